Context: an optimization exercise on an open-source flow, tuned for small area, a short achievable clock period and few clock cycles per item. The choices shown serve that exercise and are no tape-out recipe. In this exercise RTL edits were held to simulation tests only and were not proved equivalent to the original. Runs are listed by start time; runs that overlapped did not see each other's results, and the first one shown may already differ from the original design. Some runs may be left out. An edit can pass the tests and still lose a function that they never use. Power is estimated from default activity; no workload was simulated.

==> flow/design.v <==
`default_nettype none
package esckm_pkg;
    localparam int PATTERN_MAX = 5;
    localparam int PADDR_W     = 3;
    localparam logic [2:0] LEN_MAX = 3'd5;
    localparam logic [1:0] CNT_MAX = 2'd2;
    localparam logic CMD_LOAD = 1'b0;
    localparam logic CMD_KEY  = 1'b1;
    localparam logic KIND_KEY = 1'b0;
    localparam logic KIND_ERR = 1'b1;
    localparam logic [0:0] REG_ENTRIES_IN_USE = 1'b0;
    typedef struct packed {
        logic       cmd;
        logic [6:0] entry_index;
        logic [7:0] pattern_byte0;
        logic [7:0] pattern_byte1;
        logic [7:0] pattern_byte2;
        logic [7:0] pattern_byte3;
        logic [7:0] pattern_byte4;
        logic [2:0] pattern_length;
        logic [1:0] keycode_count;
        logic [7:0] first_keycode;
        logic [7:0] second_keycode;
        logic [7:0] key_byte;
    } in_item_t;
    typedef struct packed {
        logic       result_kind;
        logic [7:0] keycode;
        logic       last_of_run;
    } out_item_t;
    typedef struct packed {
        logic [PATTERN_MAX-1:0][7:0] pattern;
        logic [2:0]                  length;
        logic [7:0]                  key1;
        logic [7:0]                  key0;
        logic [1:0]                  count;
    } entry_t;
endpackage
`default_nettype wire
`default_nettype none
module esckm_apb (
    input  wire logic                         aclk,
    input  wire logic                         aresetn,
    input  wire logic                         psel,
    input  wire logic                         penable,
    input  wire logic                         pwrite,
    input  wire logic [esckm_pkg::PADDR_W-1:0] paddr,
    input  wire logic [31:0]                  pwdata,
    output logic      [31:0]                  prdata,
    output logic                              pready,
    output logic      [7:0]                   entries_in_use
);
    logic [7:0] entries_reg;
    logic       sel_entries;
    assign sel_entries    = (paddr[2] == esckm_pkg::REG_ENTRIES_IN_USE);
    assign pready         = 1'b1;
    assign entries_in_use = entries_reg;
    assign prdata         = sel_entries ? {24'd0, entries_reg} : 32'd0;
    always_ff @(posedge aclk) begin
        if (!aresetn) begin
            entries_reg <= 8'd0;
        end else if (psel && penable && pwrite && sel_entries) begin
            entries_reg <= pwdata[7:0];
        end
    end
endmodule
`default_nettype wire
`default_nettype none
module esckm_out_queue (
    input  wire logic                  aclk,
    input  wire logic                  aresetn,
    input  wire logic                  load,
    input  wire logic [1:0]            load_cnt,
    input  wire esckm_pkg::out_item_t  item0,
    input  wire esckm_pkg::out_item_t  item1,
    output logic                       empty,
    output logic                       m_valid,
    input  wire logic                  m_ready,
    output esckm_pkg::out_item_t       m_item
);
    logic [1:0] count_reg;
    esckm_pkg::out_item_t  slot0_reg;
    esckm_pkg::out_item_t  slot1_reg;
    logic       pop;
    assign empty   = (count_reg == 2'd0);
    assign m_valid = !empty;
    assign m_item  = slot0_reg;
    assign pop     = m_valid && m_ready;
    always_ff @(posedge aclk) begin
        if (!aresetn) begin
            count_reg <= 2'd0;
        end else if (load) begin
            count_reg <= load_cnt;
        end else if (pop) begin
            count_reg <= count_reg - 2'd1;
        end
    end
    always_ff @(posedge aclk) begin
        if (load) begin
            slot0_reg <= item0;
            slot1_reg <= item1;
        end else if (pop) begin
            slot0_reg <= slot1_reg;
        end
    end
endmodule
`default_nettype wire
`default_nettype none
module esckm_table #(
    parameter int DEPTH = 128,
    parameter int AW    = 7
) (
    input  wire logic                aclk,
    input  wire logic                wr_en,
    input  wire logic [AW-1:0]       wr_addr,
    input  wire esckm_pkg::entry_t   wr_data,
    input  wire logic                cand_we,
    input  wire logic [AW-1:0]       cand_waddr,
    input  wire logic                cand_wdata,
    input  wire logic                rd_en,
    input  wire logic [AW-1:0]       rd_addr,
    output esckm_pkg::entry_t        rd_data,
    output logic                     cand_rd_data
);
    logic [60:0] entry_mem [DEPTH];   
    logic   cand_mem  [DEPTH];
    always_ff @(posedge aclk) begin
        if (wr_en) begin
            entry_mem[wr_addr] <= wr_data;
        end
        if (rd_en) begin
            rd_data <= entry_mem[rd_addr];
        end
    end
    always_ff @(posedge aclk) begin
        if (cand_we) begin
            cand_mem[cand_waddr] <= cand_wdata;
        end
        if (rd_en) begin
            cand_rd_data <= cand_mem[rd_addr];
        end
    end
endmodule
`default_nettype wire
`default_nettype none
module escape_sequence_keycode_matcher_core #(
    parameter int TABLE_ENTRIES = 128
) (
    input  wire logic                          aclk,
    input  wire logic                          aresetn,
    input  wire logic                          s_valid,
    output logic                               s_ready,
    input  wire esckm_pkg::in_item_t           s_item,
    output logic                               m_valid,
    input  wire logic                          m_ready,
    output esckm_pkg::out_item_t               m_item,
    input  wire logic                          psel,
    input  wire logic                          penable,
    input  wire logic                          pwrite,
    input  wire logic [esckm_pkg::PADDR_W-1:0] paddr,
    input  wire logic [31:0]                   pwdata,
    output logic      [31:0]                   prdata,
    output logic                               pready
);
    localparam int IDX_W = $clog2(TABLE_ENTRIES);
    localparam int CNT_W = $clog2(TABLE_ENTRIES + 1);
    localparam logic [IDX_W-1:0] LAST_IDX = IDX_W'(TABLE_ENTRIES - 1);
    localparam logic [1:0] ST_IDLE = 2'd0;
    localparam logic [1:0] ST_SCAN = 2'd1;
    localparam logic [1:0] ST_EMIT = 2'd2;
    logic [7:0] entries_in_use;
    logic [1:0]       state_reg, state_next;
    logic [2:0]       pos_reg, pos_next;
    logic [7:0]       key_reg, key_next;
    logic [2:0]       scan_pos_reg, scan_pos_next;
    logic             pos_zero_reg, pos_zero_next;
    logic [CNT_W-1:0] scan_lim_reg, scan_lim_next;
    logic [IDX_W-1:0] issue_idx_reg, issue_idx_next;
    logic             issue_on_reg, issue_on_next;
    logic [IDX_W-1:0] cmp_idx_reg, cmp_idx_next;
    logic             cmp_valid_reg, cmp_valid_next;
    logic             matched_reg, matched_next;
    esckm_pkg::out_item_t        res0_reg, res0_next;
    esckm_pkg::out_item_t        res1_reg, res1_next;
    logic [1:0]       res_cnt_reg, res_cnt_next;
    logic       in_acc;
    logic       load_fire;
    esckm_pkg::entry_t     wr_entry;
    esckm_pkg::entry_t     rd_entry;
    logic       cand_rd;
    logic       cand;
    logic       in_scan;
    logic       hit;
    logic       complete;
    logic       cand_we;
    logic       cand_wdata;
    logic       rd_en;
    logic [2:0] pos_eff;
    logic       q_empty;
    logic       q_load;
    esckm_apb u_apb (
        .aclk           (aclk),
        .aresetn        (aresetn),
        .psel           (psel),
        .penable        (penable),
        .pwrite         (pwrite),
        .paddr          (paddr),
        .pwdata         (pwdata),
        .prdata         (prdata),
        .pready         (pready),
        .entries_in_use (entries_in_use)
    );
    assign s_ready   = (state_reg == ST_IDLE);
    assign in_acc    = s_valid && s_ready;
    assign load_fire = in_acc && (s_item.cmd == esckm_pkg::CMD_LOAD) &&
                       (32'(s_item.entry_index) < 32'(TABLE_ENTRIES));
    always_comb begin
        wr_entry.pattern[0] = s_item.pattern_byte0;
        wr_entry.pattern[1] = s_item.pattern_byte1;
        wr_entry.pattern[2] = s_item.pattern_byte2;
        wr_entry.pattern[3] = s_item.pattern_byte3;
        wr_entry.pattern[4] = s_item.pattern_byte4;
        wr_entry.length     = (s_item.pattern_length > esckm_pkg::LEN_MAX) ? esckm_pkg::LEN_MAX
                                                                : s_item.pattern_length;
        wr_entry.count      = (s_item.keycode_count > esckm_pkg::CNT_MAX) ? esckm_pkg::CNT_MAX
                                                               : s_item.keycode_count;
        wr_entry.key0       = s_item.first_keycode;
        wr_entry.key1       = s_item.second_keycode;
    end
    assign rd_en = (state_reg == ST_SCAN) && issue_on_reg;
    assign cand     = pos_zero_reg || cand_rd;
    assign in_scan  = (CNT_W'(cmp_idx_reg) < scan_lim_reg);
    assign hit      = cand && (rd_entry.length > scan_pos_reg) &&
                      (rd_entry.pattern[scan_pos_reg] == key_reg);
    assign complete = hit && (rd_entry.length == scan_pos_reg + 3'd1);
    assign cand_we    = (state_reg == ST_SCAN) && cmp_valid_reg;
    assign cand_wdata = in_scan ? hit : cand;
    esckm_table #(
        .DEPTH (TABLE_ENTRIES),
        .AW    (IDX_W)
    ) u_table (
        .aclk         (aclk),
        .wr_en        (load_fire),
        .wr_addr      (IDX_W'(s_item.entry_index)),
        .wr_data      (wr_entry),
        .cand_we      (cand_we),
        .cand_waddr   (cmp_idx_reg),
        .cand_wdata   (cand_wdata),
        .rd_en        (rd_en),
        .rd_addr      (issue_idx_reg),
        .rd_data      (rd_entry),
        .cand_rd_data (cand_rd)
    );
    assign pos_eff = (pos_reg >= esckm_pkg::LEN_MAX) ? 3'd0 : pos_reg;
    always_comb begin
        state_next     = state_reg;
        pos_next       = pos_reg;
        key_next       = key_reg;
        scan_pos_next  = scan_pos_reg;
        pos_zero_next  = pos_zero_reg;
        scan_lim_next  = scan_lim_reg;
        issue_idx_next = issue_idx_reg;
        issue_on_next  = issue_on_reg;
        cmp_idx_next   = cmp_idx_reg;
        cmp_valid_next = 1'b0;
        matched_next   = matched_reg;
        res0_next      = res0_reg;
        res1_next      = res1_reg;
        res_cnt_next   = res_cnt_reg;
        q_load         = 1'b0;
        case (state_reg)
            ST_IDLE: begin
                if (in_acc && (s_item.cmd == esckm_pkg::CMD_KEY)) begin
                    key_next       = s_item.key_byte;
                    scan_pos_next  = pos_eff;
                    pos_zero_next  = (pos_eff == 3'd0);
                    if (32'(entries_in_use) > 32'(TABLE_ENTRIES)) begin
                        scan_lim_next = CNT_W'(TABLE_ENTRIES);
                    end else begin
                        scan_lim_next = CNT_W'(entries_in_use);
                    end
                    issue_idx_next = '0;
                    issue_on_next  = 1'b1;
                    matched_next   = 1'b0;
                    state_next     = ST_SCAN;
                end
            end
            ST_SCAN: begin
                if (issue_on_reg) begin
                    cmp_idx_next   = issue_idx_reg;
                    cmp_valid_next = 1'b1;
                    if (issue_idx_reg == LAST_IDX) begin
                        issue_on_next = 1'b0;
                    end else begin
                        issue_idx_next = issue_idx_reg + IDX_W'(1);
                    end
                end
                if (cmp_valid_reg) begin
                    if (in_scan && hit) begin
                        matched_next = 1'b1;
                    end
                    if (in_scan && complete) begin
                        pos_next       = 3'd0;
                        issue_on_next  = 1'b0;
                        cmp_valid_next = 1'b0;
                        res0_next.result_kind = esckm_pkg::KIND_KEY;
                        res0_next.keycode     = rd_entry.key0;
                        res0_next.last_of_run = (rd_entry.count == 2'd1);
                        res1_next.result_kind = esckm_pkg::KIND_KEY;
                        res1_next.keycode     = rd_entry.key1;
                        res1_next.last_of_run = 1'b1;
                        res_cnt_next   = rd_entry.count;
                        state_next     = (rd_entry.count == 2'd0) ? ST_IDLE : ST_EMIT;
                    end else if (cmp_idx_reg == LAST_IDX) begin
                        cmp_valid_next = 1'b0;
                        if (matched_reg || (in_scan && hit)) begin
                            pos_next   = scan_pos_reg + 3'd1;
                            state_next = ST_IDLE;
                        end else begin
                            pos_next     = 3'd0;
                            res0_next.result_kind = esckm_pkg::KIND_ERR;
                            res0_next.keycode     = 8'd0;
                            res0_next.last_of_run = 1'b1;
                            res_cnt_next = 2'd1;
                            state_next   = ST_EMIT;
                        end
                    end
                end
            end
            ST_EMIT: begin
                if (q_empty) begin
                    q_load     = 1'b1;
                    state_next = ST_IDLE;
                end
            end
            default: begin
                state_next = ST_IDLE;
            end
        endcase
    end
    always_ff @(posedge aclk) begin
        if (!aresetn) begin
            state_reg     <= ST_IDLE;
            pos_reg       <= 3'd0;
            issue_on_reg  <= 1'b0;
            cmp_valid_reg <= 1'b0;
            matched_reg   <= 1'b0;
            res_cnt_reg   <= 2'd0;
        end else begin
            state_reg     <= state_next;
            pos_reg       <= pos_next;
            issue_on_reg  <= issue_on_next;
            cmp_valid_reg <= cmp_valid_next;
            matched_reg   <= matched_next;
            res_cnt_reg   <= res_cnt_next;
        end
    end
    always_ff @(posedge aclk) begin
        key_reg       <= key_next;
        scan_pos_reg  <= scan_pos_next;
        pos_zero_reg  <= pos_zero_next;
        scan_lim_reg  <= scan_lim_next;
        issue_idx_reg <= issue_idx_next;
        cmp_idx_reg   <= cmp_idx_next;
        res0_reg      <= res0_next;
        res1_reg      <= res1_next;
    end
    esckm_out_queue u_out_queue (
        .aclk     (aclk),
        .aresetn  (aresetn),
        .load     (q_load),
        .load_cnt (res_cnt_reg),
        .item0    (res0_reg),
        .item1    (res1_reg),
        .empty    (q_empty),
        .m_valid  (m_valid),
        .m_ready  (m_ready),
        .m_item   (m_item)
    );
endmodule
`default_nettype wire
`default_nettype none
module esckm_top (
    input  wire logic        aclk,
    input  wire logic        aresetn,
    input  wire logic        s_valid,
    output logic             s_ready,
    input  wire logic        s_cmd,
    input  wire logic [6:0]  s_entry_index,
    input  wire logic [7:0]  s_pattern_byte0,
    input  wire logic [7:0]  s_pattern_byte1,
    input  wire logic [7:0]  s_pattern_byte2,
    input  wire logic [7:0]  s_pattern_byte3,
    input  wire logic [7:0]  s_pattern_byte4,
    input  wire logic [2:0]  s_pattern_length,
    input  wire logic [1:0]  s_keycode_count,
    input  wire logic [7:0]  s_first_keycode,
    input  wire logic [7:0]  s_second_keycode,
    input  wire logic [7:0]  s_key_byte,
    output logic             m_valid,
    input  wire logic        m_ready,
    output logic             m_result_kind,
    output logic [7:0]       m_keycode,
    output logic             m_last_of_run,
    input  wire logic        psel,
    input  wire logic        penable,
    input  wire logic        pwrite,
    input  wire logic [2:0]  paddr,
    input  wire logic [31:0] pwdata,
    output logic      [31:0] prdata,
    output logic             pready
);
    esckm_pkg::in_item_t  s_item;
    esckm_pkg::out_item_t m_item;
    assign s_item.cmd            = s_cmd;
    assign s_item.entry_index    = s_entry_index;
    assign s_item.pattern_byte0  = s_pattern_byte0;
    assign s_item.pattern_byte1  = s_pattern_byte1;
    assign s_item.pattern_byte2  = s_pattern_byte2;
    assign s_item.pattern_byte3  = s_pattern_byte3;
    assign s_item.pattern_byte4  = s_pattern_byte4;
    assign s_item.pattern_length = s_pattern_length;
    assign s_item.keycode_count  = s_keycode_count;
    assign s_item.first_keycode  = s_first_keycode;
    assign s_item.second_keycode = s_second_keycode;
    assign s_item.key_byte       = s_key_byte;
    assign m_result_kind = m_item.result_kind;
    assign m_keycode     = m_item.keycode;
    assign m_last_of_run = m_item.last_of_run;
    escape_sequence_keycode_matcher_core #(
        .TABLE_ENTRIES (64)
    ) u_core (
        .aclk    (aclk),
        .aresetn (aresetn),
        .s_valid (s_valid),
        .s_ready (s_ready),
        .s_item  (s_item),
        .m_valid (m_valid),
        .m_ready (m_ready),
        .m_item  (m_item),
        .psel    (psel),
        .penable (penable),
        .pwrite  (pwrite),
        .paddr   (paddr),
        .pwdata  (pwdata),
        .prdata  (prdata),
        .pready  (pready)
    );
endmodule
`default_nettype wire
==> flow/run.sh <==
#!/bin/bash
# synth_recipe.tcl (not shown) runs the flow's synth.tcl, then flattens the netlist and writes it again
# the make line also repeats each setting of config.mk as NAME=value (left out here)
make -C /OpenROAD-flow-scripts/flow DESIGN_CONFIG=/design/flow/config.mk WORK_HOME=/design/flow/orfs CLKGATE_MAP_FILE= SYNTH_SCRIPT=/design/flow/synth_recipe.tcl finish
==> flow/config.mk <==
export PLATFORM = sky130hd
export DESIGN_NAME = esckm_top
export DESIGN_NICKNAME = esckm_top
export VERILOG_FILES = /design/flow/design.v
export SDC_FILE = /design/flow/constraint.sdc
export NUM_CORES = 4
export LEC_CHECK = 0
export CAP_MARGIN = 20
export CORE_MARGIN = 2
export CORE_UTILIZATION = 40
export SLEW_MARGIN = 20
==> flow/constraint.sdc <==
create_clock -name core_clock -period 5.5 [get_ports {aclk}]
set_input_delay 1.1000 -clock core_clock [delete_from_list [all_inputs] [get_ports {aclk}]]
set_output_delay 1.1000 -clock core_clock [all_outputs]
set_load 0.01 [all_outputs]
==> summary.txt, run 1 <==
Vias = 71,600
Pwr Density = 368 nW/µm²
Fin crit share = 68.5%
Max reg flops = 3,904
Worst Setup End Kind = flip-flop
Most frequent cell after synthesis = edfxtp_1
Cells after DPL = 11,500
Internal power = 52.3 mW
GRT met2 Usage = 33.8%
GRT Total Usage = 20.4%
DRT Pass-1 Iters = 5
Switch Pwr = 14.1 mW
Post-DP HPWL = 218 mm
Fmax = 265 MHz
Top reg by flops = u_core.u_table.entry_mem
Slew Viols, Final = 0
Worst slew pin tran = 1.09 ns
WP data required = 6.05 ns
Net Sw Frac = 21.3%
Global route hottest layer = met2
Global-route wire length before repair = 570 mm
Routed wire per std cell = 33.3 µm
Post-synth top flop = edfxtp_1
Setup CP Type = flip-flop to flip-flop
Clk pwr share = 41.5%
Via-to-Cell Ratio = 5.83
Yosys warns = 4
Clock Sink Count = 4,117
Die ar. = 397,000 µm²
Pin count of the biggest net entering global routing = 116
Vias in the first global route = 72,400
Gp weighted congestion = 0.803
Register area share after synthesis = 78.7%
Final setup fails = 0
Number of library cell types mapped by synthesis = 58
Worst-path maximum fanout = 24
Post-CTS setup buffers = 0
Routed WL = 410 mm
Root Driver = clkbuf_16
Post-synth top area share = 78.4%
Die W = 630 µm
Mapped Cells = 6,234
Core ar. = 390,000 µm²
Initial antenna violation count = 28
Fill cell count = 31,500
Setup TNS = 0 ns
Reg2Reg Setup Slack = 1.73 ns
Max-Cap Viols = 0
Initial core utilization = 40.2%
IO buf count = 112
Fin Clk Skew = 0.0749 ns
Insertion delay to the later sink of the worst-skew pair = 0.98 ns
Max Root-Sink Buffers = 4
Final hold viol count = 0
Asr flop ratio synth = 0%
Synth cell count leaders = 4,097 x edfxtp_1, 1,302 x mux4_2, 175 x clkbuf_1, 155 x nor2_1, 81 x buf_2
Drt drc = 0
Grt total ovfl = 0
Crit path arrival time = 4.32 ns
Tmin final = 3.77 ns
Hold/Removal Path Class = flip-flop to flip-flop
Top cell type by total area after synthesis = edfxtp_1
DIE HEIGHT = 630 µm
EDFF count, synth = 4,097
Fraction of layout cells with a size suffix above 1 = 32.6%
Total chip power = 66.4 mW
Post-synthesis register bit count = 4,117
Flop pwr share = 52.2%
Ports = 164
Post-Layout Cell Count = 12,300
Avg Cell Area, Syn = 25.2 µm²
Initial drt markers = 9,200
Met3 Use GR = 2.98%
Outcome = timing/DRC/antenna clean
P_leak = 55.2 nW
Post-CTS Resized = 0
Area added between synthesis and finish = 15.1%
Hold-fix buffers, CTS = 0
Max VDD drop = 261 µV
CTS tree = done
RSZ-0062 raised after global routing = false
ANT nets after route = 0
Site row count = 229
Largest registers = u_core.u_table.entry_mem: 3904 flops, u_core.u_table.cand_mem: 64 flops, u_core.u_table.rd_data: 61 flops
Syn Std Cell Area = 157,000 µm²
Worst-path clk slew = 0.06 ns
Nets = 6,858
Cts bufs inserted = 415
Headroom to the max-slew limit = 27.1%
Dominant cells by area after synthesis = edfxtp_1 78%, mux4_2 19%, clkbuf_1 0.42%
Met1 Usage GRT = 28.2%
H-tree levels = 5
Comb pwr share = 6.3%
Startpoint types = flip-flop
per-layer routing:
layer,share of wire [%],vias to the layer above
li1,-,28100
met1,40,39800
met2,50,3002
met3,7.1,588
met4,2.9,12
met5,0.015,-
path summary, 6_finish.rpt:
check / startpoint / endpoint / depth (start not counted)
worst max-delay path: u_core.scan_pos_reg[2] / u_core.res0_reg[3] / 10
worst min-delay path: u_core.res1_reg[5] / u_core.u_out_queue.slot1_reg[5] / 0
worst max register to register: u_core.scan_pos_reg[2] / u_core.res0_reg[3] / 10
worst min register to register: u_core.res1_reg[5] / u_core.u_out_queue.slot1_reg[5] / 0
power by group through the flow:
| stage | logic [mW] | registers [mW] | clock network (mW) |
|---|---|---|---|
| global route | 4.41 | 34.6 | 29.2 |
| global placement | 4.18 | 35.3 | 0 |
| finish | 4.18 | 34.6 | 27.6 |
| floorplan | 2.53 | 35.3 | 0 |
| CTS | 4.25 | 34.7 | 28.1 |
| detailed placement | 4.24 | 35.3 | 0 |
through the flow:
step / hold WS, ns / utilization (%) / cell area, µm² / setup slack, ns
final: 0.418 / 46.3 / 180000 / 1.73
after global routing: 0.426 / 46.3 / 180000 / 1.58
after CTS: 0.419 / 46.3 / 180000 / 1.62
after detailed placement: 0.405 / 42.9 / 167000 / 0.991
after global placement: 0.404 / 42.9 / 167000 / 0.504
after floorplan: 0.400 / - / 157000 / 0.503
logic make-up (layout without fill, tap and decap cells):
family | after synthesis | count (layout) | synth area share (%)
mux | 1323 | 1323 | 18.8
buf+inv | 368 | 1184 | 1.02
compound gates | 69 | 69 | 0.290
xor+xnor | 10 | 10 | 0.0558
simple gates | 334 | 334 | 1.00
flops | 4117 | 4117 | 78.7
other cells | 2 | 38 | 0.00479
fa+ha+maj | 11 | 11 | 0.0878
cell usage in the layout (no fill, tap or decap), drive strengths merged, types with 3 or more instances in the layout:
| master | Yosys | final |
|---|---|---|
| edfxtp | 4097 | 4097 |
| mux4 | 1303 | 1303 |
| clkbuf | 175 | 521 |
| buf | 171 | 345 |
| clkinv | 0 | 187 |
| nor2 | 156 | 156 |
| nand2 | 68 | 68 |
| clkdlybuf4s50 | 0 | 55 |
| bufinv | 0 | 34 |
| inv | 22 | 34 |
| conb | 2 | 25 |
| nand3 | 20 | 20 |
| dfxtp | 20 | 20 |
| nor2b | 19 | 19 |
| and2 | 18 | 18 |
| a21oi | 17 | 17 |
| mux2i | 17 | 17 |
| diode | 0 | 13 |
| nand2b | 12 | 12 |
| a21boi | 12 | 12 |
| o21ai | 12 | 12 |
| ha | 11 | 11 |
| nand3b | 10 | 10 |
| clkinvlp | 0 | 8 |
| xnor2 | 6 | 6 |
| o22ai | 5 | 5 |
| or3 | 5 | 5 |
| a21o | 5 | 5 |
| o221ai | 4 | 4 |
| xor2 | 4 | 4 |
| or3b | 4 | 4 |
| nor3 | 4 | 4 |
| mux2 | 3 | 3 |
| o31ai | 3 | 3 |
| and3 | 3 | 3 |
layout make-up:
cell class	count	area, µm²	area share [%]
Multi-Input combinational cell	1772	32400	18.0
Tap cell	5197	6500	3.60
Timing Repair Buffer	400	4790	2.66
Clock buffer	521	11000	6.11
Sequential cell	4117	123000	68.4
Antenna cell	13	32.5	0.0180
Clock inverter	241	2200	1.22
Inverter	22	82.6	0.0458
worst max-delay path, cell delays in order, from the launching register on:
cell	delay, ns
edfxtp_1	0.87
inv_1	0.30
ha_1	0.39
o22ai_1	0.09
nor4bb_1	0.29
o211ai_1	0.17
nor4_2	0.31
buf_4	0.24
nand3_1	0.10
buf_4	0.20
nand2_1	0.41
Testbench counts, summed over its fixed seeds: cycles 105,356, keys 1,935.
==> run 2, diff against run 1 <==
==> flow/design.v (replaced) <==
`default_nettype none
package esckm_pkg;
    localparam int PATTERN_MAX = 5;
    localparam int PADDR_W     = 3;
    localparam logic [2:0] LEN_MAX = 3'd5;
    localparam logic [1:0] CNT_MAX = 2'd2;
    localparam logic CMD_LOAD = 1'b0;
    localparam logic CMD_KEY  = 1'b1;
    localparam logic KIND_KEY = 1'b0;
    localparam logic KIND_ERR = 1'b1;
    localparam logic [0:0] REG_ENTRIES_IN_USE = 1'b0;
    typedef struct packed {
        logic       cmd;
        logic [6:0] entry_index;
        logic [7:0] pattern_byte0;
        logic [7:0] pattern_byte1;
        logic [7:0] pattern_byte2;
        logic [7:0] pattern_byte3;
        logic [7:0] pattern_byte4;
        logic [2:0] pattern_length;
        logic [1:0] keycode_count;
        logic [7:0] first_keycode;
        logic [7:0] second_keycode;
        logic [7:0] key_byte;
    } in_item_t;
    typedef struct packed {
        logic       result_kind;
        logic [7:0] keycode;
        logic       last_of_run;
    } out_item_t;
    typedef struct packed {
        logic [PATTERN_MAX-1:0][7:0] pattern;
        logic [3:0]                  code;
        logic [7:0]                  key1;
        logic [7:0]                  key0;
    } entry_t;
endpackage
`default_nettype wire
`default_nettype none
module esckm_apb (
    input  wire logic                         aclk,
    input  wire logic                         aresetn,
    input  wire logic                         psel,
    input  wire logic                         penable,
    input  wire logic                         pwrite,
    input  wire logic [esckm_pkg::PADDR_W-1:0] paddr,
    input  wire logic [31:0]                  pwdata,
    output logic      [31:0]                  prdata,
    output logic                              pready,
    output logic      [7:0]                   entries_in_use
);
    logic [7:0] entries_reg, entries_next;
    logic [7:0] rd_reg;
    logic       sel_entries;
    assign sel_entries    = (paddr[2] == esckm_pkg::REG_ENTRIES_IN_USE);
    assign pready         = 1'b1;
    assign entries_in_use = entries_reg;
    assign prdata         = {24'd0, rd_reg};
    always_comb begin
        entries_next = entries_reg;
        if (!aresetn) begin
            entries_next = 8'd0;
        end else if (psel && penable && pwrite && sel_entries) begin
            entries_next = pwdata[7:0];
        end
    end
    always_ff @(posedge aclk) begin
        entries_reg <= entries_next;
        rd_reg      <= sel_entries ? entries_next : 8'd0;
    end
endmodule
`default_nettype wire
`default_nettype none
module esckm_out_queue #(
    parameter int DEPTH = 10,
    parameter int CW    = 4
) (
    input  wire logic                  aclk,
    input  wire logic                  aresetn,
    input  wire logic                  push,
    input  wire logic [1:0]            push_cnt,
    input  wire esckm_pkg::out_item_t  item0,
    input  wire esckm_pkg::out_item_t  item1,
    output logic [CW-1:0]              count_left,
    output logic                       m_valid,
    input  wire logic                  m_ready,
    output esckm_pkg::out_item_t       m_item
);
    logic [CW-1:0] count_reg, count_next;
    logic          valid_reg;
    logic [DEPTH-1:0][9:0] slot_reg;
    logic [DEPTH-1:0][9:0] slot_next;
    logic          pop;
    logic [CW-1:0] wpos;
    assign m_valid    = valid_reg;
    assign m_item     = slot_reg[0];
    assign pop        = valid_reg && m_ready;
    assign wpos       = count_reg - CW'(pop);
    assign count_left = wpos;
    always_comb begin
        count_next = wpos + CW'(push ? push_cnt : 2'd0);
        if (!aresetn) count_next = '0;
    end
    always_comb begin
        for (int i = 0; i < DEPTH; i++) begin
            if (push && (wpos == CW'(i))) begin
                slot_next[i] = item0;
            end else if (push && (wpos + CW'(1) == CW'(i))) begin
                slot_next[i] = item1;
            end else if (pop && (i + 1 < DEPTH)) begin
                slot_next[i] = slot_reg[(i + 1 < DEPTH) ? i + 1 : i];
            end else begin
                slot_next[i] = slot_reg[i];
            end
        end
    end
    always_ff @(posedge aclk) begin
        count_reg <= count_next;
        valid_reg <= aresetn && ((wpos != '0) || (push && (push_cnt != 2'd0)));
        slot_reg  <= slot_next;
    end
endmodule
`default_nettype wire
`default_nettype none
module esckm_table #(
    parameter int DEPTH = 64
) (
    input  wire logic                aclk,
    input  wire logic [7:0]          wr_grp,
    input  wire logic [7:0]          wr_ent,
    input  wire esckm_pkg::entry_t   wr_data,
    output logic [DEPTH-1:0][39:0]   pat,
    output logic [DEPTH-1:0][3:0]    code,
    output logic [DEPTH-1:0][7:0]    key0,
    output logic [DEPTH-1:0][7:0]    key1
);
    for (genvar j = 0; j < DEPTH; j++) begin : g_ent
        always_ff @(posedge aclk) begin
            if (wr_grp[j / 8] && wr_ent[j % 8]) begin
                pat[j]  <= wr_data.pattern;
                code[j] <= wr_data.code;
                key0[j] <= wr_data.key0;
                key1[j] <= wr_data.key1;
            end
        end
    end
endmodule
`default_nettype wire
`default_nettype none
module escape_sequence_keycode_matcher_core #(
    parameter int TABLE_ENTRIES = 64
) (
    input  wire logic                          aclk,
    input  wire logic                          aresetn,
    input  wire logic                          s_valid,
    output logic                               s_ready,
    input  wire esckm_pkg::in_item_t           s_item,
    output logic                               m_valid,
    input  wire logic                          m_ready,
    output esckm_pkg::out_item_t               m_item,
    input  wire logic                          psel,
    input  wire logic                          penable,
    input  wire logic                          pwrite,
    input  wire logic [esckm_pkg::PADDR_W-1:0] paddr,
    input  wire logic [31:0]                   pwdata,
    output logic      [31:0]                   prdata,
    output logic                               pready
);
    localparam int N  = 64;
    localparam int QD = 10;
    localparam int QW = 4;
    logic [7:0] entries_in_use;
    esckm_apb u_apb (
        .aclk           (aclk),
        .aresetn        (aresetn),
        .psel           (psel),
        .penable        (penable),
        .pwrite         (pwrite),
        .paddr          (paddr),
        .pwdata         (pwdata),
        .prdata         (prdata),
        .pready         (pready),
        .entries_in_use (entries_in_use)
    );
    logic ready_reg;
    logic in_acc, acc_key, acc_load;
    assign s_ready  = ready_reg;
    assign in_acc   = s_valid && ready_reg;
    assign acc_key  = in_acc && (s_item.cmd == esckm_pkg::CMD_KEY);
    assign acc_load = in_acc && (s_item.cmd == esckm_pkg::CMD_LOAD) && !s_item.entry_index[6];
    logic [7:0]        ld_grp, ld_ent;
    esckm_pkg::entry_t ld_entry;
    logic [2:0]        ld_len;
    logic [1:0]        ld_cnt;
    logic [3:0]        ld_code;
    always_comb begin
        ld_len = (s_item.pattern_length > esckm_pkg::LEN_MAX) ? esckm_pkg::LEN_MAX
                                                              : s_item.pattern_length;
        ld_cnt = (s_item.keycode_count > esckm_pkg::CNT_MAX) ? esckm_pkg::CNT_MAX
                                                             : s_item.keycode_count;
        if (ld_len == 3'd0) begin
            ld_code = 4'b1111;
        end else if (ld_len == 3'd5) begin
            ld_code = {ld_cnt, 2'b11};
        end else begin
            ld_code = {2'(ld_len - 3'd1), ld_cnt};
        end
    end
    always_ff @(posedge aclk) begin
        for (int g = 0; g < 8; g++) begin
            ld_grp[g] <= acc_load && (s_item.entry_index[5:3] == 3'(g));
            ld_ent[g] <= (s_item.entry_index[2:0] == 3'(g));
        end
        ld_entry.pattern[0] <= s_item.pattern_byte0;
        ld_entry.pattern[1] <= s_item.pattern_byte1;
        ld_entry.pattern[2] <= s_item.pattern_byte2;
        ld_entry.pattern[3] <= s_item.pattern_byte3;
        ld_entry.pattern[4] <= s_item.pattern_byte4;
        ld_entry.code   <= ld_code;
        ld_entry.key0   <= s_item.first_keycode;
        ld_entry.key1   <= s_item.second_keycode;
    end
    logic [N-1:0][39:0] t_pat;
    logic [N-1:0][3:0]  t_code;
    logic [N-1:0][7:0]  t_key0;
    logic [N-1:0][7:0]  t_key1;
    esckm_table #(
        .DEPTH (N)
    ) u_table (
        .aclk    (aclk),
        .wr_grp  (ld_grp),
        .wr_ent  (ld_ent),
        .wr_data (ld_entry),
        .pat     (t_pat),
        .code    (t_code),
        .key0    (t_key0),
        .key1    (t_key1)
    );
    logic [N-1:0][4:0] len_gt, len_eq;
    always_comb begin
        for (int j = 0; j < N; j++) begin
            logic lo3, hi3;
            lo3 = (t_code[j][1:0] == 2'd3);
            hi3 = (t_code[j][3:2] == 2'd3);
            len_gt[j][0] = !(lo3 && hi3);
            for (int p = 1; p < 5; p++) begin
                len_gt[j][p] = (lo3 && !hi3) || (!lo3 && (t_code[j][3:2] >= 2'(p)));
            end
            for (int p = 0; p < 4; p++) begin
                len_eq[j][p] = !lo3 && (t_code[j][3:2] == 2'(p));
            end
            len_eq[j][4] = lo3 && !hi3;
        end
    end
    logic       kv;
    logic [4:0] pos_oh;      
    logic [N-1:0] cand;
    logic [N-1:0] m0, ma;    
    logic [4:0]   pos_ahead;   
    logic [N-1:0] m0_next, ma_next;
    assign pos_ahead = kv ? {pos_oh[3:0], 1'b0} : pos_oh;
    always_comb begin
        for (int j = 0; j < N; j++) begin
            logic [7:0] b;
            logic       gt;
            b  = 8'd0;
            gt = 1'b0;
            for (int p = 1; p < 5; p++) begin
                b  = b | ({8{pos_ahead[p]}} & t_pat[j][8*p +: 8]);
                gt = gt | (pos_ahead[p] && len_gt[j][p]);
            end
            m0_next[j] = len_gt[j][0] && (t_pat[j][7:0] == s_item.key_byte);
            ma_next[j] = gt && (b == s_item.key_byte);
        end
    end
    logic [N-1:0] in_use, hit, comp, hit_u, comp_u, cand_next;
    logic         any_hit, any_comp;
    logic [4:0]   pos_oh_next;
    always_comb begin
        for (int j = 0; j < N; j++) begin
            logic leq;
            in_use[j] = (entries_in_use[7:6] != 2'd0) || (entries_in_use[5:0] > 6'(j));
            leq = 1'b0;
            for (int p = 0; p < 5; p++) begin
                leq = leq | (pos_oh[p] && len_eq[j][p]);
            end
            hit[j]  = pos_oh[0] ? m0[j] : (cand[j] && ma[j]);
            comp[j] = hit[j] && leq;
        end
        hit_u     = hit & in_use;
        comp_u    = comp & in_use;
        any_hit   = |hit_u;
        any_comp  = |comp_u;
        cand_next = (in_use & hit) | (~in_use & (cand | {N{pos_oh[0]}}));
        if (any_hit && !any_comp) begin
            pos_oh_next = {pos_oh[3:0], 1'b0};
        end else begin
            pos_oh_next = 5'b00001;
        end
    end
    always_ff @(posedge aclk) begin
        if (!aresetn) begin
            kv     <= 1'b0;
            pos_oh <= 5'b00001;
        end else begin
            kv <= acc_key;
            if (kv) pos_oh <= pos_oh_next;
        end
        m0 <= m0_next;
        ma <= ma_next;
        if (kv) cand <= cand_next;
    end
    logic [N-1:0] comp_first;
    logic [7:0]   comp_grp;
    always_comb begin
        for (int g = 0; g < 8; g++) begin
            comp_grp[g] = |comp_u[8*g +: 8];
            for (int i = 0; i < 8; i++) begin
                comp_first[8*g+i] = comp_u[8*g+i] &&
                                    ((comp_u[8*g +: 8] & ((8'd1 << i) - 8'd1)) == 8'd0);
            end
        end
    end
    logic         rv;
    logic         r_err;
    logic [N-1:0] r_comp;
    logic [7:0]   r_grp;
    always_ff @(posedge aclk) begin
        if (!aresetn) begin
            rv <= 1'b0;
        end else begin
            rv <= kv && (any_comp || !any_hit);
        end
        r_err  <= !any_hit;
        r_comp <= comp_first;
        r_grp  <= comp_grp;
    end
    logic [7:0]       grp_first;
    logic [19:0]      sel_data;
    logic [1:0]       sel_cnt;
    logic [7:0]       sel_k0, sel_k1;
    always_comb begin
        sel_data = 20'd0;
        for (int g = 0; g < 8; g++) begin
            logic [19:0] d;
            grp_first[g] = r_grp[g] && ((r_grp & ((8'd1 << g) - 8'd1)) == 8'd0);
            d = 20'd0;
            for (int i = 0; i < 8; i++) begin
                d = d | ({20{r_comp[8*g+i]}} & {t_code[8*g+i], t_key1[8*g+i], t_key0[8*g+i]});
            end
            sel_data = sel_data | ({20{grp_first[g]}} & d);
        end
        sel_k0  = sel_data[7:0];
        sel_k1  = sel_data[15:8];
        sel_cnt = (sel_data[17:16] == 2'd3) ? sel_data[19:18] : sel_data[17:16];
    end
    logic [1:0]           push_cnt;
    esckm_pkg::out_item_t item0, item1;
    always_comb begin
        item1.result_kind = esckm_pkg::KIND_KEY;
        item1.keycode     = sel_k1;
        item1.last_of_run = 1'b1;
        if (r_err) begin
            item0.result_kind = esckm_pkg::KIND_ERR;
            item0.keycode     = 8'd0;
            item0.last_of_run = 1'b1;
            push_cnt          = 2'd1;
        end else begin
            item0.result_kind = esckm_pkg::KIND_KEY;
            item0.keycode     = sel_k0;
            item0.last_of_run = (sel_cnt == 2'd1);
            push_cnt          = sel_cnt;
        end
    end
    logic [QW-1:0] q_count_left;
    esckm_out_queue #(
        .DEPTH (QD),
        .CW    (QW)
    ) u_out_queue (
        .aclk       (aclk),
        .aresetn    (aresetn),
        .push       (rv),
        .push_cnt   (push_cnt),
        .item0      (item0),
        .item1      (item1),
        .count_left (q_count_left),
        .m_valid    (m_valid),
        .m_ready    (m_ready),
        .m_item     (m_item)
    );
    always_ff @(posedge aclk) begin
        if (!aresetn) begin
            ready_reg <= 1'b1;
        end else begin
            ready_reg <= !acc_load &&
                         ((5'(q_count_left) + (acc_key ? 5'd2 : 5'd0) + (kv ? 5'd2 : 5'd0)
                           + (rv ? 5'd2 : 5'd0) + 5'd2) <= 5'(QD));
        end
    end
endmodule
`default_nettype wire
`default_nettype none
module esckm_top (
    input  wire logic        aclk,
    input  wire logic        aresetn,
    input  wire logic        s_valid,
    output logic             s_ready,
    input  wire logic        s_cmd,
    input  wire logic [6:0]  s_entry_index,
    input  wire logic [7:0]  s_pattern_byte0,
    input  wire logic [7:0]  s_pattern_byte1,
    input  wire logic [7:0]  s_pattern_byte2,
    input  wire logic [7:0]  s_pattern_byte3,
    input  wire logic [7:0]  s_pattern_byte4,
    input  wire logic [2:0]  s_pattern_length,
    input  wire logic [1:0]  s_keycode_count,
    input  wire logic [7:0]  s_first_keycode,
    input  wire logic [7:0]  s_second_keycode,
    input  wire logic [7:0]  s_key_byte,
    output logic             m_valid,
    input  wire logic        m_ready,
    output logic             m_result_kind,
    output logic [7:0]       m_keycode,
    output logic             m_last_of_run,
    input  wire logic        psel,
    input  wire logic        penable,
    input  wire logic        pwrite,
    input  wire logic [2:0]  paddr,
    input  wire logic [31:0] pwdata,
    output logic      [31:0] prdata,
    output logic             pready
);
    esckm_pkg::in_item_t  s_item;
    esckm_pkg::out_item_t m_item;
    assign s_item.cmd            = s_cmd;
    assign s_item.entry_index    = s_entry_index;
    assign s_item.pattern_byte0  = s_pattern_byte0;
    assign s_item.pattern_byte1  = s_pattern_byte1;
    assign s_item.pattern_byte2  = s_pattern_byte2;
    assign s_item.pattern_byte3  = s_pattern_byte3;
    assign s_item.pattern_byte4  = s_pattern_byte4;
    assign s_item.pattern_length = s_pattern_length;
    assign s_item.keycode_count  = s_keycode_count;
    assign s_item.first_keycode  = s_first_keycode;
    assign s_item.second_keycode = s_second_keycode;
    assign s_item.key_byte       = s_key_byte;
    assign m_result_kind = m_item.result_kind;
    assign m_keycode     = m_item.keycode;
    assign m_last_of_run = m_item.last_of_run;
    escape_sequence_keycode_matcher_core #(
        .TABLE_ENTRIES (64)
    ) u_core (
        .aclk    (aclk),
        .aresetn (aresetn),
        .s_valid (s_valid),
        .s_ready (s_ready),
        .s_item  (s_item),
        .m_valid (m_valid),
        .m_ready (m_ready),
        .m_item  (m_item),
        .psel    (psel),
        .penable (penable),
        .pwrite  (pwrite),
        .paddr   (paddr),
        .pwdata  (pwdata),
        .prdata  (prdata),
        .pready  (pready)
    );
endmodule
`default_nettype wire
--- a/flow/config.mk
+++ b/flow/config.mk
@@ -8,4 +8,6 @@
 export CAP_MARGIN = 20
 export CORE_MARGIN = 2
-export CORE_UTILIZATION = 40
+export CORE_UTILIZATION = 35
+export PLACE_DENSITY = 0.42
+export SETUP_SLACK_MARGIN = 2.5
 export SLEW_MARGIN = 20
==> summary.txt, run 2 <==
P_leak = 65.4 nW (+18%)
Area added between synthesis and finish = 19.5%
Outcome = timing/DRC/antenna clean
Crit path arrival time = 4.40 ns (+0.08 ns)
Worst path slowest cell = or4_4
Final setup fails = 0 (unchanged)
Cts bufs inserted = 467 (+13%)
WP data required = 6.44 ns (+0.39 ns)
Critical Path Sink = u_core.pos_oh[1]
Fin crit share = 62.8% (-5.7 points)
Most frequent cells in the layout = 4,004 x edfxtp_1, 629 x a22o_1, 554 x xor2_1
Worst slew pin tran = 1.16 ns (+0.0673 ns)
Vias in the first global route = 102,000 (+41%)
Nets = 11,700 (+71%)
Hold/Removal Path Class = primary input to flip-flop
Site row count = 256 (+12%)
Post-DP HPWL = 365 mm (+68%)
Max Root-Sink Buffers = 4 (unchanged)
DRT Pass-1 Iters = 8 (+3)
Post-synthesis register bit count = 4,310 (+4.7%)
Most frequent cell after synthesis = edfxtp_1
Setup CP Type = flip-flop to flip-flop
Worst-path clk slew = 0.06 ns (about the same)
Initial antenna violation count = 54 (+93%)
Total chip power = 71.4 mW (+7.5%)
Gp weighted congestion = 1.02 (+27%)
CTS tree = done
Max VDD drop = 266 µV (+1.6%)
Post-synth top flop = edfxtp_1
Setup TNS = 0 ns (unchanged)
Cells after DPL = 17,000 (+48%)
Post-synth top area share = 70.3% (-8.1 points)
Ports = 164 (unchanged)
Avg Cell Area, Syn = 16.0 µm² (-36%)
Asr flop ratio synth = 0% (unchanged)
Routed WL = 643 mm (+57%)
Initial drt markers = 11,900 (+30%)
Final hold viol count = 0 (unchanged)
Pwr Density = 349 nW/µm² (-5.0%)
Register area share after synthesis = 73.9% (-4.8 points)
Startpoint types = flip-flop
Pin count of the biggest net entering global routing = 73 (-37%)
RSZ-0062 raised after global routing = true
Top cell type by total area after synthesis = edfxtp_1
Synth cell count leaders = 4,004 x edfxtp_1, 631 x a22o_1, 592 x a221oi_1, 557 x xor2_1, 552 x a22oi_1
Dominant cells by area after synthesis = edfxtp_1 70%, dfxtp_1 3.6%, a22o_1 3.2%
Largest registers = u_core.u_table.pat: 2560 flops, u_core.u_table.key0: 512 flops, u_core.u_table.key1: 512 flops
FF-to-FF Start = u_core.u_apb.entries_reg[1]
EDFF count, synth = 4,004 (-2.3%)
Reg2Reg Setup Slack = 2.05 ns (+0.32 ns)
Post-route cell area = 204,000 µm² (+13%)
Number of library cell types mapped by synthesis = 86 (+48%)
Routed wire per std cell = 35.3 µm (+5.9%)
Tmin final = 3.45 ns (-0.316 ns)
Via-to-Cell Ratio = 5.75 (-1.3%)
Max reg flops = 2,560 (-34%)
Vias = 105,000 (+46%)
CP cell instances = buf_12, a211oi_4, buf_4, o21a_1, a311o_1, nand4b_1, nand4bb_4, or4_4, or3_4, o31ai_2
Initial core utilization = 35.2% (-5.1 points)
Commonest non-fill, non-tap cell in the layout = edfxtp_1
Mapped Cells = 10,700 (+72%)
Worst setup startpoint = u_core.u_apb.entries_reg[1]
ANT nets after route = 0 (unchanged)
Fraction of layout cells with a size suffix above 1 = 16.8% (-16 points)
Worst reg2reg endpoint = u_core.pos_oh[1]
Placed inst area = 182,000 µm² (+9.0%)
Slew Viols, Final = 0 (unchanged)
Drt drc = 0 (unchanged)
Worst Setup End Kind = flip-flop
Worst-path maximum fanout = 14 (-42%)
Max-Cap Viols = 0 (unchanged)
Fin Clk Skew = 0.0691 ns (-0.00579 ns)
Grt total ovfl = 0 (unchanged)
Root Driver = clkbuf_16
Reg2Reg Depth = 10 (unchanged)
Clock Sink Count = 4,310 (+4.7%)
Syn Std Cell Area = 171,000 µm² (+9.0%)
Final core utilization = 42.0% (-4.3 points)
Core ar. = 486,000 µm² (+25%)
Yosys warns = 4 (unchanged)
H-tree levels = 5 (unchanged)
DIE HEIGHT = 703 µm (+12%)
Headroom to the max-slew limit = 22.1% (-5.0 points)
Crit-path max cell delay = 0.51 ns (-0.36 ns)
Insertion delay to the later sink of the worst-skew pair = 1.05 ns (+0.07 ns)
Top reg by flops = u_core.u_table.pat
GRT Total Usage = 25.1% (+4.7 points)
Global-route wire length before repair = 865 mm (+52%)
IO buf count = 112 (unchanged)
Fmax = 290 MHz (+9.1%)
Die W = 703 µm (+12%)
Post-Layout Cell Count = 18,200 (+48%)
Die ar. = 494,000 µm² (+24%)
==> run 2: cell count changes in the layout (fill, tap and decap cells not counted), sizes merged, moves of 467 or more <==
cell	delta
xor2	+553
mux4	-1303
a22o	+630
a221oi	+592
a22oi	+552
xnor2	+467
==> run 2: area by class of cell <==
type / instances / area (µm²)
Antenna cell: 26 / 65.1
Tap cell: 6450 / 8070
Timing Repair Buffer: 787 / 8900
Inverter: 179 / 691
Multi-Input combinational cell: 5575 / 44700
Sequential cell: 4310 / 127000
Clock inverter: 267 / 2700
Fill cell: 43600 / 282000
Clock buffer: 615 / 12600
==> run 2: logic make-up after synthesis <==
logic type	synth area share (%)
adders and majority gates	1.99
xor gates and xnor gates	5.27
muxes	0.453
buffers and inverters	1.97
and+or+nand+nor	4.55
DFF	73.9
AOI/OAI and AO/OA	11.9
other	0.00439
==> run 2: metal layers <==
layer | routed length, µm | track usage, % | share of wire [%] | vias to the layer above
li1 | - | - | - | 44100
met1 | 283000 | 35.7 | 44 | 55900
met2 | 300000 | 40.3 | 47 | 3915
met3 | 38000 | 2.90 | 5.9 | 812
met4 | 21600 | 7.44 | 3.4 | 2
met5 | 13 | 0 | 0.0020 | -
==> run 2: worst min-delay path by stage <==
stage / cells after the start / startpoint / end
after global routing: 1 / s_pattern_byte3[2] / u_core.ld_entry[46]
after floorplan: 2 / u_core.u_out_queue.slot_reg[22] / u_core.u_out_queue.slot_reg[12]
after CTS: 1 / s_pattern_byte4[2] / u_core.ld_entry[54]
after global placement: 2 / u_core.u_out_queue.slot_reg[28] / u_core.u_out_queue.slot_reg[18]
final: 1 / s_pattern_byte4[2] / u_core.ld_entry[54]
after detailed placement: 2 / u_core.u_out_queue.slot_reg[23] / u_core.u_out_queue.slot_reg[13]
==> run 2: stage by stage <==
stage / setup slack [ns] / hold slack, ns
2_1_floorplan: 2.26 / 0.504
3_3_place_gp: 0.885 / 0.519
3_5_place_dp: 0.810 / 0.522
4_1_cts: 2.11 / 0.382
5_1_grt: 2.02 / 0.450
6_report: 2.05 / 0.493
==> run 2: power by group <==
part           internal (mW)  switching, mW  leakage [nW]
clock network           18.1           13.5          7.48
logic                  0.999           2.17          19.4
registers               36.1          0.467          38.5
total                   55.2           16.2          65.4
==> run 2: critical path: cells and delay by family (launching register included) <==
| family | cells | cell delay (ns) |
|---|---|---|
| compound gates | 4 | 1.11 |
| buf+inv | 2 | 0.46 |
| flops | 1 | 0.44 |
| simple gates | 4 | 1.33 |
==> run 2: timing repair <==
item | in CTS | in global routing
setup buffers | 132 | 70
setup endpoints to repair | 299 | 142
resized for setup | 413 | 277
hold buffers | 0 | 0
cloned | 38 | 30
pin swaps | 85 | 96
Testbench counts for the RTL of run 2, summed over its fixed seeds: cycles 1,959, keys 1,935.
==> run 3, diff against run 2 <==
--- a/flow/design.v
+++ b/flow/design.v
@@ -73,6 +73,5 @@
 `default_nettype none
 module esckm_out_queue #(
-    parameter int DEPTH = 10,
-    parameter int CW    = 4
+    parameter int DEPTH = 10
 ) (
     input  wire logic                  aclk,
@@ -82,29 +81,32 @@
     input  wire esckm_pkg::out_item_t  item0,
     input  wire esckm_pkg::out_item_t  item1,
-    output logic [CW-1:0]              count_left,
+    output logic [DEPTH-1:0]           occ_left,
     output logic                       m_valid,
     input  wire logic                  m_ready,
     output esckm_pkg::out_item_t       m_item
 );
-    logic [CW-1:0] count_reg, count_next;
-    logic          valid_reg;
+    logic [DEPTH-1:0]      occ_reg, occ_next;
+    logic [DEPTH-1:0]      wr0, wr1;
     logic [DEPTH-1:0][9:0] slot_reg;
     logic [DEPTH-1:0][9:0] slot_next;
-    logic          pop;
-    logic [CW-1:0] wpos;
-    assign m_valid    = valid_reg;
-    assign m_item     = slot_reg[0];
-    assign pop        = valid_reg && m_ready;
-    assign wpos       = count_reg - CW'(pop);
-    assign count_left = wpos;
+    logic                  pop;
+    assign m_valid  = occ_reg[0];
+    assign m_item   = slot_reg[0];
+    assign pop      = occ_reg[0] && m_ready;
+    assign occ_left = pop ? (occ_reg >> 1) : occ_reg;
     always_comb begin
-        count_next = wpos + CW'(push ? push_cnt : 2'd0);
-        if (!aresetn) count_next = '0;
+        for (int i = 0; i < DEPTH; i++) begin
+            wr0[i] = !occ_left[i] && ((i == 0) || occ_left[(i == 0) ? 0 : i - 1]);
+            wr1[i] = (i != 0) && wr0[(i == 0) ? 0 : i - 1];
+        end
+        occ_next = occ_left | ({DEPTH{push && (push_cnt != 2'd0)}} & wr0)
+                            | ({DEPTH{push && (push_cnt == 2'd2)}} & wr1);
+        if (!aresetn) occ_next = '0;
     end
     always_comb begin
         for (int i = 0; i < DEPTH; i++) begin
-            if (push && (wpos == CW'(i))) begin
+            if (push && wr0[i]) begin
                 slot_next[i] = item0;
-            end else if (push && (wpos + CW'(1) == CW'(i))) begin
+            end else if (push && wr1[i]) begin
                 slot_next[i] = item1;
             end else if (pop && (i + 1 < DEPTH)) begin
@@ -116,7 +118,6 @@
     end
     always_ff @(posedge aclk) begin
-        count_reg <= count_next;
-        valid_reg <= aresetn && ((wpos != '0) || (push && (push_cnt != 2'd0)));
-        slot_reg  <= slot_next;
+        occ_reg  <= occ_next;
+        slot_reg <= slot_next;
     end
 endmodule
@@ -169,5 +170,4 @@
     localparam int N  = 64;
     localparam int QD = 10;
-    localparam int QW = 4;
     logic [7:0] entries_in_use;
     esckm_apb u_apb (
@@ -237,31 +237,56 @@
         .key1    (t_key1)
     );
+    logic       eiu_all;
+    logic [7:0] eiu_grp_gt, eiu_grp_eq, eiu_ent_gt;
+    function automatic logic [7:0] thermo8(input logic [2:0] x);
+        case (x)
+            3'd0:    thermo8 = 8'b0000_0000;
+            3'd1:    thermo8 = 8'b0000_0001;
+            3'd2:    thermo8 = 8'b0000_0011;
+            3'd3:    thermo8 = 8'b0000_0111;
+            3'd4:    thermo8 = 8'b0000_1111;
+            3'd5:    thermo8 = 8'b0001_1111;
+            3'd6:    thermo8 = 8'b0011_1111;
+            default: thermo8 = 8'b0111_1111;
+        endcase
+    endfunction
+    always_comb begin
+        eiu_all    = (entries_in_use[7:6] != 2'd0);
+        eiu_grp_gt = thermo8(entries_in_use[5:3]);
+        eiu_ent_gt = thermo8(entries_in_use[2:0]);
+        for (int g = 0; g < 8; g++) begin
+            eiu_grp_eq[g] = (entries_in_use[5:3] == 3'(g));
+        end
+    end
     logic [N-1:0][4:0] len_gt, len_eq;
     always_comb begin
         for (int j = 0; j < N; j++) begin
-            logic lo3, hi3;
-            lo3 = (t_code[j][1:0] == 2'd3);
-            hi3 = (t_code[j][3:2] == 2'd3);
+            logic lo3, hi3, nl, l5;
+            lo3 = t_code[j][1] && t_code[j][0];
+            hi3 = t_code[j][3] && t_code[j][2];
+            nl  = !lo3;
+            l5  = lo3 && !hi3;
             len_gt[j][0] = !(lo3 && hi3);
-            for (int p = 1; p < 5; p++) begin
-                len_gt[j][p] = (lo3 && !hi3) || (!lo3 && (t_code[j][3:2] >= 2'(p)));
-            end
+            len_gt[j][1] = l5 || (nl && (t_code[j][3] || t_code[j][2]));
+            len_gt[j][2] = l5 || (nl && t_code[j][3]);
+            len_gt[j][3] = l5 || (nl && hi3);
+            len_gt[j][4] = l5;
             for (int p = 0; p < 4; p++) begin
-                len_eq[j][p] = !lo3 && (t_code[j][3:2] == 2'(p));
+                len_eq[j][p] = len_gt[j][p] && !len_gt[j][p + 1];
             end
-            len_eq[j][4] = lo3 && !hi3;
+            len_eq[j][4] = l5;
         end
     end
     logic       kv;
     logic [4:0] pos_oh;      
+    logic [4:0] pos_ahead;   
     logic [N-1:0] cand;
     logic [N-1:0] m0, ma;    
-    logic [4:0]   pos_ahead;   
-    logic [N-1:0] m0_next, ma_next;
-    assign pos_ahead = kv ? {pos_oh[3:0], 1'b0} : pos_oh;
+    logic [N-1:0] in_use, m0_next, ma_next;
     always_comb begin
         for (int j = 0; j < N; j++) begin
             logic [7:0] b;
             logic       gt;
+            in_use[j] = eiu_all || eiu_grp_gt[j / 8] || (eiu_grp_eq[j / 8] && eiu_ent_gt[j % 8]);
             b  = 8'd0;
             gt = 1'b0;
@@ -270,40 +295,50 @@
                 gt = gt | (pos_ahead[p] && len_gt[j][p]);
             end
-            m0_next[j] = len_gt[j][0] && (t_pat[j][7:0] == s_item.key_byte);
-            ma_next[j] = gt && (b == s_item.key_byte);
+            m0_next[j] = in_use[j] && len_gt[j][0] && (t_pat[j][7:0] == s_item.key_byte);
+            ma_next[j] = in_use[j] && gt && (b == s_item.key_byte);
         end
     end
-    logic [N-1:0] in_use, hit, comp, hit_u, comp_u, cand_next;
-    logic         any_hit, any_comp;
-    logic [4:0]   pos_oh_next;
+    logic [N-1:0] hit_c, comp_z, comp_c, hit, comp, cand_next;
+    logic         any_hit_z, any_hit_c, any_comp_z, any_comp_c;
+    logic         any_hit, any_comp, go_on;
+    logic [4:0]   pos_new;
     always_comb begin
         for (int j = 0; j < N; j++) begin
             logic leq;
-            in_use[j] = (entries_in_use[7:6] != 2'd0) || (entries_in_use[5:0] > 6'(j));
             leq = 1'b0;
-            for (int p = 0; p < 5; p++) begin
+            for (int p = 1; p < 5; p++) begin
                 leq = leq | (pos_oh[p] && len_eq[j][p]);
             end
-            hit[j]  = pos_oh[0] ? m0[j] : (cand[j] && ma[j]);
-            comp[j] = hit[j] && leq;
-        end
-        hit_u     = hit & in_use;
-        comp_u    = comp & in_use;
-        any_hit   = |hit_u;
-        any_comp  = |comp_u;
-        cand_next = (in_use & hit) | (~in_use & (cand | {N{pos_oh[0]}}));
-        if (any_hit && !any_comp) begin
-            pos_oh_next = {pos_oh[3:0], 1'b0};
+            hit_c[j]  = cand[j] && ma[j];
+            comp_c[j] = hit_c[j] && leq;
+            comp_z[j] = m0[j] && len_eq[j][0];
+        end
+        any_hit_z  = |m0;
+        any_hit_c  = |hit_c;
+        any_comp_z = |comp_z;
+        any_comp_c = |comp_c;
+        any_hit    = pos_oh[0] ? any_hit_z : any_hit_c;
+        any_comp   = pos_oh[0] ? any_comp_z : any_comp_c;
+        go_on      = any_hit && !any_comp;
+        hit        = pos_oh[0] ? m0 : hit_c;
+        comp       = pos_oh[0] ? comp_z : comp_c;
+        cand_next  = (in_use & hit) | (~in_use & (cand | {N{pos_oh[0]}}));
+        if (!kv) begin
+            pos_new = pos_oh;
+        end else if (go_on) begin
+            pos_new = {pos_oh[3:0], 1'b0};
         end else begin
-            pos_oh_next = 5'b00001;
+            pos_new = 5'b00001;
         end
     end
     always_ff @(posedge aclk) begin
         if (!aresetn) begin
-            kv     <= 1'b0;
-            pos_oh <= 5'b00001;
+            kv        <= 1'b0;
+            pos_oh    <= 5'b00001;
+            pos_ahead <= 5'b00001;
         end else begin
-            kv <= acc_key;
-            if (kv) pos_oh <= pos_oh_next;
+            kv        <= acc_key;
+            pos_oh    <= pos_new;
+            pos_ahead <= acc_key ? {pos_new[3:0], 1'b0} : pos_new;
         end
         m0 <= m0_next;
@@ -315,8 +350,8 @@
     always_comb begin
         for (int g = 0; g < 8; g++) begin
-            comp_grp[g] = |comp_u[8*g +: 8];
+            comp_grp[g] = |comp[8*g +: 8];
             for (int i = 0; i < 8; i++) begin
-                comp_first[8*g+i] = comp_u[8*g+i] &&
-                                    ((comp_u[8*g +: 8] & ((8'd1 << i) - 8'd1)) == 8'd0);
+                comp_first[8*g+i] = comp[8*g+i] &&
+                                    ((comp[8*g +: 8] & ((8'd1 << i) - 8'd1)) == 8'd0);
             end
         end
@@ -373,8 +408,7 @@
         end
     end
-    logic [QW-1:0] q_count_left;
+    logic [QD-1:0] q_occ_left;
     esckm_out_queue #(
-        .DEPTH (QD),
-        .CW    (QW)
+        .DEPTH (QD)
     ) u_out_queue (
         .aclk       (aclk),
@@ -384,16 +418,25 @@
         .item0      (item0),
         .item1      (item1),
-        .count_left (q_count_left),
+        .occ_left   (q_occ_left),
         .m_valid    (m_valid),
         .m_ready    (m_ready),
         .m_item     (m_item)
     );
+    logic [1:0] in_flight;
+    logic       room;
+    always_comb begin
+        in_flight = 2'(acc_key) + 2'(kv) + 2'(rv);
+        case (in_flight)
+            2'd0:    room = !q_occ_left[QD-2];
+            2'd1:    room = !q_occ_left[QD-4];
+            2'd2:    room = !q_occ_left[QD-6];
+            default: room = !q_occ_left[QD-8];
+        endcase
+    end
     always_ff @(posedge aclk) begin
         if (!aresetn) begin
             ready_reg <= 1'b1;
         end else begin
-            ready_reg <= !acc_load &&
-                         ((5'(q_count_left) + (acc_key ? 5'd2 : 5'd0) + (kv ? 5'd2 : 5'd0)
-                           + (rv ? 5'd2 : 5'd0) + 5'd2) <= 5'(QD));
+            ready_reg <= !acc_load && room;
         end
     end
--- a/flow/config.mk
+++ b/flow/config.mk
@@ -8,6 +8,6 @@
 export CAP_MARGIN = 20
 export CORE_MARGIN = 2
-export CORE_UTILIZATION = 35
-export PLACE_DENSITY = 0.42
+export CORE_UTILIZATION = 30
+export PLACE_DENSITY = 0.36
 export SETUP_SLACK_MARGIN = 2.5
 export SLEW_MARGIN = 20
==> summary.txt, run 3 <==
Outcome = timing/DRC/antenna clean
Post-route cell area = 207,000 µm² (+1.2%)
Drt drc = 0 (unchanged)
PnR worst setup slack = 2.26 ns (+0.213 ns)
Final setup fails = 0 (unchanged)
Pwr Density = 352 nW/µm² (+0.84%)
XOR/XNOR Fraction of Synth Area = 5.22% (-0.056 points)
IO buf count = 112 (unchanged)
Vias = 108,000 (+2.8%)
Fraction of layout cells with a size suffix above 1 = 16.7% (-0.11 points)
Routed WL = 711 mm (+11%)
ANT nets after route = 0 (unchanged)
Adder-cell area share of the yosys netlist = 1.41% (-0.58 points)
EDFF count, synth = 4,004 (unchanged)
Asr flop ratio synth = 0% (unchanged)
Clock Sink Count = 4,319 (+0.21%)
WP data required = 6.41 ns (-0.03 ns)
Fin Clk Skew = 0.0524 ns (-0.0168 ns)
Root Driver = clkbuf_16
Max-Cap Viols = 0 (unchanged)
Pin count of the biggest net entering global routing = 96 (+32%)
Final hold viol count = 0 (unchanged)
Synth cell count leaders = 4,004 x edfxtp_1, 713 x xor2_1, 707 x a22oi_1, 589 x a221oi_1, 536 x a22o_1
Hold/Removal Path Class = primary input to flip-flop
CTS tree = done
Avg Cell Area, Syn = 15.8 µm² (-1.4%)
DP Worst Slack = 0.989 ns (+0.179 ns)
Number of library cell types mapped by synthesis = 79 (-8.1%)
Vias in the first global route = 107,000 (+4.5%)
Syn Std Cell Area = 172,000 µm² (+0.59%)
DIE HEIGHT = 761 µm (+8.3%)
Area added between synthesis and finish = 20.2%
Post-synthesis register bit count = 4,319 (+0.21%)
Site row count = 278 (+8.6%)
Routed wire per std cell = 36.2 µm (+2.4%)
Max Root-Sink Buffers = 4 (unchanged)
Most frequent cell after synthesis = edfxtp_1
Headroom to the max-slew limit = 17.9% (-4.2 points)
P_leak = 66.1 nW (+1.1%)
Die ar. = 579,000 µm² (+17%)
Dominant cells by area after synthesis = edfxtp_1 70%, dfxtp_1 3.7%, xor2_1 3.6%
Startpoint types = flip-flop
Initial core utilization = 30.1% (-5.1 points)
Via-to-Cell Ratio = 5.48 (-4.7%)
Die W = 761 µm (+8.3%)
Largest family of logic cells by synthesized area = compound AO/OA/AOI/OAI gates
Nets = 12,000 (+2.1%)
Global-route wire length before repair = 948 mm (+9.7%)
Core ar. = 572,000 µm² (+18%)
Placed inst area = 184,000 µm² (+1.2%)
Max reg flops = 2,560 (unchanged)
Fin crit share = 58.9% (-3.9 points)
Register area share after synthesis = 73.6% (-0.33 points)
Grt total ovfl = 0 (unchanged)
Max VDD drop = 272 µV (+2.3%)
Slew Viols, Final = 0 (unchanged)
Worst-path clk slew = 0.06 ns (about the same)
Worst slew pin tran = 1.23 ns (+0.0705 ns)
Initial drt markers = 11,200 (-5.9%)
Setup TNS = 0 ns (unchanged)
Commonest non-fill, non-tap cell in the layout = edfxtp_1
Most frequent cells in the layout = 4,004 x edfxtp_1, 712 x xor2_1, 688 x a22oi_1
RSZ-0062 raised after global routing = true
Area fraction in compound gates after synthesis = 11.7% (-0.17 points)
Hold WS = 0.437 ns (-0.0562 ns)
GRT Total Usage = 23.6% (-1.4 points)
Yosys warns = 4 (unchanged)
Gp weighted congestion = 0.926 (-9.4%)
Cts bufs inserted = 526 (+13%)
Fill cell count = 53,900 (+24%)
Ports = 164 (unchanged)
Crit path arrival time = 4.15 ns (-0.25 ns)
Top reg by flops = u_core.u_table.pat
H-tree levels = 6 (+1)
Post-synth top area share = 69.9% (-0.41 points)
Worst-path maximum fanout = 7 (-7)
Insertion delay to the later sink of the worst-skew pair = 1.10 ns (+0.05 ns)
Worst Setup End Kind = flip-flop
Tmin final = 3.24 ns (-0.213 ns)
Final core utilization = 36.1% (-5.9 points)
Top cell type by total area after synthesis = edfxtp_1
Fmax = 309 MHz (+6.6%)
Simple-Gate Fraction of Synth Area = 5.73% (+1.2 points)
Mapped Cells = 10,900 (+2.0%)
Setup CP Type = flip-flop to flip-flop
Post-DP HPWL = 437 mm (+20%)
DRT Pass-1 Iters = 6 (-2)
Largest registers = u_core.u_table.pat: 2560 flops, u_core.u_table.key0: 512 flops, u_core.u_table.key1: 512 flops
Initial antenna violation count = 74 (+37%)
Post-synth top flop = edfxtp_1
Mux share of post-synthesis cell area = 0.399% (-0.054 points)
run 3: cell count changes in the layout (fill, tap and decap cells not counted), sizes merged, moves of 68 or more:
cell,delta
ha,-76
clkbuf,+81
o21ai,+84
a22oi,+155
a22o,-95
xnor2,-161
xor2,+156
nor4,+172
nand3,-74
nand4,+68
run 3: logic make-up (layout without fill, tap and decap cells):
family | count (synthesis) | count (layout)
buffers and inverters | 868 | 2005
xor gates and xnor gates | 1025 | 1025
DFF | 4319 | 4319
and+or+nand+nor | 1807 | 1807
other | 2 | 50
AOI/OAI and AO/OA | 2634 | 2634
adders and majority gates | 193 | 193
muxes | 63 | 63
run 3: cell type report:
cell class | count | area, µm² | share of cell area [%]
Clock inverter | 250 | 2090 | 1.01
Clock buffer | 708 | 14300 | 6.92
Antenna cell | 25 | 62.6 | 0.0303
Tap cell | 7560 | 9460 | 4.58
Timing Repair Buffer | 836 | 8740 | 4.23
Multi-Input combinational cell | 5747 | 44500 | 21.5
Sequential cell | 4319 | 127000 | 61.3
Inverter | 211 | 796 | 0.385
run 3: worst max-delay path, stage by stage, from the launching register on:
cell and delay (ns):
edfxtp_1 0.43, buf_4 0.17, and4_4 0.19, o21ai_2 0.17, buf_6 0.18, nand4_1 0.36, nor4_4 0.54, nand4_1 0.22
nor4_4 0.24, buf_4 0.19, a31oi_4 0.07, mux2i_1 0.22, nand2_1 0.08
run 3: layer usage:
layer,vias to the layer above,track usage (%),wire length (µm)
met3,936,2.41,33600
met4,0,9.25,31800
met2,3952,38.5,333000
met1,57400,32.4,312000
met5,-,0,0
li1,45500,-,-
run 3: final timing paths:
kind / start / to / slack [ns] / cells after the start
setup / recovery: u_core.u_table.code[218] / u_core.pos_oh[0] / 2.26 / 12
hold / removal: s_pattern_byte3[5] / u_core.ld_entry[49] / 0.44 / 1
setup reg to reg: u_core.u_table.code[218] / u_core.pos_oh[0] / 2.26 / 12
hold reg to reg: u_core.u_out_queue.slot_reg[18] / u_core.u_out_queue.slot_reg[8] / 0.52 / 2
run 3: what timing repair did:
item,in CTS,in global routing
setup buffers,152,99
gates cloned,18,14
pin swaps,124,87
hold buffers,0,0
endpoints found under the setup margin,299,203
resized for setup,430,196
run 3: stage by stage:
step                power (mW)  std cells
floorplan                 38.2      10900
global placement          40.0      18400
detailed placement        40.0      18400
CTS                       73.6      19500
global route              75.0      19600
finish                    72.8      19700
run 3: power breakdown:
group          switching, mW  leakage, nW  total [mW]  internal, mW
Clock                   14.2         7.98        33.3          19.1
Sequential             0.379         38.6        36.3          36.0
Combinational           2.22         19.5        3.14         0.918
Testbench counts for the RTL of run 3, summed over its fixed seeds: cycles 1,959, keys 1,935.
==> run 4, diff against run 3 <==
==> flow/flow/run.sh (new file) <==
#!/bin/bash
# Standard layout (standard.sh, ORFS synth .. finish) with one change:
# the port buffers that global placement inserts are buf_4 cells instead of
# the cell buffer_ports picks by default (a delay buffer), so the output
# ports are driven by a regular buffer. Every port is still buffered.
set -euo pipefail
bash standard.sh finish "BUFFER_PORTS_ARGS=-buffer_cell sky130_fd_sc_hd__buf_4" > flow_make.log 2>&1
==> flow/standard.sh (new file) <==
#!/bin/bash
# synth_recipe.tcl (not shown) runs the flow's synth.tcl, then flattens the netlist and writes it again
# the make line also repeats each setting of config.mk as NAME=value (left out here)
make -C /OpenROAD-flow-scripts/flow DESIGN_CONFIG=/design/flow/config.mk WORK_HOME=/design/flow/orfs CLKGATE_MAP_FILE= SYNTH_SCRIPT=/design/flow/synth_recipe.tcl "${@:-finish}"
--- a/flow/config.mk
+++ b/flow/config.mk
@@ -8,6 +8,6 @@
 export CAP_MARGIN = 20
 export CORE_MARGIN = 2
-export CORE_UTILIZATION = 30
-export PLACE_DENSITY = 0.36
+export CORE_UTILIZATION = 35
+export PLACE_DENSITY = 0.42
 export SETUP_SLACK_MARGIN = 2.5
 export SLEW_MARGIN = 20
removed: flow/run.sh
==> summary.txt, run 4 <==
Top cell type by total area after synthesis = edfxtp_1
Worst slew pin tran = 1.32 ns (+0.0883 ns)
Cts bufs inserted = 476 (-9.5%)
Hold WS = 0.151 ns (-0.286 ns)
Initial core utilization = 35.1% (+5.1 points)
CP cell instances = a222oi_1, nand4_1, nor4_2, nand3_1, o31ai_4, buf_6, nor4_4, buf_6, a31oi_4, buf_12, nor2_4, o31a_1
Worst Setup End Kind = flip-flop
Grt total ovfl = 0 (unchanged)
Largest registers = u_core.u_table.pat: 2560 flops, u_core.u_table.key0: 512 flops, u_core.u_table.key1: 512 flops
Pin count of the biggest net entering global routing = 133 (+39%)
Number of library cell types mapped by synthesis = 79 (unchanged)
DRT Pass-1 Iters = 9 (+3)
Worst path slowest cell = a222oi_1
Gp weighted congestion = 0.935 (+0.92%)
Asr flop ratio synth = 0% (unchanged)
Most frequent cells in the layout = 4,004 x edfxtp_1, 713 x xor2_1, 690 x a22oi_1
Headroom to the max-slew limit = 12.0% (-5.9 points)
Site row count = 257 (-7.6%)
Die W = 705 µm (-7.4%)
Routed wire per std cell = 36.2 µm (+0.14%)
Initial antenna violation count = 66 (-11%)
Mapped Cells = 10,900 (unchanged)
Nets = 11,800 (-1.4%)
Worst path most repeated cell = buf_6
GRT Total Usage = 25.6% (+2.0 points)
Startpoint types = flip-flop
Final hold viol count = 0 (unchanged)
Top reg by flops = u_core.u_table.pat
IO buf count = 112 (unchanged)
Clock Sink Count = 4,319 (unchanged)
Hold-fix buffers, CTS = 0 (unchanged)
Global-route wire length before repair = 891 mm (-6.1%)
Post-synth top area share = 69.9% (unchanged)
Commonest non-fill, non-tap cell in the layout = edfxtp_1
Area added between synthesis and finish = 17.5%
Hold/Removal Path Class = primary input to flip-flop
Fin crit share = 60.2% (+1.3 points)
Syn Std Cell Area = 172,000 µm² (unchanged)
Synth cell count leaders = 4,004 x edfxtp_1, 713 x xor2_1, 707 x a22oi_1, 589 x a221oi_1, 536 x a22o_1
Critical path buffers and inverters = 3 (unchanged)
Core ar. = 490,000 µm² (-14%)
Max reg flops = 2,560 (unchanged)
H-tree levels = 5 (-1)
Vias = 108,000 (-0.17%)
Root Driver = clkbuf_16
CP delay by family, top = compound AO/OA/AOI/OAI gates
DIE HEIGHT = 705 µm (-7.4%)
Most frequent cell after synthesis = edfxtp_1
Crit-path max cell delay = 0.78 ns (+0.24 ns)
Drt drc = 0 (unchanged)
Fraction of layout cells with a size suffix above 1 = 15.5% (-1.2 points)
Crit path arrival time = 4.24 ns (+0.09 ns)
Outcome = timing/DRC/antenna clean
Fin Clk Skew = 0.0646 ns (+0.0123 ns)
Initial drt markers = 13,600 (+21%)
EDFF count, synth = 4,004 (unchanged)
Max Root-Sink Buffers = 4 (unchanged)
Pwr Density = 348 nW/µm² (-1.2%)
Die ar. = 497,000 µm² (-14%)
Max-Cap Viols = 0 (unchanged)
Tmin final = 3.31 ns (+0.0720 ns)
Setup CP Type = flip-flop to flip-flop
Fill cell count = 44,300 (-18%)
Via-to-Cell Ratio = 5.85 (+6.7%)
P_leak = 64.7 nW (-2.1%)
Fmax = 302 MHz (-2.2%)
CTS tree = done
WP data required = 6.42 ns (about the same)
Routed WL = 666 mm (-6.3%)
Max VDD drop = 280 µV (+2.9%)
RSZ-0062 raised after global routing = true
Slew Viols, Final = 0 (unchanged)
Post-synth top flop = edfxtp_1
ANT nets after route = 0 (unchanged)
Final setup fails = 0 (unchanged)
Vias in the first global route = 104,000 (-2.6%)
Avg Cell Area, Syn = 15.8 µm² (unchanged)
Setup TNS = 0 ns (unchanged)
Ports = 164 (unchanged)
Post-synthesis register bit count = 4,319 (unchanged)
Worst-path clk slew = 0.06 ns (about the same)
Yosys warns = 4 (unchanged)
Insertion delay to the later sink of the worst-skew pair = 1.05 ns (-0.05 ns)
Register area share after synthesis = 73.6% (unchanged)
Worst-path maximum fanout = 7 (unchanged)
Dominant cells by area after synthesis = edfxtp_1 70%, dfxtp_1 3.7%, xor2_1 3.6%
Post-DP HPWL = 397 mm (-9.1%)
run 4: cell counts after synthesis:
Identical to the previous run, type by type.
run 4: what timing repair did:
item / in CTS / in global routing
gates resized for setup: 297 / 173
cloned: 6 / 23
setup endpoints to repair: 247 / 174
setup buffers: 119 / 70
endpoints found under the hold margin: 0 / 0
pin swaps: 89 / 74
run 4: routing by layer:
layer / track usage, % / up-vias / wire length, µm
li1: - / 45100 / -
met1: 35.9 / 57100 / 289000
met2: 40.8 / 4466 / 308000
met3: 2.90 / 934 / 39400
met4: 10.4 / 4 / 29900
met5: 0 / - / 25
run 4: final cells by class:
cell class	count	area (µm²)	area share (%)
flip-flops and latches	4319	127000	62.7
multi-input cells	5748	44100	21.8
clock buffers	648	12900	6.36
well taps	6475	8100	4.01
repair buffers	718	7270	3.60
clock inverters	238	2090	1.03
inverters	211	796	0.394
diodes	39	97.6	0.0483
run 4: worst register-to-register path: cells and delay by family, from the launching register on:
kind                   cells  cell delay (ns)
AO/OA/AOI/OAI              4             1.37
buffers and inverters      3             0.47
flip-flops                 1             0.51
AND/OR/NAND/NOR            5             0.85
run 4: through the flow:
step                area [µm²]  utilization, %  total power, mW  std cells  setup slack, ns
floorplan               172000               -             38.2      10900             2.57
detailed placement      182000            37.3             39.9      17300             1.23
finish                  202000            41.3             70.4      18400             2.19
CTS                     200000            40.8             70.9      18300             2.20
global route            202000            41.3             72.3      18400             2.14
global placement        182000            37.2             39.9      17300            0.805
run 4: path summary, 6_finish.rpt:
kind / depth (start not counted) / start / slack [ns] / endpoint
worst max-delay path: 12 / u_core.cand[22] / 2.19 / u_core.pos_ahead[2]
worst min-delay path: 1 / s_second_keycode[0] / 0.15 / u_core.ld_entry[8]
worst max register to register: 12 / u_core.cand[22] / 2.19 / u_core.pos_ahead[2]
worst min register to register: 2 / u_core.u_out_queue.slot_reg[11] / 0.53 / u_core.u_out_queue.slot_reg[1]
run 4: kinds of logic after synthesis:
| kind of cell | share of synthesized area [%] |
|---|---|
| adder cells (fa/ha/maj) | 1.41 |
| flip-flops | 73.6 |
| buffers and inverters | 1.97 |
| multiplexers | 0.399 |
| other | 0.00437 |
| XOR/XNOR | 5.22 |
| AND/OR/NAND/NOR | 5.73 |
| AO/OA/AOI/OAI | 11.7 |
run 4: power breakdown:
part | internal, mW | switching, mW
clock network | 17.7 | 13.4
logic | 0.855 | 2.10
registers | 36.0 | 0.403
==> run 5, diff against run 4 <==
--- a/flow/design.v
+++ b/flow/design.v
@@ -149,4 +149,67 @@
 `default_nettype wire
 `default_nettype none
+module esckm_nor4 (
+    input  wire logic [3:0] a,
+    output logic            y
+);
+    assign y = !(|a);
+endmodule
+module esckm_aoi22 (
+    input  wire logic a0,
+    input  wire logic a1,
+    input  wire logic b0,
+    input  wire logic b1,
+    output logic      y
+);
+    assign y = !((a0 && a1) || (b0 && b1));
+endmodule
+module esckm_nand2 (
+    input  wire logic [1:0] a,
+    output logic            y
+);
+    assign y = !(&a);
+endmodule
+module esckm_nand4 (
+    input  wire logic [3:0] a,
+    output logic            y
+);
+    assign y = !(&a);
+endmodule
+module esckm_nor64 (
+    input  wire logic [63:0] a,
+    output logic             y
+);
+    logic [15:0] l1;
+    logic [3:0]  l2;
+    for (genvar i = 0; i < 16; i++) begin : g_l1
+        esckm_nor4 u_g (.a(a[4*i +: 4]), .y(l1[i]));
+    end
+    for (genvar i = 0; i < 4; i++) begin : g_l2
+        esckm_nand4 u_g (.a(l1[4*i +: 4]), .y(l2[i]));
+    end
+    esckm_nor4 u_l3 (.a(l2), .y(y));
+endmodule
+module esckm_sel64 (
+    input  wire logic [63:0] sel,
+    input  wire logic [63:0] d,
+    output logic             y
+);
+    logic [31:0] l1;
+    logic [7:0]  l2;
+    logic [1:0]  l3;
+    for (genvar i = 0; i < 32; i++) begin : g_l1
+        esckm_aoi22 u_g (.a0(sel[2*i]), .a1(d[2*i]), .b0(sel[2*i+1]), .b1(d[2*i+1]),
+                         .y(l1[i]));
+    end
+    for (genvar i = 0; i < 8; i++) begin : g_l2
+        esckm_nand4 u_g (.a(l1[4*i +: 4]), .y(l2[i]));
+    end
+    for (genvar i = 0; i < 2; i++) begin : g_l3
+        esckm_nor4 u_g (.a(l2[4*i +: 4]), .y(l3[i]));
+    end
+    esckm_nand2 u_l4 (.a(l3), .y(y));
+endmodule
+`default_nettype wire
+`default_nettype none
 module escape_sequence_keycode_matcher_core #(
     parameter int TABLE_ENTRIES = 64
@@ -169,5 +232,5 @@
 );
     localparam int N  = 64;
-    localparam int QD = 10;
+    localparam int QD = 9;
     logic [7:0] entries_in_use;
     esckm_apb u_apb (
@@ -282,40 +345,44 @@
     logic [4:0] pos_ahead;   
     logic [N-1:0] cand;
+    logic [N-1:0] mac;       
     logic [N-1:0] m0, ma;    
-    logic [N-1:0] in_use, m0_next, ma_next;
+    logic [N-1:0] in_use, m0_next, ma_next, mac_next;
     always_comb begin
         for (int j = 0; j < N; j++) begin
             logic [7:0] b;
-            logic       gt;
+            logic       gt, eq;
             in_use[j] = eiu_all || eiu_grp_gt[j / 8] || (eiu_grp_eq[j / 8] && eiu_ent_gt[j % 8]);
             b  = 8'd0;
             gt = 1'b0;
+            eq = 1'b0;
             for (int p = 1; p < 5; p++) begin
                 b  = b | ({8{pos_ahead[p]}} & t_pat[j][8*p +: 8]);
                 gt = gt | (pos_ahead[p] && len_gt[j][p]);
+                eq = eq | (pos_ahead[p] && len_eq[j][p]);
             end
             m0_next[j] = in_use[j] && len_gt[j][0] && (t_pat[j][7:0] == s_item.key_byte);
             ma_next[j] = in_use[j] && gt && (b == s_item.key_byte);
+            mac_next[j] = ma_next[j] && eq;
         end
     end
     logic [N-1:0] hit_c, comp_z, comp_c, hit, comp, cand_next;
     logic         any_hit_z, any_hit_c, any_comp_z, any_comp_c;
+    logic         none_hit_z, none_hit_c, none_comp_z, none_comp_c;
+    esckm_nor64 u_or_hz (.a(m0),     .y(none_hit_z));
+    esckm_nor64 u_or_hc (.a(hit_c),  .y(none_hit_c));
+    esckm_nor64 u_or_cz (.a(comp_z), .y(none_comp_z));
+    esckm_nor64 u_or_cc (.a(comp_c), .y(none_comp_c));
     logic         any_hit, any_comp, go_on;
     logic [4:0]   pos_new;
     always_comb begin
         for (int j = 0; j < N; j++) begin
-            logic leq;
-            leq = 1'b0;
-            for (int p = 1; p < 5; p++) begin
-                leq = leq | (pos_oh[p] && len_eq[j][p]);
-            end
             hit_c[j]  = cand[j] && ma[j];
-            comp_c[j] = hit_c[j] && leq;
+            comp_c[j] = cand[j] && mac[j];
             comp_z[j] = m0[j] && len_eq[j][0];
         end
-        any_hit_z  = |m0;
-        any_hit_c  = |hit_c;
-        any_comp_z = |comp_z;
-        any_comp_c = |comp_c;
+        any_hit_z  = !none_hit_z;
+        any_hit_c  = !none_hit_c;
+        any_comp_z = !none_comp_z;
+        any_comp_c = !none_comp_c;
         any_hit    = pos_oh[0] ? any_hit_z : any_hit_c;
         any_comp   = pos_oh[0] ? any_comp_z : any_comp_c;
@@ -342,15 +409,19 @@
             pos_ahead <= acc_key ? {pos_new[3:0], 1'b0} : pos_new;
         end
-        m0 <= m0_next;
+        m0  <= m0_next;
+        mac <= mac_next;
         ma <= ma_next;
         if (kv) cand <= cand_next;
     end
     logic [N-1:0] comp_first;
-    logic [7:0]   comp_grp;
+    logic [7:0]   comp_grp, grp_first;
     always_comb begin
         for (int g = 0; g < 8; g++) begin
             comp_grp[g] = |comp[8*g +: 8];
+        end
+        for (int g = 0; g < 8; g++) begin
+            grp_first[g] = comp_grp[g] && ((comp_grp & ((8'd1 << g) - 8'd1)) == 8'd0);
             for (int i = 0; i < 8; i++) begin
-                comp_first[8*g+i] = comp[8*g+i] &&
+                comp_first[8*g+i] = grp_first[g] && comp[8*g+i] &&
                                     ((comp[8*g +: 8] & ((8'd1 << i) - 8'd1)) == 8'd0);
             end
@@ -360,5 +431,4 @@
     logic         r_err;
     logic [N-1:0] r_comp;
-    logic [7:0]   r_grp;
     always_ff @(posedge aclk) begin
         if (!aresetn) begin
@@ -369,25 +439,19 @@
         r_err  <= !any_hit;
         r_comp <= comp_first;
-        r_grp  <= comp_grp;
     end
-    logic [7:0]       grp_first;
     logic [19:0]      sel_data;
     logic [1:0]       sel_cnt;
     logic [7:0]       sel_k0, sel_k1;
-    always_comb begin
-        sel_data = 20'd0;
-        for (int g = 0; g < 8; g++) begin
-            logic [19:0] d;
-            grp_first[g] = r_grp[g] && ((r_grp & ((8'd1 << g) - 8'd1)) == 8'd0);
-            d = 20'd0;
-            for (int i = 0; i < 8; i++) begin
-                d = d | ({20{r_comp[8*g+i]}} & {t_code[8*g+i], t_key1[8*g+i], t_key0[8*g+i]});
-            end
-            sel_data = sel_data | ({20{grp_first[g]}} & d);
+    for (genvar k = 0; k < 20; k++) begin : g_sel
+        logic [N-1:0] d;
+        for (genvar j = 0; j < N; j++) begin : g_d
+            assign d[j] = (k < 8) ? t_key0[j][k % 8] : (k < 16) ? t_key1[j][k % 8]
+                                                     : t_code[j][k % 4];
         end
-        sel_k0  = sel_data[7:0];
-        sel_k1  = sel_data[15:8];
-        sel_cnt = (sel_data[17:16] == 2'd3) ? sel_data[19:18] : sel_data[17:16];
+        esckm_sel64 u_sel (.sel(r_comp), .d(d), .y(sel_data[k]));
     end
+    assign sel_k0  = sel_data[7:0];
+    assign sel_k1  = sel_data[15:8];
+    assign sel_cnt = (sel_data[17:16] == 2'd3) ? sel_data[19:18] : sel_data[17:16];
     logic [1:0]           push_cnt;
     esckm_pkg::out_item_t item0, item1;
--- a/flow/config.mk
+++ b/flow/config.mk
@@ -12,2 +12,4 @@
 export SETUP_SLACK_MARGIN = 2.5
 export SLEW_MARGIN = 20
+export SYNTH_HIERARCHICAL = 1
+export SYNTH_MINIMUM_KEEP_SIZE = 0
==> summary.txt, run 5 <==
Outcome = timing/DRC/antenna clean
Clock Sink Count = 4,364 (+1.0%)
Crit-path max cell delay = 0.54 ns (-0.24 ns)
P_leak = 67.9 nW (+5.0%)
Flop pwr share = 51.3% (-0.4 points)
Pwr Density = 338 nW/µm² (-2.9%)
Met3 routed WL = 37.8 mm (-4.1%)
Fill cell count = 45,200 (+2.2%)
Initial antenna violation count = 57 (-14%)
Crit path arrival time = 4.33 ns (+0.09 ns)
Fmax = 294 MHz (-2.8%)
Largest registers = u_core.u_table.pat: 2560 flops, u_core.u_table.key0: 512 flops, u_core.u_table.key1: 512 flops
Mapped Cells = 10,900 (+0.055%)
Fin Clk Skew = 0.0602 ns (-0.00443 ns)
Post-Layout Cell Count = 18,900 (+2.6%)
Vias in the first global route = 104,000 (-0.27%)
DIE HEIGHT = 716 µm (+1.6%)
Max reg flops = 2,560 (unchanged)
Area added between synthesis and finish = 18.9%
ANT nets after route = 0 (unchanged)
Commonest non-fill, non-tap cell in the layout = edfxtp_1
Vias = 106,000 (-1.4%)
Internal power = 55.3 mW (+1.5%)
Initial core utilization = 35.1% (about the same)
Initial drt markers = 11,500 (-15%)
H-tree levels = 5 (unchanged)
Most frequent cells in the layout = 3,994 x edfxtp_1, 640 x a22oi_2, 640 x buf_4
Final hold viol count = 0 (unchanged)
Avg Cell Area, Syn = 16.3 µm² (+3.1%)
Headroom to the max-slew limit = 8.30% (-3.7 points)
Comb pwr share = 4.6% (+0.4 points)
Via-to-Cell Ratio = 5.62 (-3.9%)
Grt total ovfl = 0 (unchanged)
Max layer used = met5
CP cell instances = nand2_1, inv_1, ha_2, inv_1, o211a_1, nor4_4, nand4_1, nor4_2, nand2_2, a21oi_4, nor2_4, nor2_4, nand2_2, a21boi_1
Drt drc = 0 (unchanged)
IO buf count = 112 (unchanged)
Top reg by flops = u_core.u_table.pat
Worst Setup End Kind = flip-flop
Clk pwr share = 44.1% (about the same)
Insertion delay to the later sink of the worst-skew pair = 1.05 ns (about the same)
Tmin final = 3.41 ns (+0.0955 ns)
Worst-path maximum fanout = 5 (-2)
Routed WL = 630 mm (-5.5%)
GRT Total Usage = 23.7% (-2.0 points)
WP data required = 6.42 ns (about the same)
Setup CP Type = flip-flop to flip-flop
Worst path slowest cell = nand4_1
Hold-fix buffers, CTS = 0 (unchanged)
Max Root-Sink Buffers = 4 (unchanged)
CTS tree = done
Fraction of layout cells with a size suffix above 1 = 24.8% (+9.3 points)
Max-Cap Viols = 0 (unchanged)
Gp weighted congestion = 0.889 (-4.9%)
Net Sw Frac = 22.6% (about the same)
Cells after DPL = 17,700 (+2.5%)
Routed wire per std cell = 33.4 µm (-7.9%)
Global-route wire length before repair = 855 mm (-4.1%)
Routed length on met2 = 286 mm (-7.2%)
Yosys warns = 10 (+6)
Site row count = 261 (+1.6%)
Syn Std Cell Area = 177,000 µm² (+3.2%)
Met1 wire length = 289 mm (+0.27%)
Final setup fails = 0 (unchanged)
Die ar. = 513,000 µm² (+3.2%)
Hold/Removal Path Class = primary input to flip-flop
Die W = 716 µm (+1.6%)
Pin count of the biggest net entering global routing = 84 (-37%)
Worst-path clk slew = 0.06 ns (about the same)
Root Driver = clkbuf_16
Core ar. = 505,000 µm² (+3.2%)
Post-DP HPWL = 380 mm (-4.3%)
Max VDD drop = 298 µV (+6.5%)
DRT Pass-1 Iters = 6 (-3)
Ports = 164 (unchanged)
Setup TNS = 0 ns (unchanged)
Startpoint types = flip-flop
Fin crit share = 61.9% (+1.7 points)
Switch Pwr = 16.1 mW (+1.4%)
Slew Viols, Final = 0 (unchanged)
RSZ-0062 raised after global routing = true
Nets = 12,000 (+2.2%)
Worst slew pin tran = 1.37 ns (+0.0534 ns)
Cts bufs inserted = 476 (unchanged)
run 5: power groups by stage:
stage          clock network, mW  registers (mW)  logic [mW]
2_1_floorplan                  0            37.3        1.34
3_3_place_gp                   0            37.4        2.81
3_5_place_dp                   0            37.4        2.84
4_1_cts                     32.1            36.7        3.13
5_1_grt                     33.4            36.7        3.44
6_report                    31.5            36.7        3.28
run 5: metal layers:
metal	global-route usage [%]	vias to the layer above
li1	-	45400
met1	35.0	56200
met2	37.2	3672
met3	2.98	705
met4	5.26	2
met5	0	-
run 5: critical path: cells and delay by family (launching register included):
kind	cells	cell delay, ns
simple gates	8	1.95
buf+inv	2	0.17
flops	1	0.42
fa+ha+maj	1	0.22
compound gates	3	0.51
run 5: worst paths after layout:
path	start	to	cells past startpoint	slack, ns
max	u_core.u_table.code[8]	u_core.pos_ahead[3]	14	2.09
min	s_pattern_byte1[3]	u_core.ld_entry[31]	1	0.14
max reg2reg	u_core.u_table.code[8]	u_core.pos_ahead[3]	14	2.09
min reg2reg	u_core.mac[2]	u_core.r_comp[2]	2	0.54
run 5: stage by stage:
stage          util, %  total power, mW  area, µm²  setup slack (ns)  hold WS (ns)
3_3_place_gp      37.3             40.2     189000              1.52         0.529
3_5_place_dp      37.3             40.2     189000              1.54         0.519
2_1_floorplan        -             38.6     178000              2.53         0.456
4_1_cts           41.2             71.9     208000              2.11        0.0483
5_1_grt           41.8             73.5     211000              2.06        0.0957
6_report          41.8             71.4     211000              2.09         0.143
run 5: cell type report:
type,instances,area (µm²),area share (%)
diodes,33,82.6,0.0391
clock buffers,642,12900,6.09
clock inverters,237,2250,1.06
inverters,216,823,0.390
multi-input cells,5824,50400,23.9
flip-flops and latches,4364,128000,60.4
well taps,6706,8390,3.97
repair buffers,846,8790,4.16
run 5: what timing repair did:
item	CTS	global route
gates cloned	19	15
setup buffers	175	73
gates resized for setup	437	364
endpoints found under the setup margin	297	222
pin swaps	116	168
Testbench counts for the RTL of run 5, summed over its fixed seeds: cycles 1,962, keys 1,935.
==> run 6, diff against run 5 <==
--- a/flow/design.v
+++ b/flow/design.v
@@ -149,67 +149,4 @@
 `default_nettype wire
 `default_nettype none
-module esckm_nor4 (
-    input  wire logic [3:0] a,
-    output logic            y
-);
-    assign y = !(|a);
-endmodule
-module esckm_aoi22 (
-    input  wire logic a0,
-    input  wire logic a1,
-    input  wire logic b0,
-    input  wire logic b1,
-    output logic      y
-);
-    assign y = !((a0 && a1) || (b0 && b1));
-endmodule
-module esckm_nand2 (
-    input  wire logic [1:0] a,
-    output logic            y
-);
-    assign y = !(&a);
-endmodule
-module esckm_nand4 (
-    input  wire logic [3:0] a,
-    output logic            y
-);
-    assign y = !(&a);
-endmodule
-module esckm_nor64 (
-    input  wire logic [63:0] a,
-    output logic             y
-);
-    logic [15:0] l1;
-    logic [3:0]  l2;
-    for (genvar i = 0; i < 16; i++) begin : g_l1
-        esckm_nor4 u_g (.a(a[4*i +: 4]), .y(l1[i]));
-    end
-    for (genvar i = 0; i < 4; i++) begin : g_l2
-        esckm_nand4 u_g (.a(l1[4*i +: 4]), .y(l2[i]));
-    end
-    esckm_nor4 u_l3 (.a(l2), .y(y));
-endmodule
-module esckm_sel64 (
-    input  wire logic [63:0] sel,
-    input  wire logic [63:0] d,
-    output logic             y
-);
-    logic [31:0] l1;
-    logic [7:0]  l2;
-    logic [1:0]  l3;
-    for (genvar i = 0; i < 32; i++) begin : g_l1
-        esckm_aoi22 u_g (.a0(sel[2*i]), .a1(d[2*i]), .b0(sel[2*i+1]), .b1(d[2*i+1]),
-                         .y(l1[i]));
-    end
-    for (genvar i = 0; i < 8; i++) begin : g_l2
-        esckm_nand4 u_g (.a(l1[4*i +: 4]), .y(l2[i]));
-    end
-    for (genvar i = 0; i < 2; i++) begin : g_l3
-        esckm_nor4 u_g (.a(l2[4*i +: 4]), .y(l3[i]));
-    end
-    esckm_nand2 u_l4 (.a(l3), .y(y));
-endmodule
-`default_nettype wire
-`default_nettype none
 module escape_sequence_keycode_matcher_core #(
     parameter int TABLE_ENTRIES = 64
@@ -345,44 +282,40 @@
     logic [4:0] pos_ahead;   
     logic [N-1:0] cand;
-    logic [N-1:0] mac;       
     logic [N-1:0] m0, ma;    
-    logic [N-1:0] in_use, m0_next, ma_next, mac_next;
+    logic [N-1:0] in_use, m0_next, ma_next;
     always_comb begin
         for (int j = 0; j < N; j++) begin
             logic [7:0] b;
-            logic       gt, eq;
+            logic       gt;
             in_use[j] = eiu_all || eiu_grp_gt[j / 8] || (eiu_grp_eq[j / 8] && eiu_ent_gt[j % 8]);
             b  = 8'd0;
             gt = 1'b0;
-            eq = 1'b0;
             for (int p = 1; p < 5; p++) begin
                 b  = b | ({8{pos_ahead[p]}} & t_pat[j][8*p +: 8]);
                 gt = gt | (pos_ahead[p] && len_gt[j][p]);
-                eq = eq | (pos_ahead[p] && len_eq[j][p]);
             end
             m0_next[j] = in_use[j] && len_gt[j][0] && (t_pat[j][7:0] == s_item.key_byte);
             ma_next[j] = in_use[j] && gt && (b == s_item.key_byte);
-            mac_next[j] = ma_next[j] && eq;
         end
     end
     logic [N-1:0] hit_c, comp_z, comp_c, hit, comp, cand_next;
     logic         any_hit_z, any_hit_c, any_comp_z, any_comp_c;
-    logic         none_hit_z, none_hit_c, none_comp_z, none_comp_c;
-    esckm_nor64 u_or_hz (.a(m0),     .y(none_hit_z));
-    esckm_nor64 u_or_hc (.a(hit_c),  .y(none_hit_c));
-    esckm_nor64 u_or_cz (.a(comp_z), .y(none_comp_z));
-    esckm_nor64 u_or_cc (.a(comp_c), .y(none_comp_c));
     logic         any_hit, any_comp, go_on;
     logic [4:0]   pos_new;
     always_comb begin
         for (int j = 0; j < N; j++) begin
+            logic leq;
+            leq = 1'b0;
+            for (int p = 1; p < 5; p++) begin
+                leq = leq | (pos_oh[p] && len_eq[j][p]);
+            end
             hit_c[j]  = cand[j] && ma[j];
-            comp_c[j] = cand[j] && mac[j];
+            comp_c[j] = hit_c[j] && leq;
             comp_z[j] = m0[j] && len_eq[j][0];
         end
-        any_hit_z  = !none_hit_z;
-        any_hit_c  = !none_hit_c;
-        any_comp_z = !none_comp_z;
-        any_comp_c = !none_comp_c;
+        any_hit_z  = |m0;
+        any_hit_c  = |hit_c;
+        any_comp_z = |comp_z;
+        any_comp_c = |comp_c;
         any_hit    = pos_oh[0] ? any_hit_z : any_hit_c;
         any_comp   = pos_oh[0] ? any_comp_z : any_comp_c;
@@ -409,6 +342,5 @@
             pos_ahead <= acc_key ? {pos_new[3:0], 1'b0} : pos_new;
         end
-        m0  <= m0_next;
-        mac <= mac_next;
+        m0 <= m0_next;
         ma <= ma_next;
         if (kv) cand <= cand_next;
@@ -443,15 +375,13 @@
     logic [1:0]       sel_cnt;
     logic [7:0]       sel_k0, sel_k1;
-    for (genvar k = 0; k < 20; k++) begin : g_sel
-        logic [N-1:0] d;
-        for (genvar j = 0; j < N; j++) begin : g_d
-            assign d[j] = (k < 8) ? t_key0[j][k % 8] : (k < 16) ? t_key1[j][k % 8]
-                                                     : t_code[j][k % 4];
+    always_comb begin
+        sel_data = 20'd0;
+        for (int j = 0; j < N; j++) begin
+            sel_data = sel_data | ({20{r_comp[j]}} & {t_code[j], t_key1[j], t_key0[j]});
         end
-        esckm_sel64 u_sel (.sel(r_comp), .d(d), .y(sel_data[k]));
+        sel_k0  = sel_data[7:0];
+        sel_k1  = sel_data[15:8];
+        sel_cnt = (sel_data[17:16] == 2'd3) ? sel_data[19:18] : sel_data[17:16];
     end
-    assign sel_k0  = sel_data[7:0];
-    assign sel_k1  = sel_data[15:8];
-    assign sel_cnt = (sel_data[17:16] == 2'd3) ? sel_data[19:18] : sel_data[17:16];
     logic [1:0]           push_cnt;
     esckm_pkg::out_item_t item0, item1;
--- a/flow/config.mk
+++ b/flow/config.mk
@@ -12,4 +12,2 @@
 export SETUP_SLACK_MARGIN = 2.5
 export SLEW_MARGIN = 20
-export SYNTH_HIERARCHICAL = 1
-export SYNTH_MINIMUM_KEEP_SIZE = 0
==> summary.txt, run 6 <==
Hold WS = 0.0891 ns (-0.0540 ns)
Worst-path maximum fanout = 6 (+1)
Clock Sink Count = 4,300 (-1.5%)
Routed wire per std cell = 43.4 µm (+30%)
Worst-path clk slew = 0.06 ns (about the same)
Hold-fix buffers, CTS = 0 (unchanged)
Die W = 703 µm (-1.8%)
Slew Viols, Final = 0 (unchanged)
Commonest non-fill, non-tap cell in the layout = edfxtp_1
Avg Cell Area, Syn = 15.9 µm² (-2.1%)
Setup TNS = 0 ns (unchanged)
Fmax = 291 MHz (-0.81%)
Max reg flops = 2,560 (unchanged)
Vias in the first global route = 107,000 (+3.3%)
Fin Clk Skew = 0.0900 ns (+0.0298 ns)
DRT Pass-1 Iters = 17 (+11)
Largest registers = u_core.u_table.pat: 2560 flops, u_core.u_table.key0: 512 flops, u_core.u_table.key1: 512 flops
Global-route wire length before repair = 1040 mm (+21%)
CTS tree = done
Initial drt markers = 16,600 (+44%)
Gp weighted congestion = 1.02 (+15%)
H-tree levels = 5 (unchanged)
Routed WL = 807 mm (+28%)
Drt drc = 0 (unchanged)
IO buf count = 112 (unchanged)
Startpoint types = flip-flop
Most frequent cell after synthesis = edfxtp_1
P_leak = 67.6 nW (-0.52%)
Setup CP Type = flip-flop to flip-flop
Final setup fails = 0 (unchanged)
Asr flop ratio synth = 0%
Most frequent cells in the layout = 3,994 x edfxtp_1, 818 x buf_4, 762 x a22o_1
Reg area = 126,000 µm² (-0.97%)
Mapped Cells = 10,800 (-1.5%)
Fin crit share = 62.4% (+0.50 points)
Syn Std Cell Area = 171,000 µm² (-3.6%)
Worst Setup End Kind = flip-flop
Post-synth top flop = edfxtp_1
Root Driver = clkbuf_16
Max Root-Sink Buffers = 4 (unchanged)
Max VDD drop = 359 µV (+21%)
Worst slew pin tran = 1.22 ns (-0.154 ns)
Area added between synthesis and finish = 20.6%
Insertion delay to the later sink of the worst-skew pair = 1.10 ns (+0.05 ns)
GRT Total Usage = 31.3% (+7.7 points)
Final hold viol count = 0 (unchanged)
Synth cell count leaders = 3,994 x edfxtp_1, 782 x a221oi_1, 766 x a22o_1, 728 x xor2_1, 417 x clkbuf_1
RSZ-0062 raised after global routing = true
Headroom to the max-slew limit = 18.7% (+10 points)
Max-Cap Viols = 0 (unchanged)
Site row count = 256 (-1.9%)
Crit path arrival time = 4.43 ns (+0.10 ns)
Fraction of layout cells with a size suffix above 1 = 20.0% (-4.8 points)
Initial antenna violation count = 108 (+89%)
Register area share after synthesis = 73.7%
Area fraction in compound gates after synthesis = 11.8%
Via-to-Cell Ratio = 6.13 (+9.2%)
Pin count of the biggest net entering global routing = 92 (+9.5%)
Ports = 164 (unchanged)
ANT nets after route = 0 (unchanged)
XOR/XNOR Fraction of Synth Area = 5.25%
Outcome = timing/DRC/antenna clean
Top reg by flops = u_core.u_table.pat
Fill cell count = 43,500 (-3.8%)
Simple-Gate Fraction of Synth Area = 5.62%
Vias = 114,000 (+7.5%)
Die ar. = 495,000 µm² (-3.6%)
Largest family of logic cells by synthesized area = compound AO/OA/AOI/OAI gates
DIE HEIGHT = 703 µm (-1.8%)
WP data required = 6.49 ns (+0.07 ns)
Initial core utilization = 35.2% (+0.039 points)
Mux share of post-synthesis cell area = 0.325%
Adder-cell area share of the yosys netlist = 1.42%
Nets = 12,000 (-0.50%)
Tmin final = 3.43 ns (+0.0277 ns)
Dominant cells by area after synthesis = edfxtp_1 70%, a221oi_1 4.0%, a22o_1 3.9%
Yosys warns = 4 (-6)
Grt total ovfl = 0 (unchanged)
Core ar. = 487,000 µm² (-3.7%)
Post-DP HPWL = 480 mm (+26%)
Post-synth top area share = 70.1%
EDFF count, synth = 3,994
Hold/Removal Path Class = primary input to flip-flop
Number of library cell types mapped by synthesis = 82
Pwr Density = 347 nW/µm² (+2.5%)
Post-synthesis register bit count = 4,300
Top cell type by total area after synthesis = edfxtp_1
Cts bufs inserted = 472 (-0.84%)
Area of the multi-input gates = 45,000 µm² (-11%)
-- run 6: cell count changes in the layout (fill, tap and decap cells not counted), sizes merged, moves of 203 or more --
cell    before   now
a22o       513   766
a22oi      671   227
xnor2      504   297
a221oi     533   782
xor2       521   728
buf        819  1022
-- run 6: logic make-up after synthesis --
logic type	count (synthesis)
adders and majority gates	193
muxes	51
buffers and inverters	839
and+or+nand+nor	1745
DFF	4300
other	2
AOI/OAI and AO/OA	2595
xor gates and xnor gates	1025
-- run 6: path summary, 6_finish.rpt --
check,start,cells past startpoint,end,slack [ns]
max,u_core.u_table.code[170],8,u_core.pos_ahead[2],2.07
min,s_second_keycode[5],1,u_core.ld_entry[13],0.09
max reg2reg,u_core.u_table.code[170],8,u_core.pos_ahead[2],2.07
min reg2reg,u_core.u_table.pat[644],3,u_core.m0[16],0.52
-- run 6: cell type report --
class	instances	area share, %
Multi-Input combinational cell	5636	21.8
Sequential cell	4300	61.2
Inverter	189	0.345
Clock buffer	609	6.13
Timing Repair Buffer	1069	5.28
Tap cell	6450	3.91
Antenna cell	41	0.0497
Clock inverter	277	1.28
-- run 6: worst max-delay path, cell delays in order, from the launching register on --
cell and delay (ns):
edfxtp_1 0.58, and4_1 0.33, o21ai_0 0.48, nand2_1 0.34, nor3_1 0.39, nand4_1 0.20, or4_4 0.53, or3_1 0.33
a31oi_1 0.18
-- run 6: repair_timing --
action                     4_1_cts  5_1_grt
resized for setup              432      350
setup endpoints to repair      290      199
pin swaps                      118      144
setup buffers                  309      150
gates cloned                    17       33
-- run 6: metal layers --
layer  global-route usage (%)  wire (µm)  part of all wire (%)
met5                        0         92                 0.011
met3                     4.85      66600                   8.3
met2                     49.0     364000                    45
met1                     43.7     337000                    42
met4                     12.8      38700                   4.8
-- run 6: through the flow --
stage / instance area [µm²] / cells / setup slack, ns / util (%) / total power [mW]
2_1_floorplan: 171000 / 10800 / 2.51 / - / 38.1
3_3_place_gp: 182000 / 17100 / 1.11 / 37.4 / 40.0
3_5_place_dp: 182000 / 17100 / 1.11 / 37.4 / 40.1
4_1_cts: 203000 / 18300 / 2.12 / 41.6 / 71.8
5_1_grt: 206000 / 18500 / 2.05 / 42.4 / 73.2
6_report: 206000 / 18600 / 2.07 / 42.4 / 71.6
-- run 6: power by group --
part | internal (mW) | switching (mW)
sequential | 35.8 | 0.493
combinational | 1.03 | 2.44
clock | 17.9 | 13.8
total | 54.8 | 16.8
Testbench counts for the RTL of run 6, summed over its fixed seeds: cycles 1,962, keys 1,935.
==> run 7, diff against run 6 <==
--- a/flow/design.v
+++ b/flow/design.v
@@ -169,5 +169,5 @@
 );
     localparam int N  = 64;
-    localparam int QD = 9;
+    localparam int QD = 10;
     logic [7:0] entries_in_use;
     esckm_apb u_apb (
@@ -283,18 +283,24 @@
     logic [N-1:0] cand;
     logic [N-1:0] m0, ma;    
-    logic [N-1:0] in_use, m0_next, ma_next;
+    logic [N-1:0] mac;       
+    logic         hz, cz;    
+    logic [N-1:0] in_use, m0_next, ma_next, mac_next, m0c_next;
     always_comb begin
         for (int j = 0; j < N; j++) begin
             logic [7:0] b;
-            logic       gt;
+            logic       gt, eq;
             in_use[j] = eiu_all || eiu_grp_gt[j / 8] || (eiu_grp_eq[j / 8] && eiu_ent_gt[j % 8]);
             b  = 8'd0;
             gt = 1'b0;
+            eq = 1'b0;
             for (int p = 1; p < 5; p++) begin
                 b  = b | ({8{pos_ahead[p]}} & t_pat[j][8*p +: 8]);
                 gt = gt | (pos_ahead[p] && len_gt[j][p]);
+                eq = eq | (pos_ahead[p] && len_eq[j][p]);
             end
-            m0_next[j] = in_use[j] && len_gt[j][0] && (t_pat[j][7:0] == s_item.key_byte);
-            ma_next[j] = in_use[j] && gt && (b == s_item.key_byte);
+            m0_next[j]  = in_use[j] && len_gt[j][0] && (t_pat[j][7:0] == s_item.key_byte);
+            m0c_next[j] = m0_next[j] && len_eq[j][0];
+            ma_next[j]  = in_use[j] && gt && (b == s_item.key_byte);
+            mac_next[j] = ma_next[j] && eq;
         end
     end
@@ -305,16 +311,11 @@
     always_comb begin
         for (int j = 0; j < N; j++) begin
-            logic leq;
-            leq = 1'b0;
-            for (int p = 1; p < 5; p++) begin
-                leq = leq | (pos_oh[p] && len_eq[j][p]);
-            end
             hit_c[j]  = cand[j] && ma[j];
-            comp_c[j] = hit_c[j] && leq;
+            comp_c[j] = cand[j] && mac[j];
             comp_z[j] = m0[j] && len_eq[j][0];
         end
-        any_hit_z  = |m0;
+        any_hit_z  = hz;
         any_hit_c  = |hit_c;
-        any_comp_z = |comp_z;
+        any_comp_z = cz;
         any_comp_c = |comp_c;
         any_hit    = pos_oh[0] ? any_hit_z : any_hit_c;
@@ -342,18 +343,18 @@
             pos_ahead <= acc_key ? {pos_new[3:0], 1'b0} : pos_new;
         end
-        m0 <= m0_next;
-        ma <= ma_next;
+        m0  <= m0_next;
+        ma  <= ma_next;
+        mac <= mac_next;
+        hz  <= |m0_next;
+        cz  <= |m0c_next;
         if (kv) cand <= cand_next;
     end
     logic [N-1:0] comp_first;
-    logic [7:0]   comp_grp, grp_first;
+    logic [7:0]   comp_grp;
     always_comb begin
         for (int g = 0; g < 8; g++) begin
             comp_grp[g] = |comp[8*g +: 8];
-        end
-        for (int g = 0; g < 8; g++) begin
-            grp_first[g] = comp_grp[g] && ((comp_grp & ((8'd1 << g) - 8'd1)) == 8'd0);
             for (int i = 0; i < 8; i++) begin
-                comp_first[8*g+i] = grp_first[g] && comp[8*g+i] &&
+                comp_first[8*g+i] = comp[8*g+i] &&
                                     ((comp[8*g +: 8] & ((8'd1 << i) - 8'd1)) == 8'd0);
             end
@@ -363,4 +364,5 @@
     logic         r_err;
     logic [N-1:0] r_comp;
+    logic [7:0]   r_grp;
     always_ff @(posedge aclk) begin
         if (!aresetn) begin
@@ -371,5 +373,7 @@
         r_err  <= !any_hit;
         r_comp <= comp_first;
+        r_grp  <= comp_grp;
     end
+    logic [7:0]       grp_first;
     logic [19:0]      sel_data;
     logic [1:0]       sel_cnt;
@@ -377,11 +381,29 @@
     always_comb begin
         sel_data = 20'd0;
-        for (int j = 0; j < N; j++) begin
-            sel_data = sel_data | ({20{r_comp[j]}} & {t_code[j], t_key1[j], t_key0[j]});
+        for (int g = 0; g < 8; g++) begin
+            logic [19:0] d;
+            grp_first[g] = r_grp[g] && ((r_grp & ((8'd1 << g) - 8'd1)) == 8'd0);
+            d = 20'd0;
+            for (int i = 0; i < 8; i++) begin
+                d = d | ({20{r_comp[8*g+i]}} & {t_code[8*g+i], t_key1[8*g+i], t_key0[8*g+i]});
+            end
+            sel_data = sel_data | ({20{grp_first[g]}} & d);
         end
-        sel_k0  = sel_data[7:0];
-        sel_k1  = sel_data[15:8];
-        sel_cnt = (sel_data[17:16] == 2'd3) ? sel_data[19:18] : sel_data[17:16];
     end
+    logic         sv;
+    logic         s_err;
+    logic [19:0]  s_data;
+    always_ff @(posedge aclk) begin
+        if (!aresetn) begin
+            sv <= 1'b0;
+        end else begin
+            sv <= rv;
+        end
+        s_err  <= r_err;
+        s_data <= sel_data;
+    end
+    assign sel_k0  = s_data[7:0];
+    assign sel_k1  = s_data[15:8];
+    assign sel_cnt = (s_data[17:16] == 2'd3) ? s_data[19:18] : s_data[17:16];
     logic [1:0]           push_cnt;
     esckm_pkg::out_item_t item0, item1;
@@ -390,5 +412,5 @@
         item1.keycode     = sel_k1;
         item1.last_of_run = 1'b1;
-        if (r_err) begin
+        if (s_err) begin
             item0.result_kind = esckm_pkg::KIND_ERR;
             item0.keycode     = 8'd0;
@@ -408,5 +430,5 @@
         .aclk       (aclk),
         .aresetn    (aresetn),
-        .push       (rv),
+        .push       (sv),
         .push_cnt   (push_cnt),
         .item0      (item0),
@@ -417,14 +439,13 @@
         .m_item     (m_item)
     );
-    logic [1:0] in_flight;
+    logic [3:0] need;
     logic       room;
     always_comb begin
-        in_flight = 2'(acc_key) + 2'(kv) + 2'(rv);
-        case (in_flight)
-            2'd0:    room = !q_occ_left[QD-2];
-            2'd1:    room = !q_occ_left[QD-4];
-            2'd2:    room = !q_occ_left[QD-6];
-            default: room = !q_occ_left[QD-8];
-        endcase
+        need = 4'd2 + (acc_key ? 4'd2 : 4'd0) + (kv ? 4'd2 : 4'd0) + (rv ? 4'd2 : 4'd0)
+                    + (sv ? 4'(push_cnt) : 4'd0);
+        room = 1'b0;
+        for (int n = 2; n <= QD; n++) begin
+            if (need == 4'(n)) room = !q_occ_left[QD - n];
+        end
     end
     always_ff @(posedge aclk) begin
--- a/flow/config.mk
+++ b/flow/config.mk
@@ -8,6 +8,6 @@
 export CAP_MARGIN = 20
 export CORE_MARGIN = 2
-export CORE_UTILIZATION = 35
-export PLACE_DENSITY = 0.42
-export SETUP_SLACK_MARGIN = 2.5
+export CORE_UTILIZATION = 30
+export PLACE_DENSITY = 0.36
+export SETUP_SLACK_MARGIN = 2.6
 export SLEW_MARGIN = 20
==> summary.txt, run 7 <==
Switch Pwr = 17.5 mW (+4.3%)
Most frequent cells in the layout = 4,004 x edfxtp_1, 715 x buf_4, 611 x nand2_1
Max VDD drop = 346 µV (-3.9%)
Worst-path clk slew = 0.05 ns (about the same)
Final core utilization = 36.9% (-5.5 points)
Fmax = 308 MHz (+5.7%)
Hold/Removal Path Class = primary input to flip-flop
Total chip power = 74.5 mW (+4.2%)
Max-Cap Viols = 0 (unchanged)
Headroom to the max-slew limit = 21.3% (+2.6 points)
Clk pwr share = 46.1% (+1.7 points)
Initial core utilization = 30.1% (-5.0 points)
Routed WL = 770 mm (-4.5%)
Setup CP Type = flip-flop to flip-flop
Initial drt markers = 13,500 (-19%)
Setup TNS = 0 ns (unchanged)
GRT Total Usage = 25.1% (-6.2 points)
Crit-path max cell delay = 0.56 ns (-0.02 ns)
Mapped Cells = 11,300 (+4.7%)
Max reg flops = 2,560 (unchanged)
Final setup fails = 0 (unchanged)
Net Sw Frac = 23.5% (+0.037 points)
Startpoint types = flip-flop
Critical path buffers and inverters = 3 (+3)
Commonest non-fill, non-tap cell in the layout = edfxtp_1
Crit path arrival time = 4.27 ns (-0.16 ns)
Ports = 164 (unchanged)
Die ar. = 590,000 µm² (+19%)
Grt total ovfl = 0 (unchanged)
Final hold viol count = 0 (unchanged)
ANT nets after route = 0 (unchanged)
Post-synthesis register bit count = 4,407 (+2.5%)
Top reg by flops = u_core.u_table.pat
Slew Viols, Final = 0 (unchanged)
Drt drc = 0 (unchanged)
Global-route wire length before repair = 1010 mm (-2.1%)
Routed wire per std cell = 37.8 µm (-13%)
Number of library cell types mapped by synthesis = 91 (+11%)
Site row count = 280 (+9.4%)
CP cell instances = buf_12, buf_16, a22o_1, a221oi_2, xor2_1, nand4_1, or3_4, nor4_4, buf_6, nor2b_1
Fraction of layout cells with a size suffix above 1 = 20.1% (+0.11 points)
Post-route cell area = 215,000 µm² (+4.0%)
Cts bufs inserted = 531 (+13%)
DIE HEIGHT = 768 µm (+9.2%)
Internal power = 57.1 mW (+4.1%)
Post-synth top area share = 68.6% (-1.5 points)
WP data required = 6.52 ns (+0.03 ns)
Avg Cell Area, Syn = 15.6 µm² (-2.2%)
Worst slew pin tran = 1.17 ns (-0.0501 ns)
Outcome = timing/DRC/antenna clean
Most frequent cell after synthesis = edfxtp_1
Yosys warns = 4 (unchanged)
Pin count of the biggest net entering global routing = 85 (-7.6%)
Via-to-Cell Ratio = 5.54 (-9.7%)
Clock Sink Count = 4,407 (+2.5%)
Dominant cells by area after synthesis = edfxtp_1 69%, dfxtp_1 4.6%, a221oi_1 3.2%
DRT Pass-1 Iters = 6 (-11)
Placed inst area = 188,000 µm² (+3.3%)
Tmin final = 3.25 ns (-0.184 ns)
Synth cell count leaders = 4,004 x edfxtp_1, 646 x a221oi_1, 614 x nand2_1, 602 x a22o_1, 563 x xnor2_1
Nets = 12,500 (+4.0%)
Worst path slowest cell = or3_4
IO buf count = 112 (unchanged)
Die W = 768 µm (+9.2%)
P_leak = 69.6 nW (+3.0%)
Largest registers = u_core.u_table.pat: 2560 flops, u_core.u_table.key0: 512 flops, u_core.u_table.key1: 512 flops
Core ar. = 582,000 µm² (+20%)
Vias in the first global route = 110,000 (+2.7%)
Vias = 113,000 (-0.98%)
H-tree levels = 6 (+1)
Register area share after synthesis = 73.2% (-0.45 points)
Gp weighted congestion = 0.929 (-9.0%)
Hold-fix buffers, CTS = 0 (unchanged)
Max Root-Sink Buffers = 4 (unchanged)
Area added between synthesis and finish = 22.6%
RSZ-0062 raised after global routing = true
CP delay by family, top = simple AND/OR/NAND/NOR gates
Fin crit share = 59.1% (-3.3 points)
Worst-path maximum fanout = 51 (+45)
Top cell type by total area after synthesis = edfxtp_1
EDFF count, synth = 4,004 (+0.25%)
Pwr Density = 347 nW/µm² (+0.13%)
Comb pwr share = 4.3% (-0.6 points)
Post-DP HPWL = 467 mm (-2.7%)
Flop pwr share = 49.6% (-1.2 points)
Root Driver = clkbuf_16
Worst Setup End Kind = flip-flop
Post-synth top flop = edfxtp_1
Syn Std Cell Area = 175,000 µm² (+2.4%)
Asr flop ratio synth = 0% (unchanged)
Initial antenna violation count = 116 (+7.4%)
Fin Clk Skew = 0.0859 ns (-0.00406 ns)
CTS tree = done
Insertion delay to the later sink of the worst-skew pair = 1.12 ns (+0.02 ns)
## run 7: changes by cell type in the layout (fill, tap and decap cells not counted), sizes merged, moves of 102 or more
cell    change
a21oi     +120
a221oi    -135
a22o      -164
a22oi     +310
a31oi     +149
nand2     +201
nand4     -103
nor2      +102
xnor2     +266
xor2      -264
## run 7: logic make-up after synthesis
logic type | share of synthesized area (%)
other | 0.00429
AOI/OAI and AO/OA | 12.2
and+or+nand+nor | 5.38
DFF | 73.2
xor gates and xnor gates | 5.13
muxes | 0.402
adders and majority gates | 1.43
buffers and inverters | 2.26
## run 7: path summary, 6_finish.rpt
| kind | startpoint | endpoint | slack (ns) | depth (start not counted) |
|---|---|---|---|---|
| worst max-delay path | u_core.pos_ahead[2] | u_core.mac[55] | 2.25 | 10 |
| worst min-delay path | s_second_keycode[3] | u_core.ld_entry[11] | 0.11 | 1 |
| worst max register to register | u_core.pos_ahead[2] | u_core.mac[55] | 2.25 | 10 |
| worst min register to register | u_core.r_err | u_core.s_err | 0.42 | 0 |
## run 7: layout make-up
type	instances	area, µm²
Clock buffer	709	14400
Sequential cell	4407	129000
Inverter	186	709
Tap cell	7755	9700
Multi-Input combinational cell	6007	47300
Timing Repair Buffer	1004	11400
Fill cell	54600	367000
Antenna cell	56	140
Clock inverter	244	2560
## run 7: what timing repair did
| action | 4_1_cts | 5_1_grt |
|---|---|---|
| setup buffers | 188 | 98 |
| gates resized for setup | 652 | 292 |
| pin swaps | 172 | 220 |
| cloned | 47 | 16 |
| endpoints found under the setup margin | 194 | 142 |
## run 7: power groups by stage
stage	logic, mW	clock network, mW	registers, mW
floorplan	1.13	0	37.6
global placement	2.81	0	37.7
detailed placement	2.82	0	37.7
CTS	3.11	35.1	37.0
global route	3.29	36.4	37.0
finish	3.17	34.4	37.0
## run 7: metal layers
metal / global-route usage [%] / vias to the layer above / wire length [µm]
met3: 3.10 / 1036 / 48900
met2: 40.0 / 5095 / 353000
met1: 35.3 / 60000 / 335000
li1: - / 46700 / -
met4: 9.18 / 2 / 33500
met5: 0 / - / 13
## run 7: metrics by stage
| stage | setup slack (ns) | std cells | hold WS (ns) |
|---|---|---|---|
| floorplan | 2.50 | 11300 | 0.310 |
| global placement | 1.10 | 19000 | 0.429 |
| detailed placement | 1.05 | 19000 | 0.438 |
| CTS | 2.29 | 20200 | 0.000216 |
| global route | 2.19 | 20300 | 0.0371 |
| finish | 2.25 | 20400 | 0.110 |
Testbench counts for the RTL of run 7, summed over its fixed seeds: cycles 1,970, keys 1,935.
==> run 8, diff against run 7 <==
==> flow/design.v: back to that of run 3 <==
==> flow/run.sh (new file) <==
#!/bin/bash
# synth_recipe.tcl (not shown) runs the flow's synth.tcl, then flattens the netlist and writes it again
# the make line also repeats each setting of config.mk as NAME=value (left out here)
make -C /OpenROAD-flow-scripts/flow DESIGN_CONFIG=/design/flow/config.mk WORK_HOME=/design/flow/orfs CLKGATE_MAP_FILE= SYNTH_SCRIPT=/design/flow/synth_recipe.tcl finish
--- a/flow/config.mk
+++ b/flow/config.mk
@@ -8,6 +8,7 @@
 export CAP_MARGIN = 20
 export CORE_MARGIN = 2
-export CORE_UTILIZATION = 30
-export PLACE_DENSITY = 0.36
-export SETUP_SLACK_MARGIN = 2.6
+export CORE_UTILIZATION = 35
+export PLACE_DENSITY = 0.45
+export SETUP_SLACK_MARGIN = 2.5
 export SLEW_MARGIN = 20
+export TNS_END_PERCENT = 20
removed: flow/flow/run.sh
removed: flow/standard.sh
==> summary.txt, run 8 <==
Outcome = timing/DRC/antenna clean
Mapped Cells = 10,900 (-3.1%)
Hold EP = u_core.ld_entry[7]
Vias in the first global route = 105,000 (-4.7%)
Fill cell count = 44,200 (-19%)
GRT met2 Usage = 40.9% (+0.88 points)
Gp weighted congestion = 0.972 (+4.6%)
Max reg flops = 2,560 (unchanged)
Hold/Removal Path Class = primary input to flip-flop
Top reg by flops = u_core.u_table.pat
Die ar. = 497,000 µm² (-16%)
Total chip power = 71.2 mW (-4.5%)
Fraction of layout cells with a size suffix above 1 = 13.7% (-6.3 points)
Most frequent cells in the layout = 4,004 x edfxtp_1, 713 x xor2_1, 694 x a22oi_1
Ports = 164 (unchanged)
Root Driver = clkbuf_16
Site row count = 257 (-8.2%)
WP data required = 6.42 ns (-0.10 ns)
Critical path buffers and inverters = 1 (-2)
Reg area = 127,000 µm² (-1.4%)
FF-to-FF Start = u_core.r_comp[62]
P_leak = 64.1 nW (-7.9%)
DIE HEIGHT = 705 µm (-8.2%)
Met1 Usage GRT = 35.6% (+0.33 points)
Met3 Use GR = 3.70% (+0.60 points)
Clk pwr share = 44.8% (-1.3 points)
Vias = 108,000 (-4.1%)
Tmin final = 3.44 ns (+0.187 ns)
Max VDD drop = 336 µV (-2.9%)
Setup CP Type = flip-flop to flip-flop
Clock Sink Count = 4,319 (-2.0%)
Switch Pwr = 16.0 mW (-8.4%)
Routed WL = 669 mm (-13%)
Hold WS = 0.486 ns (+0.376 ns)
CP delay by family, top = simple AND/OR/NAND/NOR gates
Worst slew pin tran = 1.35 ns (+0.179 ns)
Via-to-Cell Ratio = 5.91 (+6.6%)
Most frequent cell after synthesis = edfxtp_1
Yosys warns = 4 (unchanged)
Worst-path clk slew = 0.06 ns (about the same)
GRT Total Usage = 25.8% (+0.63 points)
Syn Std Cell Area = 172,000 µm² (-1.8%)
Worst reg2reg endpoint = u_core.u_out_queue.occ_reg[6]
Fmax = 291 MHz (-5.4%)
Fin Clk Skew = 0.0710 ns (-0.0149 ns)
Flop pwr share = 51.1% (+1.5 points)
Cts bufs inserted = 467 (-12%)
Min-delay src = s_first_keycode[7]
Die W = 705 µm (-8.2%)
Crit-path max cell delay = 0.89 ns (+0.33 ns)
Internal power = 55.2 mW (-3.3%)
Area added between synthesis and finish = 16.9%
CTS tree = done
Number of library cell types mapped by synthesis = 79 (-13%)
Core ar. = 490,000 µm² (-16%)
Initial antenna violation count = 74 (-36%)
Crit path arrival time = 4.36 ns (+0.09 ns)
ANT nets after route = 0 (unchanged)
Top cell type by total area after synthesis = edfxtp_1
Global route hottest layer = met2
Reg2Reg Depth = 10 (unchanged)
Area of the multi-input gates = 43,500 µm² (-8.0%)
Post-route cell area = 201,000 µm² (-6.3%)
Routed wire per std cell = 36.5 µm (-3.4%)
Reg2Reg Setup Slack = 2.06 ns (-0.19 ns)
DRT Pass-1 Iters = 8 (+2)
Insertion delay to the later sink of the worst-skew pair = 1.07 ns (-0.05 ns)
Register area share after synthesis = 73.6% (+0.34 points)
Max-Cap Viols = 0 (unchanged)
EDFF count, synth = 4,004 (unchanged)
Startpoint types = flip-flop
H-tree levels = 5 (-1)
Net Sw Frac = 22.5% (-0.96 points)
Worst-path maximum fanout = 20 (-61%)
Pwr Density = 354 nW/µm² (+2.0%)
RSZ-0062 raised after global routing = true
Nets = 11,700 (-6.0%)
Headroom to the max-slew limit = 10.1% (-11 points)
Post-synth top area share = 69.9% (+1.3 points)
Pin count of the biggest net entering global routing = 100 (+18%)
Global-route wire length before repair = 894 mm (-12%)
Placed inst area = 183,000 µm² (-2.9%)
Final setup fails = 0 (unchanged)
Post-synth top flop = edfxtp_1
CP cell instances = a22oi_1, nand4_1, nand2_1, and3_4, o31ai_4, buf_6, nand2_4, or3_4, or3_1, o221ai_1
Final core utilization = 41.1% (+4.1 points)
Largest registers = u_core.u_table.pat: 2560 flops, u_core.u_table.key0: 512 flops, u_core.u_table.key1: 512 flops
Setup TNS = 0 ns (unchanged)
Commonest non-fill, non-tap cell in the layout = edfxtp_1
Initial drt markers = 13,900 (+3.2%)
Synth cell count leaders = 4,004 x edfxtp_1, 713 x xor2_1, 707 x a22oi_1, 589 x a221oi_1, 536 x a22o_1
Hold depth = 1 (unchanged)
Asr flop ratio synth = 0% (unchanged)
Comb pwr share = 4.1% (-0.2 points)
Grt total ovfl = 0 (unchanged)
Worst path slowest cell = dfxtp_2
Dominant cells by area after synthesis = edfxtp_1 70%, dfxtp_1 3.7%, xor2_1 3.6%
IO buf count = 112 (unchanged)
Slew Viols, Final = 0 (unchanged)
Drt drc = 0 (unchanged)
Hold-fix buffers, CTS = 0 (unchanged)
Avg Cell Area, Syn = 15.8 µm² (+1.3%)
Post-synthesis register bit count = 4,319 (-2.0%)
Initial core utilization = 35.1% (+5.0 points)
Worst Setup End Kind = flip-flop
Post-DP HPWL = 408 mm (-13%)
Final hold viol count = 0 (unchanged)
Fin crit share = 62.5% (+3.4 points)
Max Root-Sink Buffers = 4 (unchanged)
## run 8: final cells by class
type                       count  share of cell area (%)
sequential                  4319                    63.0
multi-input combinational   5747                    21.6
clock buffer                 603                    6.23
tap                         6475                    4.03
timing repair buffer         650                    3.21
clock inverter               281                    1.44
inverter                     211                   0.394
antenna                       24                  0.0299
## run 8: timing repair
item / 4_1_cts / 5_1_grt
resized for setup: 169 / 118
setup buffers: 89 / 48
setup endpoints to repair: 306 / 291
pin swaps: 51 / 36
cloned: 1 / 13
## run 8: how the worst max path moves through the flow
stage | startpoint | end | slack [ns] | depth (start not counted)
2_1_floorplan | s_key_byte[7] | u_core.ma[9] | 2.57 | 6
3_3_place_gp | m_ready | u_core.u_out_queue.slot_reg[27] | 0.90 | 6
3_5_place_dp | m_ready | u_core.u_out_queue.slot_reg[23] | 0.80 | 6
4_1_cts | u_core.r_grp[0] | u_core.u_out_queue.occ_reg[6] | 2.12 | 11
5_1_grt | u_core.u_table.code[129] | u_core.pos_ahead[3] | 2.00 | 13
6_report | u_core.r_comp[62] | u_core.u_out_queue.occ_reg[6] | 2.06 | 10
## run 8: routing by layer
layer	vias to the layer above	routed length, µm
met2	4746	307000
met5	-	38
li1	44900	-
met3	1118	44900
met1	57400	286000
met4	8	31300
## run 8: stage by stage
stage	setup WS, ns	instances
2_1_floorplan	2.57	10900
3_3_place_gp	0.904	17200
3_5_place_dp	0.800	17200
4_1_cts	2.12	18200
5_1_grt	2.00	18300
6_report	2.06	18300
## run 8: cells by family (layout without fill, tap and decap cells)
family,after synthesis,count (layout),share of synthesized area [%]
xor gates and xnor gates,1025,1025,5.22
and+or+nand+nor,1807,1807,5.73
adders and majority gates,193,193,1.41
other,2,49,0.00437
AOI/OAI and AO/OA,2634,2634,11.7
muxes,63,63,0.399
buffers and inverters,868,1745,1.97
DFF,4319,4319,73.6
## run 8: power by group through the flow
stage	Clock [mW]	Combinational, mW	Sequential, mW
6_report	31.9	2.92	36.4
5_1_grt	33.6	3.07	36.4
4_1_cts	32.4	2.87	36.4
3_5_place_dp	0	2.80	37.1
3_3_place_gp	0	2.78	37.1
2_1_floorplan	0	1.29	36.9
Testbench counts for the RTL of run 8, summed over its fixed seeds: cycles 1,959, keys 1,935.
==> run 9, diff against run 8 <==
--- a/flow/config.mk
+++ b/flow/config.mk
@@ -8,6 +8,6 @@
 export CAP_MARGIN = 20
 export CORE_MARGIN = 2
-export CORE_UTILIZATION = 35
-export PLACE_DENSITY = 0.45
+export CORE_UTILIZATION = 30
+export PLACE_DENSITY = 0.36
 export SETUP_SLACK_MARGIN = 2.5
 export SLEW_MARGIN = 20
==> summary.txt, run 9 <==
Outcome = complete, but fails checks
Fail Reasons = antenna violations
Simple-Gate Fraction of Synth Area = 5.73% (unchanged)
Synth cell count leaders = 4,004 x edfxtp_1, 713 x xor2_1, 707 x a22oi_1, 589 x a221oi_1, 536 x a22o_1
Clock Sink Count = 4,319 (unchanged)
Tmin final = 3.30 ns (-0.138 ns)
Drt drc = 0 (unchanged)
Asr flop ratio synth = 0% (unchanged)
Core ar. = 572,000 µm² (+17%)
Post-synth top area share = 69.9% (unchanged)
Top cell type by total area after synthesis = edfxtp_1
Root Driver = clkbuf_16
Ports = 164 (unchanged)
Routed WL = 708 mm (+5.8%)
Number of library cell types mapped by synthesis = 79 (unchanged)
Slew Viols, Final = 0 (unchanged)
Routed wire per std cell = 36.2 µm (-0.99%)
Post-Layout Cell Count = 19,600 (+6.9%)
Fmax = 303 MHz (+4.2%)
Nets = 11,900 (+1.4%)
Max VDD drop = 272 µV (-19%)
Worst path slowest cell = dfxtp_4
Worst-path clk slew = 0.06 ns (about the same)
Register area share after synthesis = 73.6% (unchanged)
Initial drt markers = 11,300 (-19%)
Largest registers = u_core.u_table.pat: 2560 flops, u_core.u_table.key0: 512 flops, u_core.u_table.key1: 512 flops
Max Root-Sink Buffers = 4 (unchanged)
Pin count of the biggest net entering global routing = 96 (-4.0%)
WP data required = 6.49 ns (+0.07 ns)
Fraction of layout cells with a size suffix above 1 = 15.5% (+1.8 points)
Fin Clk Skew = 0.0502 ns (-0.0208 ns)
Worst Setup End Kind = flip-flop
Worst slew pin tran = 1.26 ns (-0.0853 ns)
XOR/XNOR Fraction of Synth Area = 5.22% (unchanged)
Vias = 107,000 (-0.84%)
Most frequent cell after synthesis = edfxtp_1
DRT Pass-1 Iters = 8 (unchanged)
Final setup fails = 0 (unchanged)
Hold-fix buffers, CTS = 0 (unchanged)
Final hold viol count = 0 (unchanged)
Cts bufs inserted = 526 (+13%)
Mux share of post-synthesis cell area = 0.399% (unchanged)
Dominant cells by area after synthesis = edfxtp_1 70%, dfxtp_1 3.7%, xor2_1 3.6%
Top reg by flops = u_core.u_table.pat
H-tree levels = 6 (+1)
Pwr Density = 355 nW/µm² (+0.19%)
Total chip power = 72.8 mW (+2.2%)
RSZ-0062 raised after global routing = true
Initial core utilization = 30.1% (-5.1 points)
IO buf count = 112 (unchanged)
Worst-path maximum fanout = 81 (+310%)
Insertion delay to the later sink of the worst-skew pair = 1.10 ns (+0.03 ns)
Cells after DPL = 18,400 (+6.6%)
Global-route wire length before repair = 944 mm (+5.5%)
ANT nets after route = 1 (+1)
Area added between synthesis and finish = 19.3%
Site row count = 278 (+8.2%)
Startpoint types = flip-flop
Hold/Removal Path Class = primary input to flip-flop
Fill cell count = 54,000 (+22%)
Commonest non-fill, non-tap cell in the layout = edfxtp_1
Crit-path max cell delay = 0.59 ns (-0.30 ns)
Grt total ovfl = 0 (unchanged)
CP cell instances = buf_4, buf_16, a221oi_1, xnor2_1, nor4_1, nand4_1, nor4_1, buf_4
Post-synthesis register bit count = 4,319 (unchanged)
Yosys warns = 4 (unchanged)
DIE HEIGHT = 761 µm (+8.0%)
Mapped Cells = 10,900 (unchanged)
P_leak = 65.4 nW (+1.9%)
Crit path arrival time = 4.29 ns (-0.07 ns)
Headroom to the max-slew limit = 15.8% (+5.7 points)
Most frequent cells in the layout = 4,004 x edfxtp_1, 713 x xor2_1, 693 x a22oi_1
Max-Cap Viols = 0 (unchanged)
Post-DP HPWL = 437 mm (+7.1%)
Via-to-Cell Ratio = 5.48 (-7.2%)
Avg Cell Area, Syn = 15.8 µm² (unchanged)
Max reg flops = 2,560 (unchanged)
Setup CP Type = flip-flop to flip-flop
GRT Total Usage = 23.5% (-2.3 points)
Adder-cell area share of the yosys netlist = 1.41% (unchanged)
Initial antenna violation count = 75 (+1.4%)
Die W = 761 µm (+8.0%)
Area fraction in compound gates after synthesis = 11.7% (unchanged)
Setup TNS = 0 ns (unchanged)
CTS tree = done
Die ar. = 579,000 µm² (+17%)
Vias in the first global route = 106,000 (+1.4%)
Post-synth top flop = edfxtp_1
Largest family of logic cells by synthesized area = compound AO/OA/AOI/OAI gates
EDFF count, synth = 4,004 (unchanged)
Gp weighted congestion = 0.926 (-4.7%)
Syn Std Cell Area = 172,000 µm² (unchanged)
Fin crit share = 60.0% (-2.5 points)
[run 9: cell counts after synthesis]
No cell type changed its count.
[run 9: report_power, final]
part	switching [mW]	internal, mW
Clock	14.3	19.1
Sequential	0.381	36.0
Combinational	2.19	0.877
Total	16.8	55.9
[run 9: routing by layer]
layer	global-route usage, %	routed length (µm)	vias up
met4	9.16	31800	2
li1	-	-	45300
met3	2.39	33000	940
met2	38.4	333000	3849
met1	32.2	310000	57100
met5	0	13	-
[run 9: critical path: cells and delay by family (launching register included)]
family	cells	cell delay, ns
buffers and inverters	3	0.90
and+or+nand+nor	3	1.13
xor gates and xnor gates	1	0.17
DFF	1	0.59
AOI/OAI and AO/OA	1	0.24
[run 9: cell type report]
type / count / area, µm² / share of cell area (%)
Antenna cell: 23 / 57.6 / 0.0280
Timing Repair Buffer: 756 / 7730 / 3.77
Multi-Input combinational cell: 5747 / 44000 / 21.4
Inverter: 211 / 796 / 0.388
Tap cell: 7560 / 9460 / 4.61
Clock inverter: 250 / 2090 / 1.02
Sequential cell: 4319 / 127000 / 61.8
Clock buffer: 708 / 14300 / 6.97
[run 9: cell families after synthesis]
family,Yosys count
compound gates,2634
other cells,2
mux,63
fa+ha+maj,193
buf+inv,868
xor+xnor,1025
simple gates,1807
flops,4319
[run 9: repair_timing]
action                                  4_1_cts  5_1_grt
gates resized for setup                     320      163
setup buffers                               132       49
endpoints found under the setup margin      299      268
pin swaps                                    97       58
endpoints found under the hold margin         0        0
cloned                                       10       12
[run 9: worst paths after layout]
kind / slack [ns] / depth (start not counted) / endpoint / from
hold / removal: 0.44 / 1 / u_core.ld_entry[49] / s_pattern_byte3[5]
setup / recovery: 2.20 / 8 / u_core.ma[63] / u_core.pos_ahead[1]
setup reg to reg: 2.20 / 8 / u_core.ma[63] / u_core.pos_ahead[1]
hold reg to reg: 0.50 / 2 / u_core.u_out_queue.slot_reg[0] / u_core.u_out_queue.slot_reg[10]
[run 9: through the flow]
stage	cell area (µm²)	utilization (%)	hold WS (ns)	setup slack, ns
detailed placement	184000	32.2	0.507	0.989
CTS	204000	35.6	0.323	2.26
global placement	184000	32.2	0.513	1.01
finish	205000	35.9	0.440	2.20
floorplan	172000	-	0.465	2.57
global route	205000	35.9	0.381	2.15
==> run 10, diff against run 9 <==
--- a/flow/design.v
+++ b/flow/design.v
@@ -185,6 +185,6 @@
     logic ready_reg;
     logic in_acc, acc_key, acc_load;
-    assign s_ready  = ready_reg;
-    assign in_acc   = s_valid && ready_reg;
+    assign s_ready  = ready_reg && ((s_item.cmd == esckm_pkg::CMD_KEY) || !kv);
+    assign in_acc   = s_valid && s_ready;
     assign acc_key  = in_acc && (s_item.cmd == esckm_pkg::CMD_KEY);
     assign acc_load = in_acc && (s_item.cmd == esckm_pkg::CMD_LOAD) && !s_item.entry_index[6];
@@ -206,18 +206,16 @@
             ld_code = {2'(ld_len - 3'd1), ld_cnt};
         end
-    end
-    always_ff @(posedge aclk) begin
         for (int g = 0; g < 8; g++) begin
-            ld_grp[g] <= acc_load && (s_item.entry_index[5:3] == 3'(g));
-            ld_ent[g] <= (s_item.entry_index[2:0] == 3'(g));
+            ld_grp[g] = acc_load && (s_item.entry_index[5:3] == 3'(g));
+            ld_ent[g] = (s_item.entry_index[2:0] == 3'(g));
         end
-        ld_entry.pattern[0] <= s_item.pattern_byte0;
-        ld_entry.pattern[1] <= s_item.pattern_byte1;
-        ld_entry.pattern[2] <= s_item.pattern_byte2;
-        ld_entry.pattern[3] <= s_item.pattern_byte3;
-        ld_entry.pattern[4] <= s_item.pattern_byte4;
-        ld_entry.code   <= ld_code;
-        ld_entry.key0   <= s_item.first_keycode;
-        ld_entry.key1   <= s_item.second_keycode;
+        ld_entry.pattern[0] = s_item.pattern_byte0;
+        ld_entry.pattern[1] = s_item.pattern_byte1;
+        ld_entry.pattern[2] = s_item.pattern_byte2;
+        ld_entry.pattern[3] = s_item.pattern_byte3;
+        ld_entry.pattern[4] = s_item.pattern_byte4;
+        ld_entry.code       = ld_code;
+        ld_entry.key0       = s_item.first_keycode;
+        ld_entry.key1       = s_item.second_keycode;
     end
     logic [N-1:0][39:0] t_pat;
@@ -438,5 +436,5 @@
             ready_reg <= 1'b1;
         end else begin
-            ready_reg <= !acc_load && room;
+            ready_reg <= room;
         end
     end
==> flow/flow/run.sh (new file) <==
#!/bin/bash
# Standard layout (standard.sh, ORFS synth .. finish) with one change:
# the port buffers that global placement inserts are buf_4 cells instead of
# the cell buffer_ports picks by default (a delay buffer), so the output
# ports are driven by a regular buffer. Every port is still buffered.
set -euo pipefail
bash standard.sh finish "BUFFER_PORTS_ARGS=-buffer_cell sky130_fd_sc_hd__buf_4" > flow_make.log 2>&1
==> flow/standard.sh (new file) <==
#!/bin/bash
# synth_recipe.tcl (not shown) runs the flow's synth.tcl, then flattens the netlist and writes it again
# the make line also repeats each setting of config.mk as NAME=value (left out here)
make -C /OpenROAD-flow-scripts/flow DESIGN_CONFIG=/design/flow/config.mk WORK_HOME=/design/flow/orfs CLKGATE_MAP_FILE= SYNTH_SCRIPT=/design/flow/synth_recipe.tcl "${@:-finish}"
--- a/flow/config.mk
+++ b/flow/config.mk
@@ -12,3 +12,2 @@
 export SETUP_SLACK_MARGIN = 2.5
 export SLEW_MARGIN = 20
-export TNS_END_PERCENT = 20
removed: flow/run.sh
==> summary.txt, run 10 <==
Area added between synthesis and finish = 20.5%
Global-route wire length before repair = 962 mm (+1.9%)
Yosys warns = 4 (unchanged)
Register area share after synthesis = 73.3% (-0.26 points)
Max reg flops = 2,560 (unchanged)
Fmax = 295 MHz (-2.5%)
Adder-cell area share of the yosys netlist = 1.42% (+0.012 points)
Avg Cell Area, Syn = 15.7 µm² (-0.38%)
Final setup fails = 0 (unchanged)
Fin Clk Skew = 0.0734 ns (+0.0232 ns)
Number of library cell types mapped by synthesis = 79 (unchanged)
Gp weighted congestion = 0.911 (-1.7%)
DIE HEIGHT = 758 µm (-0.42%)
Crit path arrival time = 4.30 ns (about the same)
Post-synthesis register bit count = 4,243 (-1.8%)
Pwr Density = 349 nW/µm² (-1.6%)
Most frequent cell after synthesis = edfxtp_1
Max-Cap Viols = 0 (unchanged)
Fill cell count = 53,300 (-1.1%)
Nets = 11,900 (+0.26%)
Insertion delay to the later sink of the worst-skew pair = 1.08 ns (-0.02 ns)
Worst-path clk slew = 0.06 ns (about the same)
Core ar. = 566,000 µm² (-1.1%)
Synth cell count leaders = 4,004 x edfxtp_1, 706 x xor2_1, 633 x a221oi_1, 594 x a22oi_1, 577 x a22o_1
Placed inst area = 184,000 µm² (about the same)
IO buf count = 112 (unchanged)
Post-synth top flop = edfxtp_1
Worst slew pin tran = 1.27 ns (+0.00337 ns)
Worst Setup End Kind = flip-flop
Area of the multi-input gates = 44,900 µm² (+2.0%)
Largest family of logic cells by synthesized area = compound AO/OA/AOI/OAI gates
Dominant cells by area after synthesis = edfxtp_1 70%, xor2_1 3.6%, a221oi_1 3.3%
Slew Viols, Final = 0 (unchanged)
Mux share of post-synthesis cell area = 0.315% (-0.085 points)
Max Root-Sink Buffers = 4 (unchanged)
CTS tree = done
Site row count = 276 (-0.72%)
RSZ-0062 raised after global routing = true
XOR/XNOR Fraction of Synth Area = 5.26% (+0.045 points)
P_leak = 65.2 nW (-0.26%)
Mapped Cells = 10,900 (-0.47%)
Fin crit share = 61.6% (+1.6 points)
Fraction of layout cells with a size suffix above 1 = 17.3% (+1.8 points)
Initial core utilization = 30.2% (+0.090 points)
Most frequent cells in the layout = 4,004 x edfxtp_1, 706 x xor2_1, 633 x buf_4
Reg area = 125,000 µm² (-1.3%)
Outcome = timing/DRC/antenna clean
Final core utilization = 36.3% (+0.46 points)
Die ar. = 575,000 µm² (-0.84%)
Startpoint types = flip-flop
Hold/Removal Path Class = primary input to flip-flop
Worst-path maximum fanout = 5 (-94%)
Simple-Gate Fraction of Synth Area = 5.70% (-0.031 points)
Cts bufs inserted = 482 (-8.4%)
Initial antenna violation count = 105 (+40%)
Setup TNS = 0 ns (unchanged)
Area fraction in compound gates after synthesis = 12.0% (+0.30 points)
Drt drc = 0 (unchanged)
Clock Sink Count = 4,243 (-1.8%)
Routed WL = 721 mm (+1.8%)
DRT Pass-1 Iters = 9 (+1)
Grt total ovfl = 0 (unchanged)
Top cell type by total area after synthesis = edfxtp_1
Routed wire per std cell = 36.8 µm (+1.9%)
Asr flop ratio synth = 0% (unchanged)
Via-to-Cell Ratio = 5.55 (+1.3%)
Headroom to the max-slew limit = 14.7% (-1.1 points)
EDFF count, synth = 4,004 (unchanged)
ANT nets after route = 0 (-1)
Post-synth top area share = 70.5% (+0.60 points)
H-tree levels = 5 (-1)
Syn Std Cell Area = 171,000 µm² (-0.85%)
Final hold viol count = 0 (unchanged)
Tmin final = 3.39 ns (+0.0857 ns)
Top reg by flops = u_core.u_table.pat
Post-DP HPWL = 432 mm (-1.2%)
Largest registers = u_core.u_table.pat: 2560 flops, u_core.u_table.key0: 512 flops, u_core.u_table.key1: 512 flops
Pin count of the biggest net entering global routing = 131 (+36%)
Ports = 164 (unchanged)
Commonest non-fill, non-tap cell in the layout = edfxtp_1
Post-route cell area = 205,000 µm² (+0.11%)
Setup CP Type = flip-flop to flip-flop
GRT Total Usage = 24.3% (+0.83 points)
Max VDD drop = 302 µV (+11%)
Die W = 758 µm (-0.42%)
Root Driver = clkbuf_16
WP data required = 6.42 ns (-0.07 ns)
Hold-fix buffers, CTS = 0 (unchanged)
Vias = 109,000 (+1.2%)
Initial drt markers = 12,600 (+12%)
Vias in the first global route = 108,000 (+1.2%)
-- run 10: changes by cell type after synthesis, sizes merged, moves of 24 or more --
| cell | previous run | this run |
|---|---|---|
| a221oi | 590 | 633 |
| dfxtp | 315 | 239 |
| nand4 | 333 | 273 |
| a211o | 1 | 38 |
| nor2 | 172 | 233 |
| a31oi | 20 | 66 |
| a22o | 536 | 577 |
| a22oi | 707 | 594 |
| and2 | 74 | 7 |
| o211ai | 40 | 16 |
-- run 10: final timing paths --
check                                 from                             to  slack [ns]  depth (start not counted)
min                               paddr[2]         u_core.u_apb.rd_reg[6]        0.26                          2
max reg2reg        u_core.u_table.code[20]               u_core.pos_oh[0]        2.11                         12
max                u_core.u_table.code[20]               u_core.pos_oh[0]        2.11                         12
min reg2reg  u_core.u_out_queue.occ_reg[9]  u_core.u_out_queue.occ_reg[9]        0.50                          2
-- run 10: critical path: stages, from the launching register on --
cell	delay (ns)
edfxtp_1	0.44
nand2_2	0.13
inv_2	0.06
ha_2	0.18
a22oi_2	0.14
nor2_1	0.07
or3_4	0.41
or4_4	0.60
or4_4	0.61
nor4_4	0.17
buf_6	0.18
a21oi_4	0.07
a21o_1	0.18
-- run 10: cells by family after synthesis --
kind of cell	count (synthesis)
AND/OR/NAND/NOR	1797
flip-flops	4243
buffers and inverters	874
AO/OA/AOI/OAI	2675
adder cells (fa/ha/maj)	193
multiplexers	51
other	2
XOR/XNOR	1025
-- run 10: per-stage QoR --
step | instances | hold WS, ns | setup WS, ns | total power, mW
after CTS | 19400 | 0.167 | 2.18 | 72.4
after floorplan | 10900 | 0.457 | 1.73 | 37.5
after global placement | 18300 | 0.474 | 1.00 | 39.9
final | 19600 | 0.264 | 2.11 | 71.7
after detailed placement | 18300 | 0.487 | 1.07 | 39.9
after global routing | 19500 | 0.229 | 2.06 | 73.9
-- run 10: per-layer routing --
metal	track usage (%)	up-vias	wire length, µm
met4	7.53	14	26000
met5	0	-	107
met3	3.25	928	41800
met2	39.6	4171	337000
met1	33.8	58100	316000
li1	-	45300	-
-- run 10: timing repair --
action	in CTS	in global routing
pin swaps	120	73
setup buffers	219	64
cloned	5	4
resized for setup	318	211
setup endpoints to repair	4064	220
-- run 10: layout make-up --
class	instances	area share, %
tap	7506	4.57
clock buffer	644	6.45
sequential	4243	60.9
antenna	41	0.0499
multi-input combinational	5767	21.8
inverter	209	0.389
timing repair buffer	889	4.55
clock inverter	257	1.26
-- run 10: report_power, final --
part / leakage, nW / internal [mW] / switching (mW)
registers: 37.9 / 35.4 / 0.0906
clock network: 7.75 / 18.7 / 13.6
logic: 19.5 / 0.973 / 2.89
Testbench counts for the RTL of run 10, summed over its fixed seeds: cycles 1,959, keys 1,935.

## static timing again, ports no longer ideal
In the flow no input, the clock included, has a driving cell. The finished layouts below were timed again as built, in two steps.
Step 1 sets driving cells, clkbuf_16 on the clock port and buf_2 on the other inputs (assumed; they add their load-dependent delay and slew).
Step 2 also shifts input and output timing later by t, the mid clock arrival at the registers, as if the neighbouring blocks saw the same clock.
Slacks: no drivers / after step 1 / after step 2; pairs: no drivers / after step 1.
run | t (ns) | setup WS [ns] | latest minus earliest clock arrival (ns)
run 1 | 1.056 | 1.732 / 1.732 / 1.072 | 0.091 / 0.091
run 2 | 1.140 | 2.048 / 2.048 / 1.544 | 0.074 / 0.074
run 3 | 1.196 | 2.261 / 2.261 / 1.484 | 0.056 / 0.056
run 4 | 1.137 | 2.189 / 2.189 / 1.741 | 0.073 / 0.073
run 5 | 1.135 | 2.094 / 2.094 / 1.761 | 0.070 / 0.071
run 6 | 1.162 | 2.066 / 2.066 / 1.439 | 0.104 / 0.104
run 7 | 1.201 | 2.250 / 2.250 / 1.273 | 0.091 / 0.092
run 8 | 1.138 | 2.063 / 2.063 / 1.319 | 0.096 / 0.096
run 9 | 1.205 | 2.200 / 2.201 / 1.296 | 0.057 / 0.056
run 10 | 1.158 | 2.115 / 2.115 / 1.756 | 0.088 / 0.088
The setup slack of run 7, which loses most, moves by 0.000 ns with the drivers and by -0.977 ns with both steps.
